This is an optimization exercise on Yosys and OpenROAD, whose aim is a short achievable clock period and few clock cycles, not a production implementation.
The RTL was checked by simulation tests, not by an equivalence proof against the original design.
Runs are listed by start time; runs that overlapped did not see each other's results, and the first one shown may already differ from the original design.
The series may have gaps, and a smaller design here may also do less where the tests do not look.

### design/flow/run.sh
#!/bin/bash
# synth_recipe.tcl (not shown) runs the flow's synth.tcl, then flattens the netlist and writes it again
# the make line also repeats each setting of config.mk as NAME=value (left out here)
make -C /OpenROAD-flow-scripts/flow DESIGN_CONFIG=/design/flow/config.mk WORK_HOME=/design/flow/orfs CLKGATE_MAP_FILE= SYNTH_SCRIPT=/design/flow/synth_recipe.tcl finish
### design/flow/config.mk
export PLATFORM = sky130hd
export DESIGN_NAME = pipeCore
export DESIGN_NICKNAME = pipeCore
export VERILOG_FILES = /design/flow/design.v
export SDC_FILE = /design/flow/constraint.sdc
export NUM_CORES = 4
export LEC_CHECK = 0
export CAP_MARGIN = 20
export CORE_MARGIN = 2
export CORE_UTILIZATION = 40
export SLEW_MARGIN = 20
### design/flow/constraint.sdc
create_clock -name core_clock -period 3.6 [get_ports {CLK}]
set_input_delay 0.7200 -clock core_clock [delete_from_list [all_inputs] [get_ports {CLK}]]
set_output_delay 0.7200 -clock core_clock [all_outputs]
set_load 0.01 [all_outputs]
### design/flow/design.v
module pipeCore (
  input  logic        CLK,
  input  logic        RSTB,
  input  logic        progWe,
  input  logic [5:0]  progAddr,
  input  logic [31:0] progData,
  output logic        wbWrite,
  output logic [3:0]  wbReg,
  output logic [15:0] wbData
);
  logic [63:0] memV;
  logic [9:0]  memW [0:63];
  logic [3:0] opBits;
  logic       wrValid;
  logic       wrSub;
  logic       wrAdd;
  assign opBits  = progData[31:28];
  assign wrValid = (opBits == 4'b1000) || (opBits == 4'b0100) ||
                   (opBits == 4'b0010) || (opBits == 4'b0001);
  assign wrSub   = opBits[2] | opBits[0];
  assign wrAdd   = opBits[1] | opBits[0];
  genvar gi;
  generate
    for (gi = 0; gi < 64; gi++)
    begin : g_mem
      always_ff @(posedge CLK)
      begin
        if (progWe && (progAddr == gi))
        begin
          memV[gi] <= wrValid;
          memW[gi] <= {wrSub, wrAdd, progData[7:0]};
        end
      end
    end
  endgenerate
  logic        run;         
  logic [31:0] fHot;        
  logic        fOk;         
  logic [1:0]  fV;
  logic [9:0]  fW0;
  logic [9:0]  fW1;
  logic        fire;
  logic [1:0]  rdV;
  logic [9:0]  rdW0;
  logic [9:0]  rdW1;
  always_comb
  begin
    rdV  = '0;
    rdW0 = '0;
    rdW1 = '0;
    for (int k = 0; k < 32; k++)
    begin
      rdV  = rdV  | ({memV[2*k+1], memV[2*k]} & {2{fHot[k]}});
      rdW0 = rdW0 | (memW[2*k]   & {10{fHot[k]}});
      rdW1 = rdW1 | (memW[2*k+1] & {10{fHot[k]}});
    end
  end
  always_ff @(posedge CLK or negedge RSTB)
  begin
    if (!RSTB)
    begin
      run  <= 1'b0;
      fHot <= 32'd2;        
      fOk  <= 1'b0;
    end
    else
    begin
      run <= 1'b1;
      fOk <= fire;
      if (fire)
        fHot <= {fHot[30:0], fHot[31]};
    end
  end
  always_ff @(posedge CLK)
  begin
    fV  <= rdV;
    fW0 <= rdW0;
    fW1 <= rdW1;
  end
  logic [3:0] occ;
  logic [9:0] q [0:3];
  logic [1:0] pV;
  logic [9:0] pW0;
  logic [9:0] pW1;
  logic [9:0] pFirst;
  logic [2:0] cnt;
  logic [2:0] rem;
  logic [2:0] nPush;
  logic [2:0] cntNext;
  logic       pop;
  assign pV  = run ? (fV & {2{fOk}}) : memV[1:0];
  assign pW0 = run ? fW0 : memW[0];
  assign pW1 = run ? fW1 : memW[1];
  assign pFirst = pV[0] ? pW0 : pW1;
  assign pop     = occ[0];
  assign cnt     = {2'b0, occ[0]} + {2'b0, occ[1]} + {2'b0, occ[2]} + {2'b0, occ[3]};
  assign rem     = pop ? (cnt - 3'd1) : 3'd0;
  assign nPush   = {2'b0, pV[0]} + {2'b0, pV[1]};
  assign cntNext = rem + nPush;
  assign fire    = (cntNext <= 3'd3);
  always_ff @(posedge CLK or negedge RSTB)
  begin
    if (!RSTB)
      occ <= '0;
    else
      for (int k = 0; k < 4; k++)
        occ[k] <= (k < cntNext);
  end
  always_ff @(posedge CLK)
  begin
    for (int k = 0; k < 4; k++)
    begin
      if (k < rem)
        q[k] <= (k < 3) ? q[(k < 3) ? k + 1 : 3] : q[3];
      else if (k == rem)
        q[k] <= pFirst;
      else
        q[k] <= pW1;
    end
  end
  logic [15:0] regs [0:15];
  logic        xV;
  logic [3:0]  xD;
  logic        xSub;
  logic        xAdd;
  logic        xTwo;        
  logic [15:0] xOpnd;
  logic [4:0]  xC;
  logic        hSub;
  logic        hAdd;
  logic [3:0]  hD;
  logic [3:0]  hS;
  logic        mX;
  logic        mW;
  logic [15:0] opndNext;
  logic [4:0]  cHead;
  logic [4:0]  cEx;
  assign {hSub, hAdd, hD, hS} = q[0];
  function automatic logic [4:0] constOf(input logic s, input logic a);
    constOf = (s ? 5'b11101 : 5'b00000) + (a ? 5'b00100 : 5'b00000);
  endfunction
  assign mX = xV && (xD == hS);
  assign mW = wbWrite && (wbReg == hS);
  always_comb
  begin
    if (mX)
      opndNext = xTwo ? wbData : xOpnd;
    else if (mW)
      opndNext = wbData;
    else
      opndNext = regs[hS];
  end
  assign cHead = constOf(hSub, hAdd);
  assign cEx   = mX ? constOf(xSub, xAdd) : 5'b00000;
  always_ff @(posedge CLK or negedge RSTB)
  begin
    if (!RSTB)
      xV <= 1'b0;
    else
      xV <= pop;
  end
  always_ff @(posedge CLK)
  begin
    xD    <= hD;
    xSub  <= hSub;
    xAdd  <= hAdd;
    xTwo  <= mX;
    xOpnd <= opndNext;
    xC    <= cHead + cEx;
  end
  always_ff @(posedge CLK or negedge RSTB)
  begin
    if (!RSTB)
      wbWrite <= 1'b0;
    else
      wbWrite <= xV;
  end
  always_ff @(posedge CLK)
  begin
    wbReg  <= xD;
    wbData <= xOpnd + {{11{xC[4]}}, xC};
  end
  always_ff @(posedge CLK or negedge RSTB)
  begin
    if (!RSTB)
    begin
      for (int i = 0; i < 16; i++)
        regs[i] <= '0;
    end
    else if (wbWrite)
    begin
      regs[wbReg] <= wbData;
    end
  end
endmodule
==> flow_metrics.env, run 1 <==
export IMPL_critical_path_max_fanout=35
export IMPL_grt_max_degree=103
export IMPL_yosys_warnings=4
export IMPL_syn_nets=2842
export IMPL_core_area_mm2=0.1074
export IMPL_initial_utilization_pct=40.42
export IMPL_cts_root_buf="clkbuf_16"
export IMPL_syn_area_mm2=0.04339
export IMPL_synth_compound_area_share_pct=10.36
export IMPL_finalSetupViolCount=0
export IMPL_relSlewSlack_pct=28.33
export IMPL_status="timing/DRC/antenna clean"
export IMPL_port_buffers=41
export IMPL_synth_simple_gate_area_share_pct=5.418
export IMPL_fp_row_count=120
export IMPL_synth_seq_cells=1110
export IMPL_async_flop_share_pct=26.67
export IMPL_hpwl_um=81310
export IMPL_yosysSeqAreaShare_pct=71.47
export IMPL_drcViolationCount=0
export IMPL_synthMuxAreaShare_pct=9.418
export IMPL_synth_edf_count=730
export IMPL_setup_tns_ns=0
export IMPL_fin_crit_sh_pct=91.31
export IMPL_num_vias=27170
export IMPL_final_hold_viol_count=0
export IMPL_critPathKind="reg -> reg"
export IMPL_track_usage_pct=23.95
export IMPL_drive_above_1_share_pct=23.85
export IMPL_layout_nets=3000
export IMPL_finClkSkew_ns=0.06983
export IMPL_synthCells=2776
export IMPL_synth_comb_area_leader="compound AO/OA/AOI/OAI gates"
export IMPL_tightestPinTransition_ns=1.075
export IMPL_critPathRequiredTime_ns=4.16
export IMPL_yosysUniqueCellTypes=81
export IMPL_die_y_um=333.4
export IMPL_grt_pass1_wl_um=193500
export IMPL_clk_pin_slew_ns=0.07
export IMPL_dieArea_mm2=0.1111
export IMPL_cts_tree="done"
export IMPL_routedWlPerCell_um=30.35
export IMPL_end_kind="register"
export IMPL_ant_nets=0
export IMPL_first_pass_iters=6
export IMPL_drv_cap=0
export IMPL_slowest_stage="fa_1"
export IMPL_critPathBufInv=3
export IMPL_antenna_found_initial=8
export IMPL_cts_resized=0
export IMPL_via_per_inst=6.123
export IMPL_wirelength_um=134700
export IMPL_overflow=0
export IMPL_cts_sinks=1110
export IMPL_cts_htree_levels=3
export IMPL_grt_pass1_vias=27030
export IMPL_ys_flop_type="edfxtp_1"
export IMPL_cp_top_family="adder cells"
export IMPL_layout_min_cycle_time_ns=3.287
export IMPL_crit_chain="inv_1 -> ha_1 -> fa_1 -> nand2b_1 -> inv_1 -> fa_1 -> ha_1 -> xor2_4 -> buf_12 -> mux2_2"
export IMPL_cts_buffers=112
export IMPL_syn_to_final_growth_pct=15.12
export IMPL_cp_arrival_ns=3.85
export IMPL_avgSynthCellArea_um2=15.63
export IMPL_timing_fmax_mhz=304.2
export IMPL_yosys_area_share_adder_pct=0.8074
export IMPL_ctsHoldBuffers=0
export IMPL_setup_worst_path_start_class="register"
export IMPL_dieWidth_um=333.4
export IMPL_ios=62
export IMPL_drtIter0Drc=3577
export IMPL_hold_path_class="in -> async"
export IMPL_post_cts_buffers=0
export IMPL_clock_latency_ns=0.72
export IMPL_grt_setup_unrepaired="false"
export IMPL_gp_congestion=0.8573
export IMPL_synthXorXnorAreaFrac_pct=0.4642
export IMPL_report_final_slew_viol_count=0
export IMPL_max_clock_path_buffers=3
export IMPL_cpPeakStageDelay_ns=0.57
## final cells by class
class | instances | area [um2]
Clock inverter | 57 | 610.6
Antenna cell | 3 | 7.507
Clock buffer | 155 | 3148
Sequential cell | 1110 | 31030
Timing Repair Buffer | 215 | 1752
Multi-Input combinational cell | 1470 | 11550
Inverter | 25 | 93.84
Tap cell | 1403 | 1755
Fill cell | 9132 | 57400
## worst paths after layout
path,startpoint,endpoint,slack [ns],cells after the start
setup / recovery,occ[0]$_DFF_PN0_,fHot[12]$_DFFE_PN0P_,0.31,10
hold / removal,RSTB,regs[8][13]$_DFFE_PN0P_,0.02,1
setup reg to reg,occ[0]$_DFF_PN0_,fHot[12]$_DFFE_PN0P_,0.31,10
hold reg to reg,q[0][6]$_DFF_P_,xD[2]$_DFF_P_,0.34,0
max in group asynchronous,RSTB,regs[0][2]$_DFFE_PN0P_,2.52,2
min in group core_clock,q[0][6]$_DFF_P_,xD[2]$_DFF_P_,0.34,0
## stage by stage
step	hold WS, ns	cells	util (%)	worst slack (ns)	cell area [um2]
4_1_cts	0.05277	4435	46.52	0.3202	49940
5_1_grt	0.08310	4435	46.52	0.1843	49950
2_1_floorplan	0.3096	2776	-	0.05572	43390
3_3_place_gp	0.3240	4223	43.02	0.4097	46180
6_report	0.02225	4438	46.53	0.3128	49950
3_5_place_dp	0.3205	4223	43.02	0.3926	46180
## per-layer routing
| metal | share of wire (%) | up-vias | GRT usage (%) |
|---|---|---|---|
| met5 | 0.019 | - | 0 |
| met4 | 3.4 | 4 | 8.289 |
| met3 | 10 | 284 | 4.204 |
| met2 | 48 | 1573 | 39.41 |
| met1 | 39 | 14040 | 32.05 |
| li1 | - | 11270 | - |
## synth_stat cells, drive strengths merged, types with 13 or more instances
library cell | count | area share [%]
nand2 | 63 | 0.54
mux2i | 31 | 0.72
nand2b | 24 | 0.35
dfrtp | 295 | 17
a22oi | 383 | 6.6
a32oi | 15 | 0.30
o211ai | 21 | 0.36
ha | 20 | 0.58
a21oi | 33 | 0.38
mux2 | 329 | 8.5
clkbuf | 108 | 0.94
o21ai | 61 | 0.70
nand4 | 97 | 1.4
nand3 | 33 | 0.38
nor2b | 19 | 0.27
dfxtp | 84 | 3.9
inv | 24 | 0.21
edfxtp | 730 | 51
o21a | 15 | 0.26
o31ai | 13 | 0.22
xor2 | 13 | 0.26
nor2 | 122 | 1.1
or4 | 22 | 0.38
buf | 63 | 0.90
nor3 | 15 | 0.17
a22o | 15 | 0.30
## cells in the final DEF, fill, tap and decap left out, drive strengths merged, types with 8 or more instances in the layout
cell	Yosys	final
edfxtp	730	730
clkinv	1	46
or4	22	22
o21ai	61	61
clkbuf	108	155
nand2	63	63
nand3	33	33
nand2b	24	24
o221ai	8	8
clkdlybuf4s50	0	32
mux2i	31	31
o211ai	21	21
xor2	13	13
inv	24	25
buf	63	183
a21oi	33	33
a22o	15	15
nand4	97	97
bufinv	0	8
dfrtp	295	295
ha	20	20
mux2	329	329
o21a	15	15
a32oi	15	15
a211oi	8	8
o31ai	13	13
nor2b	19	19
a22oi	383	383
nor3b	8	8
xnor2	10	10
dfxtp	84	84
nor3	15	15
nor2	122	122
## sequential cells by signal, summed over array words and instances, names as in the netlist, 2 cells and up
| signal | flops |
|---|---|
| q | 40 |
| wbData | 16 |
| fHot | 32 |
| fW1 | 10 |
| memW | 640 |
| fW0 | 10 |
| wbReg | 4 |
| xC | 5 |
| regs | 256 |
| fV | 2 |
| memV | 64 |
| occ | 4 |
| xD | 4 |
| xOpnd | 16 |
## logic make-up after synthesis
logic type      Yosys count
xor+xnor                 23
compound gates          618
mux                     363
other cells               1
buf+inv                 196
fa+ha+maj                25
flops                  1110
simple gates            440
Testbench counts, summed over its fixed seeds: cycles 16,259.
Power of run 1 is not shown: the default activity estimate is doubtful for this run.
==> run 2, diff against run 1 <==
--- a/design/flow/design.v
+++ b/design/flow/design.v
@@ -83,36 +83,36 @@
   logic [9:0] pW0;
   logic [9:0] pW1;
   logic [9:0] pFirst;
-  logic [2:0] cnt;
-  logic [2:0] rem;
-  logic [2:0] nPush;
-  logic [2:0] cntNext;
+  logic [3:0] remT;         
+  logic [3:0] occNext;
   logic       pop;
+  logic       pushAny;
+  logic       pushTwo;
   assign pV  = run ? (fV & {2{fOk}}) : memV[1:0];
   assign pW0 = run ? fW0 : memW[0];
   assign pW1 = run ? fW1 : memW[1];
   assign pFirst = pV[0] ? pW0 : pW1;
   assign pop     = occ[0];
-  assign cnt     = {2'b0, occ[0]} + {2'b0, occ[1]} + {2'b0, occ[2]} + {2'b0, occ[3]};
-  assign rem     = pop ? (cnt - 3'd1) : 3'd0;
-  assign nPush   = {2'b0, pV[0]} + {2'b0, pV[1]};
-  assign cntNext = rem + nPush;
-  assign fire    = (cntNext <= 3'd3);
+  assign remT    = {1'b0, occ[3:1]};
+  assign pushAny = pV[0] | pV[1];
+  assign pushTwo = pV[0] & pV[1];
+  assign occNext = remT | ({remT[2:0], 1'b1} & {4{pushAny}})
+                        | ({remT[1:0], 2'b11} & {4{pushTwo}});
+  assign fire    = !occNext[3];
   always_ff @(posedge CLK or negedge RSTB)
   begin
     if (!RSTB)
       occ <= '0;
     else
-      for (int k = 0; k < 4; k++)
-        occ[k] <= (k < cntNext);
+      occ <= occNext;
   end
   always_ff @(posedge CLK)
   begin
     for (int k = 0; k < 4; k++)
     begin
-      if (k < rem)
-        q[k] <= (k < 3) ? q[(k < 3) ? k + 1 : 3] : q[3];
-      else if (k == rem)
+      if (remT[k])
+        q[k] <= q[(k < 3) ? k + 1 : 3];
+      else if ((k == 0) || remT[(k > 0) ? k - 1 : 0])
         q[k] <= pFirst;
       else
         q[k] <= pW1;
--- a/design/flow/config.mk
+++ b/design/flow/config.mk
@@ -5,7 +5,9 @@
 export SDC_FILE = /design/flow/constraint.sdc
 export NUM_CORES = 4
 export LEC_CHECK = 0
+export ABC_CLOCK_PERIOD_IN_PS = 1200
 export CAP_MARGIN = 20
 export CORE_MARGIN = 2
-export CORE_UTILIZATION = 40
+export CORE_UTILIZATION = 50
+export SETUP_SLACK_MARGIN = 2.2
 export SLEW_MARGIN = 20
==> flow_metrics.env, run 2 <==
export IMPL_status="timing/DRC/antenna clean"
export IMPL_avgSynthCellArea_um2=15.59
export IMPL_critPathKind="reg -> reg"
export IMPL_regMostFlops="memW"
export IMPL_yosys_warnings=4
export IMPL_first_pass_iters=6
export IMPL_seqCellArea_mm2=0.03109
export IMPL_relSlewSlack_pct=23.18
export IMPL_fp_row_count=107
export IMPL_synth_top_area_share_pct=49.87
export IMPL_ios=62
export IMPL_grt_setup_unrepaired="true"
export IMPL_timing_fmax_mhz=433.8
export IMPL_synth_edf_count=720
export IMPL_max_clock_path_buffers=3
export IMPL_wirelength_um=162900
export IMPL_final_hold_viol_count=0
export IMPL_finalSetupViolCount=0
export IMPL_report_final_slew_viol_count=0
export IMPL_layout_nets=3405
export IMPL_end_kind="register"
export IMPL_cts_tree="done"
export IMPL_hpwl_um=80090
export IMPL_syn_to_final_growth_pct=36.86
export IMPL_cts_buffers=111
export IMPL_grt_pass1_wl_um=220200
export IMPL_dieWidth_um=298.5
export IMPL_clk_pin_slew_ns=0.06
export IMPL_largest_reg_flops=640
export IMPL_ant_nets=0
export IMPL_synthTopCellsByArea="edfxtp_1 (50%), dfrtp_1 (17%), mux2_2 (6.8%)"
export IMPL_routedWlPerCell_um=35.53
export IMPL_yosys_top_cells_count="edfxtp_1 (720), a22oi_1 (385), dfrtp_1 (295)"
export IMPL_num_vias=30310
export IMPL_setup_worst_path_start_class="register"
export IMPL_clock_latency_ns=0.72
export IMPL_via_per_inst=6.611
export IMPL_layout_min_cycle_time_ns=2.305
export IMPL_crit_chain="buf_6 -> buf_6 -> buf_12 -> buf_4 -> buf_8 -> xnor2_4 -> nand2_2 -> nor4_4 -> buf_4 -> or2_4 -> buf_12 -> o31ai_1"
export IMPL_cts_sinks=1110
export IMPL_cts_root_buf="clkbuf_16"
export IMPL_yosysUniqueCellTypes=83
export IMPL_grt_max_degree=76
export IMPL_syn_nets=2842
export IMPL_drtIter0Drc=4274
export IMPL_tightestPinTransition_ns=1.152
export IMPL_synthCells=2781
export IMPL_setup_tns_ns=0
export IMPL_syn_area_mm2=0.04336
export IMPL_cts_htree_levels=3
export IMPL_ctsHoldBuffers=0
export IMPL_finClkSkew_ns=0.04162
export IMPL_antenna_found_initial=3
export IMPL_drive_above_1_share_pct=46.31
export IMPL_initial_utilization_pct=50.68
export IMPL_fillCellCount=5345
export IMPL_reg_largest_list="memW x640, regs x256, memV x64"
export IMPL_gp_congestion=0.8671
export IMPL_synth_seq_cells=1110
export IMPL_critPathRequiredTime_ns=4.10
export IMPL_track_usage_pct=35.08
export IMPL_drv_cap=0
export IMPL_synth_most_common_cell="edfxtp_1"
export IMPL_critical_path_max_fanout=6
export IMPL_core_area_mm2=0.08555
export IMPL_yosysTopAreaCell="edfxtp_1"
export IMPL_yosysSeqAreaShare_pct=71.30
export IMPL_port_buffers=41
export IMPL_ys_flop_type="edfxtp_1"
export IMPL_overflow=0
export IMPL_final_common_cell="edfxtp_1"
export IMPL_cp_arrival_ns=2.81
export IMPL_cpPeakStageDelay_ns=0.36
export IMPL_multi_input_area_mm2=0.01496
export IMPL_hold_path_class="in -> async"
export IMPL_grt_pass1_vias=29600
export IMPL_fin_crit_sh_pct=64.03
export IMPL_drcViolationCount=0
export IMPL_slowest_stage="dfxtp_4"
export IMPL_die_y_um=298.5
export IMPL_async_flop_share_pct=26.67
export IMPL_layout_common_cells="edfxtp_1 (720), a22oi_1 (277), dfrtp_1 (265)"
export IMPL_dieArea_mm2=0.08908
[run 2: worst max-delay path, delay by kind of cell (launching register included)]
kind                   cells  cell delay, ns
AO/OA/AOI/OAI              1            0.25
XOR/XNOR                   1            0.12
buffers and inverters      7            0.93
flip-flops                 1            0.36
AND/OR/NAND/NOR            3            0.43
[run 2: stage by stage]
step | instance area [um2] | std cells | util, % | hold slack, ns | worst slack [ns]
global placement | 45980 | 3932 | 53.75 | 0.3135 | 0.6915
CTS | 56400 | 4489 | 65.92 | 0.01729 | 1.352
detailed placement | 45980 | 3932 | 53.75 | 0.3121 | 0.6627
finish | 59340 | 4585 | 69.36 | 0.01407 | 1.295
global route | 59330 | 4584 | 69.36 | 0.04684 | 1.218
floorplan | 43880 | 2781 | - | 0.3096 | 1.559
[run 2: cell families after synthesis]
family / after synthesis / synth area share (%)
flip-flops: 1110 / 71.30
AO/OA/AOI/OAI: 606 / 10.13
AND/OR/NAND/NOR: 427 / 5.290
multiplexers: 380 / 9.962
buffers and inverters: 214 / 2.216
XOR/XNOR: 22 / 0.4444
adder cells (fa/ha/maj): 21 / 0.6522
other: 1 / 0.008649
[run 2: what timing repair did]
| action | in CTS | in global routing |
|---|---|---|
| gates cloned | 28 | 14 |
| endpoints found under the hold margin | 0 | 0 |
| endpoints found under the setup margin | 1306 | 821 |
| pin swaps | 167 | 142 |
| gates resized for setup | 777 | 453 |
| setup buffers | 320 | 81 |
[run 2: path summary, 6_finish.rpt]
| check | start | end | slack [ns] | depth (start not counted) |
|---|---|---|---|---|
| worst max-delay path | q[0][0]$_DFF_P_ | xOpnd[8]$_DFFE_PP_ | 1.29 | 12 |
| worst max register to register | q[0][0]$_DFF_P_ | xOpnd[8]$_DFFE_PP_ | 1.29 | 12 |
| max in group asynchronous | RSTB | wbWrite$_DFF_PN0_ | 2.61 | 2 |
| min in group core_clock | q[0][6]$_DFF_P_ | xD[2]$_DFF_P_ | 0.33 | 0 |
| worst min register to register | q[0][6]$_DFF_P_ | xD[2]$_DFF_P_ | 0.33 | 0 |
| worst min-delay path | RSTB | regs[10][5]$_DFFE_PN0P_ | 0.01 | 1 |
[run 2: cell type report]
cell class,count,share of cell area (%)
Multi-Input combinational cell,1461,25.21
Clock buffer,154,5.192
Tap cell,1144,2.412
Antenna cell,1,0.004217
Timing Repair Buffer,622,13.63
Inverter,38,0.2678
Sequential cell,1110,52.39
Clock inverter,55,0.8920
[run 2: per-layer routing]
layer | share of wire [%] | routed length (um) | GRT usage (%) | up-vias
met4 | 8.9 | 14450 | 23.97 | 4
met5 | 0.015 | 25 | 0 | -
met1 | 34 | 55740 | 42.85 | 15440
li1 | - | - | - | 12100
met3 | 11 | 17330 | 8.433 | 630
met2 | 46 | 75350 | 55.52 | 2141
Testbench counts for the RTL of run 2, summed over its fixed seeds: cycles 16,259.
Power of run 2 is not shown: the default activity estimate is doubtful for this run.
==> run 3, diff against run 2 <==
==> design/flow/config.mk (replaced) <==
export PLATFORM = sky130hd
export DESIGN_NAME = pipeCore
export DESIGN_NICKNAME = pipeCore
export VERILOG_FILES = /design/flow/design.v
export SDC_FILE = /design/flow/constraint.sdc
export NUM_CORES = 4
export LEC_CHECK = 0
export ABC_CLOCK_PERIOD_IN_PS = 1500
export CAP_MARGIN = 20
export CORE_MARGIN = 2
export CORE_UTILIZATION = 40
export SETUP_SLACK_MARGIN = 1.9
export SLEW_MARGIN = 20
==> flow_metrics.env, run 3 <==
export IMPL_status="timing/DRC/antenna clean"
export IMPL_fp_row_count=120
export IMPL_drv_cap=0
export IMPL_largest_reg_flops=640
export IMPL_async_flop_share_pct=26.67
export IMPL_max_clock_path_buffers=3
export IMPL_relSlewSlack_pct=22.52
export IMPL_grt_setup_unrepaired="true"
export IMPL_via_per_inst=6.214
export IMPL_first_pass_iters=5
export IMPL_final_hold_viol_count=0
export IMPL_yosys_top_cells_count="edfxtp_1 (720), a22oi_1 (385), dfrtp_1 (295)"
export IMPL_synthTopCellsByArea="edfxtp_1 (50%), dfrtp_1 (17%), mux2_2 (6.8%)"
export IMPL_critical_path_max_fanout=5
export IMPL_final_common_cell="edfxtp_1"
export IMPL_grt_max_degree=87
export IMPL_synth_most_common_cell="edfxtp_1"
export IMPL_die_y_um=333.2
export IMPL_dieWidth_um=333.2
export IMPL_rr_startpoint="q[0][1]$_DFF_P_"
export IMPL_crit_chain="buf_8 -> buf_6 -> xor2_2 -> nor4_4 -> buf_4 -> nand2b_4 -> fa_2 -> inv_2 -> fa_1"
export IMPL_ys_flop_type="edfxtp_1"
export IMPL_yosysUniqueCellTypes=83
export IMPL_critPathKind="reg -> reg"
export IMPL_yosysSeqAreaShare_pct=71.30
export IMPL_synthMuxAreaShare_pct=9.962
export IMPL_critPathBufInv=4
export IMPL_critPathRequiredTime_ns=4.21
export IMPL_clock_latency_ns=0.74
export IMPL_drive_above_1_share_pct=43.58
export IMPL_grt_pass1_wl_um=211300
export IMPL_report_final_slew_viol_count=0
export IMPL_finalSetupViolCount=0
export IMPL_whs_ns=0.03033
export IMPL_grt_pass1_vias=28860
export IMPL_core_area_mm2=0.1074
export IMPL_reg_largest_list="memW x640, regs x256, memV x64"
export IMPL_avgSynthCellArea_um2=15.59
export IMPL_routedWlPerCell_um=32.56
export IMPL_drtIter0Drc=3738
export IMPL_tightestPinTransition_ns=1.162
export IMPL_clk_pin_slew_ns=0.06
export IMPL_initial_utilization_pct=40.39
export IMPL_timing_fmax_mhz=453.9
export IMPL_cts_root_buf="clkbuf_16"
export IMPL_syn_to_final_growth_pct=33.40
export IMPL_fin_crit_sh_pct=61.20
export IMPL_ios=62
export IMPL_hpwl_um=81100
export IMPL_cts_htree_levels=3
export IMPL_port_buffers=41
export IMPL_cts_tree="done"
export IMPL_num_vias=29620
export IMPL_yosys_area_share_adder_pct=0.6522
export IMPL_cp_top_family="adder cells"
export IMPL_startpoint="q[0][1]$_DFF_P_"
export IMPL_wirelength_um=155200
export IMPL_layout_nets=3323
export IMPL_setup_tns_ns=0
export IMPL_synth_edf_count=720
export IMPL_finClkSkew_ns=0.06709
export IMPL_synth_simple_gate_area_share_pct=5.290
export IMPL_hold_path_class="in -> async"
export IMPL_final_instance_count_excl_fill=4767
export IMPL_end_kind="register"
export IMPL_antenna_found_initial=1
export IMPL_synth_compound_area_share_pct=10.13
export IMPL_syn_area_mm2=0.04336
export IMPL_layout_min_cycle_time_ns=2.203
export IMPL_synth_seq_cells=1110
export IMPL_slowest_stage="fa_1"
export IMPL_cpPeakStageDelay_ns=0.40
export IMPL_gp_congestion=0.8471
export IMPL_yosys_warnings=4
export IMPL_track_usage_pct=26.56
export IMPL_synth_top_area_share_pct=49.87
export IMPL_overflow=0
export IMPL_ctsHoldBuffers=0
export IMPL_ant_nets=0
export IMPL_synthCells=2781
export IMPL_yosysTopAreaCell="edfxtp_1"
export IMPL_setup_worst_path_start_class="register"
export IMPL_fillCellCount=8238
export IMPL_syn_nets=2842
export IMPL_cts_sinks=1110
export IMPL_cp_arrival_ns=2.81
export IMPL_synth_comb_area_leader="compound AO/OA/AOI/OAI gates"
export IMPL_cts_buffers=112
export IMPL_layout_common_cells="edfxtp_1 (720), a22oi_1 (271), dfrtp_1 (264)"
export IMPL_regMostFlops="memW"
export IMPL_dieArea_mm2=0.1110
export IMPL_drcViolationCount=0
export IMPL_dp_cells=4199
export IMPL_synthXorXnorAreaFrac_pct=0.4444
-- run 3: cell counts after synthesis --
Identical to the previous run, type by type.
-- run 3: worst paths after layout --
kind	slack (ns)	depth (start not counted)	endpoint
min in group core_clock	0.33	0	xD[1]$_DFF_P_
hold reg to reg	0.33	0	xD[1]$_DFF_P_
hold / removal	0.03	1	regs[1][14]$_DFFE_PN0P_
max in group asynchronous	2.65	2	regs[13][10]$_DFFE_PN0P_
setup reg to reg	1.40	9	xC[3]$_DFF_P_
setup / recovery	1.40	9	xC[3]$_DFF_P_
-- run 3: timing repair --
| action | in CTS | in global routing |
|---|---|---|
| pin swaps | 134 | 114 |
| setup buffers | 258 | 61 |
| resized for setup | 621 | 349 |
| gates cloned | 21 | 12 |
| setup endpoints to repair | 1173 | 496 |
-- run 3: layout make-up --
cell class | instances | area, um2 | share of cell area (%)
antenna | 2 | 5.005 | 0.008653
inverter | 38 | 150.1 | 0.2596
tap | 1403 | 1755 | 3.035
clock buffer | 149 | 3094 | 5.350
clock inverter | 65 | 729.5 | 1.261
sequential | 1110 | 31100 | 53.76
timing repair buffer | 539 | 6679 | 11.55
multi-input combinational | 1461 | 14330 | 24.77
-- run 3: through the flow --
stage	util [%]	instance area [um2]	worst slack (ns)
2_1_floorplan	-	43720	1.559
3_3_place_gp	43.09	46260	0.6217
3_5_place_dp	43.10	46270	0.5922
4_1_cts	51.65	55440	1.400
5_1_grt	53.87	57830	1.357
6_report	53.88	57840	1.397
-- run 3: logic make-up after synthesis --
| group | after synthesis |
|---|---|
| flops | 1110 |
| buf+inv | 214 |
| mux | 380 |
| compound gates | 606 |
| xor+xnor | 22 |
| simple gates | 427 |
| other cells | 1 |
| fa+ha+maj | 21 |
-- run 3: per-layer routing --
metal	wire [um]	GRT usage, %	part of all wire, %	up-vias
met2	72950	42.82	47	1904
li1	-	-	-	11960
met5	13	0	0.0084	-
met1	57000	34.11	37	15330
met4	8722	12.81	5.6	2
met3	16530	5.791	11	422
Power of run 3 is not shown: the default activity estimate is doubtful for this run.
==> run 4, diff against run 3 <==
--- a/design/flow/design.v
+++ b/design/flow/design.v
@@ -33,7 +33,6 @@
       end
     end
   endgenerate
-  logic        run;         
   logic [31:0] fHot;        
   logic        fOk;         
   logic [1:0]  fV;
@@ -59,13 +58,11 @@
   begin
     if (!RSTB)
     begin
-      run  <= 1'b0;
-      fHot <= 32'd2;        
+      fHot <= 32'd1;
       fOk  <= 1'b0;
     end
     else
     begin
-      run <= 1'b1;
       fOk <= fire;
       if (fire)
         fHot <= {fHot[30:0], fHot[31]};
@@ -77,21 +74,26 @@
     fW0 <= rdW0;
     fW1 <= rdW1;
   end
-  logic [3:0] occ;
-  logic [9:0] q [0:3];
+  logic [3:0]  occ;
+  logic [9:0]  q [0:3];
+  logic [15:0] qHot [0:3];   
   logic [1:0] pV;
   logic [9:0] pW0;
   logic [9:0] pW1;
   logic [9:0] pFirst;
+  logic [15:0] pFirstHot;
+  logic [15:0] pW1Hot;
   logic [3:0] remT;         
   logic [3:0] occNext;
   logic       pop;
   logic       pushAny;
   logic       pushTwo;
-  assign pV  = run ? (fV & {2{fOk}}) : memV[1:0];
-  assign pW0 = run ? fW0 : memW[0];
-  assign pW1 = run ? fW1 : memW[1];
+  assign pV  = fV & {2{fOk}};
+  assign pW0 = fW0;
+  assign pW1 = fW1;
   assign pFirst = pV[0] ? pW0 : pW1;
+  assign pFirstHot = 16'd1 << pFirst[3:0];
+  assign pW1Hot    = 16'd1 << pW1[3:0];
   assign pop     = occ[0];
   assign remT    = {1'b0, occ[3:1]};
   assign pushAny = pV[0] | pV[1];
@@ -111,11 +113,20 @@
     for (int k = 0; k < 4; k++)
     begin
       if (remT[k])
-        q[k] <= q[(k < 3) ? k + 1 : 3];
+      begin
+        q[k]    <= q[(k < 3) ? k + 1 : 3];
+        qHot[k] <= qHot[(k < 3) ? k + 1 : 3];
+      end
       else if ((k == 0) || remT[(k > 0) ? k - 1 : 0])
-        q[k] <= pFirst;
+      begin
+        q[k]    <= pFirst;
+        qHot[k] <= pFirstHot;
+      end
       else
-        q[k] <= pW1;
+      begin
+        q[k]    <= pW1;
+        qHot[k] <= pW1Hot;
+      end
     end
   end
   logic [15:0] regs [0:15];
@@ -137,21 +148,52 @@
   logic [4:0]  cEx;
   assign {hSub, hAdd, hD, hS} = q[0];
   function automatic logic [4:0] constOf(input logic s, input logic a);
-    constOf = (s ? 5'b11101 : 5'b00000) + (a ? 5'b00100 : 5'b00000);
+    case ({s, a})
+      2'b10:   constOf = 5'b11101;
+      2'b01:   constOf = 5'b00100;
+      2'b11:   constOf = 5'b00001;
+      default: constOf = 5'b00000;
+    endcase
+  endfunction
+  function automatic logic [4:0] constOf2(input logic [1:0] p, input logic [1:0] q);
+    case ({p, q})
+      4'b0000: constOf2 = 5'd0;
+      4'b0010: constOf2 = 5'b11101;
+      4'b0001: constOf2 = 5'd4;
+      4'b0011: constOf2 = 5'd1;
+      4'b1000: constOf2 = 5'b11101;
+      4'b1010: constOf2 = 5'b11010;
+      4'b1001: constOf2 = 5'd1;
+      4'b1011: constOf2 = 5'b11110;
+      4'b0100: constOf2 = 5'd4;
+      4'b0110: constOf2 = 5'd1;
+      4'b0101: constOf2 = 5'd8;
+      4'b0111: constOf2 = 5'd5;
+      4'b1100: constOf2 = 5'd1;
+      4'b1110: constOf2 = 5'b11110;
+      4'b1101: constOf2 = 5'd5;
+      default: constOf2 = 5'd2;
+    endcase
   endfunction
   assign mX = xV && (xD == hS);
-  assign mW = wbWrite && (wbReg == hS);
+  assign mW = wbWriteI && (wbRegI == hS);
+  logic [15:0] regRead;
+  logic        selXo;
+  logic        selWb;
+  logic        selRf;
   always_comb
   begin
-    if (mX)
-      opndNext = xTwo ? wbData : xOpnd;
-    else if (mW)
-      opndNext = wbData;
-    else
-      opndNext = regs[hS];
-  end
+    regRead = '0;
+    for (int i = 0; i < 16; i++)
+      regRead = regRead | (regs[i] & {16{qHot[0][i]}});
+  end
+  assign selXo = mX & !xTwo;
+  assign selWb = (mX & xTwo) | (!mX & mW);
+  assign selRf = !mX & !mW;
+  assign opndNext = (xOpnd & {16{selXo}}) | (wbDataI & {16{selWb}}) |
+                    (regRead & {16{selRf}});
   assign cHead = constOf(hSub, hAdd);
-  assign cEx   = mX ? constOf(xSub, xAdd) : 5'b00000;
+  assign cEx   = constOf2({hSub, hAdd}, {xSub, xAdd});
   always_ff @(posedge CLK or negedge RSTB)
   begin
     if (!RSTB)
@@ -166,8 +208,13 @@
     xAdd  <= hAdd;
     xTwo  <= mX;
     xOpnd <= opndNext;
-    xC    <= cHead + cEx;
-  end
+    xC    <= mX ? cEx : cHead;
+  end
+  logic [15:0] sum;
+  assign sum = xOpnd + {{11{xC[4]}}, xC};
+  logic        wbWriteI;
+  logic [3:0]  wbRegI;
+  logic [15:0] wbDataI;
   always_ff @(posedge CLK or negedge RSTB)
   begin
     if (!RSTB)
@@ -178,7 +225,24 @@
   always_ff @(posedge CLK)
   begin
     wbReg  <= xD;
-    wbData <= xOpnd + {{11{xC[4]}}, xC};
+    wbData <= sum;
+  end
+  always_ff @(posedge CLK or negedge RSTB)
+  begin
+    if (!RSTB)
+    begin
+      wbRegI  <= '0;
+      wbDataI <= '0;
+    end
+    else
+    begin
+      wbRegI  <= xD;
+      wbDataI <= sum;
+    end
+  end
+  always_ff @(posedge CLK)
+  begin
+    wbWriteI <= xV;
   end
   always_ff @(posedge CLK or negedge RSTB)
   begin
@@ -187,9 +251,9 @@
       for (int i = 0; i < 16; i++)
         regs[i] <= '0;
     end
-    else if (wbWrite)
-    begin
-      regs[wbReg] <= wbData;
+    else if (wbWriteI)
+    begin
+      regs[wbRegI] <= wbDataI;
     end
   end
 endmodule
==> design/flow/flow/run.sh (new file) <==
#!/bin/bash
# Layout: the standard flow (standard.sh), with Yosys's full/half-adder
# extraction turned off (ADDER_MAP_FILE empty) so that ABC maps the
# write-back adder as plain logic. Everything else is the standard flow.
set -euo pipefail
bash standard.sh ADDER_MAP_FILE= finish > standard_flow.log 2>&1
==> design/flow/standard.sh (new file) <==
#!/bin/bash
# synth_recipe.tcl (not shown) runs the flow's synth.tcl, then flattens the netlist and writes it again
# the make line also repeats each setting of config.mk as NAME=value (left out here)
make -C /OpenROAD-flow-scripts/flow DESIGN_CONFIG=/design/flow/config.mk WORK_HOME=/design/flow/orfs CLKGATE_MAP_FILE= SYNTH_SCRIPT=/design/flow/synth_recipe.tcl "${@:-finish}"
removed: design/flow/run.sh
==> flow_metrics.env, run 4 <==
export IMPL_status="timing/DRC/antenna clean"
export IMPL_synth_seq_cells=1197
export IMPL_largest_reg_flops=640
export IMPL_yosysSeqAreaShare_pct=72.90
export IMPL_cts_tree="done"
export IMPL_antenna_found_initial=4
export IMPL_ant_nets=0
export IMPL_synthTopCellsByArea="edfxtp_1 (47%), dfrtp_1 (18%), dfxtp_1 (8.0%)"
export IMPL_tightestPinTransition_ns=1.104
export IMPL_end_kind="register"
export IMPL_drv_cap=0
export IMPL_timing_fmax_mhz=485.9
export IMPL_drtIter0Drc=3811
export IMPL_drive_above_1_share_pct=34.18
export IMPL_layout_min_cycle_time_ns=2.058
export IMPL_finClkSkew_ns=0.08406
export IMPL_rr_startpoint="fHot[30]$_DFFE_PN0P_"
export IMPL_cts_sinks=1197
export IMPL_port_buffers=41
export IMPL_syn_to_final_growth_pct=26.62
export IMPL_grt_max_degree=87
export IMPL_critical_path_max_fanout=6
export IMPL_gp_congestion=0.8538
export IMPL_finalSetupViolCount=0
export IMPL_final_util_pct=51.07
export IMPL_ctsHoldBuffers=0
export IMPL_r2r_end="fW1[6]$_DFF_P_"
export IMPL_grt_pass1_wl_um=202200
export IMPL_synth_edf_count=704
export IMPL_via_per_inst=5.901
export IMPL_routedWlPerCell_um=28.84
export IMPL_syn_nets=3070
export IMPL_setup_worst_path_start_class="register"
export IMPL_max_clock_path_buffers=3
export IMPL_async_flop_share_pct=26.32
export IMPL_avgSynthCellArea_um2=14.76
export IMPL_reg2reg_depth=4
export IMPL_seqCellArea_mm2=0.03275
export IMPL_cts_htree_levels=3
export IMPL_final_hold_viol_count=0
export IMPL_cts_root_buf="clkbuf_16"
export IMPL_grt_setup_unrepaired="true"
export IMPL_track_usage_pct=24.04
export IMPL_ys_flop_type="edfxtp_1"
export IMPL_die_y_um=338.3
export IMPL_clock_latency_ns=0.73
export IMPL_initial_utilization_pct=40.34
export IMPL_yosysTopAreaCell="edfxtp_1"
export IMPL_report_final_slew_viol_count=0
export IMPL_regMostFlops="memW"
export IMPL_critPathRequiredTime_ns=4.20
export IMPL_fin_crit_sh_pct=57.17
export IMPL_relSlewSlack_pct=26.39
export IMPL_layout_nets=3415
export IMPL_reg_largest_list="memW x640, regs x256"
export IMPL_r2r_slack_ns=1.54
export IMPL_fp_row_count=122
export IMPL_num_vias=29300
export IMPL_final_common_cell="edfxtp_1"
export IMPL_cts_buffers=118
export IMPL_synth_top_area_share_pct=47.29
export IMPL_hpwl_um=80480
export IMPL_first_pass_iters=7
export IMPL_yosysUniqueCellTypes=69
export IMPL_grt_pass1_vias=28430
export IMPL_synth_most_common_cell="edfxtp_1"
export IMPL_overflow=0
export IMPL_drcViolationCount=0
export IMPL_clk_pin_slew_ns=0.06
export IMPL_setup_tns_ns=0
export IMPL_hold_path_class="in -> async"
export IMPL_yosys_warnings=5
export IMPL_wirelength_um=143200
export IMPL_ios=62
export IMPL_dieWidth_um=338.3
export IMPL_critPathKind="reg -> reg"
export IMPL_dieArea_mm2=0.1144
export IMPL_multi_input_area_mm2=0.01326
export IMPL_synthCells=3029
export IMPL_fillCellCount=9161
export IMPL_yosys_top_cells_count="edfxtp_1 (704), a22oi_1 (346), dfrtp_1 (314)"
export IMPL_cp_arrival_ns=2.66
export IMPL_syn_area_mm2=0.04470
export IMPL_core_area_mm2=0.1108
export IMPL_layout_common_cells="edfxtp_1 (704), a22oi_1 (311), dfrtp_1 (276)"
-- run 4: changes by cell type after synthesis, moves of 50 or more --
cell / delta
nand2_1: +149
o21ai_0: +127
dfxtp_1: +84
a22o_1: +72
a221oi_1: +69
nand3_1: +68
clkbuf_1: +59
mux2_2: -50
-- run 4: per-layer routing --
metal | vias up | track usage (%) | share of wire [%]
met5 | - | 0 | 0.019
met4 | 4 | 7.472 | 3.5
met3 | 287 | 4.285 | 8.5
met2 | 1448 | 39.38 | 48
met1 | 15070 | 32.62 | 40
li1 | 12490 | - | -
-- run 4: final cells by class --
cell class | count | area share [%]
timing repair buffer | 419 | 8.299
tap | 1488 | 3.289
inverter | 46 | 0.3051
clock inverter | 70 | 1.245
multi-input combinational | 1592 | 23.42
sequential | 1197 | 57.86
clock buffer | 152 | 5.569
antenna | 1 | 0.004421
-- run 4: cells by family (layout without fill, tap and decap cells) --
group	Yosys count	count (layout)	synth area share [%]
AND/OR/NAND/NOR	566	569	6.094
multiplexers	237	238	5.917
other	0	1	0
XOR/XNOR	26	26	0.5094
AO/OA/AOI/OAI	758	758	12.35
adder cells (fa/ha/maj)	1	1	0.02239
flip-flops	1197	1197	72.90
buffers and inverters	244	687	2.206
-- run 4: worst max-delay path by stage --
stage	startpoint	to	slack [ns]	cells after the start
after floorplan	progAddr[5]	memV[0]$_DFFE_PP_	1.59	4
after global placement	progAddr[2]	memW[52][7]$_DFFE_PP_	0.44	4
after detailed placement	progAddr[2]	memW[52][7]$_DFFE_PP_	0.43	4
after CTS	fHot[9]$_DFFE_PN0P_	fV[0]$_DFF_P_	1.59	5
after global routing	fHot[28]$_DFFE_PN0P_	fW0[0]$_DFF_P_	1.52	5
final	fHot[30]$_DFFE_PN0P_	fW1[6]$_DFF_P_	1.54	4
-- run 4: through the flow --
step	worst slack [ns]	hold slack (ns)	std cells	area, um2
CTS	1.585	0.02000	4897	55090
global placement	0.4366	0.3122	4491	47660
finish	1.542	0.03056	4965	56600
floorplan	1.589	0.3096	3029	45170
detailed placement	0.4321	0.3168	4492	47690
global route	1.518	0.05651	4964	56600
-- run 4: repair_timing --
| item | 4_1_cts | 5_1_grt |
|---|---|---|
| setup buffers | 179 | 58 |
| pin swaps | 123 | 122 |
| hold endpoints to repair | 0 | 0 |
| cloned | 4 | 9 |
| gates resized for setup | 454 | 212 |
| setup endpoints to repair | 1177 | 546 |
-- run 4: critical path, cell delays in order (launching register included) --
cell	delay, ns
dfrtp_4	0.54
buf_12	0.17
a22oi_1	0.35
nand3_1	0.26
or4_4	0.59
Testbench counts for the RTL of run 4, summed over its fixed seeds: cycles 16,291.
Power of run 4 is not shown: the default activity estimate is doubtful for this run.
==> run 5, diff against run 4 <==
--- a/design/flow/design.v
+++ b/design/flow/design.v
@@ -33,46 +33,113 @@
       end
     end
   endgenerate
-  logic [31:0] fHot;        
+  logic [3:0]  colHot;      
+  logic [7:0]  rowNext;     
+  logic [7:0]  bufV;
+  logic [9:0]  bufW [0:7];
   logic        fOk;         
   logic [1:0]  fV;
   logic [9:0]  fW0;
   logic [9:0]  fW1;
   logic        fire;
-  logic [1:0]  rdV;
-  logic [9:0]  rdW0;
-  logic [9:0]  rdW1;
+  logic        rowLoad;
+  logic [7:0]  rdV;
+  logic [9:0]  rdW [0:7];
+  logic [7:0]  row0V;
+  logic [9:0]  row0W [0:7];
+  logic [1:0]  selV;
+  logic [9:0]  selW0;
+  logic [9:0]  selW1;
   always_comb
   begin
-    rdV  = '0;
-    rdW0 = '0;
-    rdW1 = '0;
-    for (int k = 0; k < 32; k++)
-    begin
-      rdV  = rdV  | ({memV[2*k+1], memV[2*k]} & {2{fHot[k]}});
-      rdW0 = rdW0 | (memW[2*k]   & {10{fHot[k]}});
-      rdW1 = rdW1 | (memW[2*k+1] & {10{fHot[k]}});
-    end
-  end
-  always_ff @(posedge CLK or negedge RSTB)
-  begin
-    if (!RSTB)
-    begin
-      fHot <= 32'd1;
-      fOk  <= 1'b0;
-    end
-    else
-    begin
-      fOk <= fire;
-      if (fire)
-        fHot <= {fHot[30:0], fHot[31]};
-    end
-  end
-  always_ff @(posedge CLK)
-  begin
-    fV  <= rdV;
-    fW0 <= rdW0;
-    fW1 <= rdW1;
+    rdV = '0;
+    for (int w = 0; w < 8; w++)
+      rdW[w] = '0;
+    for (int r = 0; r < 8; r++)
+    begin
+      for (int w = 0; w < 8; w++)
+      begin
+        rdV[w] = rdV[w] | (memV[8*r+w] & rowNext[r]);
+        rdW[w] = rdW[w] | (memW[8*r+w] & {10{rowNext[r]}});
+      end
+    end
+  end
+  always_comb
+  begin
+    for (int w = 0; w < 8; w++)
+    begin
+      if (progWe && (progAddr == w))
+      begin
+        row0V[w] = wrValid;
+        row0W[w] = {wrSub, wrAdd, progData[7:0]};
+      end
+      else
+      begin
+        row0V[w] = memV[w];
+        row0W[w] = memW[w];
+      end
+    end
+  end
+  assign rowLoad = fire & colHot[3];
+  always_ff @(posedge CLK)
+  begin
+    if (!RSTB)
+    begin
+      bufV <= row0V;
+      for (int w = 0; w < 8; w++)
+        bufW[w] <= row0W[w];
+    end
+    else if (rowLoad)
+    begin
+      bufV <= rdV;
+      for (int w = 0; w < 8; w++)
+        bufW[w] <= rdW[w];
+    end
+  end
+  always_ff @(posedge CLK)
+  begin
+    if (!RSTB)
+    begin
+      colHot  <= 4'd4;      
+      rowNext <= 8'd2;
+    end
+    else if (fire)
+    begin
+      colHot <= {colHot[2:0], colHot[3]};
+      if (colHot[3])
+        rowNext <= {rowNext[6:0], rowNext[7]};
+    end
+  end
+  always_ff @(posedge CLK)
+  begin
+    fOk <= !RSTB | fire;
+  end
+  always_comb
+  begin
+    selV  = '0;
+    selW0 = '0;
+    selW1 = '0;
+    for (int c = 0; c < 4; c++)
+    begin
+      selV  = selV  | (bufV[2*c +: 2] & {2{colHot[c]}});
+      selW0 = selW0 | (bufW[2*c]      & {10{colHot[c]}});
+      selW1 = selW1 | (bufW[2*c+1]    & {10{colHot[c]}});
+    end
+  end
+  always_ff @(posedge CLK)
+  begin
+    if (!RSTB)
+    begin
+      fV  <= row0V[3:2];
+      fW0 <= row0W[2];
+      fW1 <= row0W[3];
+    end
+    else
+    begin
+      fV  <= selV;
+      fW0 <= selW0;
+      fW1 <= selW1;
+    end
   end
   logic [3:0]  occ;
   logic [9:0]  q [0:3];
@@ -101,10 +168,10 @@
   assign occNext = remT | ({remT[2:0], 1'b1} & {4{pushAny}})
                         | ({remT[1:0], 2'b11} & {4{pushTwo}});
   assign fire    = !occNext[3];
-  always_ff @(posedge CLK or negedge RSTB)
-  begin
-    if (!RSTB)
-      occ <= '0;
+  always_ff @(posedge CLK)
+  begin
+    if (!RSTB)
+      occ <= {3'b000, row0V[0] & row0V[1]};
     else
       occ <= occNext;
   end
@@ -112,7 +179,12 @@
   begin
     for (int k = 0; k < 4; k++)
     begin
-      if (remT[k])
+      if (!RSTB)
+      begin
+        q[k]    <= row0W[1];
+        qHot[k] <= 16'd1 << row0W[1][3:0];
+      end
+      else if (remT[k])
       begin
         q[k]    <= q[(k < 3) ? k + 1 : 3];
         qHot[k] <= qHot[(k < 3) ? k + 1 : 3];
@@ -194,21 +266,30 @@
                     (regRead & {16{selRf}});
   assign cHead = constOf(hSub, hAdd);
   assign cEx   = constOf2({hSub, hAdd}, {xSub, xAdd});
-  always_ff @(posedge CLK or negedge RSTB)
-  begin
-    if (!RSTB)
-      xV <= 1'b0;
-    else
-      xV <= pop;
-  end
-  always_ff @(posedge CLK)
-  begin
-    xD    <= hD;
-    xSub  <= hSub;
-    xAdd  <= hAdd;
-    xTwo  <= mX;
-    xOpnd <= opndNext;
-    xC    <= mX ? cEx : cHead;
+  logic [9:0] firstW;
+  assign firstW = row0V[0] ? row0W[0] : row0W[1];
+  always_ff @(posedge CLK)
+  begin
+    if (!RSTB)
+    begin
+      xV    <= row0V[0] | row0V[1];
+      xD    <= firstW[7:4];
+      xSub  <= firstW[9];
+      xAdd  <= firstW[8];
+      xTwo  <= 1'b0;
+      xOpnd <= '0;
+      xC    <= constOf(firstW[9], firstW[8]);
+    end
+    else
+    begin
+      xV    <= pop;
+      xD    <= hD;
+      xSub  <= hSub;
+      xAdd  <= hAdd;
+      xTwo  <= mX;
+      xOpnd <= opndNext;
+      xC    <= mX ? cEx : cHead;
+    end
   end
   logic [15:0] sum;
   assign sum = xOpnd + {{11{xC[4]}}, xC};
==> flow_metrics.env, run 5 <==
export IMPL_antenna_found_initial=5
export IMPL_synthMuxAreaShare_pct=7.747
export IMPL_port_buffers=41
export IMPL_dieWidth_um=355.3
export IMPL_avgSynthCellArea_um2=13.61
export IMPL_cts_tree="done"
export IMPL_pre_cts_ws_ns=0.3003
export IMPL_synth_seq_cells=1265
export IMPL_critPathKind="in -> reg"
export IMPL_synthTopCellsByArea="edfxtp_1 (43%), dfrtp_1 (14%), dfxtp_1 (12%)"
export IMPL_track_usage_pct=24.19
export IMPL_first_pass_iters=7
export IMPL_yosysUniqueCellTypes=70
export IMPL_grt_pass1_vias=33140
export IMPL_synth_edf_count=704
export IMPL_fillCellCount=10000
export IMPL_setup_ws_ns=1.553
export IMPL_grt_pass1_wl_um=225500
export IMPL_yosysSeqAreaShare_pct=68.40
export IMPL_finClkSkew_ns=0.05080
export IMPL_num_vias=34120
export IMPL_layout_common_cells="edfxtp_1 (704), dfrtp_1 (273), mux2_2 (261)"
export IMPL_tightestPinTransition_ns=1.066
export IMPL_dieArea_mm2=0.1262
export IMPL_overflow=0
export IMPL_reg_largest_list="memW x640, regs x256, bufW x80"
export IMPL_layout_min_cycle_time_ns=2.047
export IMPL_ys_flop_type="edfxtp_1"
export IMPL_cp_top_family="simple AND/OR/NAND/NOR gates"
export IMPL_slowest_stage="or4b_4"
export IMPL_ios=62
export IMPL_wirelength_um=157700
export IMPL_timing_fmax_mhz=488.4
export IMPL_fp_row_count=128
export IMPL_cts_htree_levels=4
export IMPL_via_per_inst=5.980
export IMPL_largest_reg_flops=640
export IMPL_synth_most_common_cell="edfxtp_1"
export IMPL_syn_to_final_growth_pct=27.80
export IMPL_clock_latency_ns=0.77
export IMPL_finalSetupViolCount=0
export IMPL_synth_simple_gate_area_share_pct=6.475
export IMPL_initial_utilization_pct=40.44
export IMPL_setup_tns_ns=0
export IMPL_synth_top_area_share_pct=42.83
export IMPL_post_dp_cell_area_mm2=0.05276
export IMPL_critPathRequiredTime_ns=4.23
export IMPL_layout_nets=4012
export IMPL_status="timing/DRC/antenna clean"
export IMPL_core_area_mm2=0.1220
export IMPL_drive_above_1_share_pct=35.70
export IMPL_yosys_warnings=8
export IMPL_relSlewSlack_pct=28.94
export IMPL_yosys_area_share_adder_pct=0.04056
export IMPL_cpPeakStageDelay_ns=0.60
export IMPL_synthXorXnorAreaFrac_pct=0.6388
export IMPL_ctsHoldBuffers=0
export IMPL_report_final_slew_viol_count=0
export IMPL_cp_arrival_ns=2.68
export IMPL_syn_nets=3668
export IMPL_regMostFlops="memW"
export IMPL_yosys_top_cells_count="edfxtp_1 (704), mux2_2 (309), dfxtp_1 (284)"
export IMPL_routedWlPerCell_um=27.64
export IMPL_final_hold_viol_count=0
export IMPL_synthCells=3627
export IMPL_grt_max_degree=183
export IMPL_synth_compound_area_share_pct=14.31
export IMPL_hpwl_um=86870
export IMPL_cts_sinks=1265
export IMPL_die_y_um=355.3
export IMPL_syn_area_mm2=0.04936
export IMPL_end_kind="register"
export IMPL_yosysTopAreaCell="edfxtp_1"
export IMPL_clk_pin_slew_ns=0.06
export IMPL_grt_setup_unrepaired="true"
export IMPL_cp_common_cell="buf_12"
export IMPL_gp_congestion=0.8913
export IMPL_drcViolationCount=0
export IMPL_drv_cap=0
export IMPL_ant_nets=0
export IMPL_final_common_cell="edfxtp_1"
export IMPL_drtIter0Drc=3841
export IMPL_synth_comb_area_leader="compound AO/OA/AOI/OAI gates"
export IMPL_whs_ns=0.3387
export IMPL_critical_path_max_fanout=8
export IMPL_cts_buffers=131
export IMPL_async_flop_share_pct=21.90
export IMPL_setup_worst_path_start_class="input port"
export IMPL_cts_root_buf="clkbuf_16"
export IMPL_hold_path_class="in -> reg"
export IMPL_critPathBufInv=4
export IMPL_max_clock_path_buffers=3
export IMPL_crit_chain="buf_8 -> or4b_4 -> nor2_4 -> buf_12 -> mux2i_4 -> buf_6 -> nor3_4 -> buf_12 -> and2_4 -> a21o_1"
export IMPL_fin_crit_sh_pct=56.87
export IMPL_fin_area_mm2=0.06308
-- run 5: changes by cell type in the layout (fill, tap and decap cells not counted), sizes merged, moves of 60 or more --
cell,previous run,this run
nor2,124,244
o21ai,173,109
a22oi,346,179
a221oi,77,137
mux2,213,309
dfxtp,178,284
a21oi,11,157
buf,401,477
-- run 5: path summary, 6_finish.rpt --
path / start / end / slack [ns] / cells past startpoint
max in group asynchronous: RSTB / regs[5][10]$_DFFE_PN0P_ / 2.27 / 2
max reg2reg: xOpnd[0]$_SDFF_PN0_ / wbDataI[11]$_DFF_PN0_ / 1.61 / 7
min reg2reg: xD[1]$_DFF_P_ / wbRegI[1]$_DFF_PN0_ / 0.43 / 0
max: progAddr[3] / qHot[2][12]$_DFF_P_ / 1.55 / 10
min in group asynchronous: RSTB / wbDataI[3]$_DFF_PN0_ / 0.42 / 2
min: progData[4] / memW[31][4]$_DFFE_PP_ / 0.34 / 1
-- run 5: final cells by class --
cell class              count  area, um2  share of cell area [%]
flip-flops and latches   1265      33930                   53.79
multi-input cells        2053      17030                   26.99
repair buffers            489       5421                   8.595
clock buffers             197       3926                   6.224
well taps                1625       2033                   3.223
clock inverters            44      595.6                  0.9442
inverters                  30      137.6                  0.2182
repair inverters            1      5.005                0.007934
diodes                      2      5.005                0.007934
-- run 5: cells by family after synthesis --
family,count (synthesis)
buf+inv,312
mux,343
fa+ha+maj,2
compound gates,973
flops,1265
simple gates,696
xor+xnor,36
-- run 5: timing repair --
action,CTS,global route
gates cloned,16,12
setup buffers,150,68
gates resized for setup,586,378
pin swaps,94,82
setup endpoints to repair,1216,619
hold endpoints to repair,0,0
-- run 5: stage by stage --
stage / std cells / utilization (%)
2_1_floorplan: 3627 / -
3_3_place_gp: 5217 / 43.23
3_5_place_dp: 5217 / 43.23
4_1_cts: 5624 / 49.80
5_1_grt: 5704 / 51.68
6_report: 5706 / 51.69
-- run 5: routing by layer --
| layer | vias up | share of wire [%] | global-route usage, % |
|---|---|---|---|
| met1 | 17610 | 41 | 32.39 |
| li1 | 14750 | - | - |
| met2 | 1447 | 47 | 38.66 |
| met4 | 4 | 4.2 | 10.46 |
| met5 | - | 0.016 | 0 |
| met3 | 318 | 7.9 | 4.338 |
Testbench counts for the RTL of run 5, summed over its fixed seeds: cycles 16,202.
Power of run 5 is not shown: the default activity estimate is doubtful for this run.
==> run 6, diff against run 5 <==
--- a/design/flow/design.v
+++ b/design/flow/design.v
@@ -64,23 +64,24 @@
       end
     end
   end
+  logic dirty;
+  logic reloadR;
+  logic fetchNow;
   always_comb
   begin
     for (int w = 0; w < 8; w++)
     begin
-      if (progWe && (progAddr == w))
-      begin
-        row0V[w] = wrValid;
-        row0W[w] = {wrSub, wrAdd, progData[7:0]};
-      end
-      else
-      begin
-        row0V[w] = memV[w];
-        row0W[w] = memW[w];
-      end
+      row0V[w] = memV[w];
+      row0W[w] = memW[w];
     end
   end
-  assign rowLoad = fire & colHot[3];
+  assign dirty = progWe & (progAddr[5:3] == 3'b000);
+  always_ff @(posedge CLK)
+  begin
+    reloadR <= !RSTB & dirty;
+  end
+  assign fetchNow = fire & !reloadR;
+  assign rowLoad  = (fetchNow & colHot[3]) | reloadR;
   always_ff @(posedge CLK)
   begin
     if (!RSTB)
@@ -100,19 +101,20 @@
   begin
     if (!RSTB)
     begin
-      colHot  <= 4'd4;      
-      rowNext <= 8'd2;
+      colHot  <= dirty ? 4'd1 : 4'd4;
+      rowNext <= dirty ? 8'd1 : 8'd2;
     end
-    else if (fire)
+    else
     begin
-      colHot <= {colHot[2:0], colHot[3]};
-      if (colHot[3])
+      if (fetchNow)
+        colHot <= {colHot[2:0], colHot[3]};
+      if (rowLoad)
         rowNext <= {rowNext[6:0], rowNext[7]};
     end
   end
   always_ff @(posedge CLK)
   begin
-    fOk <= !RSTB | fire;
+    fOk <= !RSTB ? !dirty : fetchNow;
   end
   always_comb
   begin
@@ -167,11 +169,19 @@
   assign pushTwo = pV[0] & pV[1];
   assign occNext = remT | ({remT[2:0], 1'b1} & {4{pushAny}})
                         | ({remT[1:0], 2'b11} & {4{pushTwo}});
-  assign fire    = !occNext[3];
+  logic fireR;
+  logic fireNext;
+  assign fireNext = !((occNext[3] & fetchNow & (selV[0] | selV[1])) |
+                      (occNext[2] & fetchNow & selV[0] & selV[1]));
+  always_ff @(posedge CLK)
+  begin
+    fireR <= !RSTB | fireNext;
+  end
+  assign fire    = fireR;
   always_ff @(posedge CLK)
   begin
     if (!RSTB)
-      occ <= {3'b000, row0V[0] & row0V[1]};
+      occ <= {3'b000, row0V[0] & row0V[1] & !dirty};
     else
       occ <= occNext;
   end
@@ -272,7 +282,7 @@
   begin
     if (!RSTB)
     begin
-      xV    <= row0V[0] | row0V[1];
+      xV    <= (row0V[0] | row0V[1]) & !dirty;
       xD    <= firstW[7:4];
       xSub  <= firstW[9];
       xAdd  <= firstW[8];
@@ -325,6 +335,14 @@
   begin
     wbWriteI <= xV;
   end
+  logic [15:0] wbHotI;
+  always_ff @(posedge CLK or negedge RSTB)
+  begin
+    if (!RSTB)
+      wbHotI <= '0;
+    else
+      wbHotI <= (16'd1 << xD) & {16{xV}};
+  end
   always_ff @(posedge CLK or negedge RSTB)
   begin
     if (!RSTB)
@@ -332,9 +350,11 @@
       for (int i = 0; i < 16; i++)
         regs[i] <= '0;
     end
-    else if (wbWriteI)
+    else
     begin
-      regs[wbRegI] <= wbDataI;
+      for (int i = 0; i < 16; i++)
+        if (wbHotI[i])
+          regs[i] <= wbDataI;
     end
   end
 endmodule
==> flow_metrics.env, run 6 <==
export IMPL_status="timing/DRC/antenna clean"
export IMPL_overflow=0
export IMPL_layout_min_cycle_time_ns=2.149
export IMPL_cts_buffers=135
export IMPL_syn_to_final_growth_pct=25.39
export IMPL_dieArea_mm2=0.1252
export IMPL_initial_utilization_pct=40.27
export IMPL_yosysUniqueCellTypes=76
export IMPL_final_common_cell="edfxtp_1"
export IMPL_setup_tns_ns=0
export IMPL_fillCellCount=9964
export IMPL_final_hold_viol_count=0
export IMPL_critPathRequiredTime_ns=4.11
export IMPL_synth_most_common_cell="edfxtp_1"
export IMPL_grt_pass1_vias=30220
export IMPL_timing_fmax_mhz=465.2
export IMPL_ys_flop_type="edfxtp_1"
export IMPL_hpwl_um=74690
export IMPL_yosys_warnings=8
export IMPL_yosysTopAreaCell="edfxtp_1"
export IMPL_reg2reg_depth=6
export IMPL_rr_startpoint="rowNext[2]$_SDFFCE_PN0P_"
export IMPL_grt_pass1_wl_um=210500
export IMPL_core_area_mm2=0.1216
export IMPL_largest_reg_flops=640
export IMPL_cts_root_buf="clkbuf_16"
export IMPL_synth_top_area_share_pct=49.32
export IMPL_first_pass_iters=7
export IMPL_r2r_end="bufW[6][7]$_DFFE_PP_"
export IMPL_antenna_found_initial=3
export IMPL_wirelength_um=147600
export IMPL_critical_path_max_fanout=7
export IMPL_r2r_slack_ns=1.45
export IMPL_syn_nets=3337
export IMPL_tightestPinTransition_ns=1.148
export IMPL_setup_worst_path_start_class="register"
export IMPL_ant_nets=0
export IMPL_max_clock_path_buffers=3
export IMPL_fin_crit_sh_pct=59.71
export IMPL_avgSynthCellArea_um2=14.85
export IMPL_num_vias=31490
export IMPL_layout_common_cells="edfxtp_1 (804), dfrtp_1 (289), mux2_2 (263)"
export IMPL_report_final_slew_viol_count=0
export IMPL_drtIter0Drc=4150
export IMPL_regMostFlops="memW"
export IMPL_cp_arrival_ns=2.66
export IMPL_critPathKind="reg -> reg"
export IMPL_yosys_top_cells_count="edfxtp_1 (804), dfrtp_1 (293), mux2_2 (267)"
export IMPL_gp_congestion=0.7978
export IMPL_synthCells=3296
export IMPL_fp_row_count=128
export IMPL_multi_input_area_mm2=0.01462
export IMPL_drv_cap=0
export IMPL_synthTopCellsByArea="edfxtp_1 (49%), dfrtp_1 (15%), dfxtp_1 (7.6%)"
export IMPL_finClkSkew_ns=0.03424
export IMPL_port_buffers=41
export IMPL_drcViolationCount=0
export IMPL_synth_edf_count=804
export IMPL_ios=62
export IMPL_grt_max_degree=139
export IMPL_via_per_inst=5.963
export IMPL_clock_latency_ns=0.78
export IMPL_reg_largest_list="memW x640, regs x256, bufW x80"
export IMPL_yosysSeqAreaShare_pct=71.90
export IMPL_drive_above_1_share_pct=31.55
export IMPL_track_usage_pct=22.82
export IMPL_clk_pin_slew_ns=0.06
export IMPL_relSlewSlack_pct=23.47
export IMPL_seqCellArea_mm2=0.03531
export IMPL_die_y_um=353.8
export IMPL_async_flop_share_pct=22.84
export IMPL_synth_seq_cells=1283
export IMPL_dieWidth_um=353.8
export IMPL_finalSetupViolCount=0
export IMPL_layout_nets=3592
export IMPL_grt_setup_unrepaired="true"
export IMPL_whs_ns=0.2958
export IMPL_hold_path_class="in -> async"
export IMPL_routedWlPerCell_um=27.95
export IMPL_end_kind="register"
export IMPL_cts_tree="done"
export IMPL_startpoint="rowNext[2]$_SDFFCE_PN0P_"
export IMPL_cts_sinks=1283
export IMPL_syn_area_mm2=0.04896
export IMPL_cts_htree_levels=4
export IMPL_final_util_pct=50.50
==> run 6: changes by cell type after synthesis, sizes merged, moves of 20 or more <==
cell,previous run,this run
edfxtp,704,804
dfxtp,284,186
nand2,189,115
a21oi,157,84
a221oi,137,67
nor2,243,180
a22o,112,155
a222oi,54,96
mux2,309,267
a21o,56,16
a22oi,179,218
clkbuf,258,235
a31oi,67,45
nand3,99,119
==> run 6: metal layers <==
metal / wire [um] / GRT usage (%)
met5: 0 / 0
met4: 5380 / 8.562
met3: 11060 / 3.485
met2: 71150 / 37.06
met1: 60050 / 31.06
==> run 6: metrics by stage <==
stage | setup WS [ns] | std cells | cell area [um2]
after global placement | 0.5255 | 4795 | 51860
after floorplan | 1.549 | 3296 | 49820
after detailed placement | 0.5115 | 4795 | 51860
after global routing | 1.403 | 5280 | 61380
after CTS | 1.481 | 5199 | 59220
final | 1.451 | 5282 | 61390
==> run 6: final cells by class <==
type	instances	area share [%]
Inverter	19	0.1508
Antenna cell	2	0.008153
Timing Repair Buffer	372	8.008
Sequential cell	1283	57.52
Tap cell	1625	3.312
Clock inverter	53	0.9723
Timing Repair inverter	1	0.008153
Clock buffer	188	6.209
Multi-Input combinational cell	1739	23.82
==> run 6: worst max path at each step <==
stage | cells past startpoint | slack, ns | end
5_1_grt | 6 | 1.40 | bufW[4][7]$_DFFE_PP_
3_3_place_gp | 4 | 0.53 | memW[25][9]$_DFFE_PP_
2_1_floorplan | 3 | 1.55 | memV[22]$_DFFE_PP_
4_1_cts | 6 | 1.48 | wbDataI[15]$_DFF_PN0_
3_5_place_dp | 4 | 0.51 | memW[25][9]$_DFFE_PP_
6_report | 6 | 1.45 | bufW[6][7]$_DFFE_PP_
==> run 6: worst max-delay path, cell delays in order, from the launching register on <==
cell	delay, ns
edfxtp_1	0.41
buf_12	0.18
buf_12	0.14
buf_16	0.15
a222oi_1	0.56
nand3_1	0.18
a22o_1	0.23
==> run 6: cells by family after synthesis <==
family	share of synthesized area (%)
DFF	71.90
AOI/OAI and AO/OA	13.43
and+or+nand+nor	5.227
muxes	6.612
buffers and inverters	2.221
xor gates and xnor gates	0.5904
adders and majority gates	0.02045
==> run 6: what timing repair did <==
| item | 4_1_cts | 5_1_grt |
|---|---|---|
| hold buffers | 1 | 0 |
| gates resized for setup | 300 | 240 |
| endpoints found under the hold margin | 1 | 0 |
| setup buffers | 127 | 68 |
| gates cloned | 35 | 12 |
| endpoints found under the setup margin | 1081 | 880 |
| pin swaps | 252 | 195 |
Testbench counts for the RTL of run 6, summed over its fixed seeds: cycles 16,202.
Power of run 6 is not shown: the default activity estimate is doubtful for this run.
==> run 7, diff against run 6 <==
--- a/design/flow/design.v
+++ b/design/flow/design.v
@@ -66,6 +66,7 @@
   end
   logic dirty;
   logic reloadR;
+  logic reloadR2;
   logic fetchNow;
   always_comb
   begin
@@ -78,10 +79,19 @@
   assign dirty = progWe & (progAddr[5:3] == 3'b000);
   always_ff @(posedge CLK)
   begin
-    reloadR <= !RSTB & dirty;
+    reloadR  <= !RSTB & dirty;
+    reloadR2 <= RSTB & reloadR;
+  end
+  assign fetchNow = fire & !reloadR & !reloadR2;
+  assign rowLoad  = (fetchNow & colHot[3]) | reloadR2;
+  logic [7:0] nextV;
+  logic [9:0] nextW [0:7];
+  always_ff @(posedge CLK)
+  begin
+    nextV <= rdV;
+    for (int w = 0; w < 8; w++)
+      nextW[w] <= rdW[w];
   end
-  assign fetchNow = fire & !reloadR;
-  assign rowLoad  = (fetchNow & colHot[3]) | reloadR;
   always_ff @(posedge CLK)
   begin
     if (!RSTB)
@@ -92,9 +102,9 @@
     end
     else if (rowLoad)
     begin
-      bufV <= rdV;
+      bufV <= nextV;
       for (int w = 0; w < 8; w++)
-        bufW[w] <= rdW[w];
+        bufW[w] <= nextW[w];
     end
   end
   always_ff @(posedge CLK)
==> flow_metrics.env, run 7 <==
export IMPL_reg_largest_list="memW x640, regs x256"
export IMPL_ctsHoldBuffers=0
export IMPL_relSlewSlack_pct=23.84
export IMPL_crit_chain="nor2b_1 -> nand4_1 -> nor3b_4 -> and3b_2 -> a31oi_4 -> xnor2_2"
export IMPL_drcViolationCount=0
export IMPL_async_flop_share_pct=21.36
export IMPL_fp_row_count=131
export IMPL_post_dp_cell_area_mm2=0.05420
export IMPL_regMostFlops="memW"
export IMPL_clk_pin_slew_ns=0.06
export IMPL_max_clock_path_buffers=3
export IMPL_report_final_slew_viol_count=0
export IMPL_grt_setup_unrepaired="true"
export IMPL_largest_reg_flops=640
export IMPL_critPathBufInv=0
export IMPL_drtIter0Drc=2974
export IMPL_layout_common_cells="edfxtp_1 (804), a22oi_1 (395), mux2_2 (333)"
export IMPL_layout_nets=3747
export IMPL_yosysTopAreaCell="edfxtp_1"
export IMPL_cp_arrival_ns=2.72
export IMPL_overflow=0
export IMPL_setup_worst_path_start_class="register"
export IMPL_dp_cells=5017
export IMPL_r2r_end="wbDataI[15]$_DFF_PN0_"
export IMPL_initial_utilization_pct=40.30
export IMPL_grt_pass1_wl_um=207100
export IMPL_dieArea_mm2=0.1313
export IMPL_track_usage_pct=21.05
export IMPL_startpoint="xC[4]$_DFF_P_"
export IMPL_dieWidth_um=362.4
export IMPL_grt_max_degree=176
export IMPL_cts_root_buf="clkbuf_16"
export IMPL_cts_htree_levels=4
export IMPL_r2r_slack_ns=1.52
export IMPL_finalSetupViolCount=0
export IMPL_reg2reg_depth=6
export IMPL_finClkSkew_ns=0.03347
export IMPL_timing_fmax_mhz=481.8
export IMPL_drv_cap=0
export IMPL_whs_ns=0.2170
export IMPL_synth_seq_cells=1372
export IMPL_clock_latency_ns=0.77
export IMPL_cp_endpoint="wbDataI[15]$_DFF_PN0_"
export IMPL_ios=62
export IMPL_synth_edf_count=804
export IMPL_yosysSeqAreaShare_pct=71.97
export IMPL_fin_crit_sh_pct=57.65
export IMPL_syn_to_final_growth_pct=22.87
export IMPL_avgSynthCellArea_um2=14.78
export IMPL_synthTopCellsByArea="edfxtp_1 (47%), dfrtp_1 (14%), dfxtp_1 (11%)"
export IMPL_fin_area_mm2=0.06314
export IMPL_setup_tns_ns=0
export IMPL_grt_pass1_vias=31260
export IMPL_slowest_stage="dfxtp_1"
export IMPL_syn_nets=3518
export IMPL_cts_tree="done"
export IMPL_status="timing/DRC/antenna clean"
export IMPL_tightestPinTransition_ns=1.142
export IMPL_cpPeakStageDelay_ns=0.49
export IMPL_synthCells=3477
export IMPL_port_buffers=41
export IMPL_syn_area_mm2=0.05138
export IMPL_cts_buffers=141
export IMPL_yosys_top_cells_count="edfxtp_1 (804), a22oi_1 (403), mux2_2 (338)"
export IMPL_drive_above_1_share_pct=32.42
export IMPL_wirelength_um=143400
export IMPL_synth_most_common_cell="edfxtp_1"
export IMPL_path_depth=6
export IMPL_yosys_warnings=9
export IMPL_ys_flop_type="edfxtp_1"
export IMPL_first_pass_iters=7
export IMPL_critical_path_max_fanout=11
export IMPL_cp_top_family="simple AND/OR/NAND/NOR gates"
export IMPL_via_per_inst=5.837
export IMPL_antenna_found_initial=3
export IMPL_num_vias=32030
export IMPL_layout_min_cycle_time_ns=2.075
export IMPL_end_kind="register"
export IMPL_fillCellCount=10670
export IMPL_core_area_mm2=0.1275
export IMPL_die_y_um=362.4
export IMPL_final_instance_count_excl_fill=5488
export IMPL_hold_path_class="in -> async"
export IMPL_final_hold_viol_count=0
export IMPL_final_common_cell="edfxtp_1"
export IMPL_critPathRequiredTime_ns=4.25
export IMPL_yosysUniqueCellTypes=66
export IMPL_cts_sinks=1372
export IMPL_hpwl_um=79090
export IMPL_gp_congestion=0.8003
export IMPL_ant_nets=0
export IMPL_synth_top_area_share_pct=46.99
export IMPL_critPathKind="reg -> reg"
export IMPL_rr_startpoint="xC[4]$_DFF_P_"
export IMPL_routedWlPerCell_um=26.13
[run 7: cell types whose count changed in the layout (fill, tap and decap cells not counted), moves of 33 or more]
cell      change
a221oi_2     +33
nand4_1      +88
mux2_2       +70
nand3_1      -88
a22oi_1     +184
a22o_1       -89
dfxtp_1      +78
a222oi_1     -90
a221oi_1     -33
nand2_1      +46
[run 7: final cells by class]
class                   instances  area [um2]  share of cell area, %
flip-flops and latches       1372       37110                  58.78
multi-input cells            1834       15290                  24.21
clock buffers                 212        4154                  6.579
repair buffers                347        3842                  6.086
well taps                    1662        2079                  3.294
clock inverters                50       616.8                 0.9770
inverters                      10       45.04                0.07134
diodes                          1       2.502               0.003963
[run 7: repair_timing]
| item | 4_1_cts | 5_1_grt |
|---|---|---|
| endpoints found under the setup margin | 1024 | 687 |
| pin swaps | 67 | 96 |
| gates cloned | 6 | 15 |
| gates resized for setup | 346 | 314 |
| setup buffers | 113 | 74 |
[run 7: cell families (layout without fill, tap and decap cells)]
logic type	Yosys count	in the layout	share of synthesized area (%)
compound gates	839	839	11.73
xor+xnor	34	34	0.5795
fa+ha+maj	1	1	0.01948
buf+inv	273	619	2.021
flops	1372	1372	71.97
mux	378	379	8.196
other cells	0	1	0
simple gates	580	581	5.484
[run 7: metrics by stage]
stage / setup slack (ns) / util, %
4_1_cts: 1.489 / 47.97
3_5_place_dp: 0.6974 / 42.51
2_1_floorplan: 0.9098 / -
5_1_grt: 1.423 / 49.51
3_3_place_gp: 0.7360 / 42.50
6_report: 1.525 / 49.51
[run 7: worst min path at each step]
| stage | end | startpoint | depth (start not counted) | slack [ns] |
|---|---|---|---|---|
| floorplan | wbRegI[0]$_DFF_PN0_ | xD[0]$_DFF_P_ | 0 | 0.34 |
| global placement | xV$_DFF_P_ | occ[0]$_DFF_P_ | 2 | 0.42 |
| detailed placement | xV$_DFF_P_ | occ[0]$_DFF_P_ | 2 | 0.42 |
| CTS | memW[26][0]$_DFFE_PP_ | progData[0] | 1 | 0.31 |
| global route | regs[8][9]$_DFFE_PN0P_ | RSTB | 2 | 0.30 |
| finish | regs[8][9]$_DFFE_PN0P_ | RSTB | 2 | 0.22 |
[run 7: per-layer routing]
metal	global-route usage, %	vias up	share of wire [%]
met5	0	-	0.022
met4	7.396	4	3.2
met3	3.568	272	6.0
met2	33.81	1175	48
met1	28.88	16560	43
li1	-	14030	-
Testbench counts for the RTL of run 7, summed over its fixed seeds: cycles 16,202.
Power of run 7 is not shown: the default activity estimate is doubtful for this run.
==> run 8, diff against run 7 <==
==> design/flow/flow/run.sh (replaced) <==
#!/bin/bash
# Layout: the standard flow (standard.sh), with three changes to how
# cells are picked; the flow steps themselves are the standard ones.
#  - Yosys's full/half-adder extraction is off (ADDER_MAP_FILE empty), so
#    ABC maps the write-back adder as plain logic.
#  - The 4-input OR/NOR cells join the platform's don't-use list (the first
#    36 names are the platform's own list): ABC tends to put these slow
#    cells on the critical paths.
#  - Port buffers are buf_4 cells; buffer_ports otherwise picks delay
#    buffers for some outputs.
set -euo pipefail
DONT_USE="sky130_fd_sc_hd__lpflow_bleeder_1 sky130_fd_sc_hd__lpflow_clkbufkapwr_1 sky130_fd_sc_hd__lpflow_clkbufkapwr_16 sky130_fd_sc_hd__lpflow_clkbufkapwr_2 sky130_fd_sc_hd__lpflow_clkbufkapwr_4 sky130_fd_sc_hd__lpflow_clkbufkapwr_8 sky130_fd_sc_hd__lpflow_clkinvkapwr_1 sky130_fd_sc_hd__lpflow_clkinvkapwr_16 sky130_fd_sc_hd__lpflow_clkinvkapwr_2 sky130_fd_sc_hd__lpflow_clkinvkapwr_4 sky130_fd_sc_hd__lpflow_clkinvkapwr_8 sky130_fd_sc_hd__lpflow_decapkapwr_12 sky130_fd_sc_hd__lpflow_decapkapwr_3 sky130_fd_sc_hd__lpflow_decapkapwr_4 sky130_fd_sc_hd__lpflow_decapkapwr_6 sky130_fd_sc_hd__lpflow_decapkapwr_8 sky130_fd_sc_hd__lpflow_inputiso0n_1 sky130_fd_sc_hd__lpflow_inputiso0p_1 sky130_fd_sc_hd__lpflow_inputiso1n_1 sky130_fd_sc_hd__lpflow_inputiso1p_1 sky130_fd_sc_hd__lpflow_inputisolatch_1 sky130_fd_sc_hd__lpflow_isobufsrc_1 sky130_fd_sc_hd__lpflow_isobufsrc_16 sky130_fd_sc_hd__lpflow_isobufsrc_2 sky130_fd_sc_hd__lpflow_isobufsrc_4 sky130_fd_sc_hd__lpflow_isobufsrc_8 sky130_fd_sc_hd__lpflow_isobufsrckapwr_16 sky130_fd_sc_hd__lpflow_lsbuf_lh_hl_isowell_tap_1 sky130_fd_sc_hd__lpflow_lsbuf_lh_hl_isowell_tap_2 sky130_fd_sc_hd__lpflow_lsbuf_lh_hl_isowell_tap_4 sky130_fd_sc_hd__lpflow_lsbuf_lh_isowell_4 sky130_fd_sc_hd__lpflow_lsbuf_lh_isowell_tap_1 sky130_fd_sc_hd__lpflow_lsbuf_lh_isowell_tap_2 sky130_fd_sc_hd__lpflow_lsbuf_lh_isowell_tap_4 sky130_fd_sc_hd__probe_p_8 sky130_fd_sc_hd__probec_p_8 sky130_fd_sc_hd__or4_1 sky130_fd_sc_hd__or4_2 sky130_fd_sc_hd__or4_4 sky130_fd_sc_hd__or4b_1 sky130_fd_sc_hd__or4b_2 sky130_fd_sc_hd__or4b_4 sky130_fd_sc_hd__or4bb_1 sky130_fd_sc_hd__or4bb_2 sky130_fd_sc_hd__or4bb_4 sky130_fd_sc_hd__nor4_1 sky130_fd_sc_hd__nor4_2 sky130_fd_sc_hd__nor4_4 sky130_fd_sc_hd__nor4b_1 sky130_fd_sc_hd__nor4b_2 sky130_fd_sc_hd__nor4b_4 sky130_fd_sc_hd__nor4bb_1 sky130_fd_sc_hd__nor4bb_2 sky130_fd_sc_hd__nor4bb_4"
bash standard.sh ADDER_MAP_FILE= "DONT_USE_CELLS=$DONT_USE" \
  "BUFFER_PORTS_ARGS=-buffer_cell sky130_fd_sc_hd__buf_4" finish \
  > standard_flow.log 2>&1
==> flow_metrics.env, run 8 <==
export IMPL_layout_nets=3606
export IMPL_cts_buffers=139
export IMPL_report_final_slew_viol_count=0
export IMPL_synthCells=3486
export IMPL_grt_max_degree=149
export IMPL_largest_reg_flops=640
export IMPL_layout_common_cells="edfxtp_1 (804), a22oi_1 (399), mux2_2 (333)"
export IMPL_critPathBufInv=1
export IMPL_cts_sinks=1372
export IMPL_max_clock_path_buffers=3
export IMPL_grt_pass1_wl_um=205500
export IMPL_final_hold_viol_count=0
export IMPL_final_common_cell="edfxtp_1"
export IMPL_drcViolationCount=0
export IMPL_overflow=0
export IMPL_avgSynthCellArea_um2=14.78
export IMPL_drv_cap=0
export IMPL_tightestPinTransition_ns=1.220
export IMPL_reg_largest_list="memW x640, regs x256"
export IMPL_fp_row_count=131
export IMPL_yosys_warnings=9
export IMPL_wirelength_um=140500
export IMPL_routedWlPerCell_um=26.28
export IMPL_cts_tree="done"
export IMPL_ios=62
export IMPL_dp_cells=5001
export IMPL_die_y_um=362.9
export IMPL_hold_path_class="in -> async"
export IMPL_cpPeakStageDelay_ns=0.38
export IMPL_synth_seq_cells=1372
export IMPL_drtIter0Drc=3072
export IMPL_async_flop_share_pct=21.36
export IMPL_critPathKind="reg -> out"
export IMPL_timing_fmax_mhz=506.6
export IMPL_ys_flop_type="edfxtp_1"
export IMPL_clock_latency_ns=0.79
export IMPL_setup_worst_path_start_class="register"
export IMPL_synth_most_common_cell="edfxtp_1"
export IMPL_track_usage_pct=20.95
export IMPL_port_buffers=41
export IMPL_relSlewSlack_pct=18.67
export IMPL_end_kind="output pin"
export IMPL_syn_to_final_growth_pct=18.19
export IMPL_yosysUniqueCellTypes=67
export IMPL_syn_nets=3527
export IMPL_core_area_mm2=0.1277
export IMPL_num_vias=31160
export IMPL_synthTopCellsByArea="edfxtp_1 (47%), dfrtp_1 (14%), dfxtp_1 (11%)"
export IMPL_finalSetupViolCount=0
export IMPL_hpwl_um=76010
export IMPL_setup_tns_ns=0
export IMPL_drive_above_1_share_pct=28.51
export IMPL_crit_chain="buf_6"
export IMPL_fin_area_mm2=0.06090
export IMPL_grt_pass1_vias=30700
export IMPL_yosysTopAreaCell="edfxtp_1"
export IMPL_gp_congestion=0.8192
export IMPL_finClkSkew_ns=0.03991
export IMPL_cts_htree_levels=4
export IMPL_reg2reg_depth=7
export IMPL_slowest_stage="dfrtp_1"
export IMPL_status="timing/DRC/antenna clean"
export IMPL_whs_ns=0.3072
export IMPL_yosys_top_cells_count="edfxtp_1 (804), a22oi_1 (402), mux2_2 (336)"
export IMPL_synth_edf_count=804
export IMPL_grt_setup_unrepaired="true"
export IMPL_syn_area_mm2=0.05153
export IMPL_cp_top_family="flip-flops"
export IMPL_antenna_found_initial=1
export IMPL_final_instance_count_excl_fill=5346
export IMPL_layout_min_cycle_time_ns=1.974
export IMPL_first_pass_iters=7
export IMPL_regMostFlops="memW"
export IMPL_fillCellCount=10830
export IMPL_cp_arrival_ns=1.25
export IMPL_critPathRequiredTime_ns=2.88
export IMPL_yosysSeqAreaShare_pct=71.77
export IMPL_cts_root_buf="clkbuf_16"
export IMPL_dieWidth_um=362.9
export IMPL_via_per_inst=5.828
export IMPL_dieArea_mm2=0.1317
export IMPL_critical_path_max_fanout=1
export IMPL_post_dp_cell_area_mm2=0.05425
export IMPL_path_depth=1
export IMPL_initial_utilization_pct=40.35
export IMPL_synth_top_area_share_pct=46.86
export IMPL_ant_nets=0
export IMPL_fin_crit_sh_pct=54.83
export IMPL_clk_pin_slew_ns=0.06
[run 8: cell count changes in the layout (fill, tap and decap cells not counted), sizes merged, moves of 4 or more]
cell / change
or3: -4
xnor2: -6
nor4: -6
nand3b: +4
clkinv: +22
nor2: -9
xor2: +6
bufinv: -7
buf: -128
clkdlybuf4s50: -4
nand3: +6
clkbuf: -20
[run 8: cells by family after synthesis]
family | share of synthesized area [%]
XOR/XNOR | 0.5779
AO/OA/AOI/OAI | 11.75
flip-flops | 71.77
adder cells (fa/ha/maj) | 0.01943
multiplexers | 8.198
buffers and inverters | 2.142
AND/OR/NAND/NOR | 5.539
[run 8: worst paths after layout]
path	start	endpoint	slack [ns]
worst max-delay path	wbWrite$_DFF_PN0_	wbWrite	1.63
worst min-delay path	RSTB	regs[10][6]$_DFFE_PN0P_	0.31
min in group core_clock	progAddr[3]	reloadR$_DFF_P_	0.33
worst min register to register	xD[1]$_DFF_P_	wbRegI[1]$_DFF_PN0_	0.39
max in group asynchronous	RSTB	wbRegI[0]$_DFF_PN0_	2.31
worst max register to register	xOpnd[0]$_SDFF_PN0_	wbData[15]$_DFF_P_	1.71
[run 8: through the flow]
step	setup slack, ns	util, %
floorplan	0.9462	-
global placement	0.7559	42.48
detailed placement	0.7527	42.48
CTS	1.571	46.85
global route	1.591	47.69
finish	1.626	47.69
[run 8: layout make-up]
class | instances | area [um2] | share of cell area (%)
clock buffer | 196 | 3897 | 6.400
multi-input combinational | 1836 | 14980 | 24.60
clock inverter | 63 | 601.8 | 0.9883
antenna | 1 | 2.502 | 0.004109
inverter | 12 | 55.05 | 0.09040
sequential | 1372 | 37100 | 60.93
tap | 1662 | 2079 | 3.415
timing repair buffer | 204 | 2173 | 3.569
[run 8: layer usage]
layer	track usage, %	part of all wire (%)	vias to the layer above
met5	0	0.0093	-
met4	5.972	2.2	2
met3	3.228	5.7	223
met2	33.76	48	1040
met1	29.43	44	16190
li1	-	-	13700
[run 8: timing repair]
item | CTS | global route
hold buffers | 1 | 0
cloned | 2 | 4
pin swaps | 25 | 79
endpoints found under the hold margin | 9 | 0
gates resized for setup | 190 | 163
endpoints found under the setup margin | 343 | 162
setup buffers | 48 | 30
Power of run 8 is not shown: the default activity estimate is doubtful for this run.
==> run 9, diff against run 8 <==
--- a/design/flow/design.v
+++ b/design/flow/design.v
@@ -268,7 +268,7 @@
     endcase
   endfunction
   assign mX = xV && (xD == hS);
-  assign mW = wbWriteI && (wbRegI == hS);
+  assign mW = wbV && (wbRegI == hS);
   logic [15:0] regRead;
   logic        selXo;
   logic        selWb;
@@ -311,47 +311,60 @@
       xC    <= mX ? cEx : cHead;
     end
   end
-  logic [15:0] sum;
-  assign sum = xOpnd + {{11{xC[4]}}, xC};
-  logic        wbWriteI;
+  logic [5:0]  lo;
+  logic [10:0] hiOp;
+  logic [10:0] hiInc;
+  logic [10:0] hiDec;
+  assign lo    = {1'b0, xOpnd[4:0]} + {1'b0, xC};
+  assign hiOp  = xOpnd[15:5];
+  assign hiInc = hiOp + 11'd1;
+  assign hiDec = hiOp - 11'd1;
+  logic        wbV;         
   logic [3:0]  wbRegI;
+  logic [4:0]  wLo;
+  logic [10:0] wHi;
+  logic [10:0] wHiInc;
+  logic [10:0] wHiDec;
+  logic        wInc;
+  logic        wDec;
   logic [15:0] wbDataI;
-  always_ff @(posedge CLK or negedge RSTB)
-  begin
-    if (!RSTB)
-      wbWrite <= 1'b0;
-    else
-      wbWrite <= xV;
-  end
-  always_ff @(posedge CLK)
-  begin
-    wbReg  <= xD;
-    wbData <= sum;
-  end
+  logic [15:0] wbHotI;      
   always_ff @(posedge CLK or negedge RSTB)
   begin
     if (!RSTB)
     begin
-      wbRegI  <= '0;
-      wbDataI <= '0;
+      wbV    <= 1'b0;
+      wbHotI <= '0;
     end
     else
     begin
-      wbRegI  <= xD;
-      wbDataI <= sum;
+      wbV    <= xV;
+      wbHotI <= (16'd1 << xD) & {16{xV}};
     end
   end
   always_ff @(posedge CLK)
   begin
-    wbWriteI <= xV;
+    wbRegI <= xD;
+    wLo    <= lo[4:0];
+    wHi    <= hiOp;
+    wHiInc <= hiInc;
+    wHiDec <= hiDec;
+    wInc   <= lo[5] & !xC[4];
+    wDec   <= !lo[5] & xC[4];
   end
-  logic [15:0] wbHotI;
+  assign wbDataI = {(wHiInc & {11{wInc}}) | (wHiDec & {11{wDec}}) |
+                    (wHi & {11{!wInc & !wDec}}), wLo};
   always_ff @(posedge CLK or negedge RSTB)
   begin
     if (!RSTB)
-      wbHotI <= '0;
+      wbWrite <= 1'b0;
     else
-      wbHotI <= (16'd1 << xD) & {16{xV}};
+      wbWrite <= wbV;
+  end
+  always_ff @(posedge CLK)
+  begin
+    wbReg  <= wbRegI;
+    wbData <= wbDataI;
   end
   always_ff @(posedge CLK or negedge RSTB)
   begin
==> flow_metrics.env, run 9 <==
export IMPL_grt_pass1_vias=31710
export IMPL_end_kind="output pin"
export IMPL_fp_row_count=131
export IMPL_ios=62
export IMPL_critPathBufInv=1
export IMPL_cp_arrival_ns=1.27
export IMPL_reg_largest_list="memW x640, regs x256"
export IMPL_overflow=0
export IMPL_cts_htree_levels=4
export IMPL_num_vias=32470
export IMPL_status="timing/DRC/antenna clean"
export IMPL_report_final_slew_viol_count=0
export IMPL_antenna_found_initial=3
export IMPL_yosys_top_cells_count="edfxtp_1 (804), a22oi_1 (472), nor2_1 (352)"
export IMPL_syn_nets=3767
export IMPL_ant_nets=0
export IMPL_drv_cap=0
export IMPL_cp_top_family="flip-flops"
export IMPL_regMostFlops="memW"
export IMPL_clock_latency_ns=0.77
export IMPL_diodes=0
export IMPL_cts_tree="done"
export IMPL_rr_startpoint="xOpnd[7]$_SDFF_PN0_"
export IMPL_max_clock_path_buffers=3
export IMPL_hpwl_um=80550
export IMPL_largest_reg_flops=640
export IMPL_syn_to_final_growth_pct=17.52
export IMPL_die_y_um=363.2
export IMPL_async_flop_share_pct=19.64
export IMPL_initial_utilization_pct=40.36
export IMPL_grt_max_degree=131
export IMPL_first_pass_iters=6
export IMPL_ys_flop_type="edfxtp_1"
export IMPL_dieArea_mm2=0.1319
export IMPL_drtIter0Drc=3175
export IMPL_avgSynthCellArea_um2=13.85
export IMPL_drive_above_1_share_pct=20.80
export IMPL_crit_chain="buf_6"
export IMPL_yosysTopAreaCell="edfxtp_1"
export IMPL_final_common_cell="edfxtp_1"
export IMPL_core_area_mm2=0.1278
export IMPL_fin_crit_sh_pct=55.25
export IMPL_track_usage_pct=21.27
export IMPL_critPathKind="reg -> out"
export IMPL_startpoint="wbWrite$_DFF_PN0_"
export IMPL_grt_setup_unrepaired="true"
export IMPL_synthCells=3726
export IMPL_finClkSkew_ns=0.02655
export IMPL_routedWlPerCell_um=25.39
export IMPL_layout_min_cycle_time_ns=1.989
export IMPL_gp_congestion=0.8426
export IMPL_dieWidth_um=363.2
export IMPL_setup_worst_path_start_class="register"
export IMPL_critPathRequiredTime_ns=2.88
export IMPL_timing_fmax_mhz=502.8
export IMPL_port_buffers=41
export IMPL_tightestPinTransition_ns=0.9819
export IMPL_setup_tns_ns=0
export IMPL_grt_pass1_wl_um=209200
export IMPL_cpPeakStageDelay_ns=0.38
export IMPL_clk_pin_slew_ns=0.06
export IMPL_synthTopCellsByArea="edfxtp_1 (47%), dfrtp_1 (13%), dfxtp_1 (12%)"
export IMPL_drcViolationCount=0
export IMPL_critical_path_max_fanout=1
export IMPL_yosys_warnings=9
export IMPL_relSlewSlack_pct=34.54
export IMPL_final_util_pct=47.43
export IMPL_synth_edf_count=804
export IMPL_cts_buffers=141
export IMPL_via_per_inst=5.779
export IMPL_yosysSeqAreaShare_pct=72.37
export IMPL_synth_seq_cells=1395
export IMPL_layout_common_cells="edfxtp_1 (804), a22oi_1 (471), nor2_1 (293)"
export IMPL_layout_nets=3878
export IMPL_yosysUniqueCellTypes=67
export IMPL_finalSetupViolCount=0
export IMPL_synth_top_area_share_pct=46.78
export IMPL_syn_area_mm2=0.05160
export IMPL_cts_root_buf="clkbuf_16"
export IMPL_slowest_stage="dfrtp_1"
export IMPL_hold_path_class="in -> async"
export IMPL_cts_sinks=1395
export IMPL_final_hold_viol_count=0
export IMPL_synth_most_common_cell="edfxtp_1"
export IMPL_wirelength_um=142700
run 9: cells by family after synthesis:
family,Yosys count,synth area share (%)
compound gates,1073,14.10
buf+inv,316,2.371
flops,1395,72.37
simple gates,707,6.321
xor+xnor,43,0.7298
mux,189,4.054
fa+ha+maj,3,0.05819
run 9: worst register-to-register path, cell delays in order (launching register included):
cell and delay, ns:
dfxtp_4 0.34, or3_4 0.40, or3_4 0.37, nor3_4 0.21, nor3b_2 0.23, xor2_1 0.15
run 9: metal layers:
metal,track usage [%],share of wire [%],up-vias
li1,-,-,14490
met4,6.655,2.7,2
met1,28.15,42,16600
met2,36.08,50,1126
met3,3.136,6.0,256
met5,0,0.0091,-
run 9: final timing paths:
check                           cells past startpoint                      end  slack, ns
worst max-delay path                                1                  wbWrite       1.61
worst min-delay path                                2  regs[0][14]$_DFFE_PN0P_       0.31
worst max register to register                      5        wHiDec[9]$_DFF_P_       1.85
worst min register to register                      0         wbReg[0]$_DFF_P_       0.37
max in group asynchronous                           3   regs[4][6]$_DFFE_PN0P_       2.26
min in group core_clock                             0         wbReg[0]$_DFF_P_       0.37
run 9: through the flow:
step	std cells	setup WS [ns]	hold WS [ns]	instance area [um2]
after floorplan	3726	1.438	0.3258	52090
after global placement	5275	0.9359	0.3923	54430
after detailed placement	5275	0.9599	0.3871	54430
after CTS	5584	1.545	0.2499	59960
after global routing	5619	1.551	0.3124	60640
final	5619	1.611	0.3062	60640
run 9: final cells by class:
cell class,count,area [um2]
Fill cell,11090,67200
Sequential cell,1395,37450
Multi-Input combinational cell,2019,14020
Clock buffer,204,3910
Timing Repair Buffer,248,2328
Tap cell,1662,2079
Clock inverter,59,720.7
Inverter,31,132.6
Timing Repair inverter,1,5.005
run 9: timing repair:
item	in CTS	in global routing
hold buffers	1	0
pin swaps	15	20
setup endpoints to repair	416	156
hold endpoints to repair	7	0
setup buffers	42	30
gates resized for setup	136	93
gates cloned	3	5
Testbench counts for the RTL of run 9, summed over its fixed seeds: cycles 16,234.
Power of run 9 is not shown: the default activity estimate is doubtful for this run.
==> run 10, diff against run 9 <==
--- a/design/flow/design.v
+++ b/design/flow/design.v
@@ -268,7 +268,7 @@
     endcase
   endfunction
   assign mX = xV && (xD == hS);
-  assign mW = wbV && (wbRegI == hS);
+  assign mW = wbWriteI && (wbRegI == hS);
   logic [15:0] regRead;
   logic        selXo;
   logic        selWb;
@@ -311,60 +311,41 @@
       xC    <= mX ? cEx : cHead;
     end
   end
-  logic [5:0]  lo;
-  logic [10:0] hiOp;
-  logic [10:0] hiInc;
-  logic [10:0] hiDec;
-  assign lo    = {1'b0, xOpnd[4:0]} + {1'b0, xC};
-  assign hiOp  = xOpnd[15:5];
-  assign hiInc = hiOp + 11'd1;
-  assign hiDec = hiOp - 11'd1;
-  logic        wbV;         
+  logic [15:0] sum;
+  assign sum = xOpnd + {{11{xC[4]}}, xC};
+  logic        wbWriteI;
   logic [3:0]  wbRegI;
-  logic [4:0]  wLo;
-  logic [10:0] wHi;
-  logic [10:0] wHiInc;
-  logic [10:0] wHiDec;
-  logic        wInc;
-  logic        wDec;
   logic [15:0] wbDataI;
-  logic [15:0] wbHotI;      
+  always_ff @(posedge CLK)
+  begin
+    wbWrite <= xV & RSTB;
+    wbReg   <= xD;
+    wbData  <= sum;
+  end
   always_ff @(posedge CLK or negedge RSTB)
   begin
     if (!RSTB)
     begin
-      wbV    <= 1'b0;
-      wbHotI <= '0;
+      wbRegI  <= '0;
+      wbDataI <= '0;
     end
     else
     begin
-      wbV    <= xV;
-      wbHotI <= (16'd1 << xD) & {16{xV}};
+      wbRegI  <= xD;
+      wbDataI <= sum;
     end
   end
   always_ff @(posedge CLK)
   begin
-    wbRegI <= xD;
-    wLo    <= lo[4:0];
-    wHi    <= hiOp;
-    wHiInc <= hiInc;
-    wHiDec <= hiDec;
-    wInc   <= lo[5] & !xC[4];
-    wDec   <= !lo[5] & xC[4];
+    wbWriteI <= xV;
   end
-  assign wbDataI = {(wHiInc & {11{wInc}}) | (wHiDec & {11{wDec}}) |
-                    (wHi & {11{!wInc & !wDec}}), wLo};
+  logic [15:0] wbHotI;
   always_ff @(posedge CLK or negedge RSTB)
   begin
     if (!RSTB)
-      wbWrite <= 1'b0;
+      wbHotI <= '0;
     else
-      wbWrite <= wbV;
-  end
-  always_ff @(posedge CLK)
-  begin
-    wbReg  <= wbRegI;
-    wbData <= wbDataI;
+      wbHotI <= (16'd1 << xD) & {16{xV}};
   end
   always_ff @(posedge CLK or negedge RSTB)
   begin
==> flow_metrics.env, run 10 <==
export IMPL_clock_latency_ns=0.78
export IMPL_layout_nets=3640
export IMPL_final_hold_viol_count=0
export IMPL_reg_largest_list="memW x640, regs x256"
export IMPL_cpPeakStageDelay_ns=0.36
export IMPL_cts_root_buf="clkbuf_16"
export IMPL_rr_startpoint="xC[2]$_DFF_P_"
export IMPL_dieArea_mm2=0.1319
export IMPL_r2r_end="wbDataI[14]$_DFF_PN0_"
export IMPL_reg2reg_depth=8
export IMPL_setup_tns_ns=0
export IMPL_post_dp_cell_area_mm2=0.05445
export IMPL_synthCells=3507
export IMPL_hold_path_class="in -> async"
export IMPL_cts_htree_levels=4
export IMPL_final_common_cell="edfxtp_1"
export IMPL_overflow=0
export IMPL_cts_buffers=139
export IMPL_r2r_slack_ns=1.67
export IMPL_yosysUniqueCellTypes=75
export IMPL_via_per_inst=5.810
export IMPL_port_buffers=41
export IMPL_syn_area_mm2=0.05160
export IMPL_synthXorXnorAreaFrac_pct=0.5772
export IMPL_avgSynthCellArea_um2=14.71
export IMPL_synth_most_common_cell="edfxtp_1"
export IMPL_finClkSkew_ns=0.03672
export IMPL_largest_reg_flops=640
export IMPL_wirelength_um=141700
export IMPL_first_pass_iters=5
export IMPL_die_y_um=363.2
export IMPL_syn_nets=3548
export IMPL_initial_utilization_pct=40.36
export IMPL_grt_max_degree=139
export IMPL_dieWidth_um=363.2
export IMPL_antenna_found_initial=3
export IMPL_clk_pin_slew_ns=0.06
export IMPL_routedWlPerCell_um=26.37
export IMPL_critical_path_max_fanout=1
export IMPL_max_clock_path_buffers=3
export IMPL_ys_flop_type="edfxtp_1"
export IMPL_final_instance_count_excl_fill=5374
export IMPL_synthTopCellsByArea="edfxtp_1 (47%), dfrtp_1 (14%), dfxtp_1 (11%)"
export IMPL_ios=62
export IMPL_critPathKind="reg -> out"
export IMPL_yosys_area_share_adder_pct=0.01940
export IMPL_fin_area_mm2=0.06122
export IMPL_regMostFlops="memW"
export IMPL_layout_common_cells="edfxtp_1 (804), a22oi_1 (401), mux2_2 (329)"
export IMPL_num_vias=31220
export IMPL_drv_cap=0
export IMPL_fillCellCount=10960
export IMPL_drtIter0Drc=2977
export IMPL_grt_pass1_vias=31080
export IMPL_synth_edf_count=804
export IMPL_layout_min_cycle_time_ns=1.949
export IMPL_tightestPinTransition_ns=1.265
export IMPL_critPathRequiredTime_ns=2.88
export IMPL_report_final_slew_viol_count=0
export IMPL_synth_seq_cells=1372
export IMPL_synth_top_area_share_pct=46.79
export IMPL_slowest_stage="dfxtp_2"
export IMPL_critPathBufInv=1
export IMPL_track_usage_pct=21.16
export IMPL_fp_row_count=131
export IMPL_yosysSeqAreaShare_pct=71.66
export IMPL_synthMuxAreaShare_pct=7.816
export IMPL_fin_crit_sh_pct=54.15
export IMPL_async_flop_share_pct=21.28
export IMPL_synth_compound_area_share_pct=12.12
export IMPL_status="timing/DRC/antenna clean"
export IMPL_cp_arrival_ns=1.23
export IMPL_yosysTopAreaCell="edfxtp_1"
export IMPL_relSlewSlack_pct=15.64
export IMPL_synth_comb_area_leader="compound AO/OA/AOI/OAI gates"
export IMPL_ant_nets=0
export IMPL_synth_simple_gate_area_share_pct=5.650
export IMPL_gp_congestion=0.8041
export IMPL_grt_setup_unrepaired="true"
export IMPL_core_area_mm2=0.1278
export IMPL_dp_cells=5013
export IMPL_hpwl_um=76470
export IMPL_cts_tree="done"
export IMPL_cts_sinks=1372
export IMPL_timing_fmax_mhz=513.0
export IMPL_yosys_warnings=9
export IMPL_end_kind="output pin"
export IMPL_cp_top_family="flip-flops"
export IMPL_grt_pass1_wl_um=207500
export IMPL_yosys_top_cells_count="edfxtp_1 (804), a22oi_1 (402), mux2_2 (334)"
export IMPL_drcViolationCount=0
export IMPL_finalSetupViolCount=0
export IMPL_drive_above_1_share_pct=28.05
export IMPL_syn_to_final_growth_pct=18.66
export IMPL_crit_chain="buf_6"
export IMPL_setup_worst_path_start_class="register"
-- run 10: cell count changes in the layout (fill, tap and decap cells not counted), sizes merged, moves of 26 or more --
cell	before	now
nand3	56	26
nor2	352	187
buf	245	219
a221oi	38	66
nand2	108	158
dfxtp	317	276
a22oi	472	403
mux2	160	335
a21oi	228	76
o21ai	127	96
-- run 10: through the flow --
step                      utilization, %  hold slack (ns)  worst slack (ns)
after floorplan                        -           0.3386             1.070
after global placement             42.59           0.4303            0.9685
after detailed placement           42.59           0.4344            0.9990
after CTS                          47.12           0.1934             1.589
after global routing               47.89           0.2287             1.575
final                              47.89           0.2063             1.651
-- run 10: area by class of cell --
type	instances	area, um2	area share (%)
timing repair buffer	222	2499	4.081
clock inverter	57	633.1	1.034
antenna	1	2.502	0.004087
clock buffer	196	3852	6.292
tap	1662	2079	3.397
inverter	10	63.81	0.1042
sequential	1372	37110	60.61
multi-input combinational	1854	14990	24.48
-- run 10: worst max path at each step --
| stage | start | to | slack, ns | cells after the start |
|---|---|---|---|---|
| 3_5_place_dp | progAddr[4] | colHot[2]$_DFFE_PP_ | 1.0 | 5 |
| 2_1_floorplan | RSTB | bufV[0]$_DFFE_PP_ | 1.07 | 3 |
| 6_report | wbData[15]$_DFF_P_ | wbData[15] | 1.65 | 1 |
| 4_1_cts | wbData[14]$_DFF_P_ | wbData[14] | 1.59 | 1 |
| 5_1_grt | xC[2]$_DFF_P_ | wbDataI[14]$_DFF_PN0_ | 1.57 | 8 |
| 3_3_place_gp | fV[0]$_DFF_P_ | qHot[0][3]$_DFF_P_ | 0.97 | 5 |
-- run 10: logic make-up (layout without fill, tap and decap cells) --
group                    count (synthesis)  in the layout
buffers and inverters                  283            485
AND/OR/NAND/NOR                        593            594
multiplexers                           359            359
flip-flops                            1372           1372
AO/OA/AOI/OAI                          865            866
XOR/XNOR                                34             34
adder cells (fa/ha/maj)                  1              1
other                                    0              1
-- run 10: repair_timing --
item / CTS / global route
cloned: 4 / 3
gates resized for setup: 204 / 112
pin swaps: 55 / 69
setup buffers: 60 / 38
hold buffers: 1 / 0
endpoints found under the hold margin: 3 / 0
endpoints found under the setup margin: 237 / 228
-- run 10: routing by layer --
metal / part of all wire [%] / up-vias / GRT usage (%)
met1: 42 / 16090 / 28.31
li1: - / 13820 / -
met2: 49 / 1040 / 35.11
met5: 0.0092 / - / 0
met3: 5.7 / 270 / 3.003
met4: 3.1 / 2 / 7.729
Testbench counts for the RTL of run 10, summed over its fixed seeds: cycles 16,202.
Power of run 10 is not shown: the default activity estimate is doubtful for this run.
==> run 11, diff against run 10 <==
--- a/design/flow/design.v
+++ b/design/flow/design.v
@@ -268,7 +268,7 @@
     endcase
   endfunction
   assign mX = xV && (xD == hS);
-  assign mW = wbWriteI && (wbRegI == hS);
+  assign mW = wbV && (wbRegI == hS);
   logic [15:0] regRead;
   logic        selXo;
   logic        selWb;
@@ -311,41 +311,54 @@
       xC    <= mX ? cEx : cHead;
     end
   end
-  logic [15:0] sum;
-  assign sum = xOpnd + {{11{xC[4]}}, xC};
-  logic        wbWriteI;
+  logic [5:0]  lo;
+  logic [10:0] hiOp;
+  logic [10:0] hiInc;
+  logic [10:0] hiDec;
+  assign lo    = {1'b0, xOpnd[4:0]} + {1'b0, xC};
+  assign hiOp  = xOpnd[15:5];
+  assign hiInc = hiOp + 11'd1;
+  assign hiDec = hiOp - 11'd1;
+  logic        wbV;         
   logic [3:0]  wbRegI;
+  logic [4:0]  wLo;
+  logic [10:0] wHi;
+  logic [10:0] wHiInc;
+  logic [10:0] wHiDec;
+  logic        wInc;
+  logic        wDec;
   logic [15:0] wbDataI;
-  always_ff @(posedge CLK)
-  begin
-    wbWrite <= xV & RSTB;
-    wbReg   <= xD;
-    wbData  <= sum;
-  end
+  logic [15:0] wbHotI;      
   always_ff @(posedge CLK or negedge RSTB)
   begin
     if (!RSTB)
     begin
-      wbRegI  <= '0;
-      wbDataI <= '0;
+      wbV    <= 1'b0;
+      wbHotI <= '0;
     end
     else
     begin
-      wbRegI  <= xD;
-      wbDataI <= sum;
+      wbV    <= xV;
+      wbHotI <= (16'd1 << xD) & {16{xV}};
     end
   end
   always_ff @(posedge CLK)
   begin
-    wbWriteI <= xV;
+    wbRegI <= xD;
+    wLo    <= lo[4:0];
+    wHi    <= hiOp;
+    wHiInc <= hiInc;
+    wHiDec <= hiDec;
+    wInc   <= lo[5] & !xC[4];
+    wDec   <= !lo[5] & xC[4];
   end
-  logic [15:0] wbHotI;
-  always_ff @(posedge CLK or negedge RSTB)
+  assign wbDataI = {(wHiInc & {11{wInc}}) | (wHiDec & {11{wDec}}) |
+                    (wHi & {11{!wInc & !wDec}}), wLo};
+  always_ff @(posedge CLK)
   begin
-    if (!RSTB)
-      wbHotI <= '0;
-    else
-      wbHotI <= (16'd1 << xD) & {16{xV}};
+    wbWrite <= wbV & RSTB;
+    wbReg   <= wbRegI;
+    wbData  <= wbDataI;
   end
   always_ff @(posedge CLK or negedge RSTB)
   begin
==> flow_metrics.env, run 11 <==
export IMPL_synth_most_common_cell="edfxtp_1"
export IMPL_synth_compound_area_share_pct=13.79
export IMPL_first_pass_iters=5
export IMPL_setup_tns_ns=0
export IMPL_antenna_found_initial=2
export IMPL_path_depth=1
export IMPL_track_usage_pct=21.08
export IMPL_yosysSeqAreaShare_pct=72.55
export IMPL_layout_nets=3862
export IMPL_cp_arrival_ns=1.28
export IMPL_fp_row_count=131
export IMPL_ys_flop_type="edfxtp_1"
export IMPL_critPathKind="reg -> out"
export IMPL_drive_above_1_share_pct=21.97
export IMPL_final_instance_count_excl_fill=5604
export IMPL_dieArea_mm2=0.1316
export IMPL_synthTopCellsByArea="edfxtp_1 (47%), dfrtp_1 (13%), dfxtp_1 (12%)"
export IMPL_status="timing/DRC/antenna clean"
export IMPL_synth_seq_cells=1395
export IMPL_layout_common_cells="edfxtp_1 (804), a22oi_1 (467), nor2_1 (286)"
export IMPL_regMostFlops="memW"
export IMPL_via_per_inst=5.815
export IMPL_fin_crit_sh_pct=55.43
export IMPL_reg_largest_list="memW x640, regs x256"
export IMPL_cp_top_family="flip-flops"
export IMPL_final_hold_viol_count=0
export IMPL_cts_htree_levels=4
export IMPL_hpwl_um=76580
export IMPL_avgSynthCellArea_um2=13.90
export IMPL_final_common_cell="edfxtp_1"
export IMPL_layout_min_cycle_time_ns=1.995
export IMPL_synthCells=3704
export IMPL_hold_path_class="in -> async"
export IMPL_grt_setup_unrepaired="true"
export IMPL_ant_nets=0
export IMPL_cpPeakStageDelay_ns=0.37
export IMPL_synth_edf_count=804
export IMPL_syn_to_final_growth_pct=18.72
export IMPL_yosys_area_share_adder_pct=0.05834
export IMPL_grt_max_degree=160
export IMPL_yosys_top_cells_count="edfxtp_1 (804), a22oi_1 (471), nor2_1 (348)"
export IMPL_report_final_slew_viol_count=0
export IMPL_synth_top_area_share_pct=46.91
export IMPL_setup_ws_ns=1.605
export IMPL_relSlewSlack_pct=31.98
export IMPL_cts_sinks=1395
export IMPL_yosys_warnings=9
export IMPL_num_vias=32590
export IMPL_wirelength_um=140900
export IMPL_clk_pin_slew_ns=0.06
export IMPL_tightestPinTransition_ns=1.020
export IMPL_finClkSkew_ns=0.04053
export IMPL_synthXorXnorAreaFrac_pct=0.7317
export IMPL_critical_path_max_fanout=1
export IMPL_yosysTopAreaCell="edfxtp_1"
export IMPL_reg2reg_depth=8
export IMPL_max_clock_path_buffers=3
export IMPL_timing_fmax_mhz=501.2
export IMPL_dieWidth_um=362.7
export IMPL_core_area_mm2=0.1277
export IMPL_grt_pass1_wl_um=207300
export IMPL_synth_comb_area_leader="compound AO/OA/AOI/OAI gates"
export IMPL_async_flop_share_pct=19.57
export IMPL_cts_buffers=144
export IMPL_drtIter0Drc=3327
export IMPL_diodes=0
export IMPL_clock_latency_ns=0.79
export IMPL_critPathBufInv=1
export IMPL_crit_chain="buf_6"
export IMPL_yosysUniqueCellTypes=67
export IMPL_initial_utilization_pct=40.31
export IMPL_setup_worst_path_start_class="register"
export IMPL_slowest_stage="dfxtp_4"
export IMPL_cts_root_buf="clkbuf_16"
export IMPL_overflow=0
export IMPL_synthMuxAreaShare_pct=4.142
export IMPL_port_buffers=41
export IMPL_dp_cells=5239
export IMPL_die_y_um=362.7
export IMPL_syn_nets=3745
export IMPL_fillCellCount=10940
export IMPL_finalSetupViolCount=0
export IMPL_synth_simple_gate_area_share_pct=6.420
export IMPL_grt_pass1_vias=31740
export IMPL_routedWlPerCell_um=25.15
export IMPL_critPathRequiredTime_ns=2.88
export IMPL_largest_reg_flops=640
export IMPL_ios=62
export IMPL_end_kind="output pin"
export IMPL_cts_tree="done"
export IMPL_drv_cap=0
export IMPL_drcViolationCount=0
export IMPL_gp_congestion=0.8155
export IMPL_pre_cts_ws_ns=0.9007
export IMPL_syn_area_mm2=0.05147
[run 11: changes by cell type in the layout (fill, tap and decap cells not counted), moves of 22 or more]
cell | before | now
a21oi_1 | 54 | 227
buf_12 | 41 | 17
a31oi_1 | 54 | 23
nand3_1 | 16 | 48
buf_4 | 121 | 174
a22oi_1 | 401 | 467
nor2_1 | 111 | 286
a221oi_2 | 7 | 31
a221oi_1 | 58 | 26
a22o_1 | 66 | 44
mux2_2 | 329 | 157
dfxtp_1 | 222 | 268
nand2_1 | 129 | 103
[run 11: cell type report]
class                      instances  area (um2)  share of cell area [%]
sequential                      1395       37450                   61.29
timing repair buffer             247        2349                   3.843
clock buffer                     213        4150                   6.792
clock inverter                    54       686.9                   1.124
multi-input combinational       2002       14260                   23.33
inverter                          31       131.4                  0.2150
tap                             1662        2079                   3.403
[run 11: worst paths after layout]
kind | from | end | slack (ns)
min reg2reg | wbRegI[2]$_DFF_P_ | wbReg[2]$_DFF_P_ | 0.36
min in group core_clock | RSTB | q[2][1]$_DFF_P_ | 0.29
max | wbReg[2]$_DFF_P_ | wbReg[2] | 1.60
max reg2reg | fV[0]$_DFF_P_ | qHot[0][10]$_DFF_P_ | 1.75
min | RSTB | regs[12][12]$_DFFE_PN0P_ | 0.21
max in group asynchronous | RSTB | regs[3][6]$_DFFE_PN0P_ | 2.19
[run 11: kinds of logic (layout without fill, tap and decap cells)]
| logic type | count (synthesis) | after routing |
|---|---|---|
| muxes | 193 | 193 |
| buffers and inverters | 309 | 545 |
| adders and majority gates | 3 | 3 |
| AOI/OAI and AO/OA | 1045 | 1047 |
| DFF | 1395 | 1395 |
| and+or+nand+nor | 716 | 716 |
| xor gates and xnor gates | 43 | 43 |
[run 11: metal layers]
layer | track usage [%] | part of all wire, % | vias to the layer above
li1 | - | - | 14450
met1 | 28.15 | 42 | 16690
met2 | 34.90 | 49 | 1169
met3 | 3.529 | 6.1 | 278
met4 | 7.103 | 2.9 | 2
met5 | 0 | 0.0092 | -
[run 11: metrics by stage]
step,hold WS [ns],instance area [um2],util (%)
floorplan,0.3258,51950,-
global placement,0.3619,54140,42.40
detailed placement,0.3637,54140,42.40
CTS,0.2491,60210,47.16
global route,0.2825,61100,47.86
finish,0.2119,61100,47.86
[run 11: repair_timing]
action	CTS	global route
hold buffers	1	0
setup endpoints to repair	402	310
resized for setup	189	166
endpoints found under the hold margin	17	0
gates cloned	4	2
pin swaps	29	63
setup buffers	59	32
Testbench counts for the RTL of run 11, summed over its fixed seeds: cycles 16,234.
Power of run 11 is not shown: the default activity estimate is doubtful for this run.
==> run 12, diff against run 11 <==
==> design/flow/flow/run.sh (replaced) <==
#!/bin/bash
# Layout: the standard flow (standard.sh), with these changes:
#  - Yosys's full/half-adder extraction is off (ADDER_MAP_FILE empty), so
#    ABC maps the adders as plain logic.
#  - The 4-input OR/NOR cells join the platform's don't-use list (the first
#    36 names are the platform's own list): ABC tends to put these slow
#    cells on the critical paths.
#  - Port buffers are buf_4 cells; buffer_ports otherwise picks delay
#    buffers for some outputs.
#  - After placement, each output port's register is put next to its port
#    buffer (move_out_flops.tcl), before clock tree synthesis.
set -euo pipefail
DONT_USE="sky130_fd_sc_hd__lpflow_bleeder_1 sky130_fd_sc_hd__lpflow_clkbufkapwr_1 sky130_fd_sc_hd__lpflow_clkbufkapwr_16 sky130_fd_sc_hd__lpflow_clkbufkapwr_2 sky130_fd_sc_hd__lpflow_clkbufkapwr_4 sky130_fd_sc_hd__lpflow_clkbufkapwr_8 sky130_fd_sc_hd__lpflow_clkinvkapwr_1 sky130_fd_sc_hd__lpflow_clkinvkapwr_16 sky130_fd_sc_hd__lpflow_clkinvkapwr_2 sky130_fd_sc_hd__lpflow_clkinvkapwr_4 sky130_fd_sc_hd__lpflow_clkinvkapwr_8 sky130_fd_sc_hd__lpflow_decapkapwr_12 sky130_fd_sc_hd__lpflow_decapkapwr_3 sky130_fd_sc_hd__lpflow_decapkapwr_4 sky130_fd_sc_hd__lpflow_decapkapwr_6 sky130_fd_sc_hd__lpflow_decapkapwr_8 sky130_fd_sc_hd__lpflow_inputiso0n_1 sky130_fd_sc_hd__lpflow_inputiso0p_1 sky130_fd_sc_hd__lpflow_inputiso1n_1 sky130_fd_sc_hd__lpflow_inputiso1p_1 sky130_fd_sc_hd__lpflow_inputisolatch_1 sky130_fd_sc_hd__lpflow_isobufsrc_1 sky130_fd_sc_hd__lpflow_isobufsrc_16 sky130_fd_sc_hd__lpflow_isobufsrc_2 sky130_fd_sc_hd__lpflow_isobufsrc_4 sky130_fd_sc_hd__lpflow_isobufsrc_8 sky130_fd_sc_hd__lpflow_isobufsrckapwr_16 sky130_fd_sc_hd__lpflow_lsbuf_lh_hl_isowell_tap_1 sky130_fd_sc_hd__lpflow_lsbuf_lh_hl_isowell_tap_2 sky130_fd_sc_hd__lpflow_lsbuf_lh_hl_isowell_tap_4 sky130_fd_sc_hd__lpflow_lsbuf_lh_isowell_4 sky130_fd_sc_hd__lpflow_lsbuf_lh_isowell_tap_1 sky130_fd_sc_hd__lpflow_lsbuf_lh_isowell_tap_2 sky130_fd_sc_hd__lpflow_lsbuf_lh_isowell_tap_4 sky130_fd_sc_hd__probe_p_8 sky130_fd_sc_hd__probec_p_8 sky130_fd_sc_hd__or4_1 sky130_fd_sc_hd__or4_2 sky130_fd_sc_hd__or4_4 sky130_fd_sc_hd__or4b_1 sky130_fd_sc_hd__or4b_2 sky130_fd_sc_hd__or4b_4 sky130_fd_sc_hd__or4bb_1 sky130_fd_sc_hd__or4bb_2 sky130_fd_sc_hd__or4bb_4 sky130_fd_sc_hd__nor4_1 sky130_fd_sc_hd__nor4_2 sky130_fd_sc_hd__nor4_4 sky130_fd_sc_hd__nor4b_1 sky130_fd_sc_hd__nor4b_2 sky130_fd_sc_hd__nor4b_4 sky130_fd_sc_hd__nor4bb_1 sky130_fd_sc_hd__nor4bb_2 sky130_fd_sc_hd__nor4bb_4"
ARGS=(ADDER_MAP_FILE= "DONT_USE_CELLS=$DONT_USE"
      "BUFFER_PORTS_ARGS=-buffer_cell sky130_fd_sc_hd__buf_4")
bash standard.sh "${ARGS[@]}" place > standard_place.log 2>&1
R=orfs/results/${FLOW_PLATFORM:-sky130hd}/pipeCore/base
IN=$R/3_place.odb OUT=$R/3_place.odb openroad -no_init -exit flow/move_out_flops.tcl \
  > move_out_flops.log 2>&1
bash standard.sh "${ARGS[@]}" finish > standard_finish.log 2>&1
==> design/flow/flow/move_out_flops.tcl (new file) <==
# Place each output port's register next to that port's buffer, then
# legalize with detailed placement. The database is read from env IN and
# written to env OUT. Only registers that drive an output buffer and
# nothing else are moved.
read_db $::env(IN)
set block [ord::get_db_block]
set moved 0
foreach bterm [$block getBTerms] {
  if {[$bterm getIoType] ne "OUTPUT"} { continue }
  set net [$bterm getNet]
  set buf ""
  foreach it [$net getITerms] {
    if {[$it isOutputSignal]} { set buf [$it getInst] }
  }
  if {$buf eq ""} { continue }
  set ff ""
  set loads 0
  foreach it [$buf getITerms] {
    if {[$it isInputSignal]} {
      set inet [$it getNet]
      if {$inet eq "NULL"} { continue }
      foreach it2 [$inet getITerms] {
        if {[$it2 isOutputSignal]} { set ff [$it2 getInst] } else { incr loads }
      }
    }
  }
  if {$ff eq "" || $loads != 1} { continue }
  if {![string match "sky130_fd_sc_hd__df*" [[$ff getMaster] getName]]} { continue }
  set bb [$buf getBBox]
  $ff setLocation [$bb xMin] [$bb yMin]
  $ff setPlacementStatus PLACED
  incr moved
  puts "moved [$ff getName] next to [$buf getName]"
}
puts "moved $moved registers"
detailed_placement
check_placement -verbose
write_db $::env(OUT)
==> flow_metrics.env, run 12 <==
export IMPL_cts_htree_levels=4
export IMPL_diodes=0
export IMPL_cpPeakStageDelay_ns=0.32
export IMPL_port_buffers=41
export IMPL_grt_pass1_vias=31600
export IMPL_setup_tns_ns=0
export IMPL_die_y_um=362.7
export IMPL_cts_tree="done"
export IMPL_syn_nets=3745
export IMPL_num_vias=32720
export IMPL_largest_reg_flops=640
export IMPL_crit_chain="buf_6"
export IMPL_synth_most_common_cell="edfxtp_1"
export IMPL_drv_cap=0
export IMPL_yosysSeqAreaShare_pct=72.55
export IMPL_hpwl_um=76580
export IMPL_setup_worst_path_start_class="register"
export IMPL_dp_cells=5239
export IMPL_wirelength_um=141200
export IMPL_final_instance_count_excl_fill=5599
export IMPL_ant_nets=0
export IMPL_critPathKind="reg -> out"
export IMPL_yosys_warnings=9
export IMPL_syn_to_final_growth_pct=18.26
export IMPL_cts_sinks=1395
export IMPL_yosysUniqueCellTypes=67
export IMPL_cp_top_family="flip-flops"
export IMPL_cts_buffers=145
export IMPL_avgSynthCellArea_um2=13.90
export IMPL_layout_common_cells="edfxtp_1 (804), a22oi_1 (466), nor2_1 (287)"
export IMPL_synth_edf_count=804
export IMPL_track_usage_pct=21.11
export IMPL_core_area_mm2=0.1277
export IMPL_routedWlPerCell_um=25.21
export IMPL_reg_largest_list="memW x640, regs x256"
export IMPL_status="timing/DRC/antenna clean"
export IMPL_ios=62
export IMPL_layout_nets=3856
export IMPL_ys_flop_type="edfxtp_1"
export IMPL_dieArea_mm2=0.1316
export IMPL_cp_arrival_ns=1.20
export IMPL_whs_ns=0.2082
export IMPL_antenna_found_initial=2
export IMPL_syn_area_mm2=0.05147
export IMPL_via_per_inst=5.844
export IMPL_final_common_cell="edfxtp_1"
export IMPL_tightestPinTransition_ns=0.9588
export IMPL_clk_pin_slew_ns=0.06
export IMPL_dieWidth_um=362.7
export IMPL_gp_congestion=0.8155
export IMPL_synth_top_area_share_pct=46.91
export IMPL_initial_utilization_pct=40.31
export IMPL_first_pass_iters=6
export IMPL_clock_latency_ns=0.78
export IMPL_synthCells=3704
export IMPL_synth_seq_cells=1395
export IMPL_grt_pass1_wl_um=207800
export IMPL_yosys_top_cells_count="edfxtp_1 (804), a22oi_1 (471), nor2_1 (348)"
export IMPL_final_hold_viol_count=0
export IMPL_report_final_slew_viol_count=0
export IMPL_fin_crit_sh_pct=53.27
export IMPL_drcViolationCount=0
export IMPL_grt_setup_unrepaired="true"
export IMPL_yosysTopAreaCell="edfxtp_1"
export IMPL_timing_fmax_mhz=521.4
export IMPL_end_kind="output pin"
export IMPL_fp_row_count=131
export IMPL_async_flop_share_pct=19.57
export IMPL_finalSetupViolCount=0
export IMPL_drive_above_1_share_pct=21.87
export IMPL_layout_min_cycle_time_ns=1.918
export IMPL_max_clock_path_buffers=3
export IMPL_cts_root_buf="clkbuf_16"
export IMPL_grt_max_degree=160
export IMPL_final_util_pct=47.67
export IMPL_overflow=0
export IMPL_finClkSkew_ns=0.03956
export IMPL_hold_path_class="in -> async"
export IMPL_relSlewSlack_pct=36.08
export IMPL_regMostFlops="memW"
export IMPL_drtIter0Drc=3371
export IMPL_slowest_stage="dfxtp_2"
export IMPL_critPathBufInv=1
export IMPL_critical_path_max_fanout=1
export IMPL_synthTopCellsByArea="edfxtp_1 (47%), dfrtp_1 (13%), dfxtp_1 (12%)"
export IMPL_critPathRequiredTime_ns=2.88
## run 12: layout make-up
cell class                      count  area (um2)
Fill cell                       11000       66820
Sequential cell                  1395       37460
Multi-Input combinational cell   2004       14250
Clock buffer                      214        4153
Timing Repair Buffer              238        2216
Tap cell                         1662        2079
Clock inverter                     55       576.8
Inverter                           31       131.4
## run 12: cell families (layout without fill, tap and decap cells)
family,count (synthesis),in the layout,share of synthesized area (%)
multiplexers,193,193,4.142
AND/OR/NAND/NOR,716,718,6.420
flip-flops,1395,1395,72.55
AO/OA/AOI/OAI,1045,1047,13.79
XOR/XNOR,43,43,0.7317
adder cells (fa/ha/maj),3,3,0.05834
buffers and inverters,309,538,2.307
## run 12: layer usage
layer | wire, um | vias up | track usage, %
met5 | 0 | - | 0
met4 | 3978 | 0 | 7.428
met3 | 9384 | 251 | 3.410
met2 | 68620 | 1263 | 34.58
met1 | 59180 | 16790 | 28.47
li1 | - | 14420 | -
## run 12: final timing paths
check	start	slack [ns]	cells after the start	to
max	wbData[15]$_DFF_P_	1.68	1	wbData[15]
min	RSTB	0.21	2	regs[4][12]$_DFFE_PN0P_
max reg2reg	xOpnd[7]$_SDFF_PN0_	1.85	5	wHiDec[10]$_DFF_P_
min reg2reg	xD[0]$_DFF_P_	0.38	0	wbRegI[0]$_DFF_P_
max in group asynchronous	RSTB	2.18	3	regs[2][6]$_DFFE_PN0P_
min in group core_clock	RSTB	0.30	2	q[2][3]$_DFF_P_
## run 12: per-stage QoR
stage	setup slack (ns)	cell area, um2
after global placement	0.9015	54140
after CTS	1.630	59880
after global routing	1.631	60870
after detailed placement	0.9007	54140
final	1.682	60870
after floorplan	1.438	51950
## run 12: what timing repair did
item	in CTS	in global routing
cloned	5	2
setup endpoints to repair	436	344
pin swaps	15	45
resized for setup	153	174
hold endpoints to repair	17	0
setup buffers	47	36
hold buffers	1	0
Power of run 12 is not shown: the default activity estimate is doubtful for this run.
==> run 13, diff against run 12 <==
--- a/design/flow/design.v
+++ b/design/flow/design.v
@@ -41,6 +41,8 @@
   logic [1:0]  fV;
   logic [9:0]  fW0;
   logic [9:0]  fW1;
+  logic [15:0] fHot0;       
+  logic [15:0] fHot1;
   logic        fire;
   logic        rowLoad;
   logic [7:0]  rdV;
@@ -145,12 +147,16 @@
       fV  <= row0V[3:2];
       fW0 <= row0W[2];
       fW1 <= row0W[3];
+      fHot0 <= 16'd1 << row0W[2][3:0];
+      fHot1 <= 16'd1 << row0W[3][3:0];
     end
     else
     begin
       fV  <= selV;
       fW0 <= selW0;
       fW1 <= selW1;
+      fHot0 <= 16'd1 << selW0[3:0];
+      fHot1 <= 16'd1 << selW1[3:0];
     end
   end
   logic [3:0]  occ;
@@ -171,8 +177,8 @@
   assign pW0 = fW0;
   assign pW1 = fW1;
   assign pFirst = pV[0] ? pW0 : pW1;
-  assign pFirstHot = 16'd1 << pFirst[3:0];
-  assign pW1Hot    = 16'd1 << pW1[3:0];
+  assign pFirstHot = pV[0] ? fHot0 : fHot1;
+  assign pW1Hot    = fHot1;
   assign pop     = occ[0];
   assign remT    = {1'b0, occ[3:1]};
   assign pushAny = pV[0] | pV[1];
==> flow_metrics.env, run 13 <==
export IMPL_met1_usage_pct=27.90
export IMPL_layout_nets=3897
export IMPL_cts_sinks=1427
export IMPL_reg_largest_list="memW x640, regs x256"
export IMPL_setup_tns_ns=0
export IMPL_dp_cells=5391
export IMPL_largest_reg_flops=640
export IMPL_synth_edf_count=804
export IMPL_avgSynthCellArea_um2=13.91
export IMPL_relSlewSlack_pct=26.61
export IMPL_timing_fmax_mhz=523.5
export IMPL_grt_busiest_layer="met2"
export IMPL_via_per_inst=5.621
export IMPL_wirelength_um=141400
export IMPL_routedWlPerCell_um=24.71
export IMPL_ant_nets=0
export IMPL_drtIter0Drc=3057
export IMPL_critPathRequiredTime_ns=2.88
export IMPL_final_instance_count_excl_fill=5723
export IMPL_grt_pass1_vias=31800
export IMPL_clock_latency_ns=0.78
export IMPL_crit_chain="buf_6"
export IMPL_cp_arrival_ns=1.19
export IMPL_dieWidth_um=366.1
export IMPL_gp_congestion=0.7929
export IMPL_reg2reg_depth=5
export IMPL_synth_most_common_cell="edfxtp_1"
export IMPL_synth_top_area_share_pct=46.04
export IMPL_final_hold_viol_count=0
export IMPL_grt_max_degree=161
export IMPL_regMostFlops="memW"
export IMPL_cpPeakStageDelay_ns=0.32
export IMPL_die_y_um=366.1
export IMPL_startpoint="wbReg[2]$_DFF_P_"
export IMPL_path_depth=1
export IMPL_slowest_stage="dfxtp_2"
export IMPL_dieArea_mm2=0.1340
export IMPL_antenna_found_initial=3
export IMPL_syn_area_mm2=0.05244
export IMPL_track_usage_pct=20.78
export IMPL_hpwl_um=76050
export IMPL_critical_path_max_fanout=1
export IMPL_yosysTopAreaCell="edfxtp_1"
export IMPL_async_flop_share_pct=19.13
export IMPL_yosys_warnings=9
export IMPL_overflow=0
export IMPL_drv_cap=0
export IMPL_rr_startpoint="xOpnd[7]$_SDFF_PN0_"
export IMPL_max_clock_path_buffers=3
export IMPL_grt_use_met2_pct=34.84
export IMPL_ys_flop_type="edfxtp_1"
export IMPL_port_buffers=41
export IMPL_drcViolationCount=0
export IMPL_first_pass_iters=6
export IMPL_yosysUniqueCellTypes=62
export IMPL_cts_tree="done"
export IMPL_fp_row_count=132
export IMPL_report_final_slew_viol_count=0
export IMPL_clk_pin_slew_ns=0.06
export IMPL_synth_seq_cells=1427
export IMPL_ios=62
export IMPL_grt_setup_unrepaired="true"
export IMPL_initial_utilization_pct=40.40
export IMPL_cts_htree_levels=4
export IMPL_core_area_mm2=0.1298
export IMPL_cts_buffers=147
export IMPL_drive_above_1_share_pct=19.97
export IMPL_critPathBufInv=1
export IMPL_num_vias=32170
export IMPL_grt_pass1_wl_um=209600
export IMPL_layout_common_cells="edfxtp_1 (804), a22oi_1 (441), nor2_1 (311)"
export IMPL_tightestPinTransition_ns=1.101
export IMPL_syn_nets=3810
export IMPL_cts_root_buf="clkbuf_16"
export IMPL_synthTopCellsByArea="edfxtp_1 (46%), dfxtp_1 (13%), dfrtp_1 (13%)"
export IMPL_setup_worst_path_start_class="register"
export IMPL_finClkSkew_ns=0.04506
export IMPL_yosysSeqAreaShare_pct=72.42
export IMPL_hold_path_class="in -> async"
export IMPL_synthCells=3769
export IMPL_fin_area_mm2=0.06146
export IMPL_critPathKind="reg -> out"
export IMPL_status="timing/DRC/antenna clean"
export IMPL_layout_min_cycle_time_ns=1.910
export IMPL_final_common_cell="edfxtp_1"
export IMPL_cp_top_family="flip-flops"
export IMPL_post_dp_cell_area_mm2=0.05521
export IMPL_syn_to_final_growth_pct=17.20
export IMPL_use_met3_pct=3.429
export IMPL_end_kind="output pin"
export IMPL_fin_crit_sh_pct=53.06
export IMPL_yosys_top_cells_count="edfxtp_1 (804), a22oi_1 (456), nor2_1 (369)"
export IMPL_finalSetupViolCount=0
## run 13: cell count changes in the layout (fill, tap and decap cells not counted), moves of 10 or more
| cell | previous run | this run |
|---|---|---|
| a21o_1 | 31 | 106 |
| mux2i_1 | 31 | 84 |
| nand2_1 | 102 | 145 |
| dfxtp_1 | 262 | 300 |
| buf_4 | 177 | 146 |
| o21ai_1 | 29 | 0 |
| a22oi_1 | 466 | 441 |
| a221oi_2 | 27 | 3 |
| nor2_1 | 287 | 311 |
| nor3_1 | 28 | 7 |
| a21oi_1 | 227 | 217 |
| a22oi_2 | 5 | 15 |
| nor2_4 | 53 | 43 |
## run 13: repair_timing
action / 4_1_cts / 5_1_grt
endpoints found under the hold margin: 13 / 0
resized for setup: 125 / 106
pin swaps: 23 / 34
setup buffers: 32 / 17
hold buffers: 1 / 0
endpoints found under the setup margin: 520 / 381
cloned: 5 / 3
## run 13: worst paths after layout
path / to / slack [ns]
worst max-delay path: wbReg[2] / 1.69
worst min-delay path: regs[3][6]$_DFFE_PN0P_ / 0.21
worst max register to register: wHiDec[9]$_DFF_P_ / 1.87
worst min register to register: wbRegI[3]$_DFF_P_ / 0.40
max in group asynchronous: regs[11][9]$_DFFE_PN0P_ / 2.15
min in group core_clock: reloadR$_DFF_P_ / 0.36
## run 13: final cells by class
type / instances / area (um2)
diodes: 1 / 2.502
clock buffers: 209 / 4163
clock inverters: 64 / 649.4
fillers: 11350 / 68350
inverters: 29 / 125.1
multi-input cells: 2045 / 14220
flip-flops and latches: 1427 / 38080
well taps: 1742 / 2180
repair buffers: 206 / 2042
## run 13: logic make-up after synthesis
| logic type | after synthesis | share of synthesized area (%) |
|---|---|---|
| buf+inv | 300 | 2.233 |
| flops | 1427 | 72.42 |
| xor+xnor | 38 | 0.6346 |
| mux | 241 | 4.974 |
| compound gates | 1016 | 13.31 |
| fa+ha+maj | 3 | 0.05726 |
| simple gates | 744 | 6.363 |
## run 13: layer usage
metal	vias up	wire length, um
met5	-	10
met4	2	3443
met3	247	8742
met2	1048	69410
met1	16420	59820
li1	14450	-
## run 13: stage by stage
step / utilization [%] / setup slack [ns] / hold WS, ns
floorplan: - / 1.438 / 0.3258
global placement: 42.53 / 0.8538 / 0.3996
detailed placement: 42.53 / 0.8693 / 0.4059
CTS: 46.85 / 1.639 / 0.1704
global route: 47.35 / 1.643 / 0.2104
finish: 47.35 / 1.690 / 0.2093
Testbench counts for the RTL of run 13, summed over its fixed seeds: cycles 16,234.
Power of run 13 is not shown: the default activity estimate is doubtful for this run.
==> run 14, diff against run 13 <==
--- a/design/flow/config.mk
+++ b/design/flow/config.mk
@@ -9,5 +9,7 @@
 export CAP_MARGIN = 20
 export CORE_MARGIN = 2
 export CORE_UTILIZATION = 40
+export CTS_CLUSTER_DIAMETER = 80
+export CTS_CLUSTER_SIZE = 30
 export SETUP_SLACK_MARGIN = 1.9
 export SLEW_MARGIN = 20
==> flow_metrics.env, run 14 <==
export IMPL_status="timing/DRC/antenna clean"
export IMPL_yosys_top_cells_count="edfxtp_1 (804), a22oi_1 (456), nor2_1 (369)"
export IMPL_grt_pass1_vias=30820
export IMPL_yosys_area_share_adder_pct=0.05726
export IMPL_wl_met3_um=7952
export IMPL_fillCellCount=11540
export IMPL_core_area_mm2=0.1298
export IMPL_timing_fmax_mhz=530.3
export IMPL_crit_chain="buf_6"
export IMPL_cts_sinks=1427
export IMPL_synth_comb_area_leader="compound AO/OA/AOI/OAI gates"
export IMPL_slowest_stage="dfxtp_2"
export IMPL_pre_cts_ws_ns=0.8693
export IMPL_max_clock_path_buffers=3
export IMPL_yosysTopAreaCell="edfxtp_1"
export IMPL_critPathKind="reg -> out"
export IMPL_finClkSkew_ns=0.05992
export IMPL_yosys_warnings=9
export IMPL_synthCells=3769
export IMPL_critical_path_max_fanout=1
export IMPL_layout_common_cells="edfxtp_1 (804), a22oi_1 (445), nor2_1 (313)"
export IMPL_initial_utilization_pct=40.40
export IMPL_cts_buffers=68
export IMPL_dp_cells=5391
export IMPL_track_usage_pct=20.35
export IMPL_final_hold_viol_count=0
export IMPL_clock_latency_ns=0.72
export IMPL_final_common_cell="edfxtp_1"
export IMPL_setup_worst_path_start_class="register"
export IMPL_grt_pass1_wl_um=205700
export IMPL_antenna_found_initial=4
export IMPL_drcViolationCount=0
export IMPL_rr_startpoint="xOpnd[7]$_SDFF_PN0_"
export IMPL_route_met2_wl_um=68540
export IMPL_grt_max_degree=161
export IMPL_syn_area_mm2=0.05244
export IMPL_port_buffers=41
export IMPL_synth_edf_count=804
export IMPL_hpwl_um=76050
export IMPL_syn_to_final_growth_pct=12.50
export IMPL_ios=62
export IMPL_synth_simple_gate_area_share_pct=6.363
export IMPL_routedWlPerCell_um=24.90
export IMPL_synth_top_area_share_pct=46.04
export IMPL_num_vias=31500
export IMPL_cts_htree_levels=3
export IMPL_finalSetupViolCount=0
export IMPL_top_layer_used="met5"
export IMPL_async_flop_share_pct=19.13
export IMPL_syn_nets=3810
export IMPL_synth_most_common_cell="edfxtp_1"
export IMPL_synthXorXnorAreaFrac_pct=0.6346
export IMPL_die_y_um=366.1
export IMPL_cts_tree="done"
export IMPL_cpPeakStageDelay_ns=0.34
export IMPL_ys_flop_type="edfxtp_1"
export IMPL_wirelength_um=138800
export IMPL_r2r_end="wHiDec[9]$_DFF_P_"
export IMPL_fp_row_count=132
export IMPL_yosysSeqAreaShare_pct=72.42
export IMPL_overflow=0
export IMPL_synthTopCellsByArea="edfxtp_1 (46%), dfxtp_1 (13%), dfrtp_1 (13%)"
export IMPL_fin_crit_sh_pct=52.38
export IMPL_dieWidth_um=366.1
export IMPL_grt_setup_unrepaired="true"
export IMPL_yosysUniqueCellTypes=62
export IMPL_reg2reg_depth=5
export IMPL_relSlewSlack_pct=28.24
export IMPL_clk_pin_slew_ns=0.11
export IMPL_first_pass_iters=6
export IMPL_setup_ws_ns=1.714
export IMPL_drt_met1_wl_um=59310
export IMPL_synth_compound_area_share_pct=13.31
export IMPL_r2r_slack_ns=1.89
export IMPL_drtIter0Drc=3146
export IMPL_critPathRequiredTime_ns=2.88
export IMPL_ant_nets=0
export IMPL_cp_top_family="flip-flops"
export IMPL_final_instance_count_excl_fill=5573
export IMPL_gp_congestion=0.7929
export IMPL_largest_reg_flops=640
export IMPL_synth_seq_cells=1427
export IMPL_cts_root_buf="clkbuf_16"
export IMPL_critPathBufInv=1
export IMPL_hold_path_class="in -> async"
export IMPL_layout_min_cycle_time_ns=1.886
export IMPL_tightestPinTransition_ns=1.076
export IMPL_drive_above_1_share_pct=17.47
export IMPL_cp_arrival_ns=1.17
export IMPL_report_final_slew_viol_count=0
export IMPL_setup_tns_ns=0
export IMPL_via_per_inst=5.653
export IMPL_regMostFlops="memW"
export IMPL_layout_nets=3815
export IMPL_reg_largest_list="memW x640, regs x256"
export IMPL_drv_cap=0
export IMPL_synthMuxAreaShare_pct=4.974
export IMPL_avgSynthCellArea_um2=13.91
export IMPL_dieArea_mm2=0.1340
export IMPL_end_kind="output pin"
## run 14: stage by stage
| step | hold slack (ns) | cell area [um2] | utilization (%) |
|---|---|---|---|
| 4_1_cts | 0.2946 | 58490 | 45.06 |
| 3_3_place_gp | 0.3996 | 55210 | 42.53 |
| 5_1_grt | 0.3626 | 58990 | 45.44 |
| 3_5_place_dp | 0.4059 | 55210 | 42.53 |
| 6_report | 0.3520 | 59000 | 45.45 |
| 2_1_floorplan | 0.3258 | 52940 | - |
## run 14: area by class of cell
cell class | instances | area [um2] | area share, %
diodes | 2 | 5.005 | 0.008483
multi-input cells | 2044 | 14140 | 23.97
clock inverters | 38 | 613.1 | 1.039
flip-flops and latches | 1427 | 38090 | 64.56
well taps | 1742 | 2180 | 3.694
inverters | 29 | 125.1 | 0.2121
repair buffers | 204 | 2052 | 3.478
clock buffers | 87 | 1794 | 3.041
## run 14: cells by family after synthesis
group,after synthesis
flops,1427
compound gates,1016
simple gates,744
buf+inv,300
mux,241
xor+xnor,38
fa+ha+maj,3
## run 14: repair_timing
item                                   CTS  global route
pin swaps                               25            29
setup buffers                           36            12
cloned                                   4             2
hold buffers                             1             0
resized for setup                      130            86
setup endpoints to repair              557           388
endpoints found under the hold margin   13             0
## run 14: worst max path at each step
stage / start / endpoint / depth (start not counted)
floorplan: progData[29] / memV[0]$_DFFE_PP_ / 2
global placement: progAddr[1] / memW[58][2]$_DFFE_PP_ / 4
finish: wbData[7]$_DFF_P_ / wbData[7] / 1
detailed placement: progAddr[1] / memW[26][2]$_DFFE_PP_ / 4
global route: wbData[7]$_DFF_P_ / wbData[7] / 1
CTS: wbData[5]$_DFF_P_ / wbData[5] / 1
## run 14: per-layer routing
metal	up-vias	GRT usage, %
li1	14210	-
met1	16170	27.66
met2	942	34.43
met3	177	2.658
met4	4	5.310
met5	-	0
Power of run 14 is not shown: the default activity estimate is doubtful for this run.

## re-timing with driven ports
Ports are ideal in the flow. The routed layouts listed here were re-timed in OpenROAD.
Step 1: set_driving_cell puts a clkbuf_16 on CLK and a buf_2 on each other input, an assumption about the parent block.
Step 2 times the ports against the registers' clock, not the clock port: input delays grow and output delays shrink by t, the midpoint of the rising clock arrivals with the driver on.
a / b / c = ideal ports / drivers / drivers and shift; a / b = the first two.
run	t, ns	setup WS [ns]	cell pins on the clock port's net
run 1	0.762	0.313 / 0.313 / 0.313	1
run 2	0.762	1.295 / 1.295 / 1.295	1
run 3	0.770	1.397 / 1.397 / 1.128	1
run 4	0.764	1.542 / 1.542 / 1.154	1
run 5	0.821	1.553 / 1.575 / 0.756	1
run 6	0.830	1.451 / 1.451 / 1.068	1
run 7	0.830	1.525 / 1.525 / 1.003	1
run 8	0.838	1.626 / 1.555 / 1.055	1
run 9	0.835	1.611 / 1.535 / 1.010	1
run 10	0.837	1.651 / 1.576 / 1.135	1
run 11	0.852	1.605 / 1.531 / 1.053	1
run 12	0.847	1.682 / 1.600 / 1.026	1
run 13	0.837	1.690 / 1.612 / 1.002	1
run 14	0.778	1.714 / 1.637 / 1.082	1
After both steps every run listed still meets setup and hold. The setup slack of run 5, which loses most, moves by +0.022 ns with the drivers and by -0.797 ns with both steps.
